From an optimization exercise on the open Yosys and OpenROAD flow, aimed at small area; shortcuts taken in it are not production practice. At most, simulation tests tie the RTL to the original design; equivalence was not proved. Runs are listed by start time; runs that overlapped did not see each other's results, and the first one shown may already differ from the original design. The series may have gaps, and a smaller design here may also do less where the tests do not look. Function not checked in run 9: the RTL went through the layout flow alone. Power is estimated from default activity; no workload was simulated.

## flow/run.sh

```bash
#!/bin/bash
# synth_recipe.tcl (not shown) runs the flow's synth.tcl, then flattens the netlist and writes it again
# the make line also repeats each setting of config.mk as NAME=value (left out here)
make -C /OpenROAD-flow-scripts/flow DESIGN_CONFIG=/design/flow/config.mk WORK_HOME=/design/flow/orfs CLKGATE_MAP_FILE= SYNTH_SCRIPT=/design/flow/synth_recipe.tcl finish
```

## flow/config.mk

```make
export PLATFORM = sky130hd
export DESIGN_NAME = measure_core
export DESIGN_NICKNAME = measure_core
export VERILOG_FILES = /design/flow/design.v
export SDC_FILE = /design/flow/constraint.sdc
export NUM_CORES = 4
export LEC_CHECK = 0
export CAP_MARGIN = 20
export CORE_MARGIN = 2
export CORE_UTILIZATION = 40
export SLEW_MARGIN = 20
```

## flow/constraint.sdc

```tcl
create_clock -name core_clock -period 5.0 [get_ports {gmii_tx_clk}]
set_input_delay 1.0000 -clock core_clock [delete_from_list [all_inputs] [get_ports {gmii_tx_clk}]]
set_output_delay 1.0000 -clock core_clock [all_outputs]
set_load 0.01 [all_outputs]
```

## flow/design.v

```verilog
`default_nettype none
package measure_pkg;
  typedef logic [7:0]  byte_t;
  typedef logic [47:0] mac_t;
  typedef logic [31:0] ipv4_t;
  typedef logic [31:0] stamp_t;
  typedef struct packed {
    logic  valid;
    logic  in_frame;    
    byte_t data;
  } rx_beat_t;
  typedef struct packed {
    logic        done;
    logic [15:0] length;   
  } frame_stat_t;
  typedef struct packed {
    logic  valid;
    mac_t  dst_mac;
    ipv4_t dst_ip;
  } arp_req_t;
  typedef struct packed {
    mac_t        eth_dst;
    mac_t        eth_src;
    logic [15:0] eth_type;
    logic [15:0] htype;
    logic [15:0] ptype;
    byte_t       hlen;
    byte_t       plen;
    logic [15:0] oper;
    mac_t        sha;
    ipv4_t       spa;
    mac_t        tha;
    ipv4_t       tpa;
  } arp_frame_t;
  localparam mac_t  OWN_MAC  = 48'h003776_000101;
  localparam ipv4_t OWN_IPV4 = {8'd10, 8'd0, 8'd21, 8'd105};
  localparam logic [39:0] MAGIC_CODE = 40'hcc_55_aa_33_0f;
  localparam logic [15:0] ETH_TYPE_ARP   = 16'h0806;
  localparam logic [15:0] ETH_TYPE_IPV4  = 16'h0800;
  localparam logic [15:0] ARP_HW_ETHER   = 16'h0001;
  localparam logic [15:0] ARP_OP_REQUEST = 16'd1;
  localparam logic [15:0] ARP_OP_REPLY   = 16'd2;
  localparam int unsigned OFS_SRC_MAC    = 6;
  localparam int unsigned OFS_TYPE       = 12;
  localparam int unsigned OFS_OPCODE     = 20;
  localparam int unsigned OFS_ARP_SRC_IP = 28;
  localparam int unsigned OFS_ARP_DST_IP = 38;
  localparam int unsigned OFS_MAGIC      = 42;
  localparam int unsigned OFS_STAMP      = 47;
  localparam int unsigned OFS_DECIDE     = 51;
  localparam byte_t       PREAMBLE_BYTE  = 8'h55;
  localparam byte_t       SFD_BYTE       = 8'hd5;
  localparam int unsigned TX_BODY_START  = 8;
  localparam int unsigned TX_BODY_BYTES  = 60;
  localparam int unsigned TX_FCS_START   = TX_BODY_START + TX_BODY_BYTES;
  localparam int unsigned TX_FRAME_BYTES = 72;
  localparam int unsigned TX_COUNT_W     = 7;
  localparam int unsigned ARP_HDR_BYTES  = 42;   
  localparam logic [31:0] CRC_POLY_REF = 32'hedb88320;
  localparam logic [31:0] CRC_PRESET   = 32'hffffffff;
  localparam int unsigned ARP_QUEUE_DEPTH = 2;
  localparam int unsigned QUEUE_CNT_W     = $clog2(ARP_QUEUE_DEPTH + 1);
  localparam int unsigned QUEUE_PTR_W     = (ARP_QUEUE_DEPTH > 1) ? $clog2(ARP_QUEUE_DEPTH) : 1;
endpackage
`default_nettype wire
`timescale 1ns/100ps
`default_nettype none
import measure_pkg::*;
module crc32_gen (
  input  wire logic                gmii_tx_clk,
  input  wire logic                sys_rst,
  input  wire logic                crc_init,
  input  wire logic                crc_en,
  input  wire measure_pkg::byte_t  crc_data,
  output measure_pkg::stamp_t      crc_out
);
  logic [31:0] crc_q;
  logic [31:0] crc_base;
  function automatic logic [31:0] crc_byte(input logic [31:0] c, input logic [7:0] d);
    logic [31:0] r;
    logic        fb;
    r = c;
    for (int i = 0; i < 8; i++) begin
      fb = r[0] ^ d[i];
      r  = r >> 1;
      if (fb) r = r ^ CRC_POLY_REF;
    end
    crc_byte = r;
  endfunction
  assign crc_base = crc_init ? CRC_PRESET : crc_q;   
  always_ff @(posedge gmii_tx_clk) begin
    if (sys_rst) begin
      crc_q <= CRC_PRESET;
    end else if (crc_en) begin
      crc_q <= crc_byte(crc_base, crc_data);
    end else if (crc_init) begin
      crc_q <= CRC_PRESET;
    end
  end
  assign crc_out = ~{crc_q[7:0], crc_q[15:8], crc_q[23:16], crc_q[31:24]};
endmodule
`default_nettype wire
`timescale 1ns/100ps
`default_nettype none
import measure_pkg::*;
module rx_frame_parser (
  input  wire logic                    gmii_tx_clk,
  input  wire logic                    sys_rst,
  input  wire measure_pkg::rx_beat_t   rx_in,
  input  wire measure_pkg::stamp_t     global_counter,
  input  wire logic                    credit_return,
  output measure_pkg::frame_stat_t     frame_stat,
  output measure_pkg::arp_req_t        arp_req,
  output measure_pkg::stamp_t          rx_latency
);
  logic [15:0]            byte_cnt;
  logic                   beat_byte;
  logic                   beat_end;
  logic                   decide;
  logic                   arp_hit;
  logic                   take;
  logic [QUEUE_CNT_W-1:0] credits;
  measure_pkg::mac_t        rx_src_mac;
  logic [15:0] rx_type;
  logic [15:0] rx_opcode;
  measure_pkg::ipv4_t       rx_arp_src_ip;
  measure_pkg::ipv4_t       rx_arp_dst_ip;
  logic [39:0] rx_magic;
  measure_pkg::stamp_t      rx_stamp;
  logic        stat_done;
  logic [15:0] stat_len;
  logic        req_valid;
  measure_pkg::mac_t        req_mac;
  measure_pkg::ipv4_t       req_ip;
  function automatic logic in_field(input logic [15:0] idx, input int unsigned ofs,
                                    input int unsigned len);
    in_field = (idx >= ofs) && (idx < ofs + len);
  endfunction
  assign beat_byte = rx_in.valid & rx_in.in_frame;
  assign beat_end  = rx_in.valid & ~rx_in.in_frame;
  assign decide    = beat_byte && (byte_cnt == OFS_DECIDE);
  assign arp_hit = decide && (rx_magic != MAGIC_CODE) && (rx_type == ETH_TYPE_ARP) &&
                   (rx_opcode == ARP_OP_REQUEST) && (rx_arp_dst_ip == OWN_IPV4);
  assign take    = arp_hit && (credits != '0);   
  always_ff @(posedge gmii_tx_clk) begin
    if (beat_byte) begin
      if (in_field(byte_cnt, OFS_SRC_MAC, 6))    rx_src_mac    <= {rx_src_mac[39:0], rx_in.data};
      if (in_field(byte_cnt, OFS_TYPE, 2))       rx_type       <= {rx_type[7:0], rx_in.data};
      if (in_field(byte_cnt, OFS_OPCODE, 2))     rx_opcode     <= {rx_opcode[7:0], rx_in.data};
      if (in_field(byte_cnt, OFS_ARP_SRC_IP, 4)) rx_arp_src_ip <= {rx_arp_src_ip[23:0], rx_in.data};
      if (in_field(byte_cnt, OFS_ARP_DST_IP, 4)) rx_arp_dst_ip <= {rx_arp_dst_ip[23:0], rx_in.data};
      if (in_field(byte_cnt, OFS_MAGIC, 5))      rx_magic      <= {rx_magic[31:0], rx_in.data};
      if (in_field(byte_cnt, OFS_STAMP, 4))      rx_stamp      <= {rx_stamp[23:0], rx_in.data};
    end
  end
  always_ff @(posedge gmii_tx_clk) begin
    if (sys_rst) begin
      byte_cnt   <= '0;
      stat_done  <= 1'b0;
      req_valid  <= 1'b0;
      rx_latency <= '0;
      credits    <= QUEUE_CNT_W'(ARP_QUEUE_DEPTH);
    end else begin
      stat_done <= beat_end && (byte_cnt != '0);   
      req_valid <= take;
      if (beat_end) begin
        byte_cnt <= '0;
      end else if (beat_byte) begin
        byte_cnt <= byte_cnt + 16'd1;
      end
      if (decide && (rx_magic == MAGIC_CODE)) begin
        rx_latency <= global_counter - rx_stamp;
      end
      case ({take, credit_return})
        2'b10:   credits <= credits - 1'b1;
        2'b01:   credits <= credits + 1'b1;
        default: credits <= credits;
      endcase
    end
  end
  always_ff @(posedge gmii_tx_clk) begin
    if (beat_end) stat_len <= byte_cnt;
    if (take) begin
      req_mac <= rx_src_mac;      
      req_ip  <= rx_arp_src_ip;
    end
  end
  assign frame_stat = {stat_done, stat_len};   
  assign arp_req    = {req_valid, req_mac, req_ip};   
endmodule
`default_nettype wire
`timescale 1ns/100ps
`default_nettype none
import measure_pkg::*;
module rx_rate_counter (
  input  wire logic                      gmii_tx_clk,
  input  wire logic                      sys_rst,
  input  wire logic                      sec_oneshot,
  input  wire measure_pkg::frame_stat_t  frame_stat,
  output measure_pkg::stamp_t            rx_pps,
  output measure_pkg::stamp_t            rx_throughput
);
  measure_pkg::stamp_t pkt_acc;
  measure_pkg::stamp_t byte_acc;
  always_ff @(posedge gmii_tx_clk) begin
    if (sys_rst) begin
      pkt_acc       <= '0;
      byte_acc      <= '0;
      rx_pps        <= '0;
      rx_throughput <= '0;
    end else if (sec_oneshot) begin
      rx_pps        <= pkt_acc;    
      rx_throughput <= byte_acc;
      pkt_acc       <= '0;
      byte_acc      <= '0;
    end else if (frame_stat.done) begin
      pkt_acc  <= pkt_acc + 32'd1;
      byte_acc <= byte_acc + {16'h0, frame_stat.length};
    end
  end
endmodule
`default_nettype wire
`timescale 1ns/100ps
`default_nettype none
import measure_pkg::*;
module arp_req_fifo (
  input  wire logic                   gmii_tx_clk,
  input  wire logic                   sys_rst,
  input  wire measure_pkg::arp_req_t  arp_req,
  input  wire logic                   pop,
  output measure_pkg::arp_req_t       head,
  output logic                        credit_return
);
  logic [80:0]            mem [0:ARP_QUEUE_DEPTH-1];   
  logic [QUEUE_PTR_W-1:0] wr_ptr;
  logic [QUEUE_PTR_W-1:0] rd_ptr;
  logic [QUEUE_CNT_W-1:0] count;
  logic                   pop_ok;
  measure_pkg::arp_req_t  rd_entry;
  function automatic logic [QUEUE_PTR_W-1:0] ptr_next(input logic [QUEUE_PTR_W-1:0] p);
    ptr_next = (p == QUEUE_PTR_W'(ARP_QUEUE_DEPTH - 1)) ? '0 : p + 1'b1;
  endfunction
  assign pop_ok        = pop & (count != '0);
  assign credit_return = pop_ok;   
  always_ff @(posedge gmii_tx_clk) begin
    if (arp_req.valid) mem[wr_ptr] <= arp_req;
  end
  always_ff @(posedge gmii_tx_clk) begin
    if (sys_rst) begin
      wr_ptr <= '0;
      rd_ptr <= '0;
      count  <= '0;
    end else begin
      if (arp_req.valid) wr_ptr <= ptr_next(wr_ptr);
      if (pop_ok)        rd_ptr <= ptr_next(rd_ptr);
      case ({arp_req.valid, pop_ok})
        2'b10:   count <= count + 1'b1;
        2'b01:   count <= count - 1'b1;
        default: count <= count;
      endcase
    end
  end
  assign rd_entry = mem[rd_ptr];
  assign head     = {(count != '0), rd_entry.dst_mac, rd_entry.dst_ip};   
endmodule
`default_nettype wire
`timescale 1ns/100ps
`default_nettype none
import measure_pkg::*;
module arp_reply_tx (
  input  wire logic                   gmii_tx_clk,
  input  wire logic                   sys_rst,
  input  wire measure_pkg::arp_req_t  head,
  input  wire measure_pkg::stamp_t    crc_out,
  output logic                        pop,
  output measure_pkg::byte_t          gmii_txd,
  output logic                        gmii_tx_en,
  output logic                        crc_init,
  output logic                        crc_en,
  output measure_pkg::byte_t          crc_data
);
  logic [TX_COUNT_W-1:0] tx_cnt;   
  measure_pkg::mac_t                  dst_mac;
  measure_pkg::ipv4_t                 dst_ip;
  measure_pkg::arp_frame_t            reply;
  measure_pkg::byte_t                 tx_byte;
  logic                  in_body;
  assign pop = ~gmii_tx_en & head.valid;   
  assign reply = {
    dst_mac,          
    OWN_MAC,          
    ETH_TYPE_ARP,     
    ARP_HW_ETHER,     
    ETH_TYPE_IPV4,    
    8'd6,             
    8'd4,             
    ARP_OP_REPLY,     
    OWN_MAC,          
    OWN_IPV4,         
    dst_mac,          
    dst_ip            
  };
  always_comb begin
    int unsigned idx;
    idx = tx_cnt;
    if (idx < TX_BODY_START - 1) begin
      tx_byte = PREAMBLE_BYTE;
    end else if (idx == TX_BODY_START - 1) begin
      tx_byte = SFD_BYTE;
    end else if (idx < TX_BODY_START + ARP_HDR_BYTES) begin
      tx_byte = reply[8 * ARP_HDR_BYTES - 1 - 8 * (idx - TX_BODY_START) -: 8];
    end else if (idx < TX_FCS_START) begin
      tx_byte = 8'h00;   
    end else if (idx < TX_FRAME_BYTES) begin
      tx_byte = crc_out[31 - 8 * (idx - TX_FCS_START) -: 8];
    end else begin
      tx_byte = 8'h00;
    end
  end
  assign in_body  = gmii_tx_en && (tx_cnt >= TX_BODY_START) && (tx_cnt < TX_FCS_START);
  assign crc_en   = in_body;
  assign crc_init = gmii_tx_en && (tx_cnt == TX_BODY_START);
  assign crc_data = tx_byte;
  always_ff @(posedge gmii_tx_clk) begin
    if (sys_rst) begin
      gmii_tx_en <= 1'b0;
      tx_cnt     <= '0;
    end else if (pop) begin
      gmii_tx_en <= 1'b1;
      tx_cnt     <= TX_COUNT_W'(1);
    end else if (gmii_tx_en) begin
      if (tx_cnt == TX_COUNT_W'(TX_FRAME_BYTES)) begin
        gmii_tx_en <= 1'b0;   
      end else begin
        tx_cnt <= tx_cnt + 1'b1;
      end
    end
  end
  always_ff @(posedge gmii_tx_clk) begin
    if (pop) begin
      dst_mac  <= head.dst_mac;
      dst_ip   <= head.dst_ip;
      gmii_txd <= PREAMBLE_BYTE;
    end else if (gmii_tx_en && (tx_cnt < TX_COUNT_W'(TX_FRAME_BYTES))) begin
      gmii_txd <= tx_byte;
    end else begin
      gmii_txd <= 8'h00;
    end
  end
endmodule
`default_nettype wire
`timescale 1ns/100ps
`default_nettype none
import measure_pkg::*;
module measure_core (
  input  wire logic        gmii_tx_clk,
  input  wire logic        sys_rst,
  input  wire logic        sec_oneshot,
  input  wire logic [31:0] global_counter,
  input  wire logic [9:0]  rx_in,            
  output logic      [7:0]  gmii_txd,
  output logic             gmii_tx_en,
  output logic      [31:0] rx_pps,
  output logic      [31:0] rx_throughput,
  output logic      [31:0] rx_latency
);
  measure_pkg::frame_stat_t frame_stat;
  measure_pkg::arp_req_t    arp_req;
  measure_pkg::arp_req_t    head;
  logic        pop;
  logic        credit_return;
  measure_pkg::stamp_t      crc_out;
  logic        crc_init;
  logic        crc_en;
  measure_pkg::byte_t       crc_data;
  rx_frame_parser i_rx_frame_parser (
    .gmii_tx_clk    (gmii_tx_clk),
    .sys_rst        (sys_rst),
    .rx_in          (rx_in),
    .global_counter (global_counter),
    .credit_return  (credit_return),
    .frame_stat     (frame_stat),
    .arp_req        (arp_req),
    .rx_latency     (rx_latency)
  );
  rx_rate_counter i_rx_rate_counter (
    .gmii_tx_clk   (gmii_tx_clk),
    .sys_rst       (sys_rst),
    .sec_oneshot   (sec_oneshot),
    .frame_stat    (frame_stat),
    .rx_pps        (rx_pps),
    .rx_throughput (rx_throughput)
  );
  arp_req_fifo i_arp_req_fifo (
    .gmii_tx_clk   (gmii_tx_clk),
    .sys_rst       (sys_rst),
    .arp_req       (arp_req),
    .pop           (pop),
    .head          (head),
    .credit_return (credit_return)
  );
  arp_reply_tx i_arp_reply_tx (
    .gmii_tx_clk (gmii_tx_clk),
    .sys_rst     (sys_rst),
    .head        (head),
    .crc_out     (crc_out),
    .pop         (pop),
    .gmii_txd    (gmii_txd),
    .gmii_tx_en  (gmii_tx_en),
    .crc_init    (crc_init),
    .crc_en      (crc_en),
    .crc_data    (crc_data)
  );
  crc32_gen i_crc32_gen (
    .gmii_tx_clk (gmii_tx_clk),
    .sys_rst     (sys_rst),
    .crc_init    (crc_init),
    .crc_en      (crc_en),
    .crc_data    (crc_data),
    .crc_out     (crc_out)
  );
endmodule
`default_nettype wire
```

==> flow_summary.yaml, run 1 <==
timing:
  tightest_slew_ns: 0.872
  fin_ws_ns: 0.710
  skew_ns: 0.0255
  clock.fmax_mhz: 233
  slew_headroom: 0.417
  final-setup-viol-count: 0
  rsz0062_at_grt: "no"
  tns_ns: 0
  hold_ws_ns: 0.412
  period_needed_ns: 4.29
  drv_slew: 0
  finalCritPeriodShare: 0.858
  hold_viol: 0
floorplanning:
  die_y_um: 287
  die_x_um: 287
  ios: 150
  num_rows: 103
  start_util: 0.405
  die-area_um2: 82400
  coreArea_um2: 79100
cts:
  cts-htree-levels: 3
  path_clk_slew_ns: 0.06
  cts_buffers: 82
  clkSinkCount: 784
  worstSkewPairLatency_ns: 0.62
  cts_resized: 0
  post_cts_buffers: 0
  cts_tree: "done"
  hold_buffers: 0
  clock_path_buffers: 3
  root_buffer: "clkbuf_16"
worst_setup_path:
  crit_path_end_kind: "flop"
  path_common_cell: "a21oi_1"
  cp-start-kind: "flop"
  worst-path-buf-inv: 1
  endpoint: "i_crc32_gen.crc_q[17]"
  arrival_ns: 4.80
  cp_max_fo: 14
  path_cells: "inv_2 -> ha_1 -> or3b_1 -> o21ai_1 -> a21oi_1 -> a2111oi_0 -> a311o_1 -> a21oi_1 -> o221a_2 -> xnor2_4 -> xor3_1 -> xnor2_1 -> nor2_1 -> a211o_1"
  critPathMaxStageDelay_ns: 0.60
  worst-endpoint-required_ns: 5.51
  cp_top_family: "compound AO/OA/AOI/OAI gates"
  r2r_slack_ns: 0.71
  critPathSlowestCell: "a2111oi_0"
  cp-startpoint: "i_arp_reply_tx.tx_cnt[0]"
  r2r_cells: 14
  worstSetupPathDepth: 14
  reg2reg_to: "i_crc32_gen.crc_q[17]"
  critPathKind: "flop to flop"
  r2r-start: "i_arp_reply_tx.tx_cnt[0]"
min_path:
  hold_class: "flop to flop"
global_route:
  antenna_found_initial: 1
  overflow: 0
  grt_usage: 0.157
  grt_pass1_wl_mm: 103
  grt_max_degree: 107
  grt_pass1_vias: 18900
placement:
  place_ws_ns: 0.357
  port_buffers: 149
  dpl.hpwl_mm: 42.3
  place_area_um2: 34800
  routabilityCongestion: 0.857
yosys:
  yosysSeqAreaShare: 0.662
  yosysTopAreaCell: "edfxtp_1"
  synth_flop_cell: "edfxtp_1"
  syn-instance-count: 2345
  syn_area_per_cell_um2: 13.7
  synth_top_area_frac: 0.517
  netlist_area_um2: 32100
  yosysWarnings: 5
  ys_types: 97
  synthArstFlopShare: 0
  synth_seq_cells: 784
  synthesis.nets: 2456
  synth_edf_count: 552
  synthTopCellsByArea: "edfxtp_1 52%, dfxtp_1 14%, nor2_1 3.8%, mux2_2 3.0%, mux2i_1 2.7%"
power_and_ir_drop:
  p_per_area_nw_per_um2: 370
  vdd_drop_max_v: 0.000245
  power_mw: 13.8
  p_leak_nw: 12.9
routing:
  drt_iter0_markers: 1015
  vias: 18300
  via_per_inst: 5.03
  first_pass_iters: 5
  wl_mm: 64.3
  wire_per_inst_um: 17.7
  drc: 0
  antenna_left: 0
final_layout:
  drive_gt1_frac: 0.133
  num_antenna_cells: 0
  syn_to_final_growth_pct: 16.9
  final_nets: 2632
  fin_area_um2: 37500
run_status:
  status: "timing/DRC/antenna clean"
flow_run:
  cap_violations: 0
area by class of cell:
cell class	instances	area [um2]
Timing Repair Buffer	183	1790
Inverter	76	288
Fill cell	6918	41700
Multi-Input combinational cell	1394	10200
Sequential cell	784	21200
Clock inverter	42	348
Tap cell	1050	1310
Clock buffer	108	2320
flip-flops by register name (all words and copies together), names as in the netlist, 40 cells and up:
| name | count |
|---|---|
| i_arp_req_fifo.mem | 160 |
| i_arp_reply_tx.dst_mac | 48 |
| i_rx_frame_parser.rx_magic | 40 |
| i_rx_frame_parser.req_mac | 48 |
| i_rx_frame_parser.rx_src_mac | 48 |
cell usage after synthesis, drive strengths merged (12+ instances only):
master,number
a211o,12
xnor2,94
nand2,77
a21o,20
mux4,21
nor2b,16
ha,64
edfxtp,552
a21oi,111
mux2,85
nor2,328
nand4,22
a31oi,16
xor2,85
mux2i,85
nand2b,13
buf,34
and3,21
o21ai,66
nor3,43
or3,13
inv,76
dfxtp,232
clkbuf,57
nor4,20
nand3,35
worst reg2reg max path, cell delays in order (launching register included):
cell and delay (ns):
dfxtp_2 0.36, inv_2 0.14, ha_1 0.43, or3b_1 0.51, o21ai_1 0.11, a21oi_1 0.09, a2111oi_0 0.60, a311o_1 0.26
a21oi_1 0.06, o221a_2 0.33, xnor2_4 0.36, xor3_1 0.44, xnor2_1 0.15, nor2_1 0.07, a211o_1 0.28
through the flow:
step,instances,util
after global routing,3637,0.473
final,3637,0.473
after floorplan,2345,-
after detailed placement,3487,0.440
after global placement,3486,0.439
after CTS,3637,0.473
cell families (layout without fill, tap and decap cells):
kind of cell    count (synthesis)  in the layout  share of synthesized area
buf+inv                       167            409                     0.0222
xor+xnor                      180            180                     0.0569
compound gates                319            319                     0.0663
fa+ha+maj                      66             66                     0.0262
simple gates                  638            638                     0.0953
flops                         784            784                      0.662
mux                           191            191                     0.0711
how the worst min path moves through the flow:
stage                                                    from                       endpoint  slack (ns)  cells after the start
after floorplan           i_rx_frame_parser.rx_arp_src_ip[24]   i_rx_frame_parser.req_ip[24]        0.40                      0
after global placement    i_rx_frame_parser.rx_arp_src_ip[28]   i_rx_frame_parser.req_ip[28]        0.40                      0
after detailed placement  i_rx_frame_parser.rx_arp_src_ip[27]   i_rx_frame_parser.req_ip[27]        0.40                      0
after CTS                    i_rx_frame_parser.rx_src_mac[40]  i_rx_frame_parser.req_mac[40]        0.41                      0
after global routing         i_rx_frame_parser.rx_src_mac[40]  i_rx_frame_parser.req_mac[40]        0.42                      0
final                        i_rx_frame_parser.rx_src_mac[40]  i_rx_frame_parser.req_mac[40]        0.41                      0
power by group:
part	switching, mW	total [mW]	internal [mW]
registers	0.0936	7.20	7.11
clock network	2.47	5.91	3.44
logic	0.431	0.736	0.305
total	2.99	13.8	10.9
routing by layer:
metal / vias to the layer above / part of all wire / GRT usage
met4: 0 / 0.023 / 0.0462
met1: 8968 / 0.45 / 0.205
li1: 8949 / - / -
met5: - / 0 / 0
met2: 285 / 0.49 / 0.268
met3: 106 / 0.035 / 0.0271
cells in the final DEF (no fill, tap or decap), types with 9 or more instances in the layout:
master,instances
nor2b_1,16
nor2_1,321
xor2_1,79
a21o_1,20
ha_1,64
mux4_2,21
buf_4,33
mux2_2,85
clkdlybuf4s50_1,147
nand3_1,35
nor3_1,39
a31oi_1,15
clkbuf_16,86
clkbuf_1,12
o21ai_1,9
a21oi_1,109
nor4_1,18
mux2i_1,85
dfxtp_1,229
and3_1,21
clkinv_2,15
edfxtp_1,552
nor4bb_1,10
xnor2_1,81
o21ai_0,56
clkinv_1,12
or3_1,13
a211o_1,12
nand2_1,75
nand2b_1,13
nor3b_1,9
inv_1,71
nand4_1,22
==> inputs of run 2 (changes only) <==
==> flow/design.v (replaced) <==
`timescale 1ns/100ps
`default_nettype none
module measure_core (
  input  wire logic        gmii_tx_clk,
  input  wire logic        sys_rst,
  input  wire logic        sec_oneshot,
  input  wire logic [31:0] global_counter,
  input  wire logic [9:0]  rx_in,            
  output logic      [7:0]  gmii_txd,
  output logic             gmii_tx_en,
  output logic      [31:0] rx_pps,
  output logic      [31:0] rx_throughput,
  output logic      [31:0] rx_latency
);
  localparam logic [47:0] OWN_MAC  = 48'h003776_000101;
  localparam logic [31:0] OWN_IPV4 = {8'd10, 8'd0, 8'd21, 8'd105};
  wire       rx_valid  = rx_in[9];
  wire       rx_infr   = rx_in[8];
  wire [7:0] rx_data   = rx_in[7:0];
  wire       beat_byte = rx_valid & rx_infr;
  wire       beat_end  = rx_valid & ~rx_infr;
  logic [15:0] byte_cnt;
  logic        rx_closed;
  logic        stat_done;
  logic        arp_ok;      
  logic        magic_ok;    
  logic [47:0] rx_src_mac;
  logic [31:0] rx_ip;       
  wire       cnt_live = beat_byte & ~rx_closed;
  wire       decide   = cnt_live && (byte_cnt == 16'd51);
  logic      ok_first;    
  logic      ok_byte;     
  logic [7:0] ok_exp;
  always_comb begin
    ok_first = 1'b0;
    ok_byte  = 1'b1;
    ok_exp   = 8'h00;
    case (byte_cnt)
      16'd12: begin ok_first = 1'b1; ok_exp = 8'h08; end
      16'd13: ok_exp = 8'h06;
      16'd20: ok_exp = 8'h00;
      16'd21: ok_exp = 8'h01;
      16'd38: ok_exp = OWN_IPV4[31:24];
      16'd39: ok_exp = OWN_IPV4[23:16];
      16'd40: ok_exp = OWN_IPV4[15:8];
      16'd41: ok_exp = OWN_IPV4[7:0];
      default: ok_byte = 1'b0;
    endcase
  end
  logic      mg_byte;
  logic [7:0] mg_exp;
  always_comb begin
    mg_byte = 1'b1;
    mg_exp  = 8'h00;
    case (byte_cnt)
      16'd42: mg_exp = 8'hcc;
      16'd43: mg_exp = 8'h55;
      16'd44: mg_exp = 8'haa;
      16'd45: mg_exp = 8'h33;
      16'd46: mg_exp = 8'h0f;
      default: mg_byte = 1'b0;
    endcase
  end
  wire in_mac   = (byte_cnt >= 16'd6)  && (byte_cnt < 16'd12);
  wire in_ip    = (byte_cnt >= 16'd28) && (byte_cnt < 16'd32);
  wire in_stamp = (byte_cnt >= 16'd47) && (byte_cnt < 16'd51);
  always_ff @(posedge gmii_tx_clk) begin
    if (cnt_live) begin
      if (ok_byte) arp_ok <= (ok_first | arp_ok) & (rx_data == ok_exp);
      if (mg_byte) magic_ok <= ((byte_cnt == 16'd42) | magic_ok) & (rx_data == mg_exp);
      if (in_mac) rx_src_mac <= {rx_src_mac[39:0], rx_data};
      if (in_ip || (in_stamp && magic_ok)) rx_ip <= {rx_ip[23:0], rx_data};
    end
  end
  always_ff @(posedge gmii_tx_clk) begin
    if (beat_end) begin
    end else if (beat_byte) begin
      byte_cnt <= rx_closed ? 16'd1 : byte_cnt + 16'd1;
    end
  end
  always_ff @(posedge gmii_tx_clk) begin
    if (sys_rst) begin
      rx_closed <= 1'b1;
      stat_done <= 1'b0;
    end else begin
      stat_done <= beat_end && !rx_closed && (byte_cnt != 16'd0);
      if (beat_end)       rx_closed <= 1'b1;
      else if (beat_byte) rx_closed <= 1'b0;
    end
  end
  always_ff @(posedge gmii_tx_clk) begin
    if (sys_rst) begin
      rx_latency <= '0;
    end else if (decide && magic_ok) begin
      rx_latency <= global_counter - rx_ip;
    end
  end
  logic [31:0] pkt_acc;
  logic [31:0] byte_acc;
  always_ff @(posedge gmii_tx_clk) begin
    if (sys_rst) begin
      pkt_acc       <= '0;
      byte_acc      <= '0;
      rx_pps        <= '0;
      rx_throughput <= '0;
    end else if (sec_oneshot) begin
      rx_pps        <= pkt_acc;
      rx_throughput <= byte_acc;
      pkt_acc       <= '0;
      byte_acc      <= '0;
    end else if (stat_done) begin
      pkt_acc  <= pkt_acc + 32'd1;
      byte_acc <= byte_acc + {16'h0, byte_cnt};
    end
  end
  logic        req_valid;
  logic [1:0]  q_count;
  logic        wr_ptr;
  logic        rd_ptr;
  logic [79:0] mem0;
  logic [79:0] mem1;
  logic        pop;
  wire take = decide && arp_ok && !magic_ok && !q_count[1];
  always_ff @(posedge gmii_tx_clk) begin
    if (take && !wr_ptr) mem0 <= {rx_src_mac, rx_ip};
    if (take &&  wr_ptr) mem1 <= {rx_src_mac, rx_ip};
  end
  always_ff @(posedge gmii_tx_clk) begin
    if (sys_rst) begin
      req_valid <= 1'b0;
      q_count   <= 2'd0;
      wr_ptr    <= 1'b0;
      rd_ptr    <= 1'b0;
    end else begin
      req_valid <= take;
      if (req_valid) wr_ptr <= ~wr_ptr;
      if (pop)       rd_ptr <= ~rd_ptr;
      case ({req_valid, pop})
        2'b10:   q_count <= q_count + 2'd1;
        2'b01:   q_count <= q_count - 2'd1;
        default: q_count <= q_count;
      endcase
    end
  end
  logic [6:0]  tx_cnt;
  logic [47:0] dst_mac;
  logic [31:0] dst_ip;
  logic [31:0] crc_q;
  logic [7:0]  tx_byte;
  assign pop = ~gmii_tx_en & (q_count != 2'd0);
  function automatic logic [7:0] mac_byte(input logic [47:0] m, input logic [2:0] i);
    case (i)
      3'd0:    mac_byte = m[47:40];
      3'd1:    mac_byte = m[39:32];
      3'd2:    mac_byte = m[31:24];
      3'd3:    mac_byte = m[23:16];
      3'd4:    mac_byte = m[15:8];
      default: mac_byte = m[7:0];
    endcase
  endfunction
  always_comb begin
    case (tx_cnt)
      7'd7:  tx_byte = 8'hd5;
      7'd8, 7'd9, 7'd10, 7'd11, 7'd12, 7'd13:
             tx_byte = mac_byte(dst_mac, tx_cnt[2:0]);
      7'd14, 7'd30: tx_byte = OWN_MAC[47:40];
      7'd15, 7'd31: tx_byte = OWN_MAC[39:32];
      7'd16, 7'd32: tx_byte = OWN_MAC[31:24];
      7'd17, 7'd33: tx_byte = OWN_MAC[23:16];
      7'd18, 7'd34: tx_byte = OWN_MAC[15:8];
      7'd19, 7'd35: tx_byte = OWN_MAC[7:0];
      7'd20: tx_byte = 8'h08;
      7'd21: tx_byte = 8'h06;
      7'd22: tx_byte = 8'h00;
      7'd23: tx_byte = 8'h01;
      7'd24: tx_byte = 8'h08;
      7'd25: tx_byte = 8'h00;
      7'd26: tx_byte = 8'h06;
      7'd27: tx_byte = 8'h04;
      7'd28: tx_byte = 8'h00;
      7'd29: tx_byte = 8'h02;
      7'd36: tx_byte = OWN_IPV4[31:24];
      7'd37: tx_byte = OWN_IPV4[23:16];
      7'd38: tx_byte = OWN_IPV4[15:8];
      7'd39: tx_byte = OWN_IPV4[7:0];
      7'd40, 7'd41, 7'd42, 7'd43, 7'd44, 7'd45:
             tx_byte = mac_byte(dst_mac, tx_cnt[2:0]);
      7'd46: tx_byte = dst_ip[31:24];
      7'd47: tx_byte = dst_ip[23:16];
      7'd48: tx_byte = dst_ip[15:8];
      7'd49: tx_byte = dst_ip[7:0];
      7'd68, 7'd69, 7'd70, 7'd71: tx_byte = ~crc_q[7:0];
      default: tx_byte = (tx_cnt < 7'd7) ? 8'h55 : 8'h00;
    endcase
  end
  function automatic logic [31:0] crc_byte(input logic [31:0] c, input logic [7:0] d);
    logic [31:0] r;
    logic        fb;
    r = c;
    for (int i = 0; i < 8; i++) begin
      fb = r[0] ^ d[i];
      r  = r >> 1;
      if (fb) r = r ^ 32'hedb88320;
    end
    crc_byte = r;
  endfunction
  wire       tx_fcs  = (tx_cnt >= 7'd68);
  wire [7:0] crc_din = tx_fcs ? crc_q[7:0] : tx_byte;
  always_ff @(posedge gmii_tx_clk) begin
    if (!gmii_tx_en || tx_cnt < 7'd8) crc_q <= 32'hffffffff;
    else                              crc_q <= crc_byte(crc_q, crc_din);
  end
  always_ff @(posedge gmii_tx_clk) begin
    if (sys_rst) begin
      gmii_tx_en <= 1'b0;
      tx_cnt     <= '0;
    end else if (pop) begin
      gmii_tx_en <= 1'b1;
      tx_cnt     <= 7'd1;
    end else if (gmii_tx_en) begin
      if (tx_cnt == 7'd72) gmii_tx_en <= 1'b0;
      else                 tx_cnt <= tx_cnt + 7'd1;
    end
  end
  always_ff @(posedge gmii_tx_clk) begin
    if (pop) begin
      {dst_mac, dst_ip} <= rd_ptr ? mem1 : mem0;
      gmii_txd <= 8'h55;
    end else if (gmii_tx_en && tx_cnt != 7'd72) begin
      gmii_txd <= tx_byte;
    end else begin
      gmii_txd <= 8'h00;
    end
  end
endmodule
`default_nettype wire
==> run 2 against run 1 <==
Critical path type unchanged. Fmax grew 3.4%. Global-route usage grew 1.5 points. Clock power shrank 26%. Clock skew grew 0.010 ns. Synthesized area shrank 25%. Largest cell class unchanged. Sequential share of layout area shrank 5.6 points. Critical path depth shrank 1. Wire length shrank 16%. Die area shrank 25%. Synthesized cell count shrank 16%.
==> flow_summary.yaml, run 2 <==
run_status:
  status: "timing/DRC/antenna clean"
floorplanning:
  start_util: 0.406
  die_x_um: 249
  ios: 150
  die-area_um2: 62000
  die_y_um: 249
  num_rows: 89
  coreArea_um2: 59100
timing:
  final-setup-viol-count: 0
  finalCritPeriodShare: 0.830
  period_needed_ns: 4.15
  rsz0062_at_grt: "no"
  skew_ns: 0.0357
  tightest_slew_ns: 1.08
  slew_headroom: 0.278
  clock.fmax_mhz: 241
  drv_slew: 0
  fin_ws_ns: 0.850
  hold_viol: 0
global_route:
  grt_pass1_vias: 15400
  grt_pass1_wl_mm: 85.5
  grt_max_degree: 65
  overflow: 0
  grt_usage: 0.172
  antenna_found_initial: 3
yosys:
  synth_top_area_frac: 0.423
  syn_area_per_cell_um2: 12.1
  yosysWarnings: 1
  syn-instance-count: 1976
  synthesis.nets: 2081
  netlist_area_um2: 24000
  synth_edf_count: 338
  synthArstFlopShare: 0
  ys_types: 98
  yosysTopAreaCell: "edfxtp_1"
  yosysSeqAreaShare: 0.602
  synth_flop_cell: "edfxtp_1"
  yosysMostFrequentCell: "edfxtp_1"
  synthTopCellsByArea: "edfxtp_1 42%, dfxtp_1 18%, mux2_2 3.9%, mux2i_1 3.6%, nor2_1 3.3%"
  synth_seq_cells: 553
  synthTopCellsByCount: "338 x edfxtp_1, 215 x dfxtp_1, 214 x nor2_1"
routing:
  first_pass_iters: 5
  vias: 15200
  via_per_inst: 5.16
  antenna_left: 0
  wire_per_inst_um: 18.2
  drt_iter0_markers: 969
  wl_mm: 53.8
  drc: 0
worst_setup_path:
  cp-start-kind: "flop"
  worst-endpoint-required_ns: 5.50
  critPathKind: "flop to flop"
  cp_max_fo: 16
  reg2reg_to: "crc_q[23]"
  r2r_cells: 13
  arrival_ns: 4.65
  r2r_slack_ns: 0.85
  crit_path_end_kind: "flop"
  r2r-start: "tx_cnt[0]"
final_layout:
  drive_gt1_frac: 0.117
  layout_commonest_cell: "edfxtp_1"
  seqCellArea_um2: 14500
  multiInputGateArea_um2: 8960
  final_nets: 2233
  mostFrequentLayoutCells: "338 x edfxtp_1, 214 x dfxtp_1, 212 x nor2_1"
  post-route-util: 0.479
  reg_top3: "mem0 (80), mem1 (80)"
  nFillCells: 5298
  num_antenna_cells: 0
  syn_to_final_growth_pct: 17.9
cts:
  root_buffer: "clkbuf_16"
  cts_resized: 0
  post_cts_buffers: 0
  hold_buffers: 0
  clock_path_buffers: 3
  cts-htree-levels: 2
  cts_tree: "done"
  worstSkewPairLatency_ns: 0.64
  path_clk_slew_ns: 0.06
  clkSinkCount: 553
  cts_buffers: 57
min_path:
  worstHoldStart: "rx_src_mac[5]"
  hold_end: "mem0[37]"
  min_path_cells: 0
  hold_class: "flop to flop"
flow_run:
  cap_violations: 0
power_and_ir_drop:
  vdd_drop_max_v: 0.000285
  p_leak_nw: 10.0
  p_per_area_nw_per_um2: 355
placement:
  place_ws_ns: 0.401
  port_buffers: 149
  routabilityCongestion: 0.856
  dpl.hpwl_mm: 36.8
run 2: changes by cell type in the layout (fill, tap and decap cells not counted), moves of 21 or more:
cell,before,now
edfxtp_1,552,338
nor2_1,321,212
nand2_1,75,142
clkbuf_16,86,59
xnor2_1,81,58
mux4_2,21,0
run 2: how the worst max path moves through the flow:
stage,start,to,slack (ns),depth (start not counted)
after detailed placement,global_counter[0],rx_latency[30],0.40,15
after CTS,tx_cnt[1],crc_q[24],0.89,13
after floorplan,byte_cnt[13],mem0[0],-0.39,6
after global placement,global_counter[0],rx_latency[30],0.38,15
after global routing,tx_cnt[0],crc_q[24],0.61,13
final,tx_cnt[0],crc_q[23],0.85,13
run 2: where the power goes:
group	total [mW]	internal [mW]	switching, mW
registers	5.13	5.02	0.111
clock network	4.40	2.58	1.82
logic	0.503	0.205	0.298
total	10.0	7.81	2.23
run 2: critical path, stage by stage, from the launching register on:
cell       delay (ns)
dfxtp_1          0.44
inv_1            0.12
ha_1             0.47
nor4_2           0.33
nor4_1           0.10
a2111oi_0        0.63
o211ai_1         0.25
a21oi_1          0.22
o21bai_2         0.20
xor2_4           0.31
xnor3_1          0.28
nor2_2           0.13
xor2_2           0.19
mux2_1           0.34
run 2: per-layer routing:
layer,share of wire,vias up,track usage,routed length [um]
met5,0.00052,-,0,28
met4,0.032,6,0.0675,1720
met2,0.46,353,0.276,24600
met1,0.45,7327,0.226,24200
li1,-,7423,-,-
met3,0.059,103,0.0399,3180
run 2: layout make-up:
cell class | count | area share
repair buffers | 174 | 0.0592
well taps | 773 | 0.0342
clock inverters | 32 | 0.0138
multi-input cells | 1276 | 0.317
clock buffers | 76 | 0.0566
flip-flops and latches | 553 | 0.511
inverters | 66 | 0.00876
run 2: logic make-up after synthesis:
logic type	count (synthesis)	synth area share
flip-flops	553	0.602
AO/OA/AOI/OAI	282	0.0780
AND/OR/NAND/NOR	603	0.121
buffers and inverters	147	0.0252
adder cells (fa/ha/maj)	60	0.0319
multiplexers	178	0.0798
XOR/XNOR	153	0.0612
run 2: metrics by stage:
step	setup TNS (ns)	total power [mW]	hold WS (ns)	cells	area, um2
6_report	0	10.0	0.447	2950	28300
5_1_grt	0	10.4	0.456	2950	28300
4_1_cts	0	10.2	0.449	2950	28300
3_5_place_dp	0	5.74	0.432	2842	26300
3_3_place_gp	0	5.74	0.422	2842	26300
2_1_floorplan	-61.72	5.50	0.421	1976	24000
==> inputs of run 3 (changes only) <==
--- a/flow/config.mk
+++ b/flow/config.mk
@@ -5,7 +5,9 @@
 export SDC_FILE = /design/flow/constraint.sdc
 export NUM_CORES = 4
 export LEC_CHECK = 0
+export ABC_AREA = 1
 export CAP_MARGIN = 20
 export CORE_MARGIN = 2
 export CORE_UTILIZATION = 40
+export CTS_BUF_LIST = sky130_fd_sc_hd__clkbuf_4
 export SLEW_MARGIN = 20
==> run 3 against run 2 <==
First-iteration DRC count is 27% higher. Cell count is 33% higher. Wire length is 19% higher. Sequential power decreased by 5.7%. Critical path type unchanged. Critical path depth grew 7. Non-clock buffer count shrank 3. Flip-flop and latch count stayed put. Fmax is 11% higher. Sequential share of layout area is 1.7 points lower.
==> flow_summary.yaml, run 3 <==
placement:
  routabilityCongestion: 0.910
  port_buffers: 149
  dpl.hpwl_mm: 44.0
yosys:
  synthesis.nets: 2830
  yosysWarnings: 1
  syn-instance-count: 2725
  yosysTopAreaCell: "edfxtp_1"
  yosysSeqAreaShare: 0.581
  synth_flop_cell: "edfxtp_1"
  synth_edf_count: 338
  syn_area_per_cell_um2: 9.13
  synth_seq_cells: 553
  synthArstFlopShare: 0
  synthTopCellsByArea: "edfxtp_1 41%, dfxtp_1 17%, nand2_1 10%, inv_1 4.2%, nor2_1 4.0%"
  synthTopCellsByCount: "677 x nand2_1, 338 x edfxtp_1, 278 x inv_1"
  synth_top_area_frac: 0.408
  netlist_area_um2: 24900
  ys_types: 55
  yosysMostFrequentCell: "nand2_1"
cts:
  hold_buffers: 0
  clock_path_buffers: 3
  worstSkewPairLatency_ns: 0.97
  clkSinkCount: 553
  cts_buffers: 148
  root_buffer: "clkbuf_4"
  post_cts_buffers: 0
  cts_resized: 0
  path_clk_slew_ns: 0.08
  cts-htree-levels: 4
  cts_tree: "done"
global_route:
  grt_usage: 0.201
  overflow: 0
  grt_max_degree: 83
  antenna_found_initial: 3
  grt_pass1_wl_mm: 102
  grt_pass1_vias: 19100
routing:
  wire_per_inst_um: 16.3
  via_per_inst: 4.97
  drc: 0
  vias: 19500
  first_pass_iters: 5
  antenna_left: 0
  wl_mm: 63.8
  drt_iter0_markers: 1232
floorplanning:
  die_x_um: 253
  num_rows: 91
  ios: 150
  die_y_um: 253
  coreArea_um2: 61600
  die-area_um2: 64200
  start_util: 0.404
timing:
  clock.fmax_mhz: 267
  rsz0062_at_grt: "no"
  drv_slew: 0
  period_needed_ns: 3.74
  skew_ns: 0.0556
  tns_ns: 0
  hold_ws_ns: 0.431
  tightest_slew_ns: 0.976
  final-setup-viol-count: 0
  slew_headroom: 0.349
  finalCritPeriodShare: 0.749
  hold_viol: 0
power_and_ir_drop:
  p_leak_nw: 12.0
  vdd_drop_max_v: 0.000209
  p_per_area_nw_per_um2: 316
worst_setup_path:
  worst-endpoint-required_ns: 5.82
  crit_path_end_kind: "flop"
  critPathKind: "flop to flop"
  arrival_ns: 4.56
  cp-start-kind: "flop"
  cp_max_fo: 14
final_layout:
  final_nets: 3077
  nFillCells: 5920
  mostFrequentLayoutCells: "677 x nand2_1, 338 x edfxtp_1, 276 x inv_1"
  reg_top3: "mem0 (80), mem1 (80)"
  syn_to_final_growth_pct: 17.6
  layout_commonest_cell: "nand2_1"
  drive_gt1_frac: 0.105
min_path:
  hold_class: "flop to flop"
run_status:
  status: "timing/DRC/antenna clean"
flow_run:
  cap_violations: 0
[run 3: per-layer routing]
layer	up-vias	GRT usage	part of all wire
li1	9730	-	-
met1	9089	0.263	0.46
met2	528	0.321	0.46
met3	106	0.0534	0.062
met4	2	0.0698	0.019
met5	-	0	0.00017
[run 3: worst max-delay path, cell delays in order, from the launching register on]
cell and delay, ns:
dfxtp_1 0.61, inv_2 0.20, ha_1 0.38, nor2_1 0.26, nand3_2 0.24, o22ai_1 0.30
nor2_1 0.10, nor2_1 0.19, nand2_1 0.12, nand2_1 0.11, nand2_1 0.08, nand2_2 0.12
nand2_2 0.24, nand2_1 0.22, nand2_1 0.10, nand2_1 0.07, nand2_1 0.06, nand2_1 0.07
nand2_1 0.05, nand2_1 0.05, nand2_1 0.05
[run 3: layout make-up]
type / instances / area, um2 / share of cell area
Sequential cell: 553 / 14500 / 0.494
Multi-Input combinational cell: 1808 / 9080 / 0.310
Timing Repair Buffer: 171 / 1700 / 0.0580
Clock buffer: 214 / 1610 / 0.0549
Inverter: 290 / 1090 / 0.0372
Tap cell: 837 / 1050 / 0.0358
Clock inverter: 39 / 290 / 0.00992
Antenna cell: 4 / 10.0 / 0.000342
[run 3: path summary, 6_finish.rpt]
kind / from / to / slack, ns / cells past startpoint
hold / removal: crc_q[17] / crc_q[9] / 0.43 / 1
hold reg to reg: crc_q[17] / crc_q[9] / 0.43 / 1
setup / recovery: tx_cnt[2] / crc_q[19] / 1.26 / 20
setup reg to reg: tx_cnt[2] / crc_q[19] / 1.26 / 20
[run 3: power by group]
group / internal (mW) / switching [mW] / total [mW] / leakage [nW]
logic: 0.153 / 0.211 / 0.364 / 6.05
registers: 4.82 / 0.0261 / 4.84 / 4.79
clock network: 2.14 / 1.91 / 4.05 / 1.13
total: 7.11 / 2.15 / 9.25 / 12.0
[run 3: metrics by stage]
| step | cells | utilization | instance area, um2 | setup WS [ns] | power (mW) |
|---|---|---|---|---|---|
| 2_1_floorplan | 2725 | - | 24900 | -0.623 | 5.13 |
| 3_3_place_gp | 3658 | 0.444 | 27400 | 0.714 | 5.30 |
| 3_5_place_dp | 3658 | 0.444 | 27400 | 0.659 | 5.30 |
| 4_1_cts | 3911 | 0.475 | 29200 | 1.26 | 9.40 |
| 5_1_grt | 3915 | 0.475 | 29300 | 0.850 | 9.67 |
| 6_report | 3916 | 0.475 | 29300 | 1.26 | 9.25 |
[run 3: kinds of logic after synthesis]
| group | count (synthesis) | share of synthesized area |
|---|---|---|
| fa+ha+maj | 60 | 0.0308 |
| xor+xnor | 69 | 0.0254 |
| compound gates | 454 | 0.0997 |
| buf+inv | 364 | 0.0563 |
| flops | 553 | 0.581 |
| simple gates | 1225 | 0.207 |
==> inputs of run 4 (changes only) <==
--- a/flow/design.v
+++ b/flow/design.v
@@ -115,26 +115,20 @@
   end
   logic        req_valid;
   logic [1:0]  q_count;
-  logic        wr_ptr;
-  logic        rd_ptr;
-  logic [79:0] mem0;
-  logic [79:0] mem1;
+  logic [79:0] q_tail;
+  logic [79:0] q_head;
   logic        pop;
   wire take = decide && arp_ok && !magic_ok && !q_count[1];
   always_ff @(posedge gmii_tx_clk) begin
-    if (take && !wr_ptr) mem0 <= {rx_src_mac, rx_ip};
-    if (take &&  wr_ptr) mem1 <= {rx_src_mac, rx_ip};
+    if (take) q_tail <= {rx_src_mac, rx_ip};
+    if (pop || q_count == 2'd0) q_head <= q_tail;
   end
   always_ff @(posedge gmii_tx_clk) begin
     if (sys_rst) begin
       req_valid <= 1'b0;
       q_count   <= 2'd0;
-      wr_ptr    <= 1'b0;
-      rd_ptr    <= 1'b0;
     end else begin
       req_valid <= take;
-      if (req_valid) wr_ptr <= ~wr_ptr;
-      if (pop)       rd_ptr <= ~rd_ptr;
       case ({req_valid, pop})
         2'b10:   q_count <= q_count + 2'd1;
         2'b01:   q_count <= q_count - 2'd1;
@@ -193,6 +187,7 @@
       default: tx_byte = (tx_cnt < 7'd7) ? 8'h55 : 8'h00;
     endcase
   end
+  assign gmii_txd = gmii_tx_en ? tx_byte : 8'h00;
   function automatic logic [31:0] crc_byte(input logic [31:0] c, input logic [7:0] d);
     logic [31:0] r;
     logic        fb;
@@ -216,21 +211,14 @@
       tx_cnt     <= '0;
     end else if (pop) begin
       gmii_tx_en <= 1'b1;
-      tx_cnt     <= 7'd1;
+      tx_cnt     <= '0;
     end else if (gmii_tx_en) begin
-      if (tx_cnt == 7'd72) gmii_tx_en <= 1'b0;
+      if (tx_cnt == 7'd71) gmii_tx_en <= 1'b0;
       else                 tx_cnt <= tx_cnt + 7'd1;
     end
   end
   always_ff @(posedge gmii_tx_clk) begin
-    if (pop) begin
-      {dst_mac, dst_ip} <= rd_ptr ? mem1 : mem0;
-      gmii_txd <= 8'h55;
-    end else if (gmii_tx_en && tx_cnt != 7'd72) begin
-      gmii_txd <= tx_byte;
-    end else begin
-      gmii_txd <= 8'h00;
-    end
+    if (pop) {dst_mac, dst_ip} <= q_head;
   end
 endmodule
 `default_nettype wire
==> flow/flow/run.sh (new file) <==
#!/bin/bash
# Standard layout with small port buffers and a clock tree without dummy loads.
export BUFFER_PORTS_ARGS="-buffer_cell sky130_fd_sc_hd__buf_1"
export CTS_ARGS="-sink_clustering_enable -repair_clock_nets -dont_use_dummy_load -buf_list sky130_fd_sc_hd__clkbuf_16"
bash standard.sh > standard.log 2>&1
==> flow/standard.sh (new file) <==
#!/bin/bash
# synth_recipe.tcl (not shown) runs the flow's synth.tcl, then flattens the netlist and writes it again
# the make line also repeats each setting of config.mk as NAME=value (left out here)
make -C /OpenROAD-flow-scripts/flow DESIGN_CONFIG=/design/flow/config.mk WORK_HOME=/design/flow/orfs CLKGATE_MAP_FILE= SYNTH_SCRIPT=/design/flow/synth_recipe.tcl "${@:-finish}"
--- a/flow/config.mk
+++ b/flow/config.mk
@@ -5,9 +5,7 @@
 export SDC_FILE = /design/flow/constraint.sdc
 export NUM_CORES = 4
 export LEC_CHECK = 0
-export ABC_AREA = 1
 export CAP_MARGIN = 20
 export CORE_MARGIN = 2
 export CORE_UTILIZATION = 40
-export CTS_BUF_LIST = sky130_fd_sc_hd__clkbuf_4
 export SLEW_MARGIN = 20
removed: flow/run.sh
==> run 4 against run 3 <==
Critical endpoint is now gmii_txd[0]. Still clean on timing, DRC and antenna. Clock power is 14% lower. Flip-flop and latch count is 10 lower. Register-to-register slack worse by 0.50 ns.
==> flow_summary.yaml, run 4 <==
timing:
  drv_slew: 0
  tns_ns: 0
  clock.fmax_mhz: 217
  tightest_slew_ns: 1.00
  hold_viol: 0
  final-setup-viol-count: 0
  skew_ns: 0.0704
  slew_headroom: 0.331
  hold_ws_ns: 0.369
  finalCritPeriodShare: 0.920
  rsz0062_at_grt: "no"
  period_needed_ns: 4.60
worst_setup_path:
  r2r-start: "tx_cnt[1]"
  endpoint: "gmii_txd[0]"
  worst-endpoint-required_ns: 4.00
  cp-startpoint: "tx_cnt[1]"
  critPathKind: "flop to primary output"
  cp_top_family: "simple AND/OR/NAND/NOR gates"
  cp_max_fo: 16
  r2r_cells: 12
  cp-start-kind: "flop"
  critPathMaxStageDelay_ns: 0.60
  worstSetupPathDepth: 9
  r2r_slack_ns: 0.76
  reg2reg_to: "crc_q[19]"
  arrival_ns: 3.60
  crit_path_end_kind: "primary output"
  worst-path-buf-inv: 2
  critPathSlowestCell: "or4_1"
  path_cells: "inv_1 -> ha_1 -> or4_1 -> and4_4 -> nor4_4 -> nand4b_4 -> mux2i_1 -> and2_1 -> buf_1"
min_path:
  hold_class: "flop to flop"
yosys:
  synthArstFlopShare: 0
  yosysSeqAreaShare: 0.623
  yosys.area_share.simple: 0.134
  synth_edf_count: 338
  synth_seq_cells: 543
  yosysWarnings: 1
  synthesis.nets: 1978
  yosysTopAreaCell: "edfxtp_1"
  yosys.area_share.adder: 0.0334
  synth_comb_area_leader: "simple AND/OR/NAND/NOR gates"
  syn_area_per_cell_um2: 12.2
  yosysMostFrequentCell: "edfxtp_1"
  ys_types: 89
  yosys.area_share.xor_xnor: 0.0621
  syn-instance-count: 1873
  synthTopCellsByCount: "338 x edfxtp_1, 205 x dfxtp_1, 198 x nor2_1"
  synth_flop_cell: "edfxtp_1"
  synthTopCellsByArea: "edfxtp_1 44%, dfxtp_1 18%, mux2i_1 4.0%, nor2_1 3.2%, ha_1 3.2%"
  synth_compound_area_frac: 0.0820
  netlist_area_um2: 22900
  synth_top_area_frac: 0.443
  synth.area.mux_share: 0.0424
global_route:
  overflow: 0
  grt_pass1_wl_mm: 79.3
  grt_pass1_vias: 14400
  grt_max_degree: 81
  antenna_found_initial: 6
  grt_usage: 0.168
power_and_ir_drop:
  power_mw: 9.28
  p_per_area_nw_per_um2: 361
  vdd_drop_max_v: 0.000225
  p_leak_nw: 9.22
cts:
  path_clk_slew_ns: 0.05
  root_buffer: "clkbuf_16"
  cts_tree: "done"
  post_cts_buffers: 0
  cts_buffers: 56
  cts-htree-levels: 2
  worstSkewPairLatency_ns: 0.62
  cts_resized: 0
  clkSinkCount: 543
  clock_path_buffers: 3
  hold_buffers: 0
final_layout:
  multiInputGateArea_um2: 8150
  reg_top3: "q_head (80), q_tail (80)"
  layout_commonest_cell: "edfxtp_1"
  nFillCells: 5182
  final_nets: 2134
  syn_to_final_growth_pct: 12.4
  fin_area_um2: 25700
  mostFrequentLayoutCells: "338 x edfxtp_1, 205 x dfxtp_1, 196 x nor2_1"
  post-route-util: 0.455
  seqCellArea_um2: 14300
  drive_gt1_frac: 0.0557
routing:
  wl_mm: 49.7
  first_pass_iters: 5
  antenna_left: 0
  drt_iter0_markers: 1095
  vias: 14500
  drc: 0
  via_per_inst: 5.20
  wire_per_inst_um: 17.9
floorplanning:
  start_util: 0.405
  die-area_um2: 59200
  die_y_um: 243
  coreArea_um2: 56500
  ios: 150
  num_rows: 87
  die_x_um: 243
flow_run:
  cap_violations: 0
placement:
  dpl.hpwl_mm: 34.5
  place_area_um2: 24300
  port_buffers: 149
  routabilityCongestion: 0.897
run_status:
  status: "timing/DRC/antenna clean"
## run 4: cell types whose count changed in the layout (fill, tap and decap cells not counted), sizes merged, moves of 92 or more
cell | previous run | this run
buf | 23 | 168
mux2i | 0 | 92
o21ai | 205 | 51
clkbuf | 214 | 58
clkdlybuf4s50 | 148 | 0
nand2 | 695 | 137
inv | 292 | 60
## run 4: stage by stage
stage	cells	setup slack (ns)
4_1_cts	2783	0.359
3_3_place_gp	2727	0.688
6_report	2784	0.400
2_1_floorplan	1873	0.318
5_1_grt	2784	0.0721
3_5_place_dp	2727	0.584
## run 4: worst min path at each step
stage	cells past startpoint	to	from	slack, ns
2_1_floorplan	0	dst_ip[0]	q_head[0]	0.40
3_3_place_gp	0	q_tail[75]	rx_src_mac[43]	0.40
3_5_place_dp	0	dst_ip[4]	q_head[4]	0.40
4_1_cts	0	q_head[33]	q_tail[33]	0.37
5_1_grt	0	q_head[33]	q_tail[33]	0.38
6_report	0	q_head[33]	q_tail[33]	0.37
## run 4: worst register-to-register path, stage by stage (launching register included)
cell and delay (ns):
dfxtp_1 0.34, inv_1 0.12, ha_1 0.52, nor2_1 0.17, a2111oi_2 0.53, nand2_1 0.31, o2111ai_1 0.33, xnor3_1 0.53
xnor2_1 0.23, nand2_2 0.14, xnor2_4 0.26, xnor3_1 0.41, nand2b_1 0.14
## run 4: cell families (layout without fill, tap and decap cells)
group | Yosys count | in the layout
muxes | 95 | 95
AOI/OAI and AO/OA | 278 | 278
adders and majority gates | 60 | 60
DFF | 543 | 543
other | 0 | 1
and+or+nand+nor | 616 | 616
xor gates and xnor gates | 149 | 149
buffers and inverters | 132 | 286
## run 4: power breakdown
part	switching [mW]	total [mW]	internal, mW
Clock	1.53	3.48	1.95
Combinational	0.460	0.699	0.238
Sequential	0.142	5.10	4.95
Total	2.14	9.28	7.14
## run 4: layout make-up
class | instances | share of cell area
Multi-Input combinational cell | 1198 | 0.317
Antenna cell | 1 | 0.0000973
Tap cell | 756 | 0.0368
Timing Repair Buffer | 170 | 0.0288
Inverter | 60 | 0.00876
Sequential cell | 543 | 0.554
Clock buffer | 56 | 0.0545
## run 4: metal layers
layer  vias to the layer above  GRT usage  routed length (um)
met5                         -          0                  70
met4                        10     0.0664                1670
li1                       7073          -                   -
met2                       346      0.261               22500
met1                      6945      0.226               22300
met3                       109     0.0393                3170
==> inputs of run 5 (changes only) <==
==> flow/flow/run.sh (replaced) <==
#!/bin/bash
# Standard layout with small port buffers and a clock tree without dummy loads.
export BUFFER_PORTS_ARGS="-buffer_cell sky130_fd_sc_hd__buf_1"
export CTS_ARGS="-sink_clustering_enable -repair_clock_nets -dont_use_dummy_load -buf_list sky130_fd_sc_hd__clkbuf_8 -sink_clustering_size 16 -sink_clustering_max_diameter 60"
bash standard.sh > standard.log 2>&1
==> run 5 against run 4 <==
Cell count fell by 0.29%. Critical path type unchanged. Sequential power barely moved. Critical endpoint unchanged. Clock skew is 0.031 ns higher. Count of clock-buffer cells in the layout is 8 lower. Flip-flop and latch count unchanged. Largest cell class unchanged. Synthesized area unchanged. Clock power down 36%. Still clean on timing, DRC and antenna. Largest power group unchanged. Power down 14%. Wire length fell by 0.71%.
==> flow_summary.yaml, run 5 <==
run_status:
  status: "timing/DRC/antenna clean"
yosys:
  synthArstFlopShare: 0
  netlist_area_um2: 22900
  yosysMostFrequentCell: "edfxtp_1"
  synth_flop_cell: "edfxtp_1"
  syn_area_per_cell_um2: 12.2
  synth_top_area_frac: 0.443
  syn-instance-count: 1873
  yosysSeqAreaShare: 0.623
  synthTopCellsByArea: "edfxtp_1 44%, dfxtp_1 18%, mux2i_1 4.0%, nor2_1 3.2%, ha_1 3.2%"
  synth_seq_cells: 543
  synth_edf_count: 338
  yosysWarnings: 1
  synthesis.nets: 1978
  ys_types: 89
  yosysTopAreaCell: "edfxtp_1"
  synthTopCellsByCount: "338 x edfxtp_1, 205 x dfxtp_1, 198 x nor2_1"
worst_setup_path:
  critPathSlowestCell: "or4_1"
  cp_max_fo: 16
  worst-endpoint-required_ns: 4.00
  arrival_ns: 3.59
  critPathMaxStageDelay_ns: 0.60
  crit_path_end_kind: "primary output"
  cp-startpoint: "tx_cnt[1]"
  r2r-start: "tx_cnt[1]"
  critPathKind: "flop to primary output"
  cp-start-kind: "flop"
  path_cells: "inv_1 -> ha_1 -> or4_1 -> and4_4 -> nor4_4 -> nand4b_4 -> mux2i_1 -> and2_1 -> buf_1"
timing:
  final-setup-viol-count: 0
  tns_ns: 0
  tightest_slew_ns: 1.01
  rsz0062_at_grt: "no"
  slew_headroom: 0.329
  fin_ws_ns: 0.415
  drv_slew: 0
  skew_ns: 0.102
  hold_viol: 0
  period_needed_ns: 4.59
  clock.fmax_mhz: 218
  finalCritPeriodShare: 0.917
final_layout:
  layout_commonest_cell: "edfxtp_1"
  multiInputGateArea_um2: 8150
  drive_gt1_frac: 0.0520
  fin_area_um2: 25000
  nFillCells: 5261
  syn_to_final_growth_pct: 9.12
  final_nets: 2126
  mostFrequentLayoutCells: "338 x edfxtp_1, 205 x dfxtp_1, 196 x nor2_1"
  reg_top3: "q_head (80), q_tail (80)"
  seqCellArea_um2: 14300
routing:
  via_per_inst: 5.17
  vias: 14300
  drc: 0
  wire_per_inst_um: 17.8
  first_pass_iters: 5
  drt_iter0_markers: 1038
  antenna_left: 0
  wl_mm: 49.4
floorplanning:
  die_x_um: 243
  num_rows: 87
  start_util: 0.405
  ios: 150
  die-area_um2: 59200
  die_y_um: 243
  coreArea_um2: 56500
cts:
  root_buffer: "clkbuf_8"
  worstSkewPairLatency_ns: 0.65
  cts_buffers: 48
  path_clk_slew_ns: 0.10
  cts-htree-levels: 2
  hold_buffers: 0
  clock_path_buffers: 3
  cts_tree: "done"
  clkSinkCount: 543
  cts_resized: 0
  post_cts_buffers: 0
global_route:
  grtUsageMet2: 0.259
  grt_pass1_wl_mm: 78.4
  antenna_found_initial: 6
  grt_pass1_vias: 14300
  grt_max_degree: 81
  met1_usage: 0.225
  busiest_layer: "met2"
  use_met3: 0.0368
  overflow: 0
  grt_usage: 0.166
power_and_ir_drop:
  power_mw: 7.99
  vdd_drop_max_v: 0.000190
  p_leak_nw: 8.88
  p_per_area_nw_per_um2: 320
flow_run:
  cap_violations: 0
placement:
  dpl.hpwl_mm: 34.5
  port_buffers: 149
  routabilityCongestion: 0.897
  place_area_um2: 24300
  place_ws_ns: 0.584
min_path:
  hold_class: "flop to flop"
  worstHoldStart: "q_tail[40]"
-- run 5: cell counts after synthesis --
No cell type changed its count.
-- run 5: stage by stage --
stage | instances | utilization | hold slack (ns)
detailed placement | 2727 | 0.430 | 0.405
global route | 2776 | 0.442 | 0.319
floorplan | 1873 | - | 0.400
global placement | 2727 | 0.430 | 0.401
CTS | 2775 | 0.442 | 0.312
finish | 2776 | 0.442 | 0.317
-- run 5: kinds of logic (layout without fill, tap and decap cells) --
logic type / after synthesis / in the layout / share of synthesized area
and+or+nand+nor: 616 / 616 / 0.134
DFF: 543 / 543 / 0.623
AOI/OAI and AO/OA: 278 / 278 / 0.0820
xor gates and xnor gates: 149 / 149 / 0.0621
buffers and inverters: 132 / 278 / 0.0231
muxes: 95 / 95 / 0.0424
adders and majority gates: 60 / 60 / 0.0334
other: 0 / 1 / 0
-- run 5: critical path, delay by kind of cell (launching register included) --
| kind | cells | cell delay (ns) |
|---|---|---|
| and+or+nand+nor | 5 | 1.57 |
| adders and majority gates | 1 | 0.39 |
| muxes | 1 | 0.39 |
| DFF | 1 | 0.37 |
| buffers and inverters | 2 | 0.25 |
-- run 5: power by group --
part	switching [mW]	internal, mW	leakage [nW]
clock	1.35	0.856	0.345
sequential	0.142	4.95	4.83
combinational	0.458	0.238	3.70
-- run 5: final timing paths --
kind	to	slack, ns	depth (start not counted)
worst max-delay path	gmii_txd[0]	0.41	9
worst min-delay path	q_head[40]	0.32	0
worst max register to register	crc_q[19]	0.81	12
worst min register to register	q_head[40]	0.32	0
-- run 5: layout make-up --
type / count / share of cell area
repair buffers: 170 / 0.0297
flip-flops and latches: 543 / 0.571
diodes: 1 / 0.000100
inverters: 60 / 0.00902
multi-input cells: 1198 / 0.326
well taps: 756 / 0.0379
clock buffers: 48 / 0.0264
-- run 5: metal layers --
layer,part of all wire,vias up,wire [um]
met3,0.061,103,3000
met2,0.45,346,22400
met5,0.0013,-,66
li1,-,7041,-
met1,0.45,6841,22400
met4,0.032,10,1580
==> inputs of run 6 (changes only) <==
==> flow/flow/run.sh (replaced) <==
#!/bin/bash
# Standard layout with small port buffers and a clock tree without dummy loads.
export BUFFER_PORTS_ARGS="-buffer_cell sky130_fd_sc_hd__buf_1"
export CTS_ARGS="-sink_clustering_enable -repair_clock_nets -dont_use_dummy_load -buf_list sky130_fd_sc_hd__clkbuf_16 -sink_clustering_size 30 -sink_clustering_max_diameter 80"
bash standard.sh > standard.log 2>&1
==> run 6 against run 5 <==
Core utilization increased by 0.12 points. Global-route usage decreased by 0.16 points. Register-to-register slack improved by 0.03 ns. Flip-flop and latch count unchanged. Final area increased by 0.26%.
==> flow_summary.yaml, run 6 <==
cts:
  cts_resized: 0
  hold_buffers: 0
  root_buffer: "clkbuf_16"
  path_clk_slew_ns: 0.10
  worstSkewPairLatency_ns: 0.61
  clock_path_buffers: 3
  clkSinkCount: 543
  post_cts_buffers: 0
  cts_buffers: 29
  cts_tree: "done"
  cts-htree-levels: 1
global_route:
  grt_pass1_vias: 14200
  grt_usage: 0.164
  overflow: 0
  grt_pass1_wl_mm: 78.3
  grt_max_degree: 81
  antenna_found_initial: 6
yosys:
  synth_top_area_frac: 0.443
  yosysSeqAreaShare: 0.623
  synth_edf_count: 338
  synthArstFlopShare: 0
  syn-instance-count: 1873
  syn_area_per_cell_um2: 12.2
  synthTopCellsByCount: "338 x edfxtp_1, 205 x dfxtp_1, 198 x nor2_1"
  synth_seq_cells: 543
  yosysMostFrequentCell: "edfxtp_1"
  synth_flop_cell: "edfxtp_1"
  yosysWarnings: 1
  synthTopCellsByArea: "edfxtp_1 44%, dfxtp_1 18%, mux2i_1 4.0%, nor2_1 3.2%, ha_1 3.2%"
  netlist_area_um2: 22900
  ys_types: 89
  yosysTopAreaCell: "edfxtp_1"
  synthesis.nets: 1978
timing:
  final-setup-viol-count: 0
  hold_ws_ns: 0.358
  clock.fmax_mhz: 219
  rsz0062_at_grt: "no"
  tns_ns: 0
  finalCritPeriodShare: 0.912
  hold_viol: 0
  period_needed_ns: 4.56
  skew_ns: 0.0680
  fin_ws_ns: 0.439
  drv_slew: 0
  tightest_slew_ns: 0.993
  slew_headroom: 0.329
floorplanning:
  die_y_um: 243
  num_rows: 87
  ios: 150
  die-area_um2: 59200
  coreArea_um2: 56500
  start_util: 0.405
  die_x_um: 243
power_and_ir_drop:
  p_per_area_nw_per_um2: 325
  p_seq_frac: 0.624
  vdd_drop_max_v: 0.000237
  p_leak_nw: 8.89
  power.share.switching: 0.238
  power.internal_mw: 6.21
  pwr-share-clk: 0.290
  p_sw_mw: 1.94
  p_comb_frac: 0.086
final_layout:
  fin_area_um2: 25000
  layout_commonest_cell: "edfxtp_1"
  mostFrequentLayoutCells: "338 x edfxtp_1, 205 x dfxtp_1, 196 x nor2_1"
  syn_to_final_growth_pct: 9.41
  final_nets: 2107
  post-route-util: 0.443
  reg_top3: "q_head (80), q_tail (80)"
  drive_gt1_frac: 0.0430
worst_setup_path:
  crit_path_end_kind: "primary output"
  cp_max_fo: 16
  arrival_ns: 3.56
  r2r_slack_ns: 0.84
  cp-start-kind: "flop"
  r2r_cells: 12
  critPathKind: "flop to primary output"
  worst-endpoint-required_ns: 4.00
  path_cells: "inv_1 -> ha_1 -> or4_1 -> and4_4 -> nor4_4 -> nand4b_4 -> mux2i_1 -> and2_1 -> buf_1"
  critPathSlowestCell: "or4_1"
  critPathMaxStageDelay_ns: 0.60
routing:
  met2_length_mm: 22.5
  first_pass_iters: 5
  drt_iter0_markers: 1035
  via_per_inst: 5.21
  vias: 14400
  dr_wl_met3_mm: 2.75
  wl_mm: 49.2
  wire_per_inst_um: 17.8
  routed.top_layer: "met5"
  met1Wirelength_mm: 22.4
  drc: 0
  antenna_left: 0
run_status:
  status: "timing/DRC/antenna clean"
flow_run:
  cap_violations: 0
placement:
  routabilityCongestion: 0.897
  place_ws_ns: 0.584
  port_buffers: 149
  place_area_um2: 24300
  dpl.hpwl_mm: 34.5
min_path:
  min_path_cells: 0
  hold_class: "flop to flop"
## run 6: cell counts after synthesis
Identical to the previous run, type by type.
## run 6: logic make-up (layout without fill, tap and decap cells)
group	count (synthesis)	in the layout	synth area share
multiplexers	95	95	0.0424
AO/OA/AOI/OAI	278	278	0.0820
flip-flops	543	543	0.623
XOR/XNOR	149	149	0.0621
other	0	1	0
adder cells (fa/ha/maj)	60	60	0.0334
buffers and inverters	132	259	0.0231
AND/OR/NAND/NOR	616	616	0.134
## run 6: layout make-up
cell class                 count  area [um2]
antenna                        1        2.50
clock buffer                  29         726
fill                        5255       31400
inverter                      60         225
multi-input combinational   1198        8150
sequential                   543       14300
tap                          756         946
timing repair buffer         170         741
## run 6: per-layer routing
layer  track usage  vias to the layer above
met1         0.226                     6934
met3        0.0331                       90
met4        0.0489                       10
li1              -                     7009
met5             0                        -
met2         0.262                      320
## run 6: final timing paths
path | startpoint | end
setup / recovery | tx_cnt[1] | gmii_txd[0]
setup reg to reg | tx_cnt[1] | crc_q[19]
hold / removal | q_tail[33] | q_head[33]
hold reg to reg | q_tail[33] | q_head[33]
## run 6: worst max-delay path: cells and delay by family, from the launching register on
family | cells | cell delay (ns)
AND/OR/NAND/NOR | 5 | 1.57
flip-flops | 1 | 0.38
adder cells (fa/ha/maj) | 1 | 0.39
buffers and inverters | 2 | 0.25
multiplexers | 1 | 0.39
## run 6: power groups by stage
stage,registers [mW],clock network (mW),logic [mW]
after global placement,5.20,0,0.690
after detailed placement,5.19,0,0.702
final,5.09,2.36,0.701
after global routing,5.11,2.60,0.765
after floorplan,5.10,0,0.497
after CTS,5.09,2.46,0.703
## run 6: through the flow
| stage | std cells | power [mW] |
|---|---|---|
| floorplan | 1873 | 5.59 |
| global placement | 2727 | 5.89 |
| detailed placement | 2727 | 5.90 |
| CTS | 2756 | 8.26 |
| global route | 2757 | 8.48 |
| finish | 2757 | 8.15 |
==> inputs of run 7 (changes only) <==
==> flow/flow/run.sh (replaced) <==
#!/bin/bash
# Standard layout with small port buffers and a clock tree without dummy loads.
export BUFFER_PORTS_ARGS="-buffer_cell sky130_fd_sc_hd__buf_1"
export CTS_ARGS="-sink_clustering_enable -repair_clock_nets -dont_use_dummy_load -buf_list sky130_fd_sc_hd__clkbuf_4 -sink_clustering_size 8 -sink_clustering_max_diameter 40"
bash standard.sh > standard.log 2>&1
==> run 7 against run 6 <==
Die area unchanged. Cell count grew 2.2%. Sequential share of layout area is 0.11 points higher. Largest power group unchanged. Synthesized cell count did not move. Flip-flop and latch count stayed put. Combinational power about the same. Critical path type unchanged. Fmax fell by 3.1%. Critical path depth increased by 1. Register-to-register slack worse by 0.06 ns. Count of clock-buffer cells in the layout increased by 60. First-iteration DRC count is 3.8% lower. Highest routed layer unchanged.
==> flow_summary.yaml, run 7 <==
yosys:
  synth_edf_count: 338
  syn_area_per_cell_um2: 12.2
  synth_flop_cell: "edfxtp_1"
  yosysSeqAreaShare: 0.623
  synthesis.nets: 1978
  synthTopCellsByArea: "edfxtp_1 44%, dfxtp_1 18%, mux2i_1 4.0%, nor2_1 3.2%, ha_1 3.2%"
  yosys.area_share.simple: 0.134
  yosysTopAreaCell: "edfxtp_1"
  yosys.area_share.xor_xnor: 0.0621
  yosys.area_share.adder: 0.0334
  synth_top_area_frac: 0.443
  netlist_area_um2: 22900
  synthArstFlopShare: 0
  synth_comb_area_leader: "simple AND/OR/NAND/NOR gates"
  synth_seq_cells: 543
  synth_compound_area_frac: 0.0820
  yosysWarnings: 1
  synth.area.mux_share: 0.0424
  yosysMostFrequentCell: "edfxtp_1"
  ys_types: 89
  synthTopCellsByCount: "338 x edfxtp_1, 205 x dfxtp_1, 198 x nor2_1"
  syn-instance-count: 1873
min_path:
  min_path_cells: 0
  worstHoldStart: "q_head[68]"
  hold_class: "flop to flop"
timing:
  rsz0062_at_grt: "no"
  finalCritPeriodShare: 0.942
  drv_slew: 0
  tns_ns: 0
  hold_viol: 0
  clock.fmax_mhz: 212
  final-setup-viol-count: 0
  skew_ns: 0.120
  slew_headroom: 0.325
  fin_ws_ns: 0.292
  tightest_slew_ns: 0.987
  period_needed_ns: 4.71
worst_setup_path:
  cp_top_family: "compound AO/OA/AOI/OAI gates"
  cp-start-kind: "flop"
  path_cells: "inv_1 -> ha_1 -> buf_4 -> and3_1 -> a221o_1 -> a221o_1 -> a2111oi_4 -> mux2i_2 -> and2_1 -> buf_1"
  critPathSlowestCell: "a2111oi_4"
  critPathMaxStageDelay_ns: 0.48
  r2r_cells: 13
  crit_path_end_kind: "primary output"
  r2r-start: "tx_cnt[0]"
  arrival_ns: 3.71
  r2r_slack_ns: 0.78
  worst-endpoint-required_ns: 4.00
  cp-startpoint: "tx_cnt[0]"
  worstSetupPathDepth: 10
  cp_max_fo: 20
  path_common_cell: "a221o_1"
  critPathKind: "flop to primary output"
  worst-path-buf-inv: 3
flow_run:
  cap_violations: 0
cts:
  post_cts_buffers: 0
  worstSkewPairLatency_ns: 0.82
  cts-htree-levels: 3
  path_clk_slew_ns: 0.08
  root_buffer: "clkbuf_4"
  cts_tree: "done"
  cts_resized: 0
  hold_buffers: 0
  clock_path_buffers: 3
  clkSinkCount: 543
  cts_buffers: 89
routing:
  drc: 0
  antenna_left: 0
  wire_per_inst_um: 17.7
  first_pass_iters: 5
  wl_mm: 49.7
  vias: 14600
  via_per_inst: 5.20
  drt_iter0_markers: 996
floorplanning:
  die_x_um: 243
  start_util: 0.405
  num_rows: 87
  die-area_um2: 59200
  die_y_um: 243
  ios: 150
  coreArea_um2: 56500
final_layout:
  nFillCells: 5296
  layout_commonest_cell: "edfxtp_1"
  reg_top3: "q_head (80), q_tail (80)"
  mostFrequentLayoutCells: "338 x edfxtp_1, 205 x dfxtp_1, 196 x nor2_1"
  final_nets: 2167
  drive_gt1_frac: 0.0718
  syn_to_final_growth_pct: 9.19
power_and_ir_drop:
  p_per_area_nw_per_um2: 320
  vdd_drop_max_v: 0.000185
  p_leak_nw: 8.94
placement:
  routabilityCongestion: 0.897
  dpl.hpwl_mm: 34.5
  place_ws_ns: 0.584
  port_buffers: 149
global_route:
  grt_pass1_vias: 14700
  grt_pass1_wl_mm: 79.5
  overflow: 0
  antenna_found_initial: 7
  grt_max_degree: 81
  grt_usage: 0.169
run_status:
  status: "timing/DRC/antenna clean"
==> run 7: cell types whose count changed in the layout (fill, tap and decap cells not counted), sizes merged <==
cell    previous run  this run
diode              1         2
clkbuf            31        91
==> run 7: cell families (layout without fill, tap and decap cells) <==
family / count (synthesis) / in the layout
AND/OR/NAND/NOR: 616 / 616
other: 0 / 2
multiplexers: 95 / 95
buffers and inverters: 132 / 319
AO/OA/AOI/OAI: 278 / 278
XOR/XNOR: 149 / 149
adder cells (fa/ha/maj): 60 / 60
flip-flops: 543 / 543
==> run 7: cell type report <==
class / instances / area, um2 / share of cell area
tap: 756 / 946 / 0.0378
antenna: 2 / 5.00 / 0.000200
timing repair buffer: 170 / 741 / 0.0296
multi-input combinational: 1198 / 8160 / 0.326
clock buffer: 89 / 668 / 0.0267
sequential: 543 / 14300 / 0.570
inverter: 60 / 225 / 0.00901
==> run 7: worst paths after layout <==
kind	endpoint
worst max-delay path	gmii_txd[0]
worst max register to register	crc_q[19]
worst min register to register	dst_mac[36]
worst min-delay path	dst_mac[36]
==> run 7: through the flow <==
| step | cell area, um2 | utilization | total power [mW] | hold slack [ns] | std cells |
|---|---|---|---|---|---|
| after floorplan | 22900 | - | 5.59 | 0.400 | 1873 |
| after global placement | 24300 | 0.430 | 5.89 | 0.401 | 2727 |
| after detailed placement | 24300 | 0.430 | 5.90 | 0.405 | 2727 |
| after CTS | 25000 | 0.442 | 8.13 | 0.301 | 2816 |
| after global routing | 25000 | 0.442 | 8.38 | 0.315 | 2818 |
| final | 25000 | 0.442 | 7.99 | 0.322 | 2818 |
==> run 7: power by group <==
| group | total [mW] | internal (mW) | leakage [nW] | switching (mW) |
|---|---|---|---|---|
| logic | 0.700 | 0.240 | 3.70 | 0.460 |
| registers | 5.09 | 4.95 | 4.83 | 0.142 |
| clock network | 2.21 | 0.813 | 0.409 | 1.39 |
| total | 7.99 | 6.00 | 8.94 | 2.00 |
==> run 7: layer usage <==
layer	vias to the layer above	part of all wire	track usage
li1	7172	-	-
met2	371	0.45	0.261
met3	117	0.063	0.0456
met4	10	0.033	0.0709
met5	-	0.0014	0
met1	6978	0.45	0.224
==> inputs of run 8 (changes only) <==
--- a/flow/design.v
+++ b/flow/design.v
@@ -98,19 +98,18 @@
   logic [31:0] pkt_acc;
   logic [31:0] byte_acc;
   always_ff @(posedge gmii_tx_clk) begin
-    if (sys_rst) begin
-      pkt_acc       <= '0;
-      byte_acc      <= '0;
-      rx_pps        <= '0;
-      rx_throughput <= '0;
-    end else if (sec_oneshot) begin
+    if (sys_rst || sec_oneshot) begin
       rx_pps        <= pkt_acc;
       rx_throughput <= byte_acc;
-      pkt_acc       <= '0;
-      byte_acc      <= '0;
-    end else if (stat_done) begin
-      pkt_acc  <= pkt_acc + 32'd1;
-      byte_acc <= byte_acc + {16'h0, byte_cnt};
+    end
+  end
+  always_ff @(posedge gmii_tx_clk) begin
+    if (sys_rst || sec_oneshot) begin
+      pkt_acc  <= '0;
+      byte_acc <= '0;
+    end else begin
+      pkt_acc  <= pkt_acc + {31'h0, stat_done};
+      byte_acc <= byte_acc + {16'h0, byte_cnt & {16{stat_done}}};
     end
   end
   logic        req_valid;
==> flow/flow/run.sh (replaced) <==
#!/bin/bash
# Standard layout with small port buffers and a clock tree without dummy loads.
export BUFFER_PORTS_ARGS="-buffer_cell sky130_fd_sc_hd__buf_1"
export CTS_ARGS="-sink_clustering_enable -repair_clock_nets -dont_use_dummy_load -buf_list sky130_fd_sc_hd__clkbuf_8 -sink_clustering_size 16 -sink_clustering_max_diameter 60"
bash standard.sh > standard.log 2>&1
==> run 8 against run 7 <==
Non-clock buffer count up 7. Cell count down 6.2%. First-iteration DRC count down 2.3%. Critical path depth unchanged. Final area down 1.5%. Still clean on timing, DRC and antenna. Critical endpoint is now gmii_txd[2]. Fmax down 2.0%. Die area down 2.0%. Via count down 5.9%. Register-to-register slack worse by 0.16 ns.
==> flow_summary.yaml, run 8 <==
run_status:
  status: "timing/DRC/antenna clean"
final_layout:
  final_nets: 2003
  drive_gt1_frac: 0.0591
  layout_commonest_cell: "edfxtp_1"
  mostFrequentLayoutCells: "402 x edfxtp_1, 148 x buf_1, 140 x dfxtp_1"
  syn_to_final_growth_pct: 9.77
  reg_top3: "q_head (80), q_tail (80)"
  post-route-util: 0.445
global_route:
  antenna_found_initial: 1
  overflow: 0
  grt_pass1_wl_mm: 77.0
  grt_pass1_vias: 13500
  grt_usage: 0.170
  grt_max_degree: 83
flow_run:
  cap_violations: 0
worst_setup_path:
  path_cells: "inv_1 -> ha_1 -> nand2b_1 -> nor4b_1 -> or4_1 -> or3_1 -> or4_4 -> o31a_1 -> and2_1 -> buf_1"
  reg2reg_to: "crc_q[21]"
  crit_path_end_kind: "primary output"
  cp_max_fo: 12
  critPathKind: "flop to primary output"
  worst-endpoint-required_ns: 4.00
  r2r_slack_ns: 0.62
  r2r-start: "tx_cnt[1]"
  cp-start-kind: "flop"
  critPathSlowestCell: "or4_4"
  arrival_ns: 3.81
  critPathMaxStageDelay_ns: 0.54
  r2r_cells: 12
placement:
  routabilityCongestion: 0.898
  port_buffers: 149
  dpl.hpwl_mm: 34.1
timing:
  period_needed_ns: 4.81
  clock.fmax_mhz: 208
  skew_ns: 0.110
  hold_ws_ns: 0.415
  tns_ns: 0
  drv_slew: 0
  rsz0062_at_grt: "no"
  finalCritPeriodShare: 0.961
  tightest_slew_ns: 1.05
  final-setup-viol-count: 0
  hold_viol: 0
  slew_headroom: 0.290
routing:
  vias: 13800
  first_pass_iters: 5
  via_per_inst: 5.22
  wire_per_inst_um: 18.6
  drc: 0
  antenna_left: 0
  drt_iter0_markers: 973
  wl_mm: 49.1
yosys:
  synthesis.nets: 1836
  ys_types: 78
  synthArstFlopShare: 0
  yosysTopAreaCell: "edfxtp_1"
  synth_seq_cells: 543
  synthTopCellsByCount: "402 x edfxtp_1, 141 x dfxtp_1, 138 x nand2_1"
  syn-instance-count: 1730
  yosysMostFrequentCell: "edfxtp_1"
  synth_top_area_frac: 0.538
  netlist_area_um2: 22400
  syn_area_per_cell_um2: 13.0
  synth_edf_count: 402
  yosysWarnings: 1
  synth_flop_cell: "edfxtp_1"
  yosysSeqAreaShare: 0.664
  synthTopCellsByArea: "edfxtp_1 54%, dfxtp_1 13%, ha_1 3.3%, xor2_1 2.4%, nand2_1 2.3%"
floorplanning:
  coreArea_um2: 55300
  ios: 150
  die-area_um2: 58000
  num_rows: 86
  start_util: 0.405
  die_y_um: 241
  die_x_um: 241
power_and_ir_drop:
  vdd_drop_max_v: 0.000257
  p_leak_nw: 8.58
  power_mw: 8.08
  p_per_area_nw_per_um2: 328
cts:
  worstSkewPairLatency_ns: 0.67
  root_buffer: "clkbuf_8"
  cts-htree-levels: 2
  cts_buffers: 46
  clkSinkCount: 543
  path_clk_slew_ns: 0.10
  hold_buffers: 0
  cts_tree: "done"
  clock_path_buffers: 3
min_path:
  min_path_cells: 0
  hold_end: "dst_mac[33]"
  hold_class: "flop to flop"
  worstHoldStart: "q_head[65]"
[run 8: layout make-up]
type                    instances  area, um2
inverters                      62        235
multi-input cells            1067       7130
repair buffers                177        787
clock buffers                  46        633
fillers                      5088      30700
flip-flops and latches        543      14900
well taps                     748        936
diodes                          1       2.50
[run 8: timing repair]
item / 4_1_cts / 5_1_grt
setup buffers: 0 / 4
resized for setup: 0 / 1
endpoints found under the setup margin: 0 / 2
[run 8: logic make-up (layout without fill, tap and decap cells)]
kind of cell    Yosys count  in the layout  share of synthesized area
fa+ha+maj                61             61                     0.0347
other cells               0              1                          0
compound gates          316            316                     0.0912
flops                   543            543                      0.664
simple gates            546            546                      0.122
buf+inv                 120            285                     0.0204
xor+xnor                134            134                     0.0618
mux                      10             10                    0.00541
[run 8: how the worst max path moves through the flow]
| stage | startpoint | end | slack [ns] | cells after the start |
|---|---|---|---|---|
| after floorplan | q_count[0] | q_head[0] | 0.57 | 1 |
| after global placement | tx_cnt[0] | crc_q[26] | 0.72 | 13 |
| after detailed placement | tx_cnt[3] | crc_q[21] | 0.70 | 10 |
| after CTS | tx_cnt[3] | gmii_txd[2] | 0.07 | 8 |
| after global routing | tx_cnt[1] | gmii_txd[2] | 0.006 | 10 |
| final | tx_cnt[1] | gmii_txd[2] | 0.19 | 10 |
[run 8: report_power, final]
part	internal, mW	switching, mW	leakage [nW]
clock network	0.821	1.36	0.331
registers	5.05	0.143	5.03
logic	0.233	0.481	3.22
total	6.10	1.98	8.58
[run 8: routing by layer]
layer / vias up / GRT usage / routed length, um
met3: 82 / 0.0409 / 3340
met1: 6715 / 0.237 / 22300
met5: - / 0 / 0
met2: 339 / 0.264 / 22100
li1: 6653 / - / -
met4: 0 / 0.0554 / 1310
[run 8: worst max-delay path, delay by kind of cell, from the launching register on]
family / cells / cell delay [ns]
AOI/OAI and AO/OA: 1 / 0.20
adders and majority gates: 1 / 0.36
buffers and inverters: 2 / 0.22
DFF: 1 / 0.45
and+or+nand+nor: 6 / 1.96
[run 8: through the flow]
step | setup WS (ns) | instances | area, um2
6_report | 0.195 | 2644 | 24600
3_5_place_dp | 0.704 | 2593 | 23900
4_1_cts | 0.0730 | 2639 | 24600
5_1_grt | 0.00635 | 2643 | 24600
3_3_place_gp | 0.716 | 2593 | 23900
2_1_floorplan | 0.566 | 1730 | 22400
==> inputs of run 9 (changes only) <==
--- a/flow/design.v
+++ b/flow/design.v
@@ -96,20 +96,28 @@
     end
   end
   logic [31:0] pkt_acc;
-  logic [31:0] byte_acc;
+  logic [15:0] byte_lo;
+  logic [15:0] byte_hi;
+  logic        byte_cy;
+  wire  [16:0] lo_sum = {1'b0, byte_lo} + {1'b0, byte_cnt & {16{stat_done}}};
+  wire  [15:0] hi_sum = byte_hi + {15'h0, byte_cy};
   always_ff @(posedge gmii_tx_clk) begin
     if (sys_rst || sec_oneshot) begin
       rx_pps        <= pkt_acc;
-      rx_throughput <= byte_acc;
+      rx_throughput <= {hi_sum, byte_lo};
     end
   end
   always_ff @(posedge gmii_tx_clk) begin
     if (sys_rst || sec_oneshot) begin
-      pkt_acc  <= '0;
-      byte_acc <= '0;
+      pkt_acc <= '0;
+      byte_lo <= '0;
+      byte_hi <= '0;
+      byte_cy <= 1'b0;
     end else begin
-      pkt_acc  <= pkt_acc + {31'h0, stat_done};
-      byte_acc <= byte_acc + {16'h0, byte_cnt & {16{stat_done}}};
+      pkt_acc <= pkt_acc + {31'h0, stat_done};
+      byte_lo <= lo_sum[15:0];
+      byte_hi <= hi_sum;
+      byte_cy <= lo_sum[16];
     end
   end
   logic        req_valid;
==> run 9 against run 8 <==
Still clean on timing, DRC and antenna. Wire length is 3.8% lower. Core utilization is 0.46 points lower. Flip-flop and latch count is 1 higher. Die area is 1.1% higher. Synthesized area is 1.1% higher. Combinational power hardly changed. Sequential share of layout area is 0.23 points lower. Largest power group unchanged. Final area is 0.51% higher.
==> flow_summary.yaml, run 9 <==
run_status:
  status: "timing/DRC/antenna clean"
floorplanning:
  die_x_um: 242
  coreArea_um2: 56200
  start_util: 0.404
  die_y_um: 242
  ios: 150
  die-area_um2: 58600
  num_rows: 87
cts:
  clkSinkCount: 544
  clock_path_buffers: 3
  worstSkewPairLatency_ns: 0.64
  cts_resized: 0
  path_clk_slew_ns: 0.09
  post_cts_buffers: 0
  root_buffer: "clkbuf_8"
  hold_buffers: 0
  cts_buffers: 48
  cts-htree-levels: 2
  cts_tree: "done"
flow_run:
  cap_violations: 0
power_and_ir_drop:
  power_mw: 8.13
  p_leak_nw: 8.61
  p_per_area_nw_per_um2: 328
  vdd_drop_max_v: 0.000208
routing:
  vias: 13800
  wl_mm: 47.2
  via_per_inst: 5.21
  drc: 0
  first_pass_iters: 7
  wire_per_inst_um: 17.8
  antenna_left: 0
  drt_iter0_markers: 1010
yosys:
  synthTopCellsByCount: "402 x edfxtp_1, 142 x dfxtp_1, 137 x nand2_1"
  synthTopCellsByArea: "edfxtp_1 53%, dfxtp_1 13%, ha_1 3.4%, xnor2_1 2.8%, xor2_1 2.5%"
  synthesis.nets: 1862
  netlist_area_um2: 22700
  syn-instance-count: 1754
  syn_area_per_cell_um2: 12.9
  ys_types: 89
  synthArstFlopShare: 0
  synth_flop_cell: "edfxtp_1"
  yosysTopAreaCell: "edfxtp_1"
  yosysMostFrequentCell: "edfxtp_1"
  synth_seq_cells: 544
  synth_edf_count: 402
  yosysSeqAreaShare: 0.658
  yosysWarnings: 1
  synth_top_area_frac: 0.532
global_route:
  overflow: 0
  grt_max_degree: 70
  grt_usage: 0.159
  antenna_found_initial: 6
  grt_pass1_vias: 13500
  grt_pass1_wl_mm: 75.1
timing:
  slew_headroom: 0.271
  drv_slew: 0
  rsz0062_at_grt: "no"
  tightest_slew_ns: 1.09
  skew_ns: 0.0591
  final-setup-viol-count: 0
  period_needed_ns: 4.61
  hold_viol: 0
  tns_ns: 0
  clock.fmax_mhz: 217
  finalCritPeriodShare: 0.922
worst_setup_path:
  critPathSlowestCell: "or4_4"
  critPathKind: "flop to primary output"
  cp_top_family: "simple AND/OR/NAND/NOR gates"
  worstSetupPathDepth: 9
  worst-path-buf-inv: 2
  critPathMaxStageDelay_ns: 0.57
  r2r_cells: 12
  crit_path_end_kind: "primary output"
  cp-start-kind: "flop"
  cp_max_fo: 18
  arrival_ns: 3.61
  path_cells: "inv_1 -> ha_1 -> or4_4 -> nand4_1 -> o22ai_2 -> a2111oi_4 -> o211ai_1 -> and3_1 -> buf_1"
  worst-endpoint-required_ns: 4.00
placement:
  port_buffers: 149
  routabilityCongestion: 0.893
  place_area_um2: 24100
  dpl.hpwl_mm: 32.7
final_layout:
  drive_gt1_frac: 0.0542
  fin_area_um2: 24700
  post-route-util: 0.441
  reg_top3: "q_head (80), q_tail (80)"
  final_nets: 2009
  syn_to_final_growth_pct: 9.13
  layout_commonest_cell: "edfxtp_1"
  mostFrequentLayoutCells: "402 x edfxtp_1, 148 x buf_1, 142 x dfxtp_1"
min_path:
  hold_class: "flop to flop"
  min_path_cells: 0
==> run 9: layout make-up <==
cell class              instances  area [um2]
diodes                          1        2.50
clock buffers                  48         661
fillers                      5222       31400
inverters                      62         234
multi-input cells            1080        7280
flip-flops and latches        544       14900
well taps                     756         946
repair buffers                165         706
==> run 9: kinds of logic (layout without fill, tap and decap cells) <==
kind of cell	after synthesis	in the layout	synth area share
AND/OR/NAND/NOR	559	559	0.126
flip-flops	544	544	0.658
AO/OA/AOI/OAI	303	303	0.0935
XOR/XNOR	141	141	0.0568
buffers and inverters	130	275	0.0232
adder cells (fa/ha/maj)	63	63	0.0354
multiplexers	14	14	0.00723
other	0	1	0
==> run 9: where the power goes <==
part           switching, mW  total [mW]  internal [mW]
logic                  0.469       0.712          0.243
registers              0.156        5.21           5.05
clock network           1.35        2.20          0.855
total                   1.97        8.13           6.15
==> run 9: final timing paths <==
| kind | start | endpoint | slack [ns] |
|---|---|---|---|
| min | q_head[27] | dst_ip[27] | 0.38 |
| max | tx_cnt[0] | gmii_txd[2] | 0.39 |
| min reg2reg | q_head[27] | dst_ip[27] | 0.38 |
| max reg2reg | tx_cnt[0] | crc_q[20] | 1.05 |
==> run 9: routing by layer <==
layer / part of all wire / vias to the layer above / wire, um / track usage
met2: 0.46 / 331 / 21600 / 0.252
met4: 0.024 / 10 / 1120 / 0.0496
met5: 0.0015 / - / 69 / 0
met1: 0.45 / 6728 / 21500 / 0.216
li1: - / 6691 / - / -
met3: 0.062 / 78 / 2910 / 0.0401
==> run 9: per-stage QoR <==
stage | hold WS, ns | setup WS [ns] | std cells
final | 0.378 | 0.391 | 2656
after global routing | 0.379 | 0.166 | 2655
after CTS | 0.381 | 0.366 | 2655
after detailed placement | 0.405 | 1.05 | 2607
after global placement | 0.400 | 1.11 | 2607
after floorplan | 0.400 | 0.566 | 1754
==> inputs of run 10 (changes only) <==
--- a/flow/design.v
+++ b/flow/design.v
@@ -96,28 +96,20 @@
     end
   end
   logic [31:0] pkt_acc;
-  logic [15:0] byte_lo;
-  logic [15:0] byte_hi;
-  logic        byte_cy;
-  wire  [16:0] lo_sum = {1'b0, byte_lo} + {1'b0, byte_cnt & {16{stat_done}}};
-  wire  [15:0] hi_sum = byte_hi + {15'h0, byte_cy};
+  logic [31:0] byte_acc;
   always_ff @(posedge gmii_tx_clk) begin
     if (sys_rst || sec_oneshot) begin
       rx_pps        <= pkt_acc;
-      rx_throughput <= {hi_sum, byte_lo};
+      rx_throughput <= byte_acc;
     end
   end
   always_ff @(posedge gmii_tx_clk) begin
     if (sys_rst || sec_oneshot) begin
-      pkt_acc <= '0;
-      byte_lo <= '0;
-      byte_hi <= '0;
-      byte_cy <= 1'b0;
+      pkt_acc  <= '0;
+      byte_acc <= '0;
     end else begin
-      pkt_acc <= pkt_acc + {31'h0, stat_done};
-      byte_lo <= lo_sum[15:0];
-      byte_hi <= hi_sum;
-      byte_cy <= lo_sum[16];
+      pkt_acc  <= pkt_acc + {31'h0, stat_done};
+      byte_acc <= byte_acc + {16'h0, byte_cnt & {16{stat_done}}};
     end
   end
   logic        req_valid;
==> flow/flow/run.sh (replaced) <==
#!/bin/bash
# Standard layout with small port buffers and a clock tree without dummy loads.
export BUFFER_PORTS_ARGS="-buffer_cell sky130_fd_sc_hd__buf_1"
export CTS_ARGS="-sink_clustering_enable -repair_clock_nets -dont_use_dummy_load -buf_list sky130_fd_sc_hd__clkbuf_8 -sink_clustering_size 20 -sink_clustering_max_diameter 60"
bash standard.sh > standard.log 2>&1
==> run 10 against run 9 <==
Still clean on timing, DRC and antenna. Clock power fell by 5%. Wire length rose by 4.0%. Die area fell by 1.1%. Sequential share of layout area rose by 0.36 points. Clock skew rose by 0.040 ns. Via count fell by 0.38%. Flip-flop and latch count fell by 1. Sequential power barely moved. Worst setup slack got worse by 0.15 ns. Synthesized area fell by 1.1%. Power fell by 1.5%. Largest cell class unchanged. Highest routed layer is now met4.
==> flow_summary.yaml, run 10 <==
cts:
  cts_buffers: 42
  hold_buffers: 0
  cts_tree: "done"
  root_buffer: "clkbuf_8"
  clock_path_buffers: 3
  path_clk_slew_ns: 0.11
  clkSinkCount: 543
  worstSkewPairLatency_ns: 0.67
  cts-htree-levels: 2
floorplanning:
  die_y_um: 241
  start_util: 0.405
  ios: 150
  die_x_um: 241
  coreArea_um2: 55300
  die-area_um2: 58000
  num_rows: 86
yosys:
  syn_area_per_cell_um2: 13.0
  yosysMostFrequentCell: "edfxtp_1"
  synth_compound_area_frac: 0.0912
  synth_comb_area_leader: "simple AND/OR/NAND/NOR gates"
  synthesis.nets: 1836
  synth_seq_cells: 543
  synthTopCellsByCount: "402 x edfxtp_1, 141 x dfxtp_1, 138 x nand2_1"
  synth_top_area_frac: 0.538
  yosys.area_share.adder: 0.0347
  yosysWarnings: 1
  synth.area.mux_share: 0.00541
  syn-instance-count: 1730
  ys_types: 78
  yosys.area_share.simple: 0.122
  netlist_area_um2: 22400
  yosysSeqAreaShare: 0.664
  synth_edf_count: 402
  synthTopCellsByArea: "edfxtp_1 54%, dfxtp_1 13%, ha_1 3.3%, xor2_1 2.4%, nand2_1 2.3%"
  yosysTopAreaCell: "edfxtp_1"
  synth_flop_cell: "edfxtp_1"
  synthArstFlopShare: 0
  yosys.area_share.xor_xnor: 0.0618
routing:
  first_pass_iters: 5
  via_per_inst: 5.22
  vias: 13800
  drc: 0
  drt_iter0_markers: 1133
  antenna_left: 0
  wire_per_inst_um: 18.6
  wl_mm: 49.1
final_layout:
  layout_commonest_cell: "edfxtp_1"
  drive_gt1_frac: 0.0576
  fin_area_um2: 24600
  mostFrequentLayoutCells: "402 x edfxtp_1, 148 x buf_1, 140 x dfxtp_1"
  post-route-util: 0.444
  reg_top3: "q_head (80), q_tail (80)"
  final_nets: 1999
  syn_to_final_growth_pct: 9.53
power_and_ir_drop:
  p_leak_nw: 8.55
  p_per_area_nw_per_um2: 326
  vdd_drop_max_v: 0.000208
worst_setup_path:
  cp-start-kind: "flop"
  reg2reg_to: "crc_q[21]"
  crit_path_end_kind: "primary output"
  arrival_ns: 3.76
  r2r_slack_ns: 0.67
  worst-endpoint-required_ns: 4.00
  critPathKind: "flop to primary output"
  cp_max_fo: 18
  r2r_cells: 10
  r2r-start: "tx_cnt[4]"
global_route:
  grt_usage: 0.170
  antenna_found_initial: 1
  grt_pass1_wl_mm: 76.7
  overflow: 0
  grt_max_degree: 83
  grt_pass1_vias: 13400
min_path:
  worstHoldStart: "q_head[58]"
  hold_end: "dst_mac[26]"
  min_path_cells: 0
  hold_class: "flop to flop"
timing:
  slew_headroom: 0.288
  skew_ns: 0.0987
  period_needed_ns: 4.76
  hold_ws_ns: 0.399
  tightest_slew_ns: 1.05
  clock.fmax_mhz: 210
  drv_slew: 0
  final-setup-viol-count: 0
  rsz0062_at_grt: "no"
  finalCritPeriodShare: 0.952
  hold_viol: 0
  tns_ns: 0
placement:
  dpl.hpwl_mm: 34.1
  port_buffers: 149
  routabilityCongestion: 0.898
  place_area_um2: 23900
flow_run:
  cap_violations: 0
run_status:
  status: "timing/DRC/antenna clean"
[run 10: cell types whose count changed in the layout (fill, tap and decap cells not counted), sizes merged, moves of 7 or more]
cell	previous run	this run
or3	18	33
a21oi	85	92
o21ai	62	69
and2	54	31
or4	2	12
buf	164	176
nor4	12	5
xor3	0	8
nand3	40	49
nand4	24	15
and3	38	22
xnor2	74	57
[run 10: critical path, stage by stage (launching register included)]
cell and delay (ns):
dfxtp_1 0.77, or2b_4 0.28, nor2_2 0.09, or4_1 0.54, or3_1 0.41, or4_4 0.54, o31a_1 0.19, and2_1 0.18
buf_1 0.13
[run 10: per-layer routing]
metal,vias to the layer above,track usage,share of wire
li1,6643,-,-
met1,6757,0.237,0.46
met2,311,0.264,0.45
met3,75,0.0467,0.068
met4,0,0.0445,0.022
met5,-,0,0
[run 10: repair_timing]
action / CTS / global route
gates resized for setup: 0 / 2
endpoints found under the setup margin: 0 / 3
setup buffers: 0 / 4
[run 10: how the worst max path moves through the flow]
stage / from / end / cells past startpoint
after floorplan: q_count[0] / q_head[0] / 1
after global placement: tx_cnt[0] / crc_q[26] / 13
after detailed placement: tx_cnt[3] / crc_q[21] / 10
after CTS: tx_cnt[3] / gmii_txd[2] / 8
after global routing: tx_cnt[0] / gmii_txd[2] / 10
final: tx_cnt[4] / gmii_txd[2] / 8
[run 10: where the power goes]
part           leakage, nW  total (mW)  internal [mW]  switching, mW
Clock                0.302        2.10          0.754           1.34
Sequential            5.03        5.19           5.05          0.144
Combinational         3.21       0.715          0.235          0.480
[run 10: cells by family after synthesis]
| group | Yosys count |
|---|---|
| compound gates | 316 |
| fa+ha+maj | 61 |
| flops | 543 |
| xor+xnor | 134 |
| buf+inv | 120 |
| mux | 10 |
| simple gates | 546 |
[run 10: final cells by class]
type	count	area, um2
multi-input combinational	1067	7130
inverter	62	235
antenna	1	2.50
timing repair buffer	177	787
fill	5106	30700
clock buffer	42	578
sequential	543	14900
tap	748	936
[run 10: through the flow]
| stage | total power [mW] | worst slack, ns | instances |
|---|---|---|---|
| 2_1_floorplan | 5.67 | 0.566 | 1730 |
| 3_3_place_gp | 6.00 | 0.716 | 2593 |
| 3_5_place_dp | 6.01 | 0.704 | 2593 |
| 4_1_cts | 8.10 | 0.0512 | 2635 |
| 5_1_grt | 8.33 | 0.0292 | 2639 |
| 6_report | 8.00 | 0.240 | 2640 |
==> inputs of run 11 (changes only) <==
==> flow/flow/run.sh (replaced) <==
#!/bin/bash
# Standard layout with small port buffers and a clock tree without dummy loads.
export BUFFER_PORTS_ARGS="-buffer_cell sky130_fd_sc_hd__buf_1"
export CTS_ARGS="-sink_clustering_enable -repair_clock_nets -dont_use_dummy_load -buf_list sky130_fd_sc_hd__clkbuf_8 -sink_clustering_size 16 -sink_clustering_max_diameter 60"
bash standard.sh > standard.log 2>&1
--- a/flow/config.mk
+++ b/flow/config.mk
@@ -7,5 +7,5 @@
 export LEC_CHECK = 0
 export CAP_MARGIN = 20
 export CORE_MARGIN = 2
-export CORE_UTILIZATION = 40
+export CORE_UTILIZATION = 65
 export SLEW_MARGIN = 20
==> run 11 against run 10 <==
Still clean on timing, DRC and antenna. Power shrank 0.81%. Via count hardly changed. First-iteration DRC count decreased by 27%. Core utilization is 26 points higher. Global-route usage up 8.8 points. Flip-flop and latch count stayed put. Sequential power barely moved.
==> flow_summary.yaml, run 11 <==
run_status:
  status: "timing/DRC/antenna clean"
timing:
  period_needed_ns: 4.73
  hold_viol: 0
  drv_slew: 0
  rsz0062_at_grt: "no"
  finalCritPeriodShare: 0.947
  slew_headroom: 0.276
  final-setup-viol-count: 0
  skew_ns: 0.0462
  tightest_slew_ns: 1.07
  clock.fmax_mhz: 211
  tns_ns: 0
yosys:
  netlist_area_um2: 22400
  syn-instance-count: 1730
  synth_top_area_frac: 0.538
  synthTopCellsByArea: "edfxtp_1 54%, dfxtp_1 13%, ha_1 3.3%, xor2_1 2.4%, nand2_1 2.3%"
  ys_types: 78
  yosysMostFrequentCell: "edfxtp_1"
  synth_flop_cell: "edfxtp_1"
  synthesis.nets: 1836
  synthArstFlopShare: 0
  yosysWarnings: 1
  synth_seq_cells: 543
  synthTopCellsByCount: "402 x edfxtp_1, 141 x dfxtp_1, 138 x nand2_1"
  syn_area_per_cell_um2: 13.0
  yosysTopAreaCell: "edfxtp_1"
  synth_edf_count: 402
  yosysSeqAreaShare: 0.664
floorplanning:
  num_rows: 68
  coreArea_um2: 34300
  die_x_um: 190
  ios: 150
  start_util: 0.654
  die_y_um: 190
  die-area_um2: 36000
global_route:
  grt_usage: 0.258
  grt_pass1_vias: 13700
  grt_pass1_wl_mm: 72.5
  overflow: 0
  antenna_found_initial: 7
  grt_max_degree: 87
routing:
  wire_per_inst_um: 19.5
  met2_length_mm: 21.4
  wl_mm: 45.7
  vias: 13800
  drc: 0
  drt_iter0_markers: 825
  met1Wirelength_mm: 19.6
  antenna_left: 0
  routed.top_layer: "met5"
  first_pass_iters: 6
  via_per_inst: 5.88
  dr_wl_met3_mm: 3.32
cts:
  path_clk_slew_ns: 0.09
  cts_buffers: 43
  cts_tree: "done"
  clock_path_buffers: 3
  cts-htree-levels: 2
  worstSkewPairLatency_ns: 0.61
  root_buffer: "clkbuf_8"
  clkSinkCount: 543
worst_setup_path:
  crit_path_end_kind: "primary output"
  critPathMaxStageDelay_ns: 0.53
  critPathSlowestCell: "or4_4"
  cp-start-kind: "flop"
  path_cells: "inv_1 -> ha_1 -> buf_4 -> or4_1 -> nand3_1 -> a21oi_1 -> or3_1 -> or4_4 -> o21ai_1 -> nor2_1 -> buf_1"
  cp_max_fo: 20
  r2r_cells: 11
  arrival_ns: 3.73
  worst-endpoint-required_ns: 4.00
  critPathKind: "flop to primary output"
power_and_ir_drop:
  vdd_drop_max_v: 0.000268
  power.internal_mw: 6.05
  pwr-share-clk: 0.257
  p_leak_nw: 8.53
  p_sw_mw: 1.88
  p_seq_frac: 0.656
  power.share.switching: 0.237
  p_comb_frac: 0.087
  p_per_area_nw_per_um2: 328
final_layout:
  nFillCells: 2381
  finalNonFillerCells: 2345
  reg_top3: "q_head (80), q_tail (80)"
  mostFrequentLayoutCells: "402 x edfxtp_1, 148 x buf_1, 141 x dfxtp_1"
  final_nets: 1996
  syn_to_final_growth_pct: 7.76
  layout_commonest_cell: "edfxtp_1"
  drive_gt1_frac: 0.0556
min_path:
  min_path_cells: 0
  hold_class: "flop to flop"
placement:
  routabilityCongestion: 0.950
  dp_cells: 2299
  port_buffers: 149
  dpl.hpwl_mm: 32.6
flow_run:
  cap_violations: 0
## run 11: cell counts after synthesis
No cell type changed its count.
## run 11: layout make-up
type,instances,area (um2),share of cell area
flip-flops and latches,543,14900,0.616
multi-input cells,1067,7130,0.295
repair buffers,173,741,0.0306
clock buffers,43,592,0.0245
well taps,455,569,0.0236
inverters,62,235,0.00973
diodes,2,5.00,0.000207
## run 11: routing by layer
metal | up-vias | global-route usage
li1 | 6633 | -
met1 | 6672 | 0.339
met2 | 384 | 0.416
met3 | 91 | 0.0753
met4 | 10 | 0.0862
met5 | - | 0
## run 11: worst paths after layout
kind,from,end,slack [ns]
min,q_tail[67],q_head[67],0.40
min reg2reg,q_tail[67],q_head[67],0.40
max,tx_cnt[0],gmii_txd[4],0.27
max reg2reg,tx_cnt[0],crc_q[26],0.64
## run 11: critical path: cells and delay by family (launching register included)
family                   cells  cell delay (ns)
AND/OR/NAND/NOR              5             1.60
buffers and inverters        3             0.47
flip-flops                   1             0.46
adder cells (fa/ha/maj)      1             0.30
AO/OA/AOI/OAI                2             0.29
## run 11: repair_timing
item                       4_1_cts  5_1_grt
resized for setup                0        1
setup buffers                    0        1
hold buffers                     0        0
setup endpoints to repair        0        2
## run 11: cell families (layout without fill, tap and decap cells)
logic type	count (synthesis)	after routing	synth area share
buffers and inverters	120	278	0.0204
AOI/OAI and AO/OA	316	316	0.0912
other	0	2	0
and+or+nand+nor	546	546	0.122
muxes	10	10	0.00541
DFF	543	543	0.664
xor gates and xnor gates	134	134	0.0618
adders and majority gates	61	61	0.0347
## run 11: per-stage QoR
step	setup WS [ns]	power [mW]	cell area (um2)	utilization	hold slack, ns
after global routing	0.00509	8.22	24200	0.705	0.407
after detailed placement	0.716	5.98	23600	0.687	0.405
final	0.266	7.94	24200	0.705	0.401
after floorplan	0.566	5.67	22400	-	0.400
after global placement	0.844	5.98	23600	0.687	0.400
after CTS	0.0898	7.99	24200	0.704	0.401
## run 11: power groups by stage
| stage | sequential, mW | clock (mW) | combinational, mW |
|---|---|---|---|
| 3_3_place_gp | 5.31 | 0 | 0.663 |
| 6_report | 5.21 | 2.04 | 0.687 |
| 3_5_place_dp | 5.31 | 0 | 0.674 |
| 4_1_cts | 5.21 | 2.10 | 0.678 |
| 2_1_floorplan | 5.22 | 0 | 0.445 |
| 5_1_grt | 5.23 | 2.24 | 0.746 |
==> inputs of run 12 (changes only) <==
==> flow/flow/run.sh (replaced) <==
#!/bin/bash
# Standard layout with small port buffers and a clock tree without dummy loads.
export BUFFER_PORTS_ARGS="-buffer_cell sky130_fd_sc_hd__buf_1"
export CTS_ARGS="-sink_clustering_enable -repair_clock_nets -dont_use_dummy_load -buf_list sky130_fd_sc_hd__clkbuf_8 -sink_clustering_size 20 -sink_clustering_max_diameter 60"
bash standard.sh > standard.log 2>&1
--- a/flow/config.mk
+++ b/flow/config.mk
@@ -7,5 +7,5 @@
 export LEC_CHECK = 0
 export CAP_MARGIN = 20
 export CORE_MARGIN = 2
-export CORE_UTILIZATION = 65
+export CORE_UTILIZATION = 75
 export SLEW_MARGIN = 20
==> run 12 against run 11 <==
Core utilization increased by 11 points. Via count increased by 4.0%. Flip-flop and latch count unchanged. Synthesized cell count unchanged. Wire length increased by 5.4%. First-iteration DRC count increased by 76%. Final area decreased by 0.71%. Largest cell class unchanged.
==> flow_summary.yaml, run 12 <==
worst_setup_path:
  critPathKind: "flop to primary output"
  r2r_cells: 12
  worst-endpoint-required_ns: 4.00
  reg2reg_to: "crc_q[21]"
  crit_path_end_kind: "primary output"
  cp_max_fo: 10
  cp-startpoint: "tx_cnt[0]"
  arrival_ns: 3.85
  r2r-start: "tx_cnt[0]"
  endpoint: "gmii_txd[4]"
  cp-start-kind: "flop"
  r2r_slack_ns: 0.56
final_layout:
  reg_top3: "q_head (80), q_tail (80)"
  drive_gt1_frac: 0.0511
  post-route-util: 0.812
  mostFrequentLayoutCells: "402 x edfxtp_1, 148 x buf_1, 141 x dfxtp_1"
  final_nets: 1987
  syn_to_final_growth_pct: 6.99
  nFillCells: 1621
  layout_commonest_cell: "edfxtp_1"
  finalNonFillerCells: 2271
power_and_ir_drop:
  vdd_drop_max_v: 0.000303
  p_sw_mw: 1.89
  p_leak_nw: 8.48
  p_seq_frac: 0.668
  pwr-share-clk: 0.241
  power_mw: 7.82
  p_per_area_nw_per_um2: 326
  power.share.switching: 0.241
  p_comb_frac: 0.091
  power.internal_mw: 5.93
cts:
  root_buffer: "clkbuf_8"
  cts-htree-levels: 2
  clock_path_buffers: 3
  worstSkewPairLatency_ns: 0.58
  clkSinkCount: 543
  cts_tree: "done"
  path_clk_slew_ns: 0.11
  cts_buffers: 36
yosys:
  netlist_area_um2: 22400
  synthTopCellsByCount: "402 x edfxtp_1, 141 x dfxtp_1, 138 x nand2_1"
  syn_area_per_cell_um2: 13.0
  yosysTopAreaCell: "edfxtp_1"
  synthesis.nets: 1836
  syn-instance-count: 1730
  ys_types: 78
  synth_flop_cell: "edfxtp_1"
  synthArstFlopShare: 0
  synthTopCellsByArea: "edfxtp_1 54%, dfxtp_1 13%, ha_1 3.3%, xor2_1 2.4%, nand2_1 2.3%"
  yosysSeqAreaShare: 0.664
  synth_edf_count: 402
  synth_top_area_frac: 0.538
  yosysMostFrequentCell: "edfxtp_1"
  synth_seq_cells: 543
  yosysWarnings: 1
placement:
  dp_cells: 2230
  port_buffers: 149
  dpl.hpwl_mm: 34.0
  routabilityCongestion: 0.958
flow_run:
  cap_violations: 0
global_route:
  antenna_found_initial: 1
  grt_pass1_vias: 13800
  grt_pass1_wl_mm: 74.7
  overflow: 0
  grt_usage: 0.310
  grt_max_degree: 87
floorplanning:
  die_y_um: 177
  num_rows: 63
  start_util: 0.759
  ios: 150
  die_x_um: 177
  die-area_um2: 31300
  coreArea_um2: 29600
timing:
  period_needed_ns: 4.85
  skew_ns: 0.104
  drv_slew: 0
  tightest_slew_ns: 1.03
  rsz0062_at_grt: "no"
  tns_ns: 0
  final-setup-viol-count: 0
  finalCritPeriodShare: 0.970
  hold_viol: 0
  slew_headroom: 0.306
  clock.fmax_mhz: 206
routing:
  antenna_left: 0
  via_per_inst: 6.31
  drc: 0
  vias: 14300
  first_pass_iters: 8
  drt_iter0_markers: 1449
  wire_per_inst_um: 21.2
  wl_mm: 48.2
min_path:
  hold_class: "flop to flop"
run_status:
  status: "timing/DRC/antenna clean"
-- run 12: layout make-up --
class	count	area, um2	share of cell area
Inverter	62	235	0.00980
Timing Repair Buffer	171	746	0.0311
Multi-Input combinational cell	1067	7130	0.297
Sequential cell	543	14900	0.621
Antenna cell	2	5.00	0.000209
Tap cell	390	488	0.0203
Clock buffer	36	495	0.0206
-- run 12: kinds of logic after synthesis --
family | Yosys count | synth area share
compound gates | 316 | 0.0912
xor+xnor | 134 | 0.0618
fa+ha+maj | 61 | 0.0347
buf+inv | 120 | 0.0204
flops | 543 | 0.664
mux | 10 | 0.00541
simple gates | 546 | 0.122
-- run 12: worst max-delay path, stage by stage (launching register included) --
cell and delay [ns]:
dfxtp_1 0.48, inv_1 0.11, ha_1 0.35, or4b_1 0.26
nor2_1 0.12, or4_1 0.49, or3_1 0.40, or4_4 0.54
o21ai_1 0.28, nor2_1 0.08, buf_1 0.14
-- run 12: worst min path at each step --
| stage | from | end | slack (ns) | cells after the start |
|---|---|---|---|---|
| after floorplan | q_head[0] | dst_ip[0] | 0.40 | 0 |
| after global placement | q_tail[18] | q_head[18] | 0.40 | 0 |
| after detailed placement | q_head[22] | dst_ip[22] | 0.40 | 0 |
| after CTS | q_head[39] | dst_mac[7] | 0.40 | 0 |
| after global routing | q_head[38] | dst_mac[6] | 0.41 | 0 |
| final | q_head[39] | dst_mac[7] | 0.41 | 0 |
-- run 12: per-layer routing --
| layer | global-route usage | routed length [um] | up-vias |
|---|---|---|---|
| li1 | - | - | 6620 |
| met1 | 0.395 | 18500 | 6857 |
| met2 | 0.522 | 23300 | 699 |
| met3 | 0.0732 | 4290 | 161 |
| met4 | 0.117 | 2120 | 0 |
| met5 | 0 | 0 | - |
-- run 12: power groups by stage --
| stage | Clock (mW) | Sequential [mW] | Combinational, mW |
|---|---|---|---|
| 6_report | 1.89 | 5.22 | 0.711 |
| 2_1_floorplan | 0 | 5.22 | 0.445 |
| 5_1_grt | 2.06 | 5.23 | 0.750 |
| 4_1_cts | 1.92 | 5.22 | 0.687 |
| 3_5_place_dp | 0 | 5.31 | 0.678 |
| 3_3_place_gp | 0 | 5.31 | 0.647 |
-- run 12: timing repair --
item / in CTS / in global routing
hold buffers: 0 / 0
setup endpoints to repair: 0 / 2
resized for setup: 0 / 1
setup buffers: 0 / 2
-- run 12: through the flow --
step	hold slack, ns	setup slack, ns	area, um2
3_5_place_dp	0.405	0.598	23400
6_report	0.408	0.150	24000
4_1_cts	0.402	0.0365	23900
3_3_place_gp	0.401	0.772	23400
2_1_floorplan	0.400	0.566	22400
5_1_grt	0.410	0.0112	24000
==> inputs of run 13 (changes only) <==
==> flow/flow/run.sh (replaced) <==
#!/bin/bash
# Standard layout with three changes:
#  - synthesis maps logic with an area-oriented ABC script (flow/area.abc),
#    through the standard flow's own synthesis script with ABC's call redirected;
#  - ports get the smallest buffer (buf_1);
#  - the clock tree uses clkbuf_8 without dummy loads.
set -e
W=$PWD
export AREA_ABC_SCRIPT=$W/flow/area.abc
{ head -1 synth_recipe.tcl; echo "source $W/flow/abc_area.tcl"; tail -n +2 synth_recipe.tcl; } > $W/area_synth.tcl
sed "s#SYNTH_SCRIPT=[^ ]*#SYNTH_SCRIPT=$W/area_synth.tcl#" standard.sh > $W/area_standard.sh
grep -q "SYNTH_SCRIPT=$W/area_synth.tcl" $W/area_standard.sh
export BUFFER_PORTS_ARGS="-buffer_cell sky130_fd_sc_hd__buf_1"
export CTS_ARGS="-sink_clustering_enable -repair_clock_nets -dont_use_dummy_load -buf_list sky130_fd_sc_hd__clkbuf_8 -sink_clustering_size 20 -sink_clustering_max_diameter 60"
bash $W/area_standard.sh > standard.log 2>&1
==> flow/flow/abc_area.tcl (new file) <==
# Map the logic with flow/area.abc in place of ORFS's ABC speed script.
# Flip-flops are mapped before ABC runs, so registers are unchanged.
proc abc {args} {
  set i [lsearch $args -script]
  if {$i >= 0} {
    set args [lreplace $args $i [expr {$i + 1}] -script $::env(AREA_ABC_SCRIPT)]
  }
  yosys abc {*}$args
}
==> flow/flow/area.abc (new file) <==
strash
ifraig
scorr
dc2
strash
&get -n
&dch -f
&nf -R 1000
&put
==> run 13 against run 12 <==
Now fails the layout checks on negative setup slack. Sequential share of layout area is 0.33 points lower. Synthesized cell count is 12% lower. Via count is 0.52% higher. Non-clock buffer count is 122 higher. Hold slack better by 0.011 ns. Combinational power is 21% lower. Count of clock-buffer cells in the layout is 1 lower. Flip-flop and latch count stayed put. Clock skew is 0.067 ns lower. Fmax is 15% lower. Largest cell class unchanged. Largest power group unchanged.
==> flow_summary.yaml, run 13 <==
run_status:
  status: "failed layout checks"
  check.faults: "negative setup slack"
yosys:
  synthTopCellsByArea: "edfxtp_1 58%, dfxtp_1 13%, ha_1 3.5%, a21oi_1 2.6%, o21ai_0 2.2%"
  yosysSeqAreaShare: 0.712
  synth_top_area_frac: 0.577
  synth_seq_cells: 543
  yosysWarnings: 1
  synth_flop_cell: "edfxtp_1"
  yosysTopAreaCell: "edfxtp_1"
  syn-instance-count: 1529
  yosysMostFrequentCell: "edfxtp_1"
  synthArstFlopShare: 0
  ys_types: 47
  synthesis.nets: 1635
  synth_edf_count: 402
  syn_area_per_cell_um2: 13.7
  synthTopCellsByCount: "402 x edfxtp_1, 141 x dfxtp_1, 118 x nor2_1"
  netlist_area_um2: 20900
worst_setup_path:
  r2r_cells: 34
  worst-path-buf-inv: 2
  cp_top_family: "compound AO/OA/AOI/OAI gates"
  cp-startpoint: "global_counter[0]"
  reg2reg_to: "rx_latency[30]"
  worst-endpoint-required_ns: 5.46
  critPathKind: "primary input to flop"
  cp-start-kind: "primary input"
  critPathSlowestCell: "a211oi_2"
  endpoint: "rx_latency[30]"
  cp_max_fo: 2
  r2r_slack_ns: -0.68
  r2r-start: "rx_ip[0]"
  arrival_ns: 6.17
  worstSetupPathDepth: 36
  crit_path_end_kind: "flop"
  critPathMaxStageDelay_ns: 0.32
min_path:
  hold_class: "flop to flop"
  worstHoldStart: "rx_src_mac[47]"
placement:
  dpl.hpwl_mm: 29.6
  place_area_um2: 22600
  port_buffers: 149
  place_ws_ns: -1.06
  routabilityCongestion: 0.847
timing:
  clock.fmax_mhz: 175
  hold_ws_ns: 0.419
  rsz0062_at_grt: "yes"
  fin_ws_ns: -0.707
  period_needed_ns: 5.71
  slew_headroom: 0.165
  tightest_slew_ns: 1.25
  skew_ns: 0.0368
  hold_viol: 0
  finalCritPeriodShare: 1.14
  tns_ns: -5.27
  drv_slew: 0
  final-setup-viol-count: 15
routing:
  vias: 14400
  via_per_inst: 6.45
  wl_mm: 50.3
  wire_per_inst_um: 22.5
  first_pass_iters: 8
  drc: 0
  drt_iter0_markers: 1650
  antenna_left: 0
global_route:
  grt_pass1_vias: 13200
  met1_usage: 0.420
  antenna_found_initial: 0
  grt_pass1_wl_mm: 69.2
  overflow: 0
  busiest_layer: "met2"
  grt_usage: 0.307
  grt_max_degree: 82
  use_met3: 0.0516
  grtUsageMet2: 0.508
floorplanning:
  die-area_um2: 29300
  start_util: 0.757
  num_rows: 61
  coreArea_um2: 27600
  die_x_um: 171
  ios: 150
  die_y_um: 171
cts:
  hold_buffers: 0
  cts_tree: "done"
  clock_path_buffers: 3
  cts_buffers: 35
  clkSinkCount: 543
  worstSkewPairLatency_ns: 0.58
  path_clk_slew_ns: 0.12
  root_buffer: "clkbuf_8"
  cts-htree-levels: 2
final_layout:
  layout_commonest_cell: "edfxtp_1"
  syn_to_final_growth_pct: 15.3
  final_nets: 1965
  post-route-util: 0.873
  drive_gt1_frac: 0.156
  num_antenna_cells: 0
  mostFrequentLayoutCells: "402 x edfxtp_1, 146 x buf_1, 140 x dfxtp_1"
  reg_top3: "q_head (80), q_tail (80)"
  fin_area_um2: 24100
power_and_ir_drop:
  p_leak_nw: 8.65
  p_per_area_nw_per_um2: 311
  vdd_drop_max_v: 0.000300
flow_run:
  cap_violations: 0
run 13: per-layer routing:
layer  vias to the layer above  wire [um]  part of all wire
met1                      6925      18800              0.37
met4                         0       2420             0.048
li1                       6373          -                 -
met2                       889      24700              0.49
met5                         -          0                 0
met3                       225       4320             0.086
run 13: layout make-up:
class                   instances  area (um2)
clock buffers                  35         482
fillers                      1220        3500
inverters                      47         191
multi-input cells             939        6400
flip-flops and latches        543       14900
well taps                     378         473
repair buffers                293        1680
run 13: cells by family after synthesis:
family                   share of synthesized area
flip-flops                                   0.712
AND/OR/NAND/NOR                              0.112
AO/OA/AOI/OAI                               0.0966
XOR/XNOR                                    0.0326
adder cells (fa/ha/maj)                     0.0372
buffers and inverters                      0.00843
multiplexers                               0.00102
run 13: worst min path at each step:
stage | depth (start not counted) | to
2_1_floorplan | 0 | dst_ip[0]
3_3_place_gp | 0 | dst_mac[18]
3_5_place_dp | 0 | dst_ip[18]
4_1_cts | 0 | dst_mac[47]
5_1_grt | 0 | q_tail[79]
6_report | 0 | q_tail[79]
run 13: repair_timing:
action | in CTS | in global routing
setup buffers | 44 | 31
pin swaps | 16 | 61
setup endpoints to repair | 15 | 29
endpoints found under the hold margin | 0 | 0
gates resized for setup | 39 | 105
cloned | 0 | 0
run 13: per-stage QoR:
stage                     total power [mW]  std cells
after global routing                  7.71       2235
after floorplan                       5.41       1529
after CTS                             7.44       2205
after detailed placement              5.62       2126
final                                 7.51       2235
after global placement                5.58       2126
run 13: power by group:
| part | leakage [nW] | internal (mW) | switching (mW) | total, mW |
|---|---|---|---|---|
| Combinational | 3.36 | 0.193 | 0.366 | 0.559 |
| Clock | 0.252 | 0.636 | 1.26 | 1.90 |
| Sequential | 5.03 | 4.97 | 0.0811 | 5.05 |
==> inputs of run 14 (changes only) <==
==> flow/flow/area.abc (replaced) <==
strash
ifraig
scorr
dc2
dc2
strash
&get -n
&st
&dch -f
&nf -E 100
&put
==> run 14 against run 13 <==
The run now fails in global routing (5_1_grt). Synthesized cell count grew 2.2%. Synthesized area grew 0.11%.
==> flow_summary.yaml, run 14 <==
yosys:
  yosys.area_share.adder: 0.0371
  yosys.area_share.xor_xnor: 0.0255
  netlist_area_um2: 20900
  synth_edf_count: 402
  syn-instance-count: 1563
  synthTopCellsByArea: "edfxtp_1 58%, dfxtp_1 13%, ha_1 3.5%, a21oi_1 3.0%, nor3_1 2.0%"
  ys_types: 45
  yosysTopAreaCell: "edfxtp_1"
  yosys.area_share.simple: 0.121
  synth_comb_area_leader: "simple AND/OR/NAND/NOR gates"
  synthArstFlopShare: 0
  syn_area_per_cell_um2: 13.4
  synthesis.nets: 1669
  synth_seq_cells: 543
  yosysSeqAreaShare: 0.711
  synth_flop_cell: "edfxtp_1"
  synth_top_area_frac: 0.576
  yosysWarnings: 1
  yosysMostFrequentCell: "edfxtp_1"
  synth_compound_area_frac: 0.0852
  synth.area.mux_share: 0.00239
  synthTopCellsByCount: "402 x edfxtp_1, 141 x dfxtp_1, 125 x a21oi_1"
cts:
  cts-htree-levels: 2
  clkSinkCount: 543
  hold_buffers: 0
  clock_path_buffers: 3
  root_buffer: "clkbuf_8"
  cts_buffers: 37
placement:
  dp_cells: 2146
  dpl.hpwl_mm: 29.6
  port_buffers: 149
  routabilityCongestion: 0.872
run_status:
  status: "aborted with a tool error"
  lastStage: "global routing (5_1_grt)"
  error: "[ERROR GRT-0232] Routing congestion too high. Check the congestion heatmap in the GUI."
floorplanning:
  num_rows: 61
  die_y_um: 171
  ios: 150
  die_x_um: 171
  start_util: 0.758
timing:
  endpoint_type: "register input"
  worstEndpointGrtRepair: "rx_latency[30]$_SDFFE_PP0P_/D"
global_route:
  overflow: 3
  grt_usage: 0.652
  grt_max_degree: 82
run 14: kinds of logic after synthesis:
family,after synthesis
compound gates,301
xor+xnor,61
fa+ha+maj,61
buf+inv,100
flops,543
mux,5
simple gates,492
run 14: through the flow:
step	hold slack (ns)	worst slack, ns	instance area, um2	setup TNS, ns
floorplan	0.400	-0.160	21000	-0.270
global placement	0.400	-0.785	22500	-3.67
detailed placement	0.405	-1.24	22500	-8.02
CTS	0.373	-0.329	25200	-2.45
run 14: worst min-delay path by stage:
stage                     from    endpoint
CTS                 q_tail[33]  q_head[33]
global placement    q_tail[63]  q_head[63]
detailed placement  q_head[15]  dst_ip[15]
floorplan            q_head[0]   dst_ip[0]
run 14: what timing repair did:
| action | in CTS |
|---|---|
| endpoints found under the setup margin | 12 |
| gates resized for setup | 66 |
| setup buffers | 266 |
| pin swaps | 46 |
run 14: metal layers:
| layer | GRT overflow | global-route usage |
|---|---|---|
| met1 | 0 | 0.663 |
| met2 | 0 | 0.845 |
| met3 | 1 | 0.464 |
| met4 | 2 | 0.633 |
| met5 | 0 | 0.122 |
run 14: power by group through the flow:
stage               logic, mW  registers [mW]  clock network (mW)
floorplan               0.269            5.13                   0
global placement        0.476            5.12                   0
detailed placement      0.495            5.13                   0
CTS                     0.584            5.03                1.93
==> inputs of run 15 (changes only) <==
--- a/flow/design.v
+++ b/flow/design.v
@@ -88,11 +88,31 @@
       else if (beat_byte) rx_closed <= 1'b0;
     end
   end
+  logic [31:0] lat_diff;
+  always_comb begin
+    logic [31:0] p, g, pg, gg;
+    p  = global_counter ^ ~rx_ip;
+    g  = global_counter & ~rx_ip;
+    gg = g;
+    pg = p;
+    gg[0] = g[0] | p[0];             
+    for (int d = 1; d < 32; d = d * 2)            
+      for (int i = 2 * d - 1; i < 32; i += 2 * d) begin
+        gg[i] = gg[i] | (pg[i] & gg[i - d]);
+        pg[i] = pg[i] & pg[i - d];
+      end
+    for (int d = 8; d >= 1; d = d / 2)            
+      for (int i = 3 * d - 1; i < 32; i += 2 * d) begin
+        gg[i] = gg[i] | (pg[i] & gg[i - d]);
+        pg[i] = pg[i] & pg[i - d];
+      end
+    lat_diff = p ^ {gg[30:0], 1'b1};
+  end
   always_ff @(posedge gmii_tx_clk) begin
     if (sys_rst) begin
       rx_latency <= '0;
     end else if (decide && magic_ok) begin
-      rx_latency <= global_counter - rx_ip;
+      rx_latency <= lat_diff;
     end
   end
   logic [31:0] pkt_acc;
--- a/flow/flow/run.sh
+++ b/flow/flow/run.sh
@@ -1,12 +1,14 @@
 #!/bin/bash
 # Standard layout with three changes:
-#  - synthesis maps logic with an area-oriented ABC script (flow/area.abc),
+#  - synthesis maps logic with an area-oriented ABC script (flow/area.abc)
+#    after mapping the latency subtractor as written (flow/cone.abc),
 #    through the standard flow's own synthesis script with ABC's call redirected;
 #  - ports get the smallest buffer (buf_1);
 #  - the clock tree uses clkbuf_8 without dummy loads.
 set -e
 W=$PWD
 export AREA_ABC_SCRIPT=$W/flow/area.abc
+export CONE_ABC_SCRIPT=$W/flow/cone.abc
 { head -1 synth_recipe.tcl; echo "source $W/flow/abc_area.tcl"; tail -n +2 synth_recipe.tcl; } > $W/area_synth.tcl
 sed "s#SYNTH_SCRIPT=[^ ]*#SYNTH_SCRIPT=$W/area_synth.tcl#" standard.sh > $W/area_standard.sh
 grep -q "SYNTH_SCRIPT=$W/area_synth.tcl" $W/area_standard.sh
==> flow/flow/abc_area.tcl (replaced) <==
# Replaces ABC's call in the standard flow's synthesis script. Flip-flops are mapped
# before ABC runs, so the registers are those of the standard synthesis.
# The logic fed by global_counter (the latency subtractor, written as a
# Brent-Kung adder in the RTL) is mapped first without restructuring, so
# it keeps its log-depth carries; the rest is mapped for area.
proc abc {args} {
  set i [lsearch $args -script]
  set cone [lreplace $args $i [expr {$i + 1}] -script $::env(CONE_ABC_SCRIPT)]
  yosys abc {*}$cone w:global_counter %co*
  set rest [lreplace $args $i [expr {$i + 1}] -script $::env(AREA_ABC_SCRIPT)]
  yosys abc {*}$rest
}
==> flow/flow/cone.abc (new file) <==
strash
map
--- a/flow/config.mk
+++ b/flow/config.mk
@@ -7,5 +7,5 @@
 export LEC_CHECK = 0
 export CAP_MARGIN = 20
 export CORE_MARGIN = 2
-export CORE_UTILIZATION = 75
+export CORE_UTILIZATION = 65
 export SLEW_MARGIN = 20
==> run 15 against run 14 <==
The run now finishes clean. Synthesized cell count shrank 0.77%. Synthesized area rose by 0.92%.
==> flow_summary.yaml, run 15 <==
worst_setup_path:
  r2r-start: "stat_done"
  cp-startpoint: "stat_done"
  cp-start-kind: "flop"
  critPathKind: "flop to flop"
  cp_max_fo: 4
  arrival_ns: 5.25
  worst-endpoint-required_ns: 5.52
  critPathMaxStageDelay_ns: 0.33
  crit_path_end_kind: "flop"
  critPathSlowestCell: "dfxtp_1"
  path_common_cell: "o21a_1"
floorplanning:
  coreArea_um2: 32300
  die_y_um: 184
  die-area_um2: 34000
  ios: 150
  die_x_um: 184
  start_util: 0.655
  num_rows: 66
power_and_ir_drop:
  power_mw: 7.41
  p_leak_nw: 8.03
  vdd_drop_max_v: 0.000268
  p_per_area_nw_per_um2: 318
global_route:
  grt_usage: 0.238
  grt_max_degree: 92
  overflow: 0
  grt_pass1_wl_mm: 63.2
  antenna_found_initial: 4
  grt_pass1_vias: 12300
cts:
  worstSkewPairLatency_ns: 0.57
  clock_path_buffers: 3
  cts-htree-levels: 2
  path_clk_slew_ns: 0.11
  clkSinkCount: 543
  cts_buffers: 37
  hold_buffers: 0
  cts_tree: "done"
  root_buffer: "clkbuf_8"
final_layout:
  mostFrequentLayoutCells: "402 x edfxtp_1, 148 x buf_1, 141 x dfxtp_1"
  drive_gt1_frac: 0.0839
  layout_commonest_cell: "edfxtp_1"
  nFillCells: 2188
  final_nets: 1908
  syn_to_final_growth_pct: 10.2
  reg_top3: "q_head (80), q_tail (80)"
  fin_area_um2: 23300
yosys:
  synth_edf_count: 402
  netlist_area_um2: 21100
  synth_seq_cells: 543
  ys_types: 55
  syn_area_per_cell_um2: 13.6
  synth_top_area_frac: 0.571
  synthesis.nets: 1670
  yosysTopAreaCell: "edfxtp_1"
  yosysSeqAreaShare: 0.705
  synth_flop_cell: "edfxtp_1"
  synthArstFlopShare: 0
  yosysMostFrequentCell: "edfxtp_1"
  syn-instance-count: 1551
  synthTopCellsByArea: "edfxtp_1 57%, dfxtp_1 13%, ha_1 3.4%, a21oi_1 3.3%, nand2_1 2.1%"
  yosysWarnings: 1
  synthTopCellsByCount: "402 x edfxtp_1, 141 x dfxtp_1, 138 x a21oi_1"
timing:
  finalCritPeriodShare: 0.945
  clock.fmax_mhz: 212
  period_needed_ns: 4.73
  drv_slew: 0
  final-setup-viol-count: 0
  slew_headroom: 0.317
  tightest_slew_ns: 1.02
  skew_ns: 0.0656
  hold_viol: 0
routing:
  drc: 0
  wl_mm: 40.4
  wire_per_inst_um: 18.1
  via_per_inst: 5.73
  antenna_left: 0
  vias: 12800
  drt_iter0_markers: 901
  first_pass_iters: 6
run_status:
  status: "timing/DRC/antenna clean"
placement:
  place_area_um2: 22700
  dpl.hpwl_mm: 27.8
  routabilityCongestion: 0.882
  port_buffers: 149
flow_run:
  cap_violations: 0
min_path:
  hold_class: "flop to flop"
  worstHoldStart: "q_head[70]"
-- run 15: cell count changes after synthesis, sizes merged, moves of 12 or more --
cell and change:
or2 +17, o21ai -19, clkinv -15, o21a +13
nand2b -35, a31oi +12, nand2 +45, fa +15
a211oi -29, nor2 -19, a21oi +13, nand3 -27
-- run 15: stage by stage --
step | setup TNS, ns | utilization | setup WS (ns) | hold slack, ns | instances
after floorplan | 0 | - | 0.142 | 0.400 | 1551
after global placement | -0.0904 | 0.701 | -0.0904 | 0.400 | 2189
after detailed placement | -0.862 | 0.702 | -0.396 | 0.405 | 2190
after CTS | 0 | 0.718 | 0.00229 | 0.390 | 2228
after global routing | -0.0198 | 0.721 | -0.0106 | 0.402 | 2229
final | 0 | 0.722 | 0.273 | 0.401 | 2231
-- run 15: kinds of logic (layout without fill, tap and decap cells) --
| group | count (synthesis) | count (layout) | synth area share |
|---|---|---|---|
| other | 0 | 2 | 0 |
| AO/OA/AOI/OAI | 317 | 317 | 0.0910 |
| adder cells (fa/ha/maj) | 74 | 74 | 0.0498 |
| multiplexers | 1 | 1 | 0.000473 |
| XOR/XNOR | 65 | 65 | 0.0269 |
| flip-flops | 543 | 543 | 0.705 |
| buffers and inverters | 85 | 321 | 0.0151 |
| AND/OR/NAND/NOR | 466 | 466 | 0.112 |
-- run 15: worst max-delay path: cells and delay by family, from the launching register on --
family | cells | cell delay (ns)
AO/OA/AOI/OAI | 15 | 2.66
AND/OR/NAND/NOR | 8 | 1.21
flip-flops | 1 | 0.33
adder cells (fa/ha/maj) | 1 | 0.28
buffers and inverters | 2 | 0.21
-- run 15: what timing repair did --
item	CTS	global route
setup endpoints to repair	4	9
cloned	0	0
pin swaps	2	7
gates resized for setup	10	28
setup buffers	1	1
-- run 15: final cells by class --
| class | instances | area [um2] | area share |
|---|---|---|---|
| sequential | 543 | 14900 | 0.639 |
| multi-input combinational | 923 | 6070 | 0.260 |
| timing repair buffer | 199 | 948 | 0.0407 |
| tap | 442 | 553 | 0.0237 |
| clock buffer | 37 | 509 | 0.0219 |
| inverter | 85 | 322 | 0.0138 |
| antenna | 2 | 5.00 | 0.000215 |
-- run 15: final timing paths --
kind | endpoint | slack [ns] | cells after the start
setup / recovery | byte_acc[31] | 0.27 | 26
hold / removal | dst_mac[38] | 0.40 | 0
setup reg to reg | byte_acc[31] | 0.27 | 26
hold reg to reg | dst_mac[38] | 0.40 | 0
-- run 15: metal layers --
layer / track usage / up-vias / part of all wire
met5: 0 / - / 0.00067
met4: 0.0669 / 4 / 0.025
met3: 0.0630 / 72 / 0.067
met2: 0.385 / 307 / 0.47
met1: 0.322 / 6135 / 0.44
li1: - / 6256 / -
-- run 15: report_power, final --
| part | total (mW) | leakage (nW) | internal (mW) | switching [mW] |
|---|---|---|---|---|
| registers | 5.02 | 5.03 | 4.96 | 0.0577 |
| clock network | 1.90 | 0.266 | 0.668 | 1.23 |
| logic | 0.491 | 2.73 | 0.146 | 0.345 |
| total | 7.41 | 8.03 | 5.77 | 1.64 |
==> inputs of run 16 (changes only) <==
--- a/flow/config.mk
+++ b/flow/config.mk
@@ -7,5 +7,5 @@
 export LEC_CHECK = 0
 export CAP_MARGIN = 20
 export CORE_MARGIN = 2
-export CORE_UTILIZATION = 65
+export CORE_UTILIZATION = 55
 export SLEW_MARGIN = 20
==> run 16 against run 15 <==
Non-clock buffer count stayed put. Hold slack worse by 0.011 ns. Global-route usage is 2.2 points lower. Synthesized cell count stayed put. Via count is 0.96% lower. Count of clock-buffer cells in the layout is 2 higher. First-iteration DRC count is 24% lower. Power is 1.1% higher. Synthesized area stayed put. Sequential share of layout area is 0.20 points lower. Critical path type unchanged. Largest cell class unchanged. Highest routed layer unchanged.
==> flow_summary.yaml, run 16 <==
cts:
  clkSinkCount: 543
  cts-htree-levels: 2
  cts_buffers: 39
  clock_path_buffers: 3
  worstSkewPairLatency_ns: 0.61
  cts_tree: "done"
  path_clk_slew_ns: 0.12
  root_buffer: "clkbuf_8"
final_layout:
  mostFrequentLayoutCells: "402 x edfxtp_1, 148 x buf_1, 140 x dfxtp_1"
  nFillCells: 2939
  layout_commonest_cell: "edfxtp_1"
  final_nets: 1910
  drive_gt1_frac: 0.0811
  reg_top3: "q_head (80), q_tail (80)"
  syn_to_final_growth_pct: 10.6
worst_setup_path:
  cp-start-kind: "flop"
  cp_top_family: "compound AO/OA/AOI/OAI gates"
  arrival_ns: 5.21
  path_common_cell: "o21a_1"
  worst-path-buf-inv: 2
  r2r_slack_ns: 0.27
  critPathMaxStageDelay_ns: 0.33
  crit_path_end_kind: "flop"
  cp_max_fo: 3
  critPathKind: "flop to flop"
  worst-endpoint-required_ns: 5.48
  critPathSlowestCell: "dfxtp_1"
placement:
  routabilityCongestion: 0.850
  place_ws_ns: -0.118
  dpl.hpwl_mm: 29.0
  port_buffers: 149
global_route:
  grt_max_degree: 82
  grt_pass1_vias: 12400
  grt_pass1_wl_mm: 66.4
  grt_usage: 0.216
  overflow: 0
  antenna_found_initial: 6
power_and_ir_drop:
  power_mw: 7.49
  p_per_area_nw_per_um2: 320
  vdd_drop_max_v: 0.000239
  p_leak_nw: 8.04
timing:
  period_needed_ns: 4.73
  finalCritPeriodShare: 0.946
  drv_slew: 0
  slew_headroom: 0.378
  fin_ws_ns: 0.272
  hold_viol: 0
  hold_ws_ns: 0.390
  skew_ns: 0.0704
  final-setup-viol-count: 0
  tightest_slew_ns: 0.920
  clock.fmax_mhz: 212
yosys:
  synthTopCellsByCount: "402 x edfxtp_1, 141 x dfxtp_1, 138 x a21oi_1"
  syn-instance-count: 1551
  synth_edf_count: 402
  synth_seq_cells: 543
  syn_area_per_cell_um2: 13.6
  synth_top_area_frac: 0.571
  yosysMostFrequentCell: "edfxtp_1"
  synth_flop_cell: "edfxtp_1"
  yosysSeqAreaShare: 0.705
  synthArstFlopShare: 0
  ys_types: 55
  synthTopCellsByArea: "edfxtp_1 57%, dfxtp_1 13%, ha_1 3.4%, a21oi_1 3.3%, nand2_1 2.1%"
  yosysWarnings: 1
  yosysTopAreaCell: "edfxtp_1"
  netlist_area_um2: 21100
  synthesis.nets: 1670
routing:
  drc: 0
  vias: 12700
  wire_per_inst_um: 18.4
  via_per_inst: 5.50
  drt_iter0_markers: 687
  wl_mm: 42.4
  first_pass_iters: 5
  antenna_left: 0
min_path:
  hold_class: "flop to flop"
flow_run:
  cap_violations: 0
floorplanning:
  die-area_um2: 40000
  num_rows: 71
  die_x_um: 200
  start_util: 0.560
  ios: 150
  coreArea_um2: 37800
  die_y_um: 200
run_status:
  status: "timing/DRC/antenna clean"
run 16: logic make-up after synthesis:
family | Yosys count | synth area share
AND/OR/NAND/NOR | 466 | 0.112
multiplexers | 1 | 0.000473
XOR/XNOR | 65 | 0.0269
flip-flops | 543 | 0.705
AO/OA/AOI/OAI | 317 | 0.0910
adder cells (fa/ha/maj) | 74 | 0.0498
buffers and inverters | 85 | 0.0151
run 16: repair_timing:
item | in CTS | in global routing
setup endpoints to repair | 3 | 9
hold buffers | 0 | 0
setup buffers | 0 | 2
resized for setup | 5 | 24
pin swaps | 1 | 9
run 16: path summary, 6_finish.rpt:
kind,depth (start not counted),startpoint,end
max reg2reg,26,stat_done,byte_acc[31]
max,26,stat_done,byte_acc[31]
min,0,q_tail[16],q_head[16]
min reg2reg,0,q_tail[16],q_head[16]
run 16: report_power, final:
part | leakage [nW] | internal (mW) | switching [mW]
Combinational | 2.73 | 0.151 | 0.342
Clock | 0.280 | 0.704 | 1.28
Sequential | 5.03 | 4.95 | 0.0597
Total | 8.04 | 5.81 | 1.68
run 16: metrics by stage:
stage / cell area, um2 / cells / utilization / setup TNS (ns)
after floorplan: 21200 / 1551 / - / 0
after global placement: 22700 / 2258 / 0.602 / -0.0131
after detailed placement: 22700 / 2258 / 0.602 / -0.189
after CTS: 23300 / 2297 / 0.616 / 0
after global routing: 23400 / 2300 / 0.619 / -0.0778
final: 23400 / 2302 / 0.619 / 0
run 16: cell type report:
class                           instances  area, um2  share of cell area
Antenna cell                            2       5.00            0.000214
Clock buffer                           39        537              0.0230
Inverter                               85        322              0.0138
Multi-Input combinational cell        923       6010               0.257
Sequential cell                       543      14900               0.637
Tap cell                              511        639              0.0274
Timing Repair Buffer                  199        961              0.0411
run 16: metal layers:
metal,GRT usage,share of wire
met4,0.0787,0.030
met1,0.296,0.45
met2,0.339,0.46
met3,0.0531,0.059
met5,0,0.0011
==> inputs of run 17 (changes only) <==
--- a/flow/config.mk
+++ b/flow/config.mk
@@ -5,7 +5,7 @@
 export SDC_FILE = /design/flow/constraint.sdc
 export NUM_CORES = 4
 export LEC_CHECK = 0
-export CAP_MARGIN = 20
+export CAP_MARGIN = 0
 export CORE_MARGIN = 2
 export CORE_UTILIZATION = 55
-export SLEW_MARGIN = 20
+export SLEW_MARGIN = 0
==> run 17 against run 16 <==
Still clean on timing, DRC and antenna. Register-to-register slack about the same. Critical path type unchanged. Synthesized area stayed put. Die area unchanged. Combinational power shrank 2%.
==> flow_summary.yaml, run 17 <==
final_layout:
  drive_gt1_frac: 0.0805
  mostFrequentLayoutCells: "402 x edfxtp_1, 148 x buf_1, 140 x dfxtp_1"
  post-route-util: 0.619
  syn_to_final_growth_pct: 10.5
  reg_top3: "q_head (80), q_tail (80)"
  final_nets: 1909
  nFillCells: 2941
  layout_commonest_cell: "edfxtp_1"
  fin_area_um2: 23400
yosys:
  syn-instance-count: 1551
  synth_seq_cells: 543
  synthTopCellsByCount: "402 x edfxtp_1, 141 x dfxtp_1, 138 x a21oi_1"
  synth_flop_cell: "edfxtp_1"
  ys_types: 55
  yosysWarnings: 1
  synthesis.nets: 1670
  synth_top_area_frac: 0.571
  synth_edf_count: 402
  yosysSeqAreaShare: 0.705
  yosysMostFrequentCell: "edfxtp_1"
  synthTopCellsByArea: "edfxtp_1 57%, dfxtp_1 13%, ha_1 3.4%, a21oi_1 3.3%, nand2_1 2.1%"
  syn_area_per_cell_um2: 13.6
  yosysTopAreaCell: "edfxtp_1"
  synthArstFlopShare: 0
  netlist_area_um2: 21100
timing:
  period_needed_ns: 4.73
  fin_ws_ns: 0.272
  drv_slew: 0
  slew_headroom: 0.295
  skew_ns: 0.0739
  hold_ws_ns: 0.390
  finalCritPeriodShare: 0.946
  clock.fmax_mhz: 211
  tightest_slew_ns: 1.06
  final-setup-viol-count: 0
  hold_viol: 0
floorplanning:
  coreArea_um2: 37800
  num_rows: 71
  die_x_um: 200
  start_util: 0.560
  die-area_um2: 40000
  ios: 150
  die_y_um: 200
cts:
  hold_buffers: 0
  cts-htree-levels: 2
  clock_path_buffers: 3
  cts_buffers: 39
  cts_tree: "done"
  worstSkewPairLatency_ns: 0.61
  clkSinkCount: 543
  root_buffer: "clkbuf_8"
  path_clk_slew_ns: 0.12
routing:
  vias: 12600
  drt_iter0_markers: 656
  via_per_inst: 5.48
  first_pass_iters: 5
  drc: 0
  antenna_left: 0
  wire_per_inst_um: 18.4
  wl_mm: 42.3
global_route:
  antenna_found_initial: 6
  grt_pass1_vias: 12400
  overflow: 0
  grt_pass1_wl_mm: 66.4
  grt_max_degree: 82
  grt_usage: 0.216
power_and_ir_drop:
  p_comb_frac: 0.065
  p_leak_nw: 8.03
  p_sw_mw: 1.68
  p_seq_frac: 0.671
  p_per_area_nw_per_um2: 320
  power.internal_mw: 5.80
  power.share.switching: 0.224
  vdd_drop_max_v: 0.000239
  pwr-share-clk: 0.265
placement:
  place_ws_ns: -0.118
  port_buffers: 149
  dpl.hpwl_mm: 29.0
  routabilityCongestion: 0.850
  place_area_um2: 22700
min_path:
  worstHoldStart: "q_tail[16]"
  hold_end: "q_head[16]"
  hold_class: "flop to flop"
  min_path_cells: 0
flow_run:
  cap_violations: 0
worst_setup_path:
  critPathSlowestCell: "dfxtp_1"
  path_common_cell: "o21a_1"
  cp_max_fo: 3
  r2r_cells: 26
  critPathMaxStageDelay_ns: 0.33
  crit_path_end_kind: "flop"
  reg2reg_to: "byte_acc[31]"
  critPathKind: "flop to flop"
  cp-start-kind: "flop"
  r2r-start: "stat_done"
  r2r_slack_ns: 0.27
  worst-endpoint-required_ns: 5.48
  arrival_ns: 5.21
run_status:
  status: "timing/DRC/antenna clean"
==> run 17: changes by cell type in the layout (fill, tap and decap cells not counted), sizes merged <==
cell,before,now
buf,198,197
==> run 17: through the flow <==
step	total power [mW]	TNS, ns	instances
2_1_floorplan	5.39	0	1551
3_5_place_dp	5.61	-0.189	2258
6_report	7.48	0	2301
3_3_place_gp	5.60	-0.0131	2258
4_1_cts	7.58	0	2297
5_1_grt	7.77	-0.0778	2299
==> run 17: cell type report <==
| type | instances | area, um2 | share of cell area |
|---|---|---|---|
| Timing Repair Buffer | 198 | 941 | 0.0403 |
| Clock buffer | 39 | 537 | 0.0230 |
| Inverter | 85 | 322 | 0.0138 |
| Sequential cell | 543 | 14900 | 0.638 |
| Multi-Input combinational cell | 923 | 6010 | 0.258 |
| Tap cell | 511 | 639 | 0.0274 |
| Antenna cell | 2 | 5.00 | 0.000214 |
==> run 17: power groups by stage <==
stage               sequential [mW]  combinational, mW  clock, mW
floorplan                      5.12              0.263          0
global placement               5.12              0.487          0
detailed placement             5.12              0.493          0
CTS                            5.02              0.495       2.06
global route                   5.03              0.539       2.20
finish                         5.02              0.483       1.98
==> run 17: worst max-delay path by stage <==
stage	start	slack, ns	to	cells after the start
after global placement	byte_cnt[0]	-0.01	byte_acc[30]	26
after floorplan	tx_cnt[0]	0.14	crc_q[20]	18
after global routing	stat_done	-0.05	byte_acc[30]	25
after CTS	stat_done	0.03	byte_acc[30]	25
final	stat_done	0.27	byte_acc[31]	26
after detailed placement	byte_cnt[0]	-0.12	byte_acc[30]	26
==> run 17: timing repair <==
item / in CTS / in global routing
gates resized for setup: 5 / 24
endpoints found under the setup margin: 3 / 9
pin swaps: 1 / 9
setup buffers: 0 / 2
gates cloned: 0 / 0
==> run 17: logic make-up after synthesis <==
| logic type | count (synthesis) | share of synthesized area |
|---|---|---|
| and+or+nand+nor | 466 | 0.112 |
| AOI/OAI and AO/OA | 317 | 0.0910 |
| buffers and inverters | 85 | 0.0151 |
| DFF | 543 | 0.705 |
| muxes | 1 | 0.000473 |
| xor gates and xnor gates | 65 | 0.0269 |
| adders and majority gates | 74 | 0.0498 |
==> run 17: critical path: cells and delay by family (launching register included) <==
family                   cells  cell delay, ns
AND/OR/NAND/NOR              7            0.95
adder cells (fa/ha/maj)      1            0.26
flip-flops                   1            0.33
buffers and inverters        2            0.20
AO/OA/AOI/OAI               16            2.87
==> run 17: routing by layer <==
layer / wire, um / global-route usage / share of wire
met3: 2480 / 0.0531 / 0.059
met2: 19400 / 0.339 / 0.46
met5: 46 / 0 / 0.0011
met4: 1260 / 0.0787 / 0.030
met1: 19100 / 0.296 / 0.45
==> inputs of run 18 (changes only) <==
--- a/flow/flow/run.sh
+++ b/flow/flow/run.sh
@@ -13,5 +13,5 @@
 sed "s#SYNTH_SCRIPT=[^ ]*#SYNTH_SCRIPT=$W/area_synth.tcl#" standard.sh > $W/area_standard.sh
 grep -q "SYNTH_SCRIPT=$W/area_synth.tcl" $W/area_standard.sh
 export BUFFER_PORTS_ARGS="-buffer_cell sky130_fd_sc_hd__buf_1"
-export CTS_ARGS="-sink_clustering_enable -repair_clock_nets -dont_use_dummy_load -buf_list sky130_fd_sc_hd__clkbuf_8 -sink_clustering_size 20 -sink_clustering_max_diameter 60"
+export CTS_ARGS="-sink_clustering_enable -repair_clock_nets -dont_use_dummy_load -buf_list sky130_fd_sc_hd__clkbuf_8 -sink_clustering_size 22 -sink_clustering_max_diameter 60"
 bash $W/area_standard.sh > standard.log 2>&1
--- a/flow/config.mk
+++ b/flow/config.mk
@@ -7,5 +7,5 @@
 export LEC_CHECK = 0
 export CAP_MARGIN = 0
 export CORE_MARGIN = 2
-export CORE_UTILIZATION = 55
+export CORE_UTILIZATION = 65
 export SLEW_MARGIN = 0
==> run 18 against run 17 <==
Non-clock buffer count grew 2. Clock power shrank 5%. Global-route usage grew 2.3 points. Worst setup slack lost 0.066 ns. Synthesized area is the same. Clock skew is essentially flat. Power shrank 1.3%.
==> flow_summary.yaml, run 18 <==
global_route:
  grt_pass1_vias: 12200
  grt_pass1_wl_mm: 63.1
  use_met3: 0.0616
  met1_usage: 0.327
  grt_usage: 0.239
  antenna_found_initial: 4
  overflow: 0
  grtUsageMet2: 0.381
  grt_max_degree: 92
  busiest_layer: "met2"
routing:
  wire_per_inst_um: 18.0
  drt_iter0_markers: 850
  antenna_left: 0
  via_per_inst: 5.69
  drc: 0
  wl_mm: 40.2
  first_pass_iters: 5
  vias: 12700
cts:
  root_buffer: "clkbuf_8"
  clkSinkCount: 543
  hold_buffers: 0
  clock_path_buffers: 3
  path_clk_slew_ns: 0.12
  cts_tree: "done"
  worstSkewPairLatency_ns: 0.60
  cts_buffers: 36
  cts-htree-levels: 2
final_layout:
  syn_to_final_growth_pct: 10.2
  final_nets: 1908
  multiInputGateArea_um2: 6080
  reg_top3: "q_head (80), q_tail (80)"
  mostFrequentLayoutCells: "402 x edfxtp_1, 148 x buf_1, 141 x dfxtp_1"
  seqCellArea_um2: 14900
  drive_gt1_frac: 0.0856
  nFillCells: 2205
  layout_commonest_cell: "edfxtp_1"
yosys:
  yosysTopAreaCell: "edfxtp_1"
  ys_types: 55
  synth_seq_cells: 543
  synthTopCellsByArea: "edfxtp_1 57%, dfxtp_1 13%, ha_1 3.4%, a21oi_1 3.3%, nand2_1 2.1%"
  yosysMostFrequentCell: "edfxtp_1"
  syn-instance-count: 1551
  yosysSeqAreaShare: 0.705
  netlist_area_um2: 21100
  synth_flop_cell: "edfxtp_1"
  synthesis.nets: 1670
  yosysWarnings: 1
  synth_top_area_frac: 0.571
  syn_area_per_cell_um2: 13.6
  synthArstFlopShare: 0
  synth_edf_count: 402
  synthTopCellsByCount: "402 x edfxtp_1, 141 x dfxtp_1, 138 x a21oi_1"
timing:
  slew_headroom: 0.259
  final-setup-viol-count: 0
  finalCritPeriodShare: 0.959
  skew_ns: 0.0738
  fin_ws_ns: 0.205
  tightest_slew_ns: 1.11
  drv_slew: 0
  period_needed_ns: 4.79
  hold_viol: 0
  clock.fmax_mhz: 209
  tns_ns: 0
floorplanning:
  die-area_um2: 34000
  coreArea_um2: 32300
  ios: 150
  start_util: 0.655
  die_y_um: 184
  die_x_um: 184
  num_rows: 66
placement:
  dpl.hpwl_mm: 27.8
  place_ws_ns: -0.407
  routabilityCongestion: 0.882
  port_buffers: 149
power_and_ir_drop:
  p_per_area_nw_per_um2: 317
  p_leak_nw: 8.03
  vdd_drop_max_v: 0.000269
worst_setup_path:
  worst-path-buf-inv: 3
  cp-start-kind: "flop"
  critPathKind: "flop to primary output"
  worst-endpoint-required_ns: 4.00
  arrival_ns: 3.79
  critPathMaxStageDelay_ns: 0.69
  crit_path_end_kind: "primary output"
  path_cells: "clkinv_1 -> ha_1 -> nor2b_2 -> buf_4 -> a222oi_1 -> nand4_1 -> a2111oi_0 -> a21oi_2 -> and2_0 -> buf_1"
  critPathSlowestCell: "a2111oi_0"
  cp_top_family: "compound AO/OA/AOI/OAI gates"
  cp_max_fo: 8
flow_run:
  cap_violations: 0
min_path:
  hold_class: "flop to flop"
run_status:
  status: "timing/DRC/antenna clean"
## run 18: per-stage QoR
step	hold slack (ns)	instance area (um2)	total power [mW]	utilization	cells
after floorplan	0.400	21200	5.39	-	1551
after global placement	0.400	22600	5.60	0.701	2189
after detailed placement	0.405	22600	5.61	0.701	2189
after CTS	0.408	23200	7.46	0.717	2227
after global routing	0.429	23300	7.65	0.721	2229
final	0.409	23300	7.38	0.722	2232
## run 18: area by class of cell
cell class                      count  area share
Multi-Input combinational cell    923       0.261
Antenna cell                        3    0.000322
Timing Repair Buffer              200      0.0405
Clock buffer                       36      0.0213
Inverter                           85      0.0138
Tap cell                          442      0.0237
Sequential cell                   543       0.639
## run 18: cells by family (layout without fill, tap and decap cells)
family	Yosys count	count (layout)	synth area share
xor gates and xnor gates	65	65	0.0269
AOI/OAI and AO/OA	317	317	0.0910
muxes	1	1	0.000473
adders and majority gates	74	74	0.0498
DFF	543	543	0.705
and+or+nand+nor	466	466	0.112
buffers and inverters	85	321	0.0151
other	0	3	0
## run 18: timing repair
action / 4_1_cts / 5_1_grt
setup buffers: 2 / 2
pin swaps: 3 / 13
resized for setup: 10 / 33
setup endpoints to repair: 4 / 7
## run 18: power by group
part	internal (mW)	switching (mW)
sequential	4.96	0.0577
clock	0.652	1.23
combinational	0.145	0.343
## run 18: path summary, 6_finish.rpt
| kind | from | endpoint | slack, ns | depth (start not counted) |
|---|---|---|---|---|
| hold reg to reg | q_tail[33] | q_head[33] | 0.41 | 0 |
| hold / removal | q_tail[33] | q_head[33] | 0.41 | 0 |
| setup / recovery | tx_cnt[1] | gmii_txd[2] | 0.21 | 10 |
| setup reg to reg | stat_done | byte_acc[31] | 0.25 | 26 |
## run 18: layer usage
layer	wire length [um]	vias up
met4	1040	2
met1	17500	6095
met5	13	-
met3	2810	59
li1	-	6229
met2	18800	324
==> inputs of run 19 (changes only) <==
--- a/flow/design.v
+++ b/flow/design.v
@@ -109,10 +109,8 @@
     lat_diff = p ^ {gg[30:0], 1'b1};
   end
   always_ff @(posedge gmii_tx_clk) begin
-    if (sys_rst) begin
-      rx_latency <= '0;
-    end else if (decide && magic_ok) begin
-      rx_latency <= lat_diff;
+    if (sys_rst || (decide && magic_ok)) begin
+      rx_latency <= lat_diff & {32{~sys_rst}};
     end
   end
   logic [31:0] pkt_acc;
--- a/flow/flow/run.sh
+++ b/flow/flow/run.sh
@@ -13,5 +13,5 @@
 sed "s#SYNTH_SCRIPT=[^ ]*#SYNTH_SCRIPT=$W/area_synth.tcl#" standard.sh > $W/area_standard.sh
 grep -q "SYNTH_SCRIPT=$W/area_synth.tcl" $W/area_standard.sh
 export BUFFER_PORTS_ARGS="-buffer_cell sky130_fd_sc_hd__buf_1"
-export CTS_ARGS="-sink_clustering_enable -repair_clock_nets -dont_use_dummy_load -buf_list sky130_fd_sc_hd__clkbuf_8 -sink_clustering_size 22 -sink_clustering_max_diameter 60"
+export CTS_ARGS="-sink_clustering_enable -repair_clock_nets -dont_use_dummy_load -buf_list sky130_fd_sc_hd__clkbuf_8 -sink_clustering_size 20 -sink_clustering_max_diameter 60"
 bash $W/area_standard.sh > standard.log 2>&1
--- a/flow/config.mk
+++ b/flow/config.mk
@@ -7,5 +7,5 @@
 export LEC_CHECK = 0
 export CAP_MARGIN = 0
 export CORE_MARGIN = 2
-export CORE_UTILIZATION = 65
+export CORE_UTILIZATION = 55
 export SLEW_MARGIN = 0
==> run 19 against run 18 <==
Register-to-register slack improved by 0.12 ns. Clock skew rose by 0.021 ns. First-iteration DRC count fell by 12%. Final area fell by 0.85%. Die area rose by 17%. Critical endpoint is now gmii_txd[6]. Fmax rose by 2.1%. Global-route usage fell by 2.8 points. Worst setup slack improved by 0.10 ns. Sequential share of layout area rose by 1.9 points. Clock power rose by 6%.
==> flow_summary.yaml, run 19 <==
global_route:
  grt_max_degree: 115
  busiest_layer: "met2"
  use_met3: 0.0555
  met1_usage: 0.294
  grt_usage: 0.211
  grt_pass1_vias: 11900
  grt_pass1_wl_mm: 64.5
  overflow: 0
  grtUsageMet2: 0.328
  antenna_found_initial: 9
routing:
  via_per_inst: 5.45
  vias: 12100
  drc: 0
  first_pass_iters: 5
  drt_iter0_markers: 748
  wire_per_inst_um: 18.3
  antenna_left: 0
  wl_mm: 40.6
timing:
  period_needed_ns: 4.69
  drv_slew: 0
  final-setup-viol-count: 0
  slew_headroom: 0.342
  skew_ns: 0.0943
  rsz0062_at_grt: "no"
  hold_viol: 0
  clock.fmax_mhz: 213
  finalCritPeriodShare: 0.939
  tns_ns: 0
  tightest_slew_ns: 0.986
  fin_ws_ns: 0.306
worst_setup_path:
  r2r_cells: 24
  path_common_cell: "nor2_1"
  arrival_ns: 3.69
  critPathSlowestCell: "nor2b_1"
  r2r_slack_ns: 0.37
  r2r-start: "stat_done"
  critPathKind: "flop to primary output"
  cp_max_fo: 10
  worstSetupPathDepth: 11
  cp-start-kind: "flop"
  cp_top_family: "simple AND/OR/NAND/NOR gates"
  reg2reg_to: "byte_acc[31]"
  worst-endpoint-required_ns: 4.00
  path_cells: "clkinv_1 -> ha_1 -> nor2b_1 -> nor2_1 -> o31ai_1 -> nor4_1 -> nand3_1 -> nor2_1 -> a31oi_1 -> and2_0 -> buf_1"
  critPathMaxStageDelay_ns: 0.75
  crit_path_end_kind: "primary output"
  worst-path-buf-inv: 2
cts:
  root_buffer: "clkbuf_8"
  worstSkewPairLatency_ns: 0.65
  path_clk_slew_ns: 0.11
  clock_path_buffers: 3
  hold_buffers: 0
  clkSinkCount: 543
  cts_tree: "done"
  cts_buffers: 40
  cts-htree-levels: 2
yosys:
  yosysMostFrequentCell: "edfxtp_1"
  syn_area_per_cell_um2: 14.2
  synthArstFlopShare: 0
  synth_top_area_frac: 0.620
  ys_types: 51
  netlist_area_um2: 21000
  synthTopCellsByArea: "edfxtp_1 62%, dfxtp_1 10%, ha_1 3.4%, a21oi_1 2.7%, xnor2_1 2.0%"
  synth_seq_cells: 543
  yosysSeqAreaShare: 0.724
  yosysTopAreaCell: "edfxtp_1"
  synthesis.nets: 1601
  synth_edf_count: 434
  yosysWarnings: 1
  synthTopCellsByCount: "434 x edfxtp_1, 113 x a21oi_1, 109 x dfxtp_1"
  syn-instance-count: 1482
  synth_flop_cell: "edfxtp_1"
placement:
  place_ws_ns: 0.0847
  place_area_um2: 22500
  dpl.hpwl_mm: 27.7
  dp_cells: 2170
  routabilityCongestion: 0.858
  port_buffers: 149
final_layout:
  final_nets: 1824
  reg_top3: "q_head (80), q_tail (80)"
  nFillCells: 3011
  drive_gt1_frac: 0.0476
  mostFrequentLayoutCells: "434 x edfxtp_1, 149 x buf_1, 113 x a21oi_1"
  fin_area_um2: 23100
  finalNonFillerCells: 2220
  syn_to_final_growth_pct: 9.85
  layout_commonest_cell: "edfxtp_1"
floorplanning:
  die_x_um: 200
  start_util: 0.558
  die_y_um: 200
  die-area_um2: 39800
  num_rows: 71
  coreArea_um2: 37700
  ios: 150
power_and_ir_drop:
  vdd_drop_max_v: 0.000241
  p_per_area_nw_per_um2: 330
  p_leak_nw: 7.98
min_path:
  worstHoldStart: "q_tail[36]"
  min_path_cells: 0
  hold_end: "q_head[36]"
  hold_class: "flop to flop"
run_status:
  status: "timing/DRC/antenna clean"
flow_run:
  cap_violations: 0
## run 19: cell types whose count changed in the layout (fill, tap and decap cells not counted), sizes merged, moves of 9 or more
cell and change:
xor2 +9, buf -18, and3 -12, o21a -14, nor2 +23, edfxtp +32
and2 -11, a21oi -25, nand2 -22, dfxtp -32, or2 -16
## run 19: kinds of logic (layout without fill, tap and decap cells)
| group | count (synthesis) | after routing | share of synthesized area |
|---|---|---|---|
| AO/OA/AOI/OAI | 277 | 277 | 0.0793 |
| XOR/XNOR | 80 | 80 | 0.0333 |
| adder cells (fa/ha/maj) | 74 | 74 | 0.0501 |
| buffers and inverters | 86 | 307 | 0.0154 |
| flip-flops | 543 | 543 | 0.724 |
| other | 0 | 6 | 0 |
| AND/OR/NAND/NOR | 422 | 422 | 0.0984 |
## run 19: worst register-to-register path: stages (launching register included)
cell and delay (ns):
dfxtp_1 0.31, buf_4 0.17, nand2_1 0.13, clkinv_1 0.08, ha_1 0.26, a21o_1 0.17
a21o_1 0.19, a21o_1 0.18, a21o_1 0.19, a21o_1 0.18, a21oi_1 0.20, o21ai_0 0.11
a21oi_1 0.21, o21ai_0 0.10, a21oi_1 0.22, o21ai_0 0.12, a21oi_1 0.21, o21ai_0 0.11
a21oi_1 0.24, o21bai_1 0.14, and4_1 0.24, and3_1 0.21, and4_1 0.23, and4_1 0.20
nor3_1 0.16
## run 19: worst max-delay path by stage
stage / start / endpoint / slack, ns
after floorplan: q_count[1] / q_count[1] / 0.006
after global placement: byte_cnt[0] / byte_acc[30] / 0.34
after detailed placement: byte_cnt[0] / byte_acc[30] / 0.08
after CTS: byte_cnt[0] / byte_acc[30] / 0.05
after global routing: stat_done / byte_acc[31] / 0.01
final: tx_cnt[0] / gmii_txd[6] / 0.31
## run 19: routing by layer
layer | up-vias | wire, um
li1 | 5961 | -
met1 | 5777 | 18500
met2 | 289 | 18300
met3 | 65 | 2740
met4 | 6 | 908
met5 | - | 44
## run 19: where the power goes
part / total, mW / internal [mW] / switching [mW]
clock: 2.00 / 0.720 / 1.28
sequential: 5.11 / 5.03 / 0.0818
combinational: 0.521 / 0.156 / 0.365
total: 7.63 / 5.91 / 1.72
## run 19: timing repair
action / in CTS / in global routing
endpoints found under the setup margin: 0 / 6
resized for setup: 0 / 7
setup buffers: 0 / 4
hold endpoints to repair: 0 / 0
## run 19: through the flow
stage               hold slack, ns  power [mW]  utilization
floorplan                    0.400        5.52            -
global placement             0.401        5.75        0.597
detailed placement           0.405        5.75        0.597
CTS                          0.368        7.74        0.612
global route                 0.361        7.94        0.613
finish                       0.374        7.63        0.613
## run 19: cell type report
cell class                      instances  area [um2]  share of cell area
Antenna cell                            6        15.0            0.000650
Clock buffer                           40         551              0.0238
Inverter                               86         325              0.0141
Multi-Input combinational cell        853        5540               0.240
Sequential cell                       543       15200               0.659
Tap cell                              511         639              0.0277
Timing Repair Buffer                  181         812              0.0352
==> inputs of run 20 (changes only) <==
==> flow/flow/area.abc (replaced) <==
strash
ifraig
scorr
dc2
dc2
strash
&get -n
&st
&dch -f
&nf -R 1000 -E 100
&put
==> run 20 against run 19 <==
Now fails the layout checks on negative setup slack. Combinational power is 2% higher. Clock skew is 0.0059 ns lower. Core utilization is 1.4 points higher. Clock power hardly changed. Register-to-register slack worse by 0.39 ns. Via count is 2.4% higher. Count of clock-buffer cells in the layout stayed put. Final area is 2.4% higher. Critical path type is now flop to flop.
==> flow_summary.yaml, run 20 <==
floorplanning:
  die-area_um2: 39800
  coreArea_um2: 37700
  start_util: 0.558
  die_y_um: 199
  num_rows: 71
  ios: 150
  die_x_um: 199
yosys:
  yosysMostFrequentCell: "edfxtp_1"
  yosysWarnings: 1
  synth_compound_area_frac: 0.0714
  synth_comb_area_leader: "simple AND/OR/NAND/NOR gates"
  synthTopCellsByCount: "434 x edfxtp_1, 109 x dfxtp_1, 105 x nor2_1"
  syn_area_per_cell_um2: 14.2
  yosys.area_share.xor_xnor: 0.0329
  synth_flop_cell: "edfxtp_1"
  synthArstFlopShare: 0
  syn-instance-count: 1478
  ys_types: 49
  netlist_area_um2: 21000
  synth_top_area_frac: 0.620
  yosysTopAreaCell: "edfxtp_1"
  yosys.area_share.adder: 0.0502
  synthTopCellsByArea: "edfxtp_1 62%, dfxtp_1 10%, ha_1 3.4%, a21oi_1 2.4%, xnor2_1 2.0%"
  synth_seq_cells: 543
  yosys.area_share.simple: 0.108
  synthesis.nets: 1597
  synth_edf_count: 434
  yosysSeqAreaShare: 0.724
  synth.area.mux_share: 0
cts:
  cts-htree-levels: 2
  path_clk_slew_ns: 0.09
  cts_buffers: 40
  hold_buffers: 0
  clkSinkCount: 543
  clock_path_buffers: 3
  cts_tree: "done"
  root_buffer: "clkbuf_8"
  worstSkewPairLatency_ns: 0.62
routing:
  wire_per_inst_um: 18.7
  antenna_left: 0
  vias: 12400
  drc: 0
  first_pass_iters: 5
  drt_iter0_markers: 787
  via_per_inst: 5.48
  wl_mm: 42.3
worst_setup_path:
  r2r-start: "byte_cnt[1]"
  worst-endpoint-required_ns: 5.53
  cp-start-kind: "flop"
  critPathMaxStageDelay_ns: 0.41
  crit_path_end_kind: "flop"
  r2r_slack_ns: -0.02
  cp-startpoint: "byte_cnt[1]"
  arrival_ns: 5.56
  cp_max_fo: 3
  critPathSlowestCell: "edfxtp_1"
  r2r_cells: 34
  critPathKind: "flop to flop"
  reg2reg_to: "byte_acc[31]"
run_status:
  status: "failed layout checks"
  check.faults: "negative setup slack"
timing:
  skew_ns: 0.0884
  rsz0062_at_grt: "yes"
  tns_ns: -0.0280
  hold_viol: 0
  finalCritPeriodShare: 1.00
  drv_slew: 0
  period_needed_ns: 5.02
  tightest_slew_ns: 1.05
  final-setup-viol-count: 2
  fin_ws_ns: -0.0240
  hold_ws_ns: 0.338
  clock.fmax_mhz: 199
  slew_headroom: 0.302
placement:
  dp_cells: 2179
  place_ws_ns: -0.164
  routabilityCongestion: 0.848
  port_buffers: 149
  dpl.hpwl_mm: 28.2
final_layout:
  mostFrequentLayoutCells: "434 x edfxtp_1, 149 x buf_1, 108 x dfxtp_1"
  layout_commonest_cell: "edfxtp_1"
  drive_gt1_frac: 0.0994
  syn_to_final_growth_pct: 12.6
  nFillCells: 2999
  multiInputGateArea_um2: 5720
  seqCellArea_um2: 15200
  reg_top3: "q_head (80), q_tail (80)"
  finalNonFillerCells: 2263
  final_nets: 1872
power_and_ir_drop:
  p_leak_nw: 8.27
  p_per_area_nw_per_um2: 324
  vdd_drop_max_v: 0.000212
global_route:
  grt_pass1_vias: 12100
  grt_max_degree: 83
  overflow: 0
  antenna_found_initial: 8
  grt_pass1_wl_mm: 65.9
  grt_usage: 0.217
min_path:
  min_path_cells: 0
  hold_end: "dst_mac[36]"
  hold_class: "flop to flop"
  worstHoldStart: "q_head[68]"
flow_run:
  cap_violations: 0
run 20: cell count changes in the layout (fill, tap and decap cells not counted), moves of 10 or more:
| cell | before | now |
|---|---|---|
| clkinv_1 | 85 | 74 |
| a21oi_1 | 113 | 98 |
| and3_4 | 0 | 10 |
| nand2b_1 | 2 | 15 |
| o21ai_0 | 69 | 53 |
| buf_4 | 31 | 81 |
| and2_4 | 0 | 11 |
run 20: final cells by class:
class / instances / share of cell area
sequential: 543 / 0.644
multi-input combinational: 859 / 0.242
timing repair buffer: 233 / 0.0519
tap: 511 / 0.0270
clock buffer: 40 / 0.0233
inverter: 76 / 0.0123
antenna: 1 / 0.000106
run 20: worst max path at each step:
stage / endpoint / slack [ns] / cells past startpoint
2_1_floorplan: byte_acc[31] / 0.004 / 34
3_3_place_gp: byte_acc[31] / -0.12 / 34
3_5_place_dp: byte_acc[30] / -0.16 / 31
4_1_cts: byte_acc[31] / -0.01 / 34
5_1_grt: byte_acc[31] / -0.32 / 33
6_report: byte_acc[31] / -0.02 / 34
run 20: metal layers:
layer / up-vias / GRT usage / share of wire
li1: 6042 / - / -
met1: 5942 / 0.298 / 0.44
met2: 321 / 0.336 / 0.46
met3: 77 / 0.0705 / 0.076
met4: 10 / 0.0579 / 0.023
met5: - / 0 / 0.0015
run 20: critical path: cells and delay by family, from the launching register on:
| kind | cells | cell delay [ns] |
|---|---|---|
| simple gates | 23 | 3.21 |
| buf+inv | 1 | 0.04 |
| fa+ha+maj | 1 | 0.20 |
| compound gates | 9 | 1.09 |
| flops | 1 | 0.41 |
run 20: logic make-up after synthesis:
logic type               Yosys count
AO/OA/AOI/OAI                    250
flip-flops                       543
XOR/XNOR                          79
buffers and inverters             76
AND/OR/NAND/NOR                  456
adder cells (fa/ha/maj)           74
run 20: where the power goes:
part,switching [mW],internal [mW]
registers,0.0877,5.03
logic,0.377,0.154
clock network,1.29,0.721
run 20: through the flow:
step | cell area [um2] | util | power [mW]
2_1_floorplan | 21100 | - | 5.52
3_3_place_gp | 22600 | 0.601 | 5.75
3_5_place_dp | 22600 | 0.601 | 5.76
4_1_cts | 23500 | 0.624 | 7.77
5_1_grt | 23600 | 0.628 | 7.98
6_report | 23600 | 0.628 | 7.66
run 20: timing repair:
| action | in CTS | in global routing |
|---|---|---|
| setup buffers | 35 | 10 |
| gates cloned | 0 | 0 |
| setup endpoints to repair | 4 | 7 |
| pin swaps | 20 | 22 |
| resized for setup | 20 | 26 |

## afterwards: timing with drivers on the ports
No port has a modelled driver above. Below, the same layouts with a new extraction and two added sets of constraints. Step 1, drivers: a clkbuf_16 drives gmii_tx_clk and a buf_2 each remaining input, both assumed. Step 2 times the ports against the registers' clock, not the clock port: input delays grow and output delays shrink by t, the midpoint of the rising clock arrivals with the driver on. Three values: ideal, step 1, step 2; two values: the first two.
run | t, ns | setup WS [ns] | hold WS [ns]
run 1 | 0.665 | 0.710 / 0.710 / 0.308 | 0.412 / 0.412 / 0.412
run 2 | 0.684 | 0.850 / 0.850 / 0.402 | 0.447 / 0.447 / 0.447
run 3 | 1.000 | 1.257 / 1.257 / 0.651 | 0.431 / 0.431 / 0.431
run 4 | 0.644 | 0.400 / 0.342 / 0.516 | 0.369 / 0.369 / 0.369
run 5 | 0.658 | 0.415 / 0.358 / 0.552 | 0.317 / 0.317 / 0.317
run 6 | 0.638 | 0.439 / 0.380 / 0.475 | 0.358 / 0.358 / 0.358
run 7 | 0.820 | 0.292 / 0.235 / 0.532 | 0.322 / 0.322 / 0.322
run 8 | 0.672 | 0.195 / 0.138 / 0.624 | 0.415 / 0.415 / 0.415
run 9 | 0.667 | 0.391 / 0.337 / 1.004 | 0.378 / 0.378 / 0.378
run 10 | 0.673 | 0.240 / 0.183 / 0.672 | 0.399 / 0.399 / 0.399
run 11 | 0.640 | 0.266 / 0.216 / 0.640 | 0.401 / 0.401 / 0.401
run 12 | 0.581 | 0.150 / 0.100 / 0.561 | 0.408 / 0.408 / 0.408
run 13 | 0.607 | -0.707 / -0.691 / -1.298 | 0.419 / 0.419 / 0.419
run 15 | 0.600 | 0.273 / 0.236 / 0.273 | 0.401 / 0.401 / 0.401
run 16 | 0.629 | 0.272 / 0.236 / 0.272 | 0.390 / 0.390 / 0.390
run 17 | 0.628 | 0.272 / 0.242 / 0.272 | 0.390 / 0.390 / 0.390
run 18 | 0.611 | 0.205 / 0.154 / 0.249 | 0.409 / 0.409 / 0.409
run 19 | 0.649 | 0.306 / 0.256 / 0.374 | 0.374 / 0.374 / 0.374
run 20 | 0.632 | -0.024 / -0.024 / -0.024 | 0.338 / 0.338 / 0.338
For run 3, which loses most, drivers alone change the setup slack by 0.000 ns; drivers and shift together by -0.606 ns.
